Background: an optimization exercise with open tools, aiming at small area, a short achievable clock period and few clock cycles. Do not read the settings as production practice. At most, simulation tests tie the RTL to the original design; equivalence was not proved. The runs stand in the order in which they began. Some may have run side by side, so a run need not build on the results above it, and the first need not be the original design. Not every run is shown, and edits may drop behaviour that the tests do not exercise. The RTL of run 8 was laid out without a check of its function.

==> flow/design.v <==
package kes_pkg;
	typedef struct packed {
		logic signed [31:0] mean_anomaly;
		logic [27:0]        eccentricity;
	} item_t;
	typedef struct packed {
		logic signed [31:0] eccentric_anomaly;
		logic [4:0]         step_count;
		logic               converged;
	} result_t;
	typedef enum logic [2:0] {
		MUL_AA = 3'd0,
		MUL_YT = 3'd1,
		MUL_NR = 3'd2,
		MUL_AT = 3'd3,
		MUL_ES = 3'd4,
		MUL_EC = 3'd5
	} mul_sel_t;
	typedef struct packed {
		logic       load;
		logic       fold;
		logic       mul_en;
		mul_sel_t   mul_sel;
		logic       lat_y;
		logic       lat_n;
		logic       hc;
		logic [3:0] kidx;
		logic       lat_sr;
		logic       quad;
		logic       lat_es;
		logic       lat_fd;
		logic       chk;
		logic       div;
		logic       div_first;
		logic       upd;
	} cmd_t;
	typedef struct packed {
		logic fold_done;
		logic big;
		logic finish;
	} status_t;
	localparam logic signed [34:0] QUARTER_PI = 35'sd843314856;
	localparam logic signed [34:0] HALF_PI    = 35'sd1686629713;
	localparam logic [30:0]        ONE30      = 31'h4000_0000;
	localparam logic [30:0]        Q_LIMIT    = 31'h2000_0000;
	localparam logic [27:0]        DQ_MAX     = 28'h800_0000;
	localparam logic [3:0]         SIN_FIRST  = 4'd0;
	localparam logic [3:0]         SIN_LAST   = 4'd4;
	localparam logic [3:0]         COS_FIRST  = 4'd5;
	localparam logic [3:0]         COS_LAST   = 4'd10;
	localparam logic [4:0]         DIV_LAST   = 5'd30;
	localparam logic               TOL_INDEX  = 1'b0;
	function automatic logic [7:0] horner_k(input logic [3:0] idx);
		logic [7:0] k;
		case (idx)
			4'd0:    k = 8'd110;
			4'd1:    k = 8'd72;
			4'd2:    k = 8'd42;
			4'd3:    k = 8'd20;
			4'd4:    k = 8'd6;
			4'd5:    k = 8'd132;
			4'd6:    k = 8'd90;
			4'd7:    k = 8'd56;
			4'd8:    k = 8'd30;
			4'd9:    k = 8'd12;
			4'd10:   k = 8'd2;
			default: k = 8'd2;
		endcase
		horner_k = k;
	endfunction
	function automatic logic [31:0] horner_r(input logic [3:0] idx);
		logic [31:0] r;
		case (idx)
			4'd0:    r = 32'd39045157;
			4'd1:    r = 32'd59652323;
			4'd2:    r = 32'd102261126;
			4'd3:    r = 32'd214748364;
			4'd4:    r = 32'd715827882;
			4'd5:    r = 32'd32537631;
			4'd6:    r = 32'd47721858;
			4'd7:    r = 32'd76695844;
			4'd8:    r = 32'd143165576;
			4'd9:    r = 32'd357913941;
			4'd10:   r = 32'd2147483648;
			default: r = 32'd2147483648;
		endcase
		horner_r = r;
	endfunction
endpackage
module kes_ctrl (
	input  logic             clk,
	input  logic             arst_n,
	input  logic             start,
	input  kes_pkg::status_t status,
	output kes_pkg::cmd_t    cmd,
	output logic             busy,
	output logic             done
);
	typedef enum logic [16:0] {
		S_IDLE = 17'h00001,
		S_FOLD = 17'h00002,
		S_SQ   = 17'h00004,
		S_Y    = 17'h00008,
		S_HT   = 17'h00010,
		S_HN   = 17'h00020,
		S_HC   = 17'h00040,
		S_SF   = 17'h00080,
		S_SL   = 17'h00100,
		S_QUAD = 17'h00200,
		S_ES   = 17'h00400,
		S_EC   = 17'h00800,
		S_FD   = 17'h01000,
		S_CHK  = 17'h02000,
		S_DIV  = 17'h04000,
		S_UPD  = 17'h08000,
		S_OUT  = 17'h10000
	} state_t;
	state_t     state_q, state_n;
	logic [3:0] kidx_q, kidx_n;
	logic [4:0] divc_q, divc_n;
	always_comb begin
		state_n = state_q;
		kidx_n  = kidx_q;
		divc_n  = divc_q;
		cmd     = '0;
		cmd.kidx = kidx_q;
		cmd.mul_sel = kes_pkg::MUL_AA;
		unique case (state_q)
			S_IDLE: begin
				if (start) begin
					cmd.load = 1'b1;
					state_n  = S_FOLD;
				end
			end
			S_FOLD: begin
				cmd.fold = 1'b1;
				if (status.fold_done)
					state_n = S_SQ;
			end
			S_SQ: begin
				cmd.mul_en = 1'b1;
				state_n    = S_Y;
			end
			S_Y: begin
				cmd.lat_y = 1'b1;
				kidx_n    = kes_pkg::SIN_FIRST;
				state_n   = S_HT;
			end
			S_HT: begin
				cmd.mul_en  = 1'b1;
				cmd.mul_sel = kes_pkg::MUL_YT;
				state_n     = S_HN;
			end
			S_HN: begin
				cmd.lat_n   = 1'b1;
				cmd.mul_en  = 1'b1;
				cmd.mul_sel = kes_pkg::MUL_NR;
				state_n     = S_HC;
			end
			S_HC: begin
				cmd.hc = 1'b1;
				kidx_n = kidx_q + 4'd1;
				if (kidx_q == kes_pkg::SIN_LAST)
					state_n = S_SF;
				else if (kidx_q == kes_pkg::COS_LAST)
					state_n = S_QUAD;
				else
					state_n = S_HT;
			end
			S_SF: begin
				cmd.mul_en  = 1'b1;
				cmd.mul_sel = kes_pkg::MUL_AT;
				state_n     = S_SL;
			end
			S_SL: begin
				cmd.lat_sr = 1'b1;
				kidx_n     = kes_pkg::COS_FIRST;
				state_n    = S_HT;
			end
			S_QUAD: begin
				cmd.quad = 1'b1;
				state_n  = S_ES;
			end
			S_ES: begin
				cmd.mul_en  = 1'b1;
				cmd.mul_sel = kes_pkg::MUL_ES;
				state_n     = S_EC;
			end
			S_EC: begin
				cmd.lat_es  = 1'b1;
				cmd.mul_en  = 1'b1;
				cmd.mul_sel = kes_pkg::MUL_EC;
				state_n     = S_FD;
			end
			S_FD: begin
				cmd.lat_fd = 1'b1;
				state_n    = S_CHK;
			end
			S_CHK: begin
				cmd.chk = 1'b1;
				divc_n  = '0;
				state_n = status.big ? S_UPD : S_DIV;
			end
			S_DIV: begin
				cmd.div       = 1'b1;
				cmd.div_first = divc_q == 5'd0;
				divc_n        = divc_q + 5'd1;
				if (divc_q == kes_pkg::DIV_LAST)
					state_n = S_UPD;
			end
			S_UPD: begin
				cmd.upd = 1'b1;
				state_n = status.finish ? S_OUT : S_FOLD;
			end
			S_OUT: begin
				state_n = S_IDLE;
			end
			default: begin
				state_n = S_IDLE;
			end
		endcase
	end
	always_ff @(posedge clk or negedge arst_n) begin
		if (!arst_n) begin
			state_q <= S_IDLE;
			kidx_q  <= '0;
			divc_q  <= '0;
		end else begin
			state_q <= state_n;
			kidx_q  <= kidx_n;
			divc_q  <= divc_n;
		end
	end
	assign busy = state_q != S_IDLE;
	assign done = state_q == S_OUT;
endmodule
module kes_datapath #(
	parameter int MAX_ITERATIONS = 30,
	localparam int CW = $clog2(MAX_ITERATIONS + 1)
) (
	input  logic             clk,
	input  kes_pkg::cmd_t    cmd,
	input  kes_pkg::item_t   item,
	input  logic [27:0]      tolerance,
	output kes_pkg::status_t status,
	output kes_pkg::result_t result
);
	logic signed [31:0] m_q, ea_q, s_q, c_q, es_q;
	logic [27:0]        e_q;
	logic signed [34:0] x_q;
	logic [1:0]         quad_q;
	logic [29:0]        y_q;
	logic [30:0]        t_q, sr_q, q_q;
	logic [31:0]        n_q, d_q, rem_q;
	logic signed [35:0] f_q;
	logic               big_q, conv_q;
	logic [CW-1:0]      cnt_q;
	logic [63:0]        prod_q;
	logic [34:0]        x_abs;
	logic [29:0]        a;
	logic               fold_hi, fold_lo;
	logic [31:0]        s_abs, c_abs, mul_a, mul_b;
	logic [31:0]        qe, qv;
	logic [7:0]         kc;
	logic [39:0]        qk, rr;
	logic signed [31:0] sr_e, sr_sig, cr_sig, ep_s, es_n, ec_n;
	logic signed [32:0] diff, d33;
	logic signed [35:0] f_n;
	logic [31:0]        d_n;
	logic [35:0]        mag;
	logic               big_n;
	logic [32:0]        sh, shd;
	logic               ge;
	logic [31:0]        qp2;
	logic [27:0]        dq;
	logic signed [33:0] ea_w, dq_s, ea_n;
	logic signed [31:0] ea_sat;
	logic [CW-1:0]      cnt_next;
	logic               conv_n;
	assign x_abs   = x_q[34] ? 35'(-x_q) : 35'(x_q);
	assign a       = x_abs[29:0];
	assign fold_hi = x_q > kes_pkg::QUARTER_PI;
	assign fold_lo = x_q < -kes_pkg::QUARTER_PI;
	assign s_abs   = s_q[31] ? 32'(-s_q) : 32'(s_q);
	assign c_abs   = c_q[31] ? 32'(-c_q) : 32'(c_q);
	always_comb begin
		case (cmd.mul_sel)
			kes_pkg::MUL_AA: begin mul_a = {2'b0, a};   mul_b = {2'b0, a}; end
			kes_pkg::MUL_YT: begin mul_a = {2'b0, y_q}; mul_b = {1'b0, t_q}; end
			kes_pkg::MUL_NR: begin
				mul_a = prod_q[61:30];
				mul_b = kes_pkg::horner_r(cmd.kidx);
			end
			kes_pkg::MUL_AT: begin mul_a = {2'b0, a};   mul_b = {1'b0, t_q}; end
			kes_pkg::MUL_ES: begin mul_a = {4'b0, e_q}; mul_b = s_abs; end
			kes_pkg::MUL_EC: begin mul_a = {4'b0, e_q}; mul_b = c_abs; end
			default:         begin mul_a = '0;          mul_b = '0; end
		endcase
	end
	assign qe = prod_q[63:32];
	assign kc = kes_pkg::horner_k(cmd.kidx);
	assign qk = 40'(qe) * 40'(kc);
	assign rr = 40'(n_q) - qk;
	assign qv = qe + 32'(rr >= 40'(kc));
	assign sr_e   = $signed({1'b0, sr_q});
	assign sr_sig = x_q[34] ? -sr_e : sr_e;
	assign cr_sig = $signed({1'b0, t_q});
	assign ep_s = $signed({1'b0, prod_q[58:28]});
	assign es_n = s_q[31] ? -ep_s : ep_s;
	assign ec_n = c_q[31] ? -ep_s : ep_s;
	assign diff = $signed({ea_q[31], ea_q}) - $signed({m_q[31], m_q});
	assign f_n  = ($signed({{3{diff[32]}}, diff}) <<< 2) - $signed({{4{es_q[31]}}, es_q});
	assign d33  = $signed({2'b0, kes_pkg::ONE30}) - $signed({ec_n[31], ec_n});
	assign d_n  = (d33 < 33'sd1) ? 32'd1 : d33[31:0];
	assign mag   = f_q[35] ? 36'(-f_q) : 36'(f_q);
	assign big_n = (mag[35:33] != 3'd0) || (mag[32:0] >= {d_q, 1'b0});
	assign sh  = {rem_q, cmd.div_first & f_q[0]};
	assign ge  = sh >= {1'b0, d_q};
	assign shd = sh - {1'b0, d_q};
	assign qp2 = {1'b0, q_q} + 32'd2;
	assign dq  = (big_q || (q_q > kes_pkg::Q_LIMIT)) ? kes_pkg::DQ_MAX : qp2[29:2];
	assign ea_w = $signed({{2{ea_q[31]}}, ea_q});
	assign dq_s = $signed({6'b0, dq});
	always_comb begin
		if (!f_q[35] && (f_q != 36'sd0))
			ea_n = ea_w - dq_s;
		else if (f_q[35])
			ea_n = ea_w + dq_s;
		else
			ea_n = ea_w;
		if (ea_n > 34'sd2147483647)
			ea_sat = 32'sh7fff_ffff;
		else if (ea_n < -34'sd2147483648)
			ea_sat = 32'sh8000_0000;
		else
			ea_sat = ea_n[31:0];
	end
	assign cnt_next = cnt_q + CW'(1);
	assign conv_n   = dq <= tolerance;
	always_ff @(posedge clk) begin
		if (cmd.load) begin
			m_q    <= item.mean_anomaly;
			ea_q   <= item.mean_anomaly;
			e_q    <= item.eccentricity;
			x_q    <= $signed({item.mean_anomaly[31], item.mean_anomaly, 2'b00});
			quad_q <= 2'd0;
			cnt_q  <= '0;
		end
		if (cmd.fold) begin
			if (fold_hi) begin
				x_q    <= x_q - kes_pkg::HALF_PI;
				quad_q <= quad_q + 2'd1;
			end else if (fold_lo) begin
				x_q    <= x_q + kes_pkg::HALF_PI;
				quad_q <= quad_q - 2'd1;
			end
		end
		if (cmd.mul_en)
			prod_q <= 64'(mul_a) * 64'(mul_b);
		if (cmd.lat_y) begin
			y_q <= prod_q[59:30];
			t_q <= kes_pkg::ONE30;
		end
		if (cmd.lat_n)
			n_q <= prod_q[61:30];
		if (cmd.hc)
			t_q <= kes_pkg::ONE30 - qv[30:0];
		if (cmd.lat_sr) begin
			sr_q <= prod_q[60:30];
			t_q  <= kes_pkg::ONE30;
		end
		if (cmd.quad) begin
			case (quad_q)
				2'd0:    begin s_q <= sr_sig;  c_q <= cr_sig; end
				2'd1:    begin s_q <= cr_sig;  c_q <= -sr_sig; end
				2'd2:    begin s_q <= -sr_sig; c_q <= -cr_sig; end
				default: begin s_q <= -cr_sig; c_q <= sr_sig; end
			endcase
		end
		if (cmd.lat_es)
			es_q <= es_n;
		if (cmd.lat_fd) begin
			f_q <= f_n;
			d_q <= d_n;
		end
		if (cmd.chk) begin
			big_q <= big_n;
			rem_q <= mag[32:1];
			q_q   <= '0;
		end
		if (cmd.div) begin
			rem_q <= ge ? shd[31:0] : sh[31:0];
			q_q   <= {q_q[29:0], ge};
		end
		if (cmd.upd) begin
			ea_q   <= ea_sat;
			x_q    <= $signed({ea_sat[31], ea_sat, 2'b00});
			quad_q <= 2'd0;
			cnt_q  <= cnt_next;
			conv_q <= conv_n;
		end
	end
	assign status.fold_done = !fold_hi && !fold_lo;
	assign status.big       = big_n;
	assign status.finish    = conv_n || (cnt_next == CW'(MAX_ITERATIONS));
	assign result.eccentric_anomaly = ea_q;
	assign result.step_count        = 5'(cnt_q);
	assign result.converged         = conv_q;
endmodule
module kepler_equation_solver_unit #(
	parameter int MAX_ITERATIONS = 30
) (
	input  logic             clk,
	input  logic             arst_n,
	input  logic             start,
	output logic             busy,
	input  logic [31:0]      mean_anomaly,
	input  logic [27:0]      eccentricity,
	output logic             done,
	output logic [31:0]      eccentric_anomaly,
	output logic [4:0]       step_count,
	output logic             converged,
	input  logic             psel,
	input  logic             penable,
	input  logic             pwrite,
	input  logic [2:0]       paddr,
	input  logic [31:0]      pwdata,
	output logic [31:0]      prdata,
	output logic             pready
);
	logic [27:0]      tol_q;
	kes_pkg::cmd_t    cmd;
	kes_pkg::status_t status;
	kes_pkg::item_t   item;
	kes_pkg::result_t result;
	assign item.mean_anomaly  = mean_anomaly;
	assign item.eccentricity  = eccentricity;
	assign eccentric_anomaly = result.eccentric_anomaly;
	assign step_count        = result.step_count;
	assign converged         = result.converged;
	assign pready = 1'b1;
	assign prdata = (paddr[2] == kes_pkg::TOL_INDEX) ? {4'b0, tol_q} : 32'd0;
	always_ff @(posedge clk or negedge arst_n) begin
		if (!arst_n)
			tol_q <= 28'd1;
		else if (psel && penable && pwrite && pready && (paddr[2] == kes_pkg::TOL_INDEX))
			tol_q <= pwdata[27:0];
	end
	kes_ctrl u_ctrl (
		.clk    (clk),
		.arst_n (arst_n),
		.start  (start),
		.status (status),
		.cmd    (cmd),
		.busy   (busy),
		.done   (done)
	);
	kes_datapath #(
		.MAX_ITERATIONS (MAX_ITERATIONS)
	) u_datapath (
		.clk       (clk),
		.cmd       (cmd),
		.item      (item),
		.tolerance (tol_q),
		.status    (status),
		.result    (result)
	);
endmodule
==> flow/run.sh <==
#!/bin/bash
# synth_recipe.tcl (not shown) runs the flow's synth.tcl, then flattens the netlist and writes it again
# the make line also repeats each setting of config.mk as NAME=value (left out here)
make -C /OpenROAD-flow-scripts/flow DESIGN_CONFIG=/design/flow/config.mk WORK_HOME=/design/flow/orfs CLKGATE_MAP_FILE= SYNTH_SCRIPT=/design/flow/synth_recipe.tcl finish
==> flow/config.mk <==
export PLATFORM = sky130hd
export DESIGN_NAME = kepler_equation_solver_unit
export DESIGN_NICKNAME = kepler_equation_solver_unit
export VERILOG_FILES = /design/flow/design.v
export SDC_FILE = /design/flow/constraint.sdc
export NUM_CORES = 4
export LEC_CHECK = 0
export CAP_MARGIN = 20
export CORE_MARGIN = 2
export CORE_UTILIZATION = 40
export SLEW_MARGIN = 20
==> flow/constraint.sdc <==
create_clock -name core_clock -period 13.0 [get_ports {clk}]
set_input_delay 2.6000 -clock core_clock [delete_from_list [all_inputs] [get_ports {clk}]]
set_output_delay 2.6000 -clock core_clock [all_outputs]
set_load 0.01 [all_outputs]
==> results of run 1 <==
-- synth_stat cells (23+ instances only) --
master	n
inv_1	1479
nor2_1	1255
fa_1	1081
nand2_1	974
ha_1	652
a21oi_1	474
clkbuf_1	455
edfxtp_1	455
o21ai_0	365
xnor2_1	347
xor2_1	175
nor3_1	151
nand3_1	125
a21o_1	124
nand2b_1	90
and2_1	81
a211oi_1	77
o31ai_1	71
dfxtp_1	68
or3_1	68
nand4_1	65
nor2b_1	59
nor4_1	53
dfrtp_1	52
o21a_1	51
a31oi_1	50
mux2i_1	50
a221o_1	45
and3_1	43
o21bai_1	43
buf_1	40
o22ai_1	40
mux2_2	39
a211o_1	37
a22o_1	37
or4_1	37
a22oi_1	31
or2_2	29
o41ai_1	28
nand3b_1	26
nor3b_1	25
o211ai_1	25
a221oi_1	23
-- path summary, 6_finish.rpt --
kind                                    startpoint                    end  slack, ps  cells past startpoint
worst min-delay path            u_datapath.es_q[0]      u_datapath.f_q[0]        490                      0
worst max-delay path             u_datapath.x_q[5]  u_datapath.prod_q[51]        420                     38
worst max register to register   u_datapath.x_q[5]  u_datapath.prod_q[51]        420                     38
min in group asynchronous                   arst_n              tol_q[18]       2070                      2
max in group asynchronous                   arst_n      u_ctrl.state_q[5]      10310                      2
worst min register to register  u_datapath.es_q[0]      u_datapath.f_q[0]        490                      0
-- per-stage QoR --
step / hold WS (ps) / setup slack, ps
after detailed placement: 478 / 311
after CTS: 493 / 218
after global routing: 513 / 45.5
after global placement: 467 / 332
after floorplan: 451 / 1820
final: 489 / 415
-- placed cells by master, fill, tap and decap left out, types with 39 or more instances in the layout --
master | netlist | final
dfrtp_1 | 52 | 52
a21o_1 | 124 | 124
a221o_1 | 45 | 45
nand2b_1 | 90 | 90
mux2_2 | 39 | 39
o22ai_1 | 40 | 40
dfxtp_1 | 68 | 67
xnor2_1 | 347 | 347
nor2b_1 | 59 | 58
nand2_1 | 974 | 973
a211oi_1 | 77 | 48
or3_1 | 68 | 68
nand3_1 | 125 | 125
edfxtp_1 | 455 | 455
nand4_1 | 65 | 65
mux2i_1 | 50 | 50
o21ai_0 | 365 | 363
a31oi_1 | 50 | 49
inv_1 | 1479 | 1476
ha_1 | 652 | 650
fa_1 | 1081 | 1081
clkbuf_16 | 0 | 74
o21a_1 | 51 | 51
o21bai_1 | 43 | 43
o31ai_1 | 71 | 71
xor2_1 | 175 | 175
nor2_1 | 1255 | 1250
buf_4 | 5 | 299
nor4_1 | 53 | 50
and2_1 | 81 | 80
and3_1 | 43 | 43
nor3_1 | 151 | 141
clkdlybuf4s50_1 | 0 | 160
a21oi_1 | 474 | 472
-- routing by layer --
metal	vias to the layer above	global-route usage (%)
li1	32300	-
met5	-	0
met1	36000	37.1
met4	10	13.4
met3	642	4.71
met2	3219	45.5
-- worst max-delay path: cells and delay by family, from the launching register on --
family | cells | cell delay, ps
adders and majority gates | 9 | 4540
AOI/OAI and AO/OA | 14 | 3950
and+or+nand+nor | 8 | 2450
xor gates and xnor gates | 2 | 610
buffers and inverters | 5 | 460
DFF | 1 | 310
-- cell families after synthesis --
| logic type | count (synthesis) | synth area share [%] |
|---|---|---|
| DFF | 577 | 19.4 |
| other | 2 | 0.00888 |
| xor gates and xnor gates | 522 | 5.40 |
| muxes | 91 | 1.14 |
| and+or+nand+nor | 3161 | 16.8 |
| AOI/OAI and AO/OA | 1706 | 13.1 |
| adders and majority gates | 1735 | 35.2 |
| buffers and inverters | 2013 | 8.98 |
-- state kept, by name, summed over array words and instances (netlist names), 4 cells and up --
name	cells
u_datapath.f_q	36
u_datapath.prod_q	36
u_datapath.x_q	35
u_datapath.c_q	32
u_datapath.d_q	32
u_datapath.ea_q	32
u_datapath.es_q	32
u_datapath.m_q	32
u_datapath.n_q	32
u_datapath.rem_q	32
u_datapath.s_q	32
u_datapath.q_q	31
u_datapath.sr_q	31
u_datapath.t_q	31
u_datapath.y_q	30
tol_q	28
u_datapath.e_q	28
u_ctrl.state_q	17
u_ctrl.divc_q	5
u_datapath.cnt_q	5
u_ctrl.kidx_q	4
-- layout make-up --
| type | instances | area, um2 | share of cell area, % |
|---|---|---|---|
| well taps | 2805 | 3510 | 3.76 |
| repair buffers | 473 | 4090 | 4.38 |
| clock inverters | 42 | 601 | 0.644 |
| flip-flops and latches | 577 | 16400 | 17.6 |
| inverters | 1506 | 5660 | 6.07 |
| diodes | 4 | 10.0 | 0.0107 |
| clock buffers | 94 | 1980 | 2.12 |
| multi-input cells | 7222 | 61100 | 65.5 |
-- timing repair --
item                                    in CTS  in global routing
endpoints found under the setup margin       0                 14
gates resized for setup                      0                  8
endpoints found under the hold margin        0                  0
==> impl_results.md, run 1 <==
* DPL Wire Length at 247,000 um
* Remaining DRCs at 0
* Crit-path max cell delay at about 590 ps
* Post-synth EDFFs at 455
* Register area share after synthesis at 19.4%
* Setup bufs post-CTS at 0
* GPL Wtd Cong at 0.970
* Via-to-Cell Ratio at approximately 5.7
* CP arrival at 13,010 ps
* Worst Setup End Kind: register
* DRT Pass-1 Iters at 8
* First-pass GRT wire length at 462,000 um
* Worst Path Required at between 10,000 and 15,000 ps
* Fmax at just under 0.08 GHz
* Routed WL per cell at 24.1 um
* CTS tree: done
* Setup violators final at 0
* CP Max Fanout at 6
* Unrepaired setup endpoints after global routing: false
* Die height at 464 um
* Cells after Synth at 9,807
* IO Count at about 170
* Met3 WL at 26,200 um
* Detail Route met2 WL at 140,000 um
* Final wirelength at 307,000 um
* Worst min-delay path category: reg2reg
* Placed Area at between 0.09 and 0.1 mm2
* Slowest cell on the critical path: or4_1
* Async set-reset flop share out of synthesis at 9.36%
* Design area at a little over 0.09 mm2
* Vias in the first global route at 73,100
* Pin count of the biggest net entering global routing at 93
* FILL cells at around 21,000
* Clock buffer count from CTS at 73
* Final Hold Viols at 0
* Setup TNS Final at 0 ps
* Status: finished clean
* Syn_area_per_cell at between 8 and 9 um2
* Max-cap violation count at 0
* Max layer used: met5
* Worst-margin pin slew at 1150 ps
* Util after Layout at between 40 and 50%
* Initial core utilization at 40.3%
* DR vias at 72,200
* Period utilization at 96.8%
* Rows at 168
* Routed Antenna Nets at 0
* Layout Cells excl Fill at ~13,000
* WS Path Type: reg2reg
* Layout Skew at 45.0 ps
* Clk root buf: clkbuf_16
* Worst Setup Start Kind: register
* Tmin final at 12,580 ps
* Syn. warnings at 3
* Slew headroom at 23.1%
* Nets at 11,700
* Die Footprint at 0.215 mm2
* Input/output buffers at approximately 160
* Wl on met1 at between 100,000 and 150,000 um
* CTS Hold Bufs at 0
* Total Routing Usage GR at 28.3%
* Prevailing post-synth register cell: edfxtp_1
* Dpl cells at 12,600
* Synth Cell Area at 0.0846 mm2
* Top cell type's share of synthesized area at 25.6%
* Cell taking the most area after synthesis: fa_1
* Slew Viols, Final at 0
* Die width at 464 um
* Core ar. at between 0.2 and 0.25 mm2
* Later-pin clock latency in the skew report at 680 ps
* H-tree lvl count at 3
* Grt ovf at 0
* Synth-to-layout area growth at 10.3%
* Largest cells by area after synthesis: fa_1, edfxtp_1, ha_1, inv_1, nor2_1
* CP dominant cell by count: fa_1
* Proportion of layout cells with a drive suffix above 1 at 6.39%
* Initial antenna violation count at 13
* Clk sinks at 577
* CTS max path bufs at 3
* Synth Register Bits at 577
* Clk slew on worst S/H paths at 60 ps
* Initial DRC Count at 6,754
* Distinct cell type count after synthesis at 110
Testbench counts, summed over its fixed seeds: cycles 392,601.
Power of run 1 is not shown: default switching activity piles up to over one toggle a cycle in this logic, so the estimate is an artifact.
==> run 2, diff against run 1 <==
==> flow/design.v (replaced) <==
package kes_pkg;
	localparam logic signed [34:0] QUARTER_PI = 35'sd843314856;
	localparam logic signed [34:0] HALF_PI    = 35'sd1686629713;
	localparam logic [30:0]        ONE30      = 31'h4000_0000;
	localparam logic [30:0]        Q_LIMIT    = 31'h2000_0000;
	localparam logic [27:0]        DQ_MAX     = 28'h800_0000;
	function automatic logic [7:0] horner_k(input logic [3:0] idx);
		logic [7:0] k;
		case (idx)
			4'd0:    k = 8'd110;
			4'd1:    k = 8'd72;
			4'd2:    k = 8'd42;
			4'd3:    k = 8'd20;
			4'd4:    k = 8'd6;
			4'd5:    k = 8'd132;
			4'd6:    k = 8'd90;
			4'd7:    k = 8'd56;
			4'd8:    k = 8'd30;
			4'd9:    k = 8'd12;
			default: k = 8'd2;
		endcase
		horner_k = k;
	endfunction
	function automatic logic [30:0] horner_r(input logic [3:0] idx);
		logic [30:0] r;
		case (idx)
			4'd0:    r = 31'd39045157;
			4'd1:    r = 31'd59652323;
			4'd2:    r = 31'd102261126;
			4'd3:    r = 31'd214748364;
			4'd4:    r = 31'd715827882;
			4'd5:    r = 31'd32537631;
			4'd6:    r = 31'd47721858;
			4'd7:    r = 31'd76695844;
			4'd8:    r = 31'd143165576;
			4'd9:    r = 31'd357913941;
			default: r = 31'd0;
		endcase
		horner_r = r;
	endfunction
endpackage
module kes_ctrl #(
	parameter int NDIV = 8
) (
	input  logic        clk,
	input  logic        arst_n,
	input  logic        start,
	input  logic        big,       
	input  logic        finish,    
	output logic        load,
	output logic        run,
	output logic        div,
	output logic        upd,
	output logic [23:0] cw,
	output logic        busy,
	output logic        done
);
	typedef enum logic [2:0] {
		S_IDLE = 3'd0,
		S_RUN  = 3'd1,
		S_DIV  = 3'd2,
		S_UPD  = 3'd3,
		S_DONE = 3'd4
	} state_t;
	function automatic logic [23:0] rom(input logic [4:0] pc);
		logic [5:0] sa;
		logic [4:0] sb;
		logic [3:0] sr, op, kc;
		sa = '0; sb = '0; sr = 4'd15; op = 4'd0; kc = 4'd0;
		case (pc)
			5'd0:  begin op = 4'd1; end
			5'd1:  begin sa = 6'b000001; sb = 5'b00001; end
			5'd2:  begin sa = 6'b000010; sr = 4'd0; op = 4'd2; end
			5'd3:  begin sa = 6'b000100; sr = 4'd5; op = 4'd5; kc = 4'd0; end
			5'd4:  begin sa = 6'b000100; sb = 5'b00010; op = 4'd6; kc = 4'd5; end
			5'd5:  begin sa = 6'b000100; sb = 5'b00100; op = 4'd3; end
			5'd6:  begin sa = 6'b001000; sr = 4'd1; op = 4'd4; end
			5'd7:  begin sa = 6'b010000; sr = 4'd6; op = 4'd5; kc = 4'd1; end
			5'd8:  begin sa = 6'b000100; sb = 5'b00010; op = 4'd6; kc = 4'd6; end
			5'd9:  begin sa = 6'b000100; sb = 5'b00100; op = 4'd3; end
			5'd10: begin sa = 6'b001000; sr = 4'd2; op = 4'd4; end
			5'd11: begin sa = 6'b010000; sr = 4'd7; op = 4'd5; kc = 4'd2; end
			5'd12: begin sa = 6'b000100; sb = 5'b00010; op = 4'd6; kc = 4'd7; end
			5'd13: begin sa = 6'b000100; sb = 5'b00100; op = 4'd3; end
			5'd14: begin sa = 6'b001000; sr = 4'd3; op = 4'd4; end
			5'd15: begin sa = 6'b010000; sr = 4'd8; op = 4'd5; kc = 4'd3; end
			5'd16: begin sa = 6'b000100; sb = 5'b00010; op = 4'd6; kc = 4'd8; end
			5'd17: begin sa = 6'b000100; sb = 5'b00100; op = 4'd3; end
			5'd18: begin sa = 6'b001000; sr = 4'd4; op = 4'd4; end
			5'd19: begin sa = 6'b010000; sr = 4'd9; op = 4'd5; kc = 4'd4; end
			5'd20: begin sa = 6'b000001; sb = 5'b00010; op = 4'd6; kc = 4'd9; end
			5'd21: begin sa = 6'b100000; sb = 5'b01000; end
			5'd22: begin sa = 6'b000100; sb = 5'b00100; op = 4'd7; end
			5'd23: begin sa = 6'b100000; sb = 5'b10000; end
			5'd24: begin op = 4'd8; end
			default: ;
		endcase
		rom = {sa, sb, sr, op, kc, 1'b0};
	endfunction
	localparam logic [4:0] PC_LAST = 5'd24;
	state_t      state_q, state_n;
	logic [4:0]  pc_q, pc_n;
	logic [$clog2(NDIV)-1:0] divc_q, divc_n;
	logic [23:0] cw_q, cw_n;
	always_comb begin
		state_n = state_q;
		pc_n    = '0;
		divc_n  = '0;
		load    = 1'b0;
		unique case (state_q)
			S_IDLE, S_DONE: begin
				if (start) begin
					load    = 1'b1;
					state_n = S_RUN;
				end else begin
					state_n = S_IDLE;
				end
			end
			S_RUN: begin
				pc_n = pc_q + 5'd1;
				if (pc_q == PC_LAST)
					state_n = big ? S_UPD : S_DIV;
			end
			S_DIV: begin
				divc_n = divc_q + 1'b1;
				if (divc_q == ($clog2(NDIV))'(NDIV - 1))
					state_n = S_UPD;
			end
			S_UPD: begin
				state_n = finish ? S_DONE : S_RUN;
			end
			default: state_n = S_IDLE;
		endcase
		cw_n = (state_n == S_RUN) ? rom(pc_n) : '0;
	end
	always_ff @(posedge clk or negedge arst_n) begin
		if (!arst_n) begin
			state_q <= S_IDLE;
			pc_q    <= '0;
			divc_q  <= '0;
			cw_q    <= '0;
		end else begin
			state_q <= state_n;
			pc_q    <= pc_n;
			divc_q  <= divc_n;
			cw_q    <= cw_n;
		end
	end
	assign run  = state_q == S_RUN;
	assign div  = state_q == S_DIV;
	assign upd  = state_q == S_UPD;
	assign cw   = cw_q;
	assign busy = (state_q != S_IDLE) && (state_q != S_DONE);
	assign done = state_q == S_DONE;
endmodule
module kes_datapath #(
	parameter int MAX_ITERATIONS = 30,
	parameter int DSTAGES = 2,
	localparam int CW = $clog2(MAX_ITERATIONS + 1),
	localparam int QB = 2 * DSTAGES * ((31 + 2 * DSTAGES - 1) / (2 * DSTAGES))
) (
	input  logic               clk,
	input  logic               load,
	input  logic               run,
	input  logic               div,
	input  logic               upd,
	input  logic [23:0]        cw,
	input  logic signed [31:0] mean_anomaly,
	input  logic [27:0]        eccentricity,
	input  logic [27:0]        tolerance,
	output logic               big,
	output logic               finish,
	output logic signed [31:0] eccentric_anomaly,
	output logic [4:0]         step_count,
	output logic               converged
);
	logic [5:0] sa;
	logic [4:0] sb;
	logic [3:0] sr, op, kc;
	assign {sa, sb, sr, op, kc} = cw[23:1];
	logic do_fold, do_yn, do_ns, do_nc, do_ts, do_tc, do_pes, do_chk;
	assign do_fold = run && (op == 4'd1);
	assign do_yn   = run && (op == 4'd2);
	assign do_ns   = run && (op == 4'd3);
	assign do_nc   = run && (op == 4'd4);
	assign do_ts   = run && (op == 4'd5);
	assign do_tc   = run && (op == 4'd6);
	assign do_pes  = run && (op == 4'd7);
	assign do_chk  = run && (op == 4'd8);
	logic signed [31:0] m_q, ea_q;
	logic [27:0]        e_q;
	logic [CW-1:0]      cnt_q;
	logic               conv_q;
	logic [29:0]        a_q;
	logic               xneg_q;
	logic [1:0]         quad_q;
	logic [60:28]       prod_q;
	logic [29:0]        y_q, ns_q, nc_q;
	logic [30:0]        ts_q, tc_q;
	logic [30:0]        pes_q;
	logic               fneg_q, fzero_q, big_q;
	logic [30:0]        d_q;
	logic [30:0]        rem_q;
	logic [QB-1:0]      rq_q;
	logic signed [34:0] x0, xf;
	logic signed [3:0]  kf;
	logic [34:0]        xabs;
	localparam logic signed [34:0] FT0 = 35'sd843314856;
	localparam logic signed [34:0] FT1 = 35'sd2529944569;
	localparam logic signed [34:0] FT2 = 35'sd4216574282;
	localparam logic signed [34:0] FT3 = 35'sd5903203995;
	localparam logic signed [34:0] FT4 = 35'sd7589833708;
	always_comb begin
		x0 = $signed({ea_q[31], ea_q, 2'b00});
		kf = 4'(x0 > FT0) + 4'(x0 > FT1) + 4'(x0 > FT2) + 4'(x0 > FT3) + 4'(x0 > FT4)
		   - 4'(x0 < -FT0) - 4'(x0 < -FT1) - 4'(x0 < -FT2) - 4'(x0 < -FT3) - 4'(x0 < -FT4);
		case (kf)
			4'sd1:   xf = x0 - 35'sd1686629713;
			4'sd2:   xf = x0 - 35'sd3373259426;
			4'sd3:   xf = x0 - 35'sd5059889139;
			4'sd4:   xf = x0 - 35'sd6746518852;
			4'sd5:   xf = x0 - 35'sd8433148565;
			-4'sd1:  xf = x0 + 35'sd1686629713;
			-4'sd2:  xf = x0 + 35'sd3373259426;
			-4'sd3:  xf = x0 + 35'sd5059889139;
			-4'sd4:  xf = x0 + 35'sd6746518852;
			-4'sd5:  xf = x0 + 35'sd8433148565;
			default: xf = x0;
		endcase
		xabs = xf[34] ? 35'(-xf) : 35'(xf);
	end
	logic [29:0] mul_a;
	logic [30:0] mul_b, rconst, cr_n;
	logic [60:0] prod_n;
	assign rconst = kes_pkg::horner_r(sr);
	assign cr_n = kes_pkg::ONE30 - {1'b0, prod_q[60:31]};
	always_comb begin
		mul_a = ({30{sa[0]}} & a_q)
		      | ({30{sa[1]}} & prod_q[59:30])
		      | ({30{sa[2]}} & y_q)
		      | ({30{sa[3]}} & ns_q)
		      | ({30{sa[4]}} & nc_q)
		      | ({30{sa[5]}} & {2'b0, e_q});
		mul_b = ({31{sb[0]}} & {1'b0, a_q})
		      | ({31{sb[1]}} & ts_q)
		      | ({31{sb[2]}} & tc_q)
		      | ({31{sb[3]}} & prod_q[60:30])
		      | ({31{sb[4]}} & cr_n)
		      | rconst;
	end
	assign prod_n = 61'(mul_a) * 61'(mul_b);
	logic [29:0] nsel;
	logic [28:0] qe;
	logic [7:0]  kk;
	logic [8:0]  rr9;
	logic        cup;
	logic [30:0] t_n;
	assign nsel = do_tc ? nc_q : ns_q;
	assign qe   = prod_q[60:32];
	assign kk   = kes_pkg::horner_k(kc);
	assign rr9  = nsel[8:0] - 9'(qe[8:0] * kk);
	assign cup  = rr9 >= {1'b0, kk};
	assign t_n  = kes_pkg::ONE30 - 31'(qe) - 31'(cup);
	logic [30:0]        p_sr, p_cr;
	logic               sneg, cneg;
	logic [30:0]        ps_mag, pc_mag;
	logic signed [31:0] es_n, ec_n;
	logic signed [32:0] diff, d33;
	logic signed [35:0] f_n;
	logic [30:0]        d_n;
	logic [35:0]        mag;
	assign p_sr = pes_q;
	assign p_cr = prod_q[58:28];
	always_comb begin
		case (quad_q)
			2'd0:    begin ps_mag = p_sr; sneg = xneg_q;  pc_mag = p_cr; cneg = 1'b0; end
			2'd1:    begin ps_mag = p_cr; sneg = 1'b0;    pc_mag = p_sr; cneg = !xneg_q; end
			2'd2:    begin ps_mag = p_sr; sneg = !xneg_q; pc_mag = p_cr; cneg = 1'b1; end
			default: begin ps_mag = p_cr; sneg = 1'b1;    pc_mag = p_sr; cneg = xneg_q; end
		endcase
		es_n = sneg ? -$signed({1'b0, ps_mag}) : $signed({1'b0, ps_mag});
		ec_n = cneg ? -$signed({1'b0, pc_mag}) : $signed({1'b0, pc_mag});
	end
	assign diff = $signed({ea_q[31], ea_q}) - $signed({m_q[31], m_q});
	assign f_n  = ($signed({{3{diff[32]}}, diff}) <<< 2) - $signed({{4{es_n[31]}}, es_n});
	assign d33  = $signed({2'b0, kes_pkg::ONE30}) - $signed({ec_n[31], ec_n});
	assign d_n  = (d33 < 33'sd1) ? 31'd1 : d33[30:0];
	assign mag  = f_n[35] ? 36'(-f_n) : 36'(f_n);
	assign big  = (mag[35:33] != 3'd0) || (mag[32:0] >= {1'b0, d_n, 1'b0});
	logic [32:0] d1, d2, d3;
	logic [30:0] rem_s [DSTAGES+1];
	logic [QB-1:0] rq_s [DSTAGES+1];
	assign d1 = {2'b0, d_q};
	assign d2 = {1'b0, d_q, 1'b0};
	assign d3 = d1 + d2;
	always_comb begin
		logic [32:0] sh;
		rem_s[0] = rem_q;
		rq_s[0]  = rq_q;
		for (int i = 0; i < DSTAGES; i++) begin
			sh = {rem_s[i], rq_s[i][QB-1:QB-2]};
			if (sh >= d3) begin
				rem_s[i+1] = 31'(sh - d3);
				rq_s[i+1]  = {rq_s[i][QB-3:0], 2'd3};
			end else if (sh >= d2) begin
				rem_s[i+1] = 31'(sh - d2);
				rq_s[i+1]  = {rq_s[i][QB-3:0], 2'd2};
			end else if (sh >= d1) begin
				rem_s[i+1] = 31'(sh - d1);
				rq_s[i+1]  = {rq_s[i][QB-3:0], 2'd1};
			end else begin
				rem_s[i+1] = sh[30:0];
				rq_s[i+1]  = {rq_s[i][QB-3:0], 2'd0};
			end
		end
	end
	logic [30:0]        q;
	logic [31:0]        qp2;
	logic [27:0]        dq;
	logic signed [33:0] ea_w, dq_s, ea_n;
	logic signed [31:0] ea_sat;
	logic [CW-1:0]      cnt_next;
	logic               conv_n;
	assign q    = rq_q[30:0];
	assign qp2  = {1'b0, q} + 32'd2;
	assign dq   = (big_q || (q > kes_pkg::Q_LIMIT)) ? kes_pkg::DQ_MAX : qp2[29:2];
	assign ea_w = $signed({{2{ea_q[31]}}, ea_q});
	assign dq_s = $signed({6'b0, dq});
	always_comb begin
		if (fzero_q)
			ea_n = ea_w;
		else if (fneg_q)
			ea_n = ea_w + dq_s;
		else
			ea_n = ea_w - dq_s;
		if (ea_n > 34'sd2147483647)
			ea_sat = 32'sh7fff_ffff;
		else if (ea_n < -34'sd2147483648)
			ea_sat = 32'sh8000_0000;
		else
			ea_sat = ea_n[31:0];
	end
	assign cnt_next = cnt_q + CW'(1);
	assign conv_n   = dq <= tolerance;
	assign finish   = conv_n || (cnt_next == CW'(MAX_ITERATIONS));
	always_ff @(posedge clk) begin
		if (load) begin
			m_q   <= mean_anomaly;
			ea_q  <= mean_anomaly;
			e_q   <= eccentricity;
			cnt_q <= '0;
		end
		if (do_fold) begin
			a_q    <= xabs[29:0];
			xneg_q <= xf[34];
			quad_q <= kf[1:0];
		end
		prod_q <= prod_n[60:28];
		if (do_yn) begin
			y_q  <= prod_q[59:30];
			ns_q <= prod_q[59:30];
			nc_q <= prod_q[59:30];
		end
		if (do_ns)
			ns_q <= prod_q[59:30];
		if (do_nc)
			nc_q <= prod_q[59:30];
		if (do_ts)
			ts_q <= t_n;
		if (do_tc)
			tc_q <= t_n;
		if (do_pes)
			pes_q <= prod_q[58:28];
		if (do_chk) begin
			fneg_q  <= f_n[35];
			fzero_q <= f_n == 36'sd0;
			big_q   <= big;
			d_q     <= d_n;
			rem_q   <= 31'(mag >> (QB - 30));
			rq_q    <= {mag[QB-31:0], 30'b0};
		end
		if (div) begin
			rem_q <= rem_s[DSTAGES];
			rq_q  <= rq_s[DSTAGES];
		end
		if (upd) begin
			ea_q   <= ea_sat;
			cnt_q  <= cnt_next;
			conv_q <= conv_n;
		end
	end
	assign eccentric_anomaly = ea_q;
	assign step_count        = 5'(cnt_q);
	assign converged         = conv_q;
endmodule
module kepler_equation_solver_unit #(
	parameter int MAX_ITERATIONS = 30
) (
	input  logic             clk,
	input  logic             arst_n,
	input  logic             start,
	output logic             busy,
	input  logic [31:0]      mean_anomaly,
	input  logic [27:0]      eccentricity,
	output logic             done,
	output logic [31:0]      eccentric_anomaly,
	output logic [4:0]       step_count,
	output logic             converged,
	input  logic             psel,
	input  logic             penable,
	input  logic             pwrite,
	input  logic [2:0]       paddr,
	input  logic [31:0]      pwdata,
	output logic [31:0]      prdata,
	output logic             pready
);
	localparam int DSTAGES = 2;
	localparam int NDIV    = (31 + 2 * DSTAGES - 1) / (2 * DSTAGES);
	logic [27:0] tol_q;
	logic        load, run, div, upd, big, finish;
	logic [23:0] cw;
	assign pready = 1'b1;
	assign prdata = (paddr[2] == 1'b0) ? {4'b0, tol_q} : 32'd0;
	always_ff @(posedge clk or negedge arst_n) begin
		if (!arst_n)
			tol_q <= 28'd1;
		else if (psel && penable && pwrite && (paddr[2] == 1'b0))
			tol_q <= pwdata[27:0];
	end
	kes_ctrl #(
		.NDIV (NDIV)
	) u_ctrl (
		.clk    (clk),
		.arst_n (arst_n),
		.start  (start),
		.big    (big),
		.finish (finish),
		.load   (load),
		.run    (run),
		.div    (div),
		.upd    (upd),
		.cw     (cw),
		.busy   (busy),
		.done   (done)
	);
	kes_datapath #(
		.MAX_ITERATIONS (MAX_ITERATIONS),
		.DSTAGES        (DSTAGES)
	) u_datapath (
		.clk               (clk),
		.load              (load),
		.run               (run),
		.div               (div),
		.upd               (upd),
		.cw                (cw),
		.mean_anomaly      (mean_anomaly),
		.eccentricity      (eccentricity),
		.tolerance         (tol_q),
		.big               (big),
		.finish            (finish),
		.eccentric_anomaly (eccentric_anomaly),
		.step_count        (step_count),
		.converged         (converged)
	);
endmodule
==> run 2 against run 1 <==
Die area decreased by 0.98%. Count of clock-buffer cells in the layout decreased by 17. Setup slack improved by 1100 ps. Critical path depth decreased by 3.
==> impl_results.md, run 2 <==
* Setup bufs post-CTS at 0 (unchanged)
* DR vias at 73,700 (+2.0%)
* CTS max path bufs at 3 (unchanged)
* Prevailing post-synth register cell: edfxtp_1
* Commonest non-fill, non-tap cell in the layout: inv_1
* Synth-to-layout area growth at 8.32%
* IO Count at 174 (unchanged)
* Vias in the first global route at 72,500 (-0.77%)
* DPL Wire Length at 232,000 um (-5.9%)
* Worst slack, placed at 1690 ps (+1380 ps)
* Register area at 0.0146 mm2 (-11%)
* Pin count of the biggest net entering global routing at 150 (+61%)
* Clk root buf: clkbuf_16
* Worst Setup End Kind: register
* CP bufs+invs at 4 (-1)
* Initial core utilization at 40.3% (+0.042 points)
* Input/output buffers at 162 (unchanged)
* Initial antenna violation count at 7 (-6)
* Cells after Synth at 9,855 (+0.49%)
* Nets at 11,600 (-1.1%)
* Max FFs per register at 33
* Multi-input logic area at 0.0629 mm2 (+2.9%)
* Slew Viols, Final at 0 (unchanged)
* Final Hold Viols at 0 (unchanged)
* Initial DRC Count at 7,014 (+3.8%)
* Setup TNS Final at 0 ps (unchanged)
* PnR worst setup slack at 1540 ps (+1130 ps)
* CTS Hold Bufs at 0 (unchanged)
* Distinct cell type count after synthesis at 109 (-0.91%)
* Max-cap violation count at 0 (unchanged)
* Delay-heaviest family, CP: compound AO/OA/AOI/OAI gates
* Largest Register: u_datapath.prod_q
* Via-to-Cell Ratio at 5.82 (+2.6%)
* Remaining DRCs at 0 (unchanged)
* Die Footprint at 0.213 mm2 (-0.98%)
* Post-synth EDFFs at 411 (-9.7%)
* H-tree lvl count at 2 (-1)
* Die width at 462 um (-0.49%)
* Proportion of layout cells with a drive suffix above 1 at 4.96% (-1.4 points)
* Fmax at 0.0873 GHz (+9.9%)
* Clock buffer count from CTS at 61 (-16%)
* Syn_area_per_cell at 8.50 um2 (-1.5%)
* Rows at 167 (-0.60%)
* CP dominant cell by count: fa_1
* Setup violators final at 0 (unchanged)
* Worst-margin pin slew at 1150 ps (-0.728 ps)
* CP Max Fanout at 15 (+9)
* Die height at 462 um (-0.49%)
* Worst Path Required at 13,410 ps (about the same)
* Post-CTS Resized at 0 (unchanged)
* Slowest cell on the critical path: a2111oi_0
* CTS tree: done
* Syn. warnings at 5 (+2)
* DRT Pass-1 Iters at 6 (-2)
* Most frequent cells in the layout: inv_1, nand2_1, fa_1, ha_1, nor2_1
* Worst Setup Start Kind: register
* Unrepaired setup endpoints after global routing: false
* Top cell type's share of synthesized area at 20.1% (-5.5 points)
* Ant diodes at 0 (-4)
* Final wirelength at 291,000 um (-5.1%)
* Synth Register Bits at 506 (-12%)
* Total Routing Usage GR at 27.0% (-1.3 points)
* Commonest cells in the netlist: inv_1, nand2_1, fa_1, ha_1, nor2_1
* Routed WL per cell at 23.0 um (-4.5%)
* CP arrival at 11,870 ps (-1140 ps)
* Register area share after synthesis at 17.4% (-2.0 points)
* Period utilization at 88.1% (-8.7 points)
* Core ar. at 0.208 mm2 (-1.1%)
* Routed Antenna Nets at 0 (unchanged)
* FILL cells at 20,500 (-0.15%)
* Layout Skew at 36.5 ps (-8.50 ps)
* Crit-path max cell delay at 860 ps (+270 ps)
* Tmin final at 11,460 ps (-1130 ps)
* GPL Wtd Cong at 0.968 (-0.23%)
* Async set-reset flop share out of synthesis at 12.3% (+2.9 points)
* Grt ovf at 0 (unchanged)
* Cell taking the most area after synthesis: fa_1
* Clk sinks at 506 (-12%)
* Worst min-delay path category: reg2reg
* WS Path Type: reg2reg
* Most instantiated library cell after synthesis: inv_1
* Synth Cell Area at 0.0838 mm2 (-0.99%)
* First-pass GRT wire length at 444,000 um (-3.8%)
* Later-pin clock latency in the skew report at 700 ps (+20 ps)
* Status: finished clean
* Largest cells by area after synthesis: fa_1, edfxtp_1, ha_1, inv_1, nand2_1
* Slew headroom at 22.1% (-0.93 points)
* Clk slew on worst S/H paths at 60 ps (about the same)
-- run 2: cell count changes after synthesis, sizes merged, moves of 133 or more --
cell   delta
nor2    -618
nand2   +254
inv     -247
fa      -242
ha      +149
a22oi   +133
-- run 2: layer usage --
| layer | share of wire, % | vias to the layer above | GRT usage, % |
|---|---|---|---|
| met3 | 7.2 | 465 | 3.09 |
| met4 | 3.6 | 4 | 8.60 |
| li1 | - | 33600 | - |
| met5 | 0.0089 | - | 0 |
| met2 | 45 | 2962 | 42.5 |
| met1 | 45 | 36600 | 38.6 |
-- run 2: cell families after synthesis --
| kind of cell | Yosys count | synth area share (%) |
|---|---|---|
| AO/OA/AOI/OAI | 2164 | 17.5 |
| buffers and inverters | 1726 | 7.80 |
| adder cells (fa/ha/maj) | 1641 | 32.0 |
| AND/OR/NAND/NOR | 3047 | 16.9 |
| other | 2 | 0.00897 |
| flip-flops | 506 | 17.4 |
| multiplexers | 155 | 1.96 |
| XOR/XNOR | 614 | 6.42 |
-- run 2: cell type report --
type,instances,share of cell area [%]
well taps,2788,3.84
inverters,1244,5.15
flip-flops and latches,506,16.0
clock inverters,38,0.313
clock buffers,77,1.84
multi-input cells,7626,69.3
repair buffers,373,3.54
-- run 2: final timing paths --
| path | from | to | slack, ps | depth (start not counted) |
|---|---|---|---|---|
| min reg2reg | u_ctrl.divc_q[0] | u_ctrl.divc_q[0] | 450 | 1 |
| max reg2reg | u_datapath.ea_q[6] | u_datapath.a_q[29] | 1540 | 35 |
| max in group asynchronous | arst_n | u_ctrl.cw_q[3] | 10190 | 2 |
| min | u_ctrl.divc_q[0] | u_ctrl.divc_q[0] | 450 | 1 |
| min in group asynchronous | arst_n | tol_q[27] | 2110 | 2 |
| max | u_datapath.ea_q[6] | u_datapath.a_q[29] | 1540 | 35 |
-- run 2: through the flow --
| step | area, um2 | instances | hold WS (ps) | utilization [%] |
|---|---|---|---|---|
| 6_report | 90700 | 12700 | 448 | 43.7 |
| 4_1_cts | 90700 | 12700 | 450 | 43.7 |
| 5_1_grt | 90700 | 12700 | 470 | 43.7 |
| 3_5_place_dp | 88800 | 12500 | 442 | 42.7 |
| 2_1_floorplan | 83800 | 9858 | 410 | - |
| 3_3_place_gp | 88800 | 12500 | 422 | 42.7 |
Testbench counts for the RTL of run 2, summed over its fixed seeds: cycles 170,796.
Power of run 2 is left out for the same reason.
==> run 3, diff against run 2 <==
--- a/flow/design.v
+++ b/flow/design.v
@@ -49,7 +49,14 @@
 	input  logic        finish,    
-	output logic        load,
-	output logic        run,
+	output logic        load,      
+	output logic        lctx,
+	output logic        pick,      
+	output logic        pick_ctx,
+	output logic        mrun,      
+	output logic        cur,
+	output logic [22:0] cw,        
+	output logic        chk,       
 	output logic        div,
 	output logic        upd,
-	output logic [23:0] cw,
+	output logic        pctx,
+	output logic        octx,      
 	output logic        busy,
@@ -57,10 +64,3 @@
 );
-	typedef enum logic [2:0] {
-		S_IDLE = 3'd0,
-		S_RUN  = 3'd1,
-		S_DIV  = 3'd2,
-		S_UPD  = 3'd3,
-		S_DONE = 3'd4
-	} state_t;
-	function automatic logic [23:0] rom(input logic [4:0] pc);
+	function automatic logic [22:0] rom(input logic [4:0] pc);
 		logic [5:0] sa;
@@ -94,42 +94,92 @@
 			5'd23: begin sa = 6'b100000; sb = 5'b10000; end
-			5'd24: begin op = 4'd8; end
 			default: ;
 		endcase
-		rom = {sa, sb, sr, op, kc, 1'b0};
+		rom = {sa, sb, sr, op, kc};
 	endfunction
-	localparam logic [4:0] PC_LAST = 5'd24;
-	state_t      state_q, state_n;
+	localparam logic [4:0] PC_LAST = 5'd23;
+	localparam logic [2:0] C_FREE  = 3'd0;
+	localparam logic [2:0] C_READY = 3'd1;
+	localparam logic [2:0] C_MULT  = 3'd2;
+	localparam logic [2:0] C_POST  = 3'd3;
+	localparam logic [2:0] C_WAIT  = 3'd4;
+	localparam logic [2:0] C_OUT   = 3'd5;
+	localparam logic [1:0] P_IDLE = 2'd0;
+	localparam logic [1:0] P_CHK  = 2'd1;
+	localparam logic [1:0] P_DIV  = 2'd2;
+	localparam logic [1:0] P_UPD  = 2'd3;
+	logic [2:0]  cs_q [2];
+	logic [2:0]  cs_n [2];
+	logic        head_q, head_n;
+	logic        mrun_q, mrun_n, cur_q, cur_n;
 	logic [4:0]  pc_q, pc_n;
+	logic [1:0]  ps_q, ps_n;
+	logic        pctx_q, pctx_n;
 	logic [$clog2(NDIV)-1:0] divc_q, divc_n;
-	logic [23:0] cw_q, cw_n;
+	logic [22:0] cw_q, cw_n;
+	logic [1:0]  freeish, rdy;
+	logic        mend, out_now, out_ctx;
 	always_comb begin
-		state_n = state_q;
-		pc_n    = '0;
-		divc_n  = '0;
-		load    = 1'b0;
-		unique case (state_q)
-			S_IDLE, S_DONE: begin
-				if (start) begin
-					load    = 1'b1;
-					state_n = S_RUN;
-				end else begin
-					state_n = S_IDLE;
-				end
-			end
-			S_RUN: begin
-				pc_n = pc_q + 5'd1;
-				if (pc_q == PC_LAST)
-					state_n = big ? S_UPD : S_DIV;
-			end
-			S_DIV: begin
+		for (int c = 0; c < 2; c++)
+			freeish[c] = (cs_q[c] == C_FREE) || (cs_q[c] == C_OUT);
+		busy = !(freeish[0] || freeish[1]);
+		load = start && !busy;
+		lctx = !freeish[0];
+		out_now = (cs_q[0] == C_OUT) || (cs_q[1] == C_OUT);
+		out_ctx = cs_q[1] == C_OUT;
+		for (int c = 0; c < 2; c++)
+			rdy[c] = (cs_q[c] == C_READY)
+			      || (load && (lctx == c[0]))
+			      || ((ps_q == P_UPD) && (pctx_q == c[0]) && !finish);
+		mend = mrun_q && (pc_q == PC_LAST);
+		pick = (!mrun_q || mend) && (rdy[0] || rdy[1]);
+		pick_ctx = (rdy[0] && rdy[1]) ? head_q : rdy[1];
+		for (int c = 0; c < 2; c++) begin
+			cs_n[c] = cs_q[c];
+			case (cs_q[c])
+				C_FREE, C_OUT: cs_n[c] = C_FREE;
+				C_MULT:        if (mend && (cur_q == c[0])) cs_n[c] = C_POST;
+				C_POST:        if ((ps_q == P_UPD) && (pctx_q == c[0]))
+				                   cs_n[c] = finish ? ((head_q == c[0]) ? C_OUT : C_WAIT) : C_READY;
+				C_WAIT:        if (head_q == c[0]) cs_n[c] = C_OUT;
+				default: ;
+			endcase
+			if (load && (lctx == c[0]))
+				cs_n[c] = C_READY;
+			if (rdy[c] && pick && (pick_ctx == c[0]))
+				cs_n[c] = C_MULT;
+		end
+		if (load && freeish[!lctx])
+			head_n = lctx;
+		else if (out_now)
+			head_n = !out_ctx;
+		else
+			head_n = head_q;
+		mrun_n = mrun_q;
+		cur_n  = cur_q;
+		pc_n   = pc_q + 5'd1;
+		if (mend)
+			mrun_n = 1'b0;
+		if (pick) begin
+			mrun_n = 1'b1;
+			cur_n  = pick_ctx;
+			pc_n   = '0;
+		end
+		cw_n = mrun_n ? rom(pc_n) : '0;
+		ps_n   = ps_q;
+		pctx_n = pctx_q;
+		divc_n = '0;
+		case (ps_q)
+			P_CHK: ps_n = big ? P_UPD : P_DIV;
+			P_DIV: begin
 				divc_n = divc_q + 1'b1;
 				if (divc_q == ($clog2(NDIV))'(NDIV - 1))
-					state_n = S_UPD;
-			end
-			S_UPD: begin
-				state_n = finish ? S_DONE : S_RUN;
+					ps_n = P_UPD;
 			end
-			default: state_n = S_IDLE;
+			P_UPD: ps_n = P_IDLE;
+			default: ;
 		endcase
-		cw_n = (state_n == S_RUN) ? rom(pc_n) : '0;
+		if (mend) begin
+			ps_n   = P_CHK;
+			pctx_n = cur_q;
+		end
 	end
@@ -137,4 +187,10 @@
 		if (!arst_n) begin
-			state_q <= S_IDLE;
+			cs_q[0] <= C_FREE;
+			cs_q[1] <= C_FREE;
+			head_q  <= 1'b0;
+			mrun_q  <= 1'b0;
+			cur_q   <= 1'b0;
 			pc_q    <= '0;
+			ps_q    <= P_IDLE;
+			pctx_q  <= 1'b0;
 			divc_q  <= '0;
@@ -142,4 +198,10 @@
 		end else begin
-			state_q <= state_n;
+			cs_q[0] <= cs_n[0];
+			cs_q[1] <= cs_n[1];
+			head_q  <= head_n;
+			mrun_q  <= mrun_n;
+			cur_q   <= cur_n;
 			pc_q    <= pc_n;
+			ps_q    <= ps_n;
+			pctx_q  <= pctx_n;
 			divc_q  <= divc_n;
@@ -148,8 +210,11 @@
 	end
-	assign run  = state_q == S_RUN;
-	assign div  = state_q == S_DIV;
-	assign upd  = state_q == S_UPD;
+	assign mrun = mrun_q;
+	assign cur  = cur_q;
 	assign cw   = cw_q;
-	assign busy = (state_q != S_IDLE) && (state_q != S_DONE);
-	assign done = state_q == S_DONE;
+	assign chk  = ps_q == P_CHK;
+	assign div  = ps_q == P_DIV;
+	assign upd  = ps_q == P_UPD;
+	assign pctx = pctx_q;
+	assign octx = out_ctx;
+	assign done = out_now;
 endmodule
@@ -163,6 +228,13 @@
 	input  logic               load,
-	input  logic               run,
+	input  logic               lctx,
+	input  logic               pick,
+	input  logic               pick_ctx,
+	input  logic               mrun,
+	input  logic               cur,
+	input  logic [22:0]        cw,
+	input  logic               chk,
 	input  logic               div,
 	input  logic               upd,
-	input  logic [23:0]        cw,
+	input  logic               pctx,
+	input  logic               octx,
 	input  logic signed [31:0] mean_anomaly,
@@ -179,16 +251,16 @@
 	logic [3:0] sr, op, kc;
-	assign {sa, sb, sr, op, kc} = cw[23:1];
-	logic do_fold, do_yn, do_ns, do_nc, do_ts, do_tc, do_pes, do_chk;
-	assign do_fold = run && (op == 4'd1);
-	assign do_yn   = run && (op == 4'd2);
-	assign do_ns   = run && (op == 4'd3);
-	assign do_nc   = run && (op == 4'd4);
-	assign do_ts   = run && (op == 4'd5);
-	assign do_tc   = run && (op == 4'd6);
-	assign do_pes  = run && (op == 4'd7);
-	assign do_chk  = run && (op == 4'd8);
-	logic signed [31:0] m_q, ea_q;
-	logic [27:0]        e_q;
-	logic [CW-1:0]      cnt_q;
-	logic               conv_q;
+	assign {sa, sb, sr, op, kc} = cw;
+	logic do_fold, do_yn, do_ns, do_nc, do_ts, do_tc, do_pes;
+	assign do_fold = mrun && (op == 4'd1);
+	assign do_yn   = mrun && (op == 4'd2);
+	assign do_ns   = mrun && (op == 4'd3);
+	assign do_nc   = mrun && (op == 4'd4);
+	assign do_ts   = mrun && (op == 4'd5);
+	assign do_tc   = mrun && (op == 4'd6);
+	assign do_pes  = mrun && (op == 4'd7);
+	logic signed [31:0] m_q [2];
+	logic signed [31:0] ea_q [2];
+	logic [27:0]        e_q [2];
+	logic [CW-1:0]      cnt_q [2];
+	logic               conv_q [2];
 	logic [29:0]        a_q;
@@ -202,30 +274,47 @@
 	logic [30:0]        d_q;
+	logic [27:0]        ecur_q;
+	logic signed [35:0] d4_q, nd4_q;
+	logic [32:0]        d3_q;
 	logic [30:0]        rem_q;
 	logic [QB-1:0]      rq_q;
-	logic signed [34:0] x0, xf;
-	logic signed [3:0]  kf;
-	logic [34:0]        xabs;
-	localparam logic signed [34:0] FT0 = 35'sd843314856;
-	localparam logic signed [34:0] FT1 = 35'sd2529944569;
-	localparam logic signed [34:0] FT2 = 35'sd4216574282;
-	localparam logic signed [34:0] FT3 = 35'sd5903203995;
-	localparam logic signed [34:0] FT4 = 35'sd7589833708;
-	always_comb begin
-		x0 = $signed({ea_q[31], ea_q, 2'b00});
-		kf = 4'(x0 > FT0) + 4'(x0 > FT1) + 4'(x0 > FT2) + 4'(x0 > FT3) + 4'(x0 > FT4)
-		   - 4'(x0 < -FT0) - 4'(x0 < -FT1) - 4'(x0 < -FT2) - 4'(x0 < -FT3) - 4'(x0 < -FT4);
-		case (kf)
-			4'sd1:   xf = x0 - 35'sd1686629713;
-			4'sd2:   xf = x0 - 35'sd3373259426;
-			4'sd3:   xf = x0 - 35'sd5059889139;
-			4'sd4:   xf = x0 - 35'sd6746518852;
-			4'sd5:   xf = x0 - 35'sd8433148565;
-			-4'sd1:  xf = x0 + 35'sd1686629713;
-			-4'sd2:  xf = x0 + 35'sd3373259426;
-			-4'sd3:  xf = x0 + 35'sd5059889139;
-			-4'sd4:  xf = x0 + 35'sd6746518852;
-			-4'sd5:  xf = x0 + 35'sd8433148565;
-			default: xf = x0;
+	function automatic logic signed [34:0] fold_t(input int j);
+		case (j)
+			0:       fold_t = 35'sd843314856;
+			1:       fold_t = 35'sd2529944569;
+			2:       fold_t = 35'sd4216574282;
+			3:       fold_t = 35'sd5903203995;
+			default: fold_t = 35'sd7589833708;
 		endcase
-		xabs = xf[34] ? 35'(-xf) : 35'(xf);
+	endfunction
+	function automatic logic signed [34:0] fold_kh(input int j);
+		case (j)
+			0:       fold_kh = 35'sd1686629713;
+			1:       fold_kh = 35'sd3373259426;
+			2:       fold_kh = 35'sd5059889139;
+			3:       fold_kh = 35'sd6746518852;
+			default: fold_kh = 35'sd8433148565;
+		endcase
+	endfunction
+	logic signed [34:0] x0, kh, xp, xn;
+	logic [4:0]         gt, lt;
+	logic [1:0]         kq;
+	always_comb begin
+		x0 = $signed({ea_q[cur][31], ea_q[cur], 2'b00});
+		for (int j = 0; j < 5; j++) begin
+			gt[j] = x0 > fold_t(j);
+			lt[j] = x0 < -fold_t(j);
+		end
+		kh = '0;
+		kq = 2'd0;
+		for (int j = 0; j < 5; j++) begin
+			if (gt[j]) begin
+				kh = fold_kh(j);
+				kq = 2'(j + 1);
+			end else if (lt[j]) begin
+				kh = -fold_kh(j);
+				kq = 2'(-(j + 1));
+			end
+		end
+		xp = x0 - kh;
+		xn = kh - x0;
 	end
@@ -233,5 +322,7 @@
 	logic [30:0] mul_b, rconst, cr_n;
+	logic [27:0] mul_c;
 	logic [60:0] prod_n;
 	assign rconst = kes_pkg::horner_r(sr);
-	assign cr_n = kes_pkg::ONE30 - {1'b0, prod_q[60:31]};
+	assign cr_n = {1'b0, ~prod_q[60:31]};
+	assign mul_c = sb[4] ? ecur_q : 28'd0;
 	always_comb begin
@@ -242,3 +333,3 @@
 		      | ({30{sa[4]}} & nc_q)
-		      | ({30{sa[5]}} & {2'b0, e_q});
+		      | ({30{sa[5]}} & {2'b0, ecur_q});
 		mul_b = ({31{sb[0]}} & {1'b0, a_q})
@@ -250,3 +341,3 @@
 	end
-	assign prod_n = 61'(mul_a) * 61'(mul_b);
+	assign prod_n = 61'(mul_a) * 61'(mul_b) + 61'(mul_c);
 	logic [29:0] nsel;
@@ -266,5 +357,6 @@
 	logic [30:0]        ps_mag, pc_mag;
-	logic signed [31:0] es_n, ec_n;
-	logic signed [32:0] diff, d33;
-	logic signed [35:0] f_n;
+	logic [35:0]        psx, npsx;
+	logic signed [35:0] f_n, nf_n;
+	logic [32:0]        pcx;
+	logic signed [32:0] d33;
 	logic [30:0]        d_n;
@@ -280,10 +372,11 @@
 		endcase
-		es_n = sneg ? -$signed({1'b0, ps_mag}) : $signed({1'b0, ps_mag});
-		ec_n = cneg ? -$signed({1'b0, pc_mag}) : $signed({1'b0, pc_mag});
+		psx  = sneg ? {5'b0, ps_mag} : ~{5'b0, ps_mag};
+		npsx = ~psx;
+		pcx  = cneg ? {2'b0, pc_mag} : ~{2'b0, pc_mag};
 	end
-	assign diff = $signed({ea_q[31], ea_q}) - $signed({m_q[31], m_q});
-	assign f_n  = ($signed({{3{diff[32]}}, diff}) <<< 2) - $signed({{4{es_n[31]}}, es_n});
-	assign d33  = $signed({2'b0, kes_pkg::ONE30}) - $signed({ec_n[31], ec_n});
+	assign f_n  = d4_q + $signed(psx) + 36'(!sneg);
+	assign nf_n = nd4_q + $signed(npsx) + 36'(sneg);
+	assign d33  = $signed({2'b0, kes_pkg::ONE30}) + $signed(pcx) + 33'(!cneg);
 	assign d_n  = (d33 < 33'sd1) ? 31'd1 : d33[30:0];
-	assign mag  = f_n[35] ? 36'(-f_n) : 36'(f_n);
+	assign mag  = f_n[35] ? nf_n : f_n;
 	assign big  = (mag[35:33] != 3'd0) || (mag[32:0] >= {1'b0, d_n, 1'b0});
@@ -294,3 +387,3 @@
 	assign d2 = {1'b0, d_q, 1'b0};
-	assign d3 = d1 + d2;
+	assign d3 = d3_q;
 	always_comb begin
@@ -326,3 +419,3 @@
 	assign dq   = (big_q || (q > kes_pkg::Q_LIMIT)) ? kes_pkg::DQ_MAX : qp2[29:2];
-	assign ea_w = $signed({{2{ea_q[31]}}, ea_q});
+	assign ea_w = $signed({{2{ea_q[pctx][31]}}, ea_q[pctx]});
 	assign dq_s = $signed({6'b0, dq});
@@ -342,3 +435,3 @@
 	end
-	assign cnt_next = cnt_q + CW'(1);
+	assign cnt_next = cnt_q[pctx] + CW'(1);
 	assign conv_n   = dq <= tolerance;
@@ -346,13 +439,24 @@
 	always_ff @(posedge clk) begin
-		if (load) begin
-			m_q   <= mean_anomaly;
-			ea_q  <= mean_anomaly;
-			e_q   <= eccentricity;
-			cnt_q <= '0;
+		for (int c = 0; c < 2; c++) begin
+			if (load && (lctx == c[0])) begin
+				m_q[c]   <= mean_anomaly;
+				ea_q[c]  <= mean_anomaly;
+				e_q[c]   <= eccentricity;
+				cnt_q[c] <= '0;
+			end
+			if (upd && (pctx == c[0])) begin
+				ea_q[c]   <= ea_sat;
+				cnt_q[c]  <= cnt_next;
+				conv_q[c] <= conv_n;
+			end
 		end
 		if (do_fold) begin
-			a_q    <= xabs[29:0];
-			xneg_q <= xf[34];
-			quad_q <= kf[1:0];
+			d4_q   <= 36'($signed({ea_q[cur][31], ea_q[cur]}) - $signed({m_q[cur][31], m_q[cur]})) <<< 2;
+			nd4_q  <= 36'($signed({m_q[cur][31], m_q[cur]}) - $signed({ea_q[cur][31], ea_q[cur]})) <<< 2;
+			a_q    <= xp[34] ? xn[29:0] : xp[29:0];
+			xneg_q <= xp[34];
+			quad_q <= kq;
 		end
+		if (pick)
+			ecur_q <= (load && (lctx == pick_ctx)) ? eccentricity : e_q[pick_ctx];
 		prod_q <= prod_n[60:28];
@@ -373,3 +477,3 @@
 			pes_q <= prod_q[58:28];
-		if (do_chk) begin
+		if (chk) begin
 			fneg_q  <= f_n[35];
@@ -378,2 +482,3 @@
 			d_q     <= d_n;
+			d3_q    <= {2'b0, d_n} + {1'b0, d_n, 1'b0};
 			rem_q   <= 31'(mag >> (QB - 30));
@@ -385,11 +490,6 @@
 		end
-		if (upd) begin
-			ea_q   <= ea_sat;
-			cnt_q  <= cnt_next;
-			conv_q <= conv_n;
-		end
 	end
-	assign eccentric_anomaly = ea_q;
-	assign step_count        = 5'(cnt_q);
-	assign converged         = conv_q;
+	assign eccentric_anomaly = ea_q[octx];
+	assign step_count        = 5'(cnt_q[octx]);
+	assign converged         = conv_q[octx];
 endmodule
@@ -419,4 +519,4 @@
 	logic [27:0] tol_q;
-	logic        load, run, div, upd, big, finish;
-	logic [23:0] cw;
+	logic        load, lctx, pick, pick_ctx, mrun, cur, chk, div, upd, pctx, octx, big, finish;
+	logic [22:0] cw;
 	assign pready = 1'b1;
@@ -438,6 +538,13 @@
 		.load   (load),
-		.run    (run),
+		.lctx   (lctx),
+		.pick   (pick),
+		.pick_ctx (pick_ctx),
+		.mrun   (mrun),
+		.cur    (cur),
+		.cw     (cw),
+		.chk    (chk),
 		.div    (div),
 		.upd    (upd),
-		.cw     (cw),
+		.pctx   (pctx),
+		.octx   (octx),
 		.busy   (busy),
@@ -451,6 +558,13 @@
 		.load              (load),
-		.run               (run),
+		.lctx              (lctx),
+		.pick              (pick),
+		.pick_ctx          (pick_ctx),
+		.mrun              (mrun),
+		.cur               (cur),
+		.cw                (cw),
+		.chk               (chk),
 		.div               (div),
 		.upd               (upd),
-		.cw                (cw),
+		.pctx              (pctx),
+		.octx              (octx),
 		.mean_anomaly      (mean_anomaly),
==> run 3 against run 2 <==
Final area is 12% higher. Largest cell class unchanged. Synthesized area is 12% higher. Synthesized cell count is 6.9% higher. Highest routed layer unchanged. Non-clock buffer count is 21 higher. Routed wire length is 19% higher.
==> impl_results.md, run 3 <==
* FF-to-FF End: u_datapath.prod_q[55]
* DPL Wire Length at 281,000 um (+21%)
* Synth Register Bits at 737 (+46%)
* Vias in the first global route at 78,700 (+8.5%)
* Slowest cell on the critical path: and3_1
* Post-CTS Resized at 0 (unchanged)
* Commonest cells in the netlist: inv_1, nand2_1, nor2_1, fa_1, ha_1
* Routed Antenna Nets at 0 (unchanged)
* Post-synth EDFFs at 634 (+54%)
* Initial antenna violation count at 14 (+7)
* Synth Cell Area at 0.0934 mm2 (+12%)
* Cell taking the most area after synthesis: edfxtp_1
* Initial core utilization at 40.2% (-0.14 points)
* Syn. warnings at 12 (+7)
* Tmin final at 11,450 ps (-8.46 ps)
* Initial DRC Count at 9,017 (+29%)
* Remaining DRCs at 0 (unchanged)
* Later-pin clock latency in the skew report at 760 ps (+60 ps)
* Total Routing Usage GR at 28.9% (+1.9 points)
* Rows at 177 (+6.0%)
* Largest cells by area after synthesis: edfxtp_1, fa_1, ha_1, inv_1, nand2_1
* Worst-margin pin slew at 1250 ps (+95.1 ps)
* Core ar. at 0.233 mm2 (+12%)
* Pin count of the biggest net entering global routing at 76 (-49%)
* Slew headroom at 16.8% (-5.4 points)
* Status: finished clean
* Nets at 12,400 (+7.1%)
* Top cell type's share of synthesized area at 20.4% (+0.32 points)
* Async set-reset flop share out of synthesis at 9.50% (-2.8 points)
* Slew Viols, Final at 0 (unchanged)
* CP dominant cell by count: fa_1
* DRT Pass-1 Iters at 9 (+3)
* Biggest regs: u_datapath.ea_q x64, u_datapath.m_q x64, u_datapath.e_q x56
* CTS Hold Bufs at 0 (unchanged)
* Syn_area_per_cell at 8.87 um2 (+4.3%)
* Register area share after synthesis at 23.0% (+5.6 points)
* Worst Setup Start Kind: register
* Worst setup endpoint: u_datapath.prod_q[55]
* Commonest non-fill, non-tap cell in the layout: inv_1
* Setup violators final at 0 (unchanged)
* Input/output buffers at 162 (unchanged)
* Final wirelength at 347,000 um (+19%)
* Layout Skew at 52.2 ps (+15.6 ps)
* CP arrival at 12,060 ps (+190 ps)
* Crit-path max cell delay at 1070 ps (+210 ps)
* Setup bufs post-CTS at 0 (unchanged)
* Routed WL per cell at 25.4 um (+10%)
* Max-cap violation count at 0 (unchanged)
* CTS max path bufs at 3 (unchanged)
* IO Count at 174 (unchanged)
* CP Max Fanout at 15 (unchanged)
* Proportion of layout cells with a drive suffix above 1 at 5.60% (+0.64 points)
* DR vias at 80,200 (+8.9%)
* Clock buffer count from CTS at 86 (+41%)
* WS Path Type: reg2reg
* Worst Reg-to-Reg Cells at 35 (unchanged)
* H-tree lvl count at 3 (+1)
* Die Footprint at 0.238 mm2 (+11%)
* Worst Setup End Kind: register
* Most frequent cells in the layout: inv_1, nand2_1, nor2_1, fa_1, ha_1
* Worst min-delay path category: reg2reg
* Die height at 487 um (+5.6%)
* GPL Wtd Cong at 0.997 (+3.0%)
* Final Hold Viols at 0 (unchanged)
* Grt ovf at 0 (unchanged)
* CTS tree: done
* Clk slew on worst S/H paths at 70 ps (about the same)
* Unrepaired setup endpoints after global routing: false
* FILL cells at 22,700 (+11%)
* Via-to-Cell Ratio at 5.86 (+0.70%)
* Crit path from: u_ctrl.cw_q[10]
* Period utilization at 88.1% (about the same)
* Most instantiated library cell after synthesis: inv_1
* Distinct cell type count after synthesis at 99 (-9.2%)
* Synth-to-layout area growth at 9.22%
* Clk root buf: clkbuf_16
* FF-to-FF setup slack at 1550 ps (about the same)
* Setup TNS Final at 0 ps (unchanged)
* First-pass GRT wire length at 514,000 um (+16%)
* Die width at 487 um (+5.6%)
* Clk sinks at 737 (+46%)
* Fmax at 0.0874 GHz (about the same)
* Worst Path Required at 13,610 ps (+200 ps)
* Cells after Synth at 10,500 (+6.9%)
* Prevailing post-synth register cell: edfxtp_1
* Worst r2r src: u_ctrl.cw_q[10]
run 3: changes by cell type in the layout (fill, tap and decap cells not counted), moves of 59 or more:
cell	before	now
inv_1	1231	1359
edfxtp_1	411	634
nor2_1	636	983
a21o_1	214	288
nand2_1	1229	1122
a21oi_1	522	581
mux2i_1	97	183
o21ai_0	338	413
run 3: cell type report:
type / count / area (um2) / share of cell area [%]
clock inverter: 52 / 731 / 0.716
antenna: 11 / 27.5 / 0.0270
sequential: 737 / 21500 / 21.0
timing repair buffer: 394 / 3380 / 3.32
multi-input combinational: 7968 / 65200 / 63.9
inverter: 1367 / 5130 / 5.03
clock buffer: 108 / 2280 / 2.24
tap: 3043 / 3810 / 3.73
run 3: worst min path at each step:
| stage | from | end | slack [ps] | depth (start not counted) |
|---|---|---|---|---|
| after floorplan | u_ctrl.divc_q[0] | u_ctrl.divc_q[0] | 400 | 1 |
| after global placement | u_ctrl.divc_q[0] | u_ctrl.divc_q[0] | 410 | 1 |
| after detailed placement | u_ctrl.divc_q[0] | u_ctrl.divc_q[0] | 430 | 1 |
| after CTS | u_ctrl.divc_q[0] | u_ctrl.divc_q[0] | 440 | 1 |
| after global routing | u_ctrl.divc_q[0] | u_ctrl.divc_q[0] | 450 | 1 |
| final | u_ctrl.divc_q[0] | u_ctrl.divc_q[0] | 440 | 1 |
run 3: through the flow:
step | cells | worst slack [ps] | instance area [um2] | hold WS (ps) | utilization [%]
global route | 13700 | 1100 | 102000 | 455 | 43.9
CTS | 13700 | 1750 | 102000 | 442 | 43.9
finish | 13700 | 1550 | 102000 | 440 | 43.9
floorplan | 10500 | 3560 | 93500 | 403 | -
detailed placement | 13500 | 1790 | 99000 | 433 | 42.6
global placement | 13500 | 1680 | 99000 | 414 | 42.6
run 3: cells by family (layout without fill, tap and decap cells):
kind of cell | count (synthesis) | count (layout) | share of synthesized area (%)
XOR/XNOR | 586 | 586 | 5.52
adder cells (fa/ha/maj) | 1729 | 1729 | 30.0
AO/OA/AOI/OAI | 2191 | 2191 | 15.3
AND/OR/NAND/NOR | 3159 | 3159 | 15.3
buffers and inverters | 1834 | 1921 | 7.50
flip-flops | 737 | 737 | 23.0
multiplexers | 298 | 298 | 3.34
other | 2 | 16 | 0.00804
run 3: metal layers:
layer | vias up | part of all wire, % | wire length (um) | GRT usage, %
li1 | 36000 | - | - | -
met1 | 39600 | 43 | 148000 | 40.3
met2 | 3942 | 43 | 149000 | 43.6
met3 | 701 | 9.9 | 34500 | 6.09
met4 | 6 | 4.6 | 16000 | 11.2
met5 | - | 0.012 | 40 | 0
run 3: worst max-delay path, delay by kind of cell (launching register included):
kind	cells	cell delay [ps]
adders and majority gates	9	4320
AOI/OAI and AO/OA	11	3020
and+or+nand+nor	5	2190
buffers and inverters	9	940
DFF	1	660
xor gates and xnor gates	1	130
Testbench counts for the RTL of run 3, summed over its fixed seeds: cycles 135,351.
Power of run 3 is left out for the same reason.
==> run 4, diff against run 3 <==
--- a/flow/config.mk
+++ b/flow/config.mk
@@ -10,2 +10,3 @@
 export CORE_UTILIZATION = 40
+export SETUP_SLACK_MARGIN = 3
 export SLEW_MARGIN = 20
==> run 4 against run 3 <==
Hold slack about the same. First-iteration DRC count decreased by 4.3%. Routed wire length increased by 0.43%. Count of clock-buffer cells in the layout unchanged. Final area increased by 0.75%. Via count increased by 0.45%. Global-route usage increased by 0.081 points. Critical endpoint is now u_datapath.prod_q[60]. Highest routed layer unchanged.
==> impl_results.md, run 4 <==
* Cells after Synth at 10,500 (unchanged)
* Input/output buffers at 162 (unchanged)
* GPL Wtd Cong at 0.997 (unchanged)
* Synth-to-layout area growth at 10.0%
* Cell taking the most area after synthesis: edfxtp_1
* DPL Wire Length at 281,000 um (unchanged)
* Distinct cell type count after synthesis at 99 (unchanged)
* IO Count at 174 (unchanged)
* Crit-path max cell delay at 630 ps (-440 ps)
* Max-cap violation count at 0 (unchanged)
* Nets at 12,400 (+0.36%)
* Initial core utilization at 40.2% (unchanged)
* Syn_area_per_cell at 8.87 um2 (unchanged)
* Multi-input logic area at 0.0656 mm2 (+0.54%)
* CTS tree: done
* Syn. warnings at 12 (unchanged)
* Most frequent cells in the layout: inv_1, nand2_1, nor2_1, fa_1, ha_1
* DR vias at 80,600 (+0.45%)
* H-tree lvl count at 3 (unchanged)
* Proportion of layout cells with a drive suffix above 1 at 6.77% (+1.2 points)
* Core ar. at 0.233 mm2 (unchanged)
* Die Footprint at 0.238 mm2 (unchanged)
* Remaining DRCs at 0 (unchanged)
* Layout Skew at 51.6 ps (-0.546 ps)
* Register area at 0.0215 mm2 (about the same)
* Routed Antenna Nets at 0 (unchanged)
* FILL cells at 22,700 (-0.13%)
* Die height at 487 um (unchanged)
* Synth Cell Area at 0.0934 mm2 (unchanged)
* FF-to-FF setup slack at 3090 ps (+1540 ps)
* Biggest regs: u_datapath.ea_q x64, u_datapath.m_q x64, u_datapath.e_q x56
* CP bufs+invs at 8 (-1)
* Clk slew on worst S/H paths at 70 ps (about the same)
* Worst Setup Start Kind: register
* Setup violators final at 0 (unchanged)
* Slowest cell on the critical path: fa_1
* Status: finished clean
* Synth Register Bits at 737 (unchanged)
* Period utilization at 76.2% (-12 points)
* Total Routing Usage GR at 28.9% (+0.081 points)
* Worst slack, placed at 1790 ps (unchanged)
* Most instantiated library cell after synthesis: inv_1
* Worst min-delay path category: reg2reg
* Initial antenna violation count at 15 (+1)
* Routed WL per cell at 25.4 um (about the same)
* Clk sinks at 737 (unchanged)
* PnR worst setup slack at 3090 ps (+1540 ps)
* Unrepaired setup endpoints after global routing: true
* Fmax at 0.101 GHz (+16%)
* Grt ovf at 0 (unchanged)
* Die width at 487 um (unchanged)
* CP Max Fanout at 33 (+18)
* Post-synth EDFFs at 634 (unchanged)
* Async set-reset flop share out of synthesis at 9.50% (unchanged)
* Register area share after synthesis at 23.0% (unchanged)
* Prevailing post-synth register cell: edfxtp_1
* Initial DRC Count at 8,629 (-4.3%)
* DRT Pass-1 Iters at 6 (-3)
* Pin count of the biggest net entering global routing at 76 (unchanged)
* Setup TNS Final at 0 ps (unchanged)
* Via-to-Cell Ratio at 5.87 (+0.12%)
* Worst-margin pin slew at 1120 ps (-126 ps)
* Commonest non-fill, non-tap cell in the layout: inv_1
* First-pass GRT wire length at 515,000 um (+0.26%)
* Clk root buf: clkbuf_16
* Tmin final at 9910 ps (-1540 ps)
* Slew headroom at 23.0% (+6.2 points)
* Top cell type's share of synthesized area at 20.4% (unchanged)
* Commonest cells in the netlist: inv_1, nand2_1, nor2_1, fa_1, ha_1
* Worst Path Required at 13,660 ps (+50 ps)
* CP dominant cell by count: fa_1
* Slew Viols, Final at 0 (unchanged)
* Later-pin clock latency in the skew report at 750 ps (about the same)
* Delay-heaviest family, CP: adder cells
* Rows at 177 (unchanged)
* Worst Setup End Kind: register
* Vias in the first global route at 78,900 (+0.31%)
* Clock buffer count from CTS at 86 (unchanged)
* Final Hold Viols at 0 (unchanged)
* WS Path Type: reg2reg
* CP arrival at 10,570 ps (-1490 ps)
* Final wirelength at 349,000 um (+0.43%)
* CTS max path bufs at 3 (unchanged)
* Largest cells by area after synthesis: edfxtp_1, fa_1, ha_1, inv_1, nand2_1
run 4: cell counts after synthesis:
Identical to the previous run, type by type.
run 4: final cells by class:
| type | instances | area share, % |
|---|---|---|
| Multi-Input combinational cell | 7968 | 63.8 |
| Sequential cell | 737 | 20.9 |
| Inverter | 1367 | 4.99 |
| Tap cell | 3043 | 3.70 |
| Timing Repair Buffer | 438 | 3.68 |
| Clock buffer | 108 | 2.22 |
| Clock inverter | 52 | 0.711 |
| Antenna cell | 12 | 0.0292 |
run 4: logic make-up after synthesis:
family / synth area share [%]
flip-flops: 23.0
multiplexers: 3.34
buffers and inverters: 7.50
AND/OR/NAND/NOR: 15.3
AO/OA/AOI/OAI: 15.3
adder cells (fa/ha/maj): 30.0
other: 0.00804
XOR/XNOR: 5.52
run 4: routing by layer:
metal	part of all wire, %	global-route usage, %	vias to the layer above
met4	4.6	11.5	8
met2	43	43.6	3970
met5	0.016	0	-
met3	10	6.67	716
met1	42	40.0	39800
li1	-	-	36000
run 4: stage by stage:
step	util, %	instance area, um2	hold slack, ps	cells
finish	44.2	103000	440	13700
global route	44.2	103000	455	13700
CTS	44.1	102000	442	13700
detailed placement	42.6	99000	433	13500
global placement	42.6	99000	414	13500
floorplan	-	93500	403	10500
run 4: worst reg2reg max path, delay by kind of cell (launching register included):
family | cells | cell delay [ps]
buffers and inverters | 8 | 1330
XOR/XNOR | 1 | 150
adder cells (fa/ha/maj) | 9 | 4880
AND/OR/NAND/NOR | 6 | 1290
AO/OA/AOI/OAI | 8 | 1760
flip-flops | 1 | 440
run 4: what timing repair did:
item                                   4_1_cts  5_1_grt
setup buffers                               27       17
hold buffers                                 0        0
endpoints found under the hold margin        0        0
gates resized for setup                     71       50
setup endpoints to repair                   27       37
pin swaps                                   12       11
run 4: path summary, 6_finish.rpt:
check                            startpoint                    end  cells past startpoint
min reg2reg                u_ctrl.divc_q[0]       u_ctrl.divc_q[0]                      1
min                        u_ctrl.divc_q[0]       u_ctrl.divc_q[0]                      1
max reg2reg                 u_ctrl.cw_q[15]  u_datapath.prod_q[60]                     32
max                         u_ctrl.cw_q[15]  u_datapath.prod_q[60]                     32
max in group asynchronous            arst_n        u_ctrl.cw_q[11]                      1
min in group asynchronous            arst_n              tol_q[27]                      1
Power of run 4 is left out for the same reason.
--- run 5: outline of the changes from run 4 ---
flow/design.v: 579 -> 3831 lines; modules unchanged: 0
  kes_ctrl: edited, 179 -> 229 lines
  kes_mul: new, 3162 lines, shown in part
  kes_datapath: edited, 275 -> 306 lines
  kepler_equation_solver_unit: edited, 84 -> 93 lines
==> module kes_ctrl as of run 5 <==
module kes_ctrl #(
	parameter int NDIV = 16
) (
	input  logic        clk,
	input  logic        arst_n,
	input  logic        start,
	input  logic        big,       
	input  logic        finish,    
	output logic        load,      
	output logic        lctx,
	output logic        pick,      
	output logic        pick_ctx,
	output logic        cur,       
	output logic [23:0] cw,        
	output logic        pctx,      
	output logic        p_t1,
	output logic        p_k1,
	output logic        p_k2,
	output logic        p_k3,
	output logic        p_div,
	output logic        p_u1,
	output logic        p_u2,
	output logic        bw,        
	output logic        bwctx,
	output logic        bslot,
	output logic [3:0]  osel,      
	output logic        busy,
	output logic        done
);
	function automatic logic [23:0] rom(input logic [4:0] pc);
		logic [4:0] sa;
		logic [3:0] sb, sr, kc;
		logic [2:0] sc, op;
		logic       cs;
		sa = '0; sb = '0; sr = 4'd15; sc = '0; op = '0; cs = 1'b0; kc = 4'd0;
		case (pc)
			5'd0:  begin op = 3'd1; end
			5'd1:  begin sa = 5'b00001; sb = 4'b0001; op = 3'd2; end
			5'd3:  begin sa = 5'b00010; sr = 4'd0; op = 3'd3; end
			5'd4:  begin sa = 5'b00100; sr = 4'd5; end
			5'd5:  begin sa = 5'b00100; sb = 4'b0010; sc = 3'b001; kc = 4'd0; end
			5'd6:  begin sa = 5'b00100; sb = 4'b0010; sc = 3'b001; cs = 1'b1; kc = 4'd5; end
			5'd7:  begin sa = 5'b00010; sr = 4'd1; op = 3'd4; end
			5'd8:  begin sa = 5'b00010; sr = 4'd6; op = 3'd5; end
			5'd9:  begin sa = 5'b00100; sb = 4'b0010; sc = 3'b001; kc = 4'd1; end
			5'd10: begin sa = 5'b00100; sb = 4'b0010; sc = 3'b001; cs = 1'b1; kc = 4'd6; end
			5'd11: begin sa = 5'b00010; sr = 4'd2; op = 3'd4; end
			5'd12: begin sa = 5'b00010; sr = 4'd7; op = 3'd5; end
			5'd13: begin sa = 5'b00100; sb = 4'b0010; sc = 3'b001; kc = 4'd2; end
			5'd14: begin sa = 5'b00100; sb = 4'b0010; sc = 3'b001; cs = 1'b1; kc = 4'd7; end
			5'd15: begin sa = 5'b00010; sr = 4'd3; op = 3'd4; end
			5'd16: begin sa = 5'b00010; sr = 4'd8; op = 3'd5; end
			5'd17: begin sa = 5'b00100; sb = 4'b0010; sc = 3'b001; kc = 4'd3; end
			5'd18: begin sa = 5'b00100; sb = 4'b0010; sc = 3'b001; cs = 1'b1; kc = 4'd8; end
			5'd19: begin sa = 5'b00010; sr = 4'd4; op = 3'd4; end
			5'd20: begin sa = 5'b00010; sr = 4'd9; op = 3'd5; end
			5'd21: begin sa = 5'b01000; sb = 4'b0010; sc = 3'b010; kc = 4'd4; end
			5'd22: begin sa = 5'b00100; sb = 4'b0010; sc = 3'b001; cs = 1'b1; kc = 4'd9; end
			5'd23: begin sa = 5'b10000; sb = 4'b0100; end
			5'd24: begin sa = 5'b10000; sb = 4'b1000; sc = 3'b100; end
			default: ;
		endcase
		rom = {sa, sb, sr, sc, op, cs, kc};
	endfunction
	localparam logic [4:0] PC_LAST = 5'd24;
	localparam logic [2:0] C_FREE  = 3'd0;
	localparam logic [2:0] C_READY = 3'd1;
	localparam logic [2:0] C_MULT  = 3'd2;
	localparam logic [2:0] C_POST  = 3'd3;
	localparam logic [2:0] C_FIN   = 3'd4;
	localparam logic [2:0] C_OUT   = 3'd5;
	localparam logic [2:0] P_IDLE = 3'd0;
	localparam logic [2:0] P_T1   = 3'd1;
	localparam logic [2:0] P_K1   = 3'd2;
	localparam logic [2:0] P_K2   = 3'd3;
	localparam logic [2:0] P_K3   = 3'd4;
	localparam logic [2:0] P_DIV  = 3'd5;
	localparam logic [2:0] P_U1   = 3'd6;
	localparam logic [2:0] P_U2   = 3'd7;
	logic [2:0]  cs_q [2];
	logic [2:0]  cs_n [2];
	logic [2:0]  seq_q [2];
	logic [2:0]  bseq_q [2];
	logic [1:0]  bv_q, bv_n, bout_q;
	logic [2:0]  inseq_q, outseq_q;
	logic [3:0]  osel_q, osel_n;
	logic        mrun_q, mrun_n, cur_q, cur_n;
	logic [4:0]  pc_q, pc_n;
	logic [2:0]  ps_q, ps_n;
	logic        pctx_q, pctx_n;
	logic [$clog2(NDIV)-1:0] divc_q, divc_n;
	logic [23:0] cw_q, cw_n;
	logic [1:0]  freeish, rdy, fin_now, o_ctx, o_buf, fin_wait;
	logic        mend, older1;
	logic [2:0]  age0, age1;
	always_comb begin
		for (int c = 0; c < 2; c++)
			freeish[c] = (cs_q[c] == C_FREE) || (cs_q[c] == C_OUT);
		busy = !(freeish[0] || freeish[1]);
		load = start && !busy;
		lctx = !freeish[0];
		for (int c = 0; c < 2; c++) begin
			fin_now[c] = (ps_q == P_U2) && (pctx_q == c[0]);
			rdy[c] = (cs_q[c] == C_READY) || (fin_now[c] && !finish);
		end
		mend = mrun_q && (pc_q == PC_LAST);
		pick = (!mrun_q || mend) && (rdy[0] || rdy[1]);
		age0 = seq_q[0] - outseq_q;
		age1 = seq_q[1] - outseq_q;
		older1 = age1 < age0;
		pick_ctx = (rdy[0] && rdy[1]) ? older1 : rdy[1];
		for (int c = 0; c < 2; c++) begin
			o_ctx[c] = (seq_q[c] == outseq_q)
			        && ((cs_q[c] == C_FIN) || (fin_now[c] && finish));
			o_buf[c] = bv_q[c] && !bout_q[c] && (bseq_q[c] == outseq_q);
			fin_wait[c] = (cs_q[c] == C_FIN) && !o_ctx[c];
		end
		osel_n = {o_buf, o_ctx};
		bw    = (fin_wait[0] || fin_wait[1]) && !(bv_q[0] && bv_q[1]);
		bwctx = !fin_wait[0];
		bslot = bv_q[0];
		bv_n  = bv_q & ~bout_q;
		if (bw)
			bv_n[bslot] = 1'b1;
		for (int c = 0; c < 2; c++) begin
			cs_n[c] = cs_q[c];
			case (cs_q[c])
				C_FREE, C_OUT: cs_n[c] = C_FREE;
				C_MULT:        if (mend && (cur_q == c[0])) cs_n[c] = C_POST;
				C_POST:        if (fin_now[c])
				                   cs_n[c] = finish ? (o_ctx[c] ? C_OUT : C_FIN) : C_READY;
				C_FIN:         if (o_ctx[c])
				                   cs_n[c] = C_OUT;
				               else if (bw && (bwctx == c[0]))
				                   cs_n[c] = C_FREE;
				default: ;
			endcase
			if (rdy[c] && pick && (pick_ctx == c[0]))
				cs_n[c] = C_MULT;
			if (load && (lctx == c[0]))
				cs_n[c] = C_READY;
		end
		mrun_n = mrun_q;
		cur_n  = cur_q;
		pc_n   = pc_q + 5'd1;
		if (mend)
			mrun_n = 1'b0;
		if (pick) begin
			mrun_n = 1'b1;
			cur_n  = pick_ctx;
			pc_n   = '0;
		end
		cw_n = mrun_n ? rom(pc_n) : '0;
		pctx_n = pctx_q;
		divc_n = '0;
		case (ps_q)
			P_T1:  ps_n = P_K1;
			P_K1:  ps_n = P_K2;
			P_K2:  ps_n = P_K3;
			P_K3:  ps_n = big ? P_U1 : P_DIV;
			P_DIV: begin
				ps_n   = P_DIV;
				divc_n = divc_q + 1'b1;
				if (divc_q == ($clog2(NDIV))'(NDIV - 1))
					ps_n = P_U1;
			end
			P_U1:  ps_n = P_U2;
			default: ps_n = P_IDLE;
		endcase
		if (mend) begin
			ps_n   = P_T1;
			pctx_n = cur_q;
		end
	end
	always_ff @(posedge clk or negedge arst_n) begin
		if (!arst_n) begin
			cs_q[0]   <= C_FREE;
			cs_q[1]   <= C_FREE;
			seq_q[0]  <= '0;
			seq_q[1]  <= '0;
			bseq_q[0] <= '0;
			bseq_q[1] <= '0;
			bv_q      <= '0;
			bout_q    <= '0;
			inseq_q   <= '0;
			outseq_q  <= '0;
			osel_q    <= '0;
			mrun_q    <= 1'b0;
			cur_q     <= 1'b0;
			pc_q      <= '0;
			ps_q      <= P_IDLE;
			pctx_q    <= 1'b0;
			divc_q    <= '0;
			cw_q      <= '0;
		end else begin
			cs_q[0]  <= cs_n[0];
			cs_q[1]  <= cs_n[1];
			if (load) begin
				seq_q[lctx] <= inseq_q;
				inseq_q     <= inseq_q + 3'd1;
			end
			if (bw)
				bseq_q[bslot] <= seq_q[bwctx];
			bv_q     <= bv_n;
			bout_q   <= o_buf;
			outseq_q <= outseq_q + 3'(|osel_n);
			osel_q   <= osel_n;
			mrun_q   <= mrun_n;
			cur_q    <= cur_n;
			pc_q     <= pc_n;
			ps_q     <= ps_n;
			pctx_q   <= pctx_n;
			divc_q   <= divc_n;
			cw_q     <= cw_n;
		end
	end
	assign cur   = cur_q;
	assign cw    = cw_q;
	assign pctx  = pctx_q;
	assign p_t1  = ps_q == P_T1;
	assign p_k1  = ps_q == P_K1;
	assign p_k2  = ps_q == P_K2;
	assign p_k3  = ps_q == P_K3;
	assign p_div = ps_q == P_DIV;
	assign p_u1  = ps_q == P_U1;
	assign p_u2  = ps_q == P_U2;
	assign osel  = osel_q;
	assign done  = |osel_q;
endmodule
==> module kes_mul as of run 5, first 7 of 3162 lines <==
module kes_mul (
	input  logic        clk,
	input  logic [29:0] a,
	input  logic [30:0] b,
	input  logic [29:0] c,
	output logic [60:0] p
);
==> module kes_datapath as of run 5 <==
module kes_datapath #(
	parameter int MAX_ITERATIONS = 30,
	localparam int CW = $clog2(MAX_ITERATIONS + 1),
	localparam int QB = 32
) (
	input  logic               clk,
	input  logic               load,
	input  logic               lctx,
	input  logic               pick,
	input  logic               pick_ctx,
	input  logic               cur,
	input  logic [23:0]        cw,
	input  logic               pctx,
	input  logic               p_t1,
	input  logic               p_k1,
	input  logic               p_k2,
	input  logic               p_k3,
	input  logic               p_div,
	input  logic               p_u1,
	input  logic               p_u2,
	input  logic               bw,
	input  logic               bwctx,
	input  logic               bslot,
	input  logic [3:0]         osel,
	input  logic signed [31:0] mean_anomaly,
	input  logic [27:0]        eccentricity,
	input  logic [27:0]        tolerance,
	output logic               big,
	output logic               finish,
	output logic signed [31:0] eccentric_anomaly,
	output logic [4:0]         step_count,
	output logic               converged
);
	logic [4:0] sa;
	logic [3:0] sb;
	logic [3:0] sr;
	logic [2:0] sc;
	logic [2:0] op;
	logic       cs;
	logic [3:0] kc;
	assign {sa, sb, sr, sc, op, cs, kc} = cw;
	logic signed [31:0] m_q [2];
	logic signed [31:0] ea_q [2];
	logic [27:0]        e_q [2];
	logic [CW-1:0]      cnt_q [2];
	logic               conv_q [2];
	logic signed [31:0] bea_q [2];
	logic [CW-1:0]      bcnt_q [2];
	logic               bconv_q [2];
	logic [27:0]        ecur_q;
	logic signed [34:0] kh_q;
	logic [1:0]         kq_q;
	logic [29:0]        a_q;
	logic               xneg_q;
	logic [1:0]         quad_q;
	logic [29:0]        y_q, ns_q, nc_q;
	logic [29:0]        opa_q;
	logic [30:0]        opb_q;
	logic [29:0]        opc_q, opc2_q;
	logic               msk_q, cupm2_q;
	logic [8:0]         qe9_q, n9_q;
	logic [3:0]         kc_q;
	logic [30:0]        pes_q, pcr_q;
	logic               pxneg_q;
	logic [1:0]         pquad_q;
	logic signed [35:0] d4_q, nd4_q, f_q, nf_q;
	logic               fneg_q, fzero_q, big_q;
	logic [30:0]        d_q;
	logic [32:0]        d3_q;
	logic [30:0]        rem_q;
	logic [QB-1:0]      rq_q;
	logic [27:0]        dq_q;
	logic               conv1_q;
	function automatic logic signed [34:0] fold_t(input int j);
		case (j)
			0:       fold_t = 35'sd843314856;
			1:       fold_t = 35'sd2529944569;
			2:       fold_t = 35'sd4216574282;
			3:       fold_t = 35'sd5903203995;
			default: fold_t = 35'sd7589833708;
		endcase
	endfunction
	function automatic logic signed [34:0] fold_kh(input int j);
		case (j)
			0:       fold_kh = 35'sd1686629713;
			1:       fold_kh = 35'sd3373259426;
			2:       fold_kh = 35'sd5059889139;
			3:       fold_kh = 35'sd6746518852;
			default: fold_kh = 35'sd8433148565;
		endcase
	endfunction
	logic signed [34:0] x0, kh, xp, xn;
	logic [1:0]         kq;
	logic [29:0]        fa;
	always_comb begin
		x0 = $signed({ea_q[cur][31], ea_q[cur], 2'b00});
		kh = '0;
		kq = 2'd0;
		for (int j = 0; j < 5; j++) begin
			if (x0 > fold_t(j)) begin
				kh = fold_kh(j);
				kq = 2'(j + 1);
			end else if (x0 < -fold_t(j)) begin
				kh = -fold_kh(j);
				kq = 2'(-(j + 1));
			end
		end
		xp = x0 - kh_q;
		xn = kh_q - x0;
		fa = xp[34] ? xn[29:0] : xp[29:0];
	end
	logic [60:0] prod;
	logic [28:0] qe;
	logic [29:0] nsel;
	logic [7:0]  kk;
	logic [8:0]  rr9;
	logic        cup;
	logic [29:0] opa_n;
	logic [30:0] opb_n;
	logic [29:0] opc_n;
	kes_mul u_mul (
		.clk (clk),
		.a   (opa_q),
		.b   (opb_q),
		.c   (opc2_q & ~{30{cupm2_q}}),
		.p   (prod)
	);
	assign qe   = prod[60:32];
	assign nsel = cs ? nc_q : ns_q;
	assign kk   = kes_pkg::horner_k(kc_q);
	assign rr9  = n9_q - 9'(qe9_q * kk);
	assign cup  = rr9 >= {1'b0, kk};
	always_comb begin
		opa_n = ({30{sa[0]}} & fa)
		      | ({30{sa[1]}} & prod[59:30])
		      | ({30{sa[2]}} & y_q)
		      | ({30{sa[3]}} & a_q)
		      | ({30{sa[4]}} & {2'b0, ecur_q});
		opb_n = ({31{sb[0]}} & {1'b0, fa})
		      | ({31{sb[1]}} & {2'b01, ~qe})
		      | ({31{sb[2]}} & prod[60:30])
		      | ({31{sb[3]}} & {1'b0, ~prod[60:31]})
		      | kes_pkg::horner_r(sr);
		opc_n = ({30{sc[0]}} & y_q)
		      | ({30{sc[1]}} & a_q)
		      | ({30{sc[2]}} & {2'b0, ecur_q});
	end
	logic               sneg, cneg;
	logic [30:0]        ps_mag, pc_mag;
	logic [35:0]        psx, npsx;
	logic [32:0]        pcx;
	logic signed [35:0] f_n, nf_n;
	logic signed [32:0] d33;
	logic [30:0]        d_n;
	logic [35:0]        mag;
	always_comb begin
		case (pquad_q)
			2'd0:    begin ps_mag = pes_q; sneg = pxneg_q;  pc_mag = pcr_q; cneg = 1'b0; end
			2'd1:    begin ps_mag = pcr_q; sneg = 1'b0;     pc_mag = pes_q; cneg = !pxneg_q; end
			2'd2:    begin ps_mag = pes_q; sneg = !pxneg_q; pc_mag = pcr_q; cneg = 1'b1; end
			default: begin ps_mag = pcr_q; sneg = 1'b1;     pc_mag = pes_q; cneg = pxneg_q; end
		endcase
		psx  = sneg ? {5'b0, ps_mag} : ~{5'b0, ps_mag};
		npsx = ~psx;
		pcx  = cneg ? {2'b0, pc_mag} : ~{2'b0, pc_mag};
	end
	assign f_n  = d4_q + $signed(psx) + 36'(!sneg);
	assign nf_n = nd4_q + $signed(npsx) + 36'(sneg);
	assign d33  = $signed({2'b0, kes_pkg::ONE30}) + $signed(pcx) + 33'(!cneg);
	assign d_n  = (d33 < 33'sd1) ? 31'd1 : d33[30:0];
	assign mag  = f_q[35] ? nf_q : f_q;
	assign big  = (mag[35:33] != 3'd0) || (mag[32:0] >= {1'b0, d_q, 1'b0});
	logic [32:0] sh, d1, d2;
	logic [30:0] rem_n;
	logic [1:0]  dig;
	assign d1 = {2'b0, d_q};
	assign d2 = {1'b0, d_q, 1'b0};
	assign sh = {rem_q, rq_q[QB-1:QB-2]};
	always_comb begin
		if (sh >= d3_q) begin
			rem_n = 31'(sh - d3_q);
			dig   = 2'd3;
		end else if (sh >= d2) begin
			rem_n = 31'(sh - d2);
			dig   = 2'd2;
		end else if (sh >= d1) begin
			rem_n = 31'(sh - d1);
			dig   = 2'd1;
		end else begin
			rem_n = sh[30:0];
			dig   = 2'd0;
		end
	end
	logic [30:0]        q;
	logic [31:0]        qp2;
	logic [27:0]        dq;
	logic signed [33:0] ea_w, dq_s, ea_n;
	logic signed [31:0] ea_sat;
	logic [CW-1:0]      cnt_next;
	assign q    = rq_q[30:0];
	assign qp2  = {1'b0, q} + 32'd2;
	assign dq   = (big_q || (q > kes_pkg::Q_LIMIT)) ? kes_pkg::DQ_MAX : qp2[29:2];
	assign ea_w = $signed({{2{ea_q[pctx][31]}}, ea_q[pctx]});
	assign dq_s = $signed({6'b0, dq_q});
	always_comb begin
		if (fzero_q)
			ea_n = ea_w;
		else if (fneg_q)
			ea_n = ea_w + dq_s;
		else
			ea_n = ea_w - dq_s;
		if (ea_n > 34'sd2147483647)
			ea_sat = 32'sh7fff_ffff;
		else if (ea_n < -34'sd2147483648)
			ea_sat = 32'sh8000_0000;
		else
			ea_sat = ea_n[31:0];
	end
	assign cnt_next = cnt_q[pctx] + CW'(1);
	assign finish   = conv1_q || (cnt_next == CW'(MAX_ITERATIONS));
	always_ff @(posedge clk) begin
		for (int c = 0; c < 2; c++) begin
			if (load && (lctx == c[0])) begin
				m_q[c]   <= mean_anomaly;
				ea_q[c]  <= mean_anomaly;
				e_q[c]   <= eccentricity;
				cnt_q[c] <= '0;
			end
			if (p_u2 && (pctx == c[0])) begin
				ea_q[c]   <= ea_sat;
				cnt_q[c]  <= cnt_next;
				conv_q[c] <= conv1_q;
			end
		end
		if (bw) begin
			bea_q[bslot]   <= ea_q[bwctx];
			bcnt_q[bslot]  <= cnt_q[bwctx];
			bconv_q[bslot] <= conv_q[bwctx];
		end
		if (pick)
			ecur_q <= e_q[pick_ctx];
		opa_q <= opa_n;
		opb_q <= opb_n;
		opc_q   <= opc_n;
		msk_q   <= sc[0] | sc[1];
		qe9_q   <= qe[8:0];
		n9_q    <= nsel[8:0];
		kc_q    <= kc;
		opc2_q  <= opc_q;
		cupm2_q <= msk_q & cup;
		if (op == 3'd1) begin
			kh_q <= kh;
			kq_q <= kq;
		end
		if (op == 3'd2) begin
			a_q    <= fa;
			xneg_q <= xp[34];
			quad_q <= kq_q;
		end
		if (op == 3'd3) begin
			y_q  <= prod[59:30];
			ns_q <= prod[59:30];
			nc_q <= prod[59:30];
		end
		if (op == 3'd4)
			ns_q <= prod[59:30];
		if (op == 3'd5)
			nc_q <= prod[59:30];
		if (p_t1)
			pes_q <= prod[58:28];
		if (p_k1) begin
			pcr_q   <= prod[58:28];
			pquad_q <= quad_q;
			pxneg_q <= xneg_q;
			d4_q    <= 36'($signed({ea_q[pctx][31], ea_q[pctx]}) - $signed({m_q[pctx][31], m_q[pctx]})) <<< 2;
			nd4_q   <= 36'($signed({m_q[pctx][31], m_q[pctx]}) - $signed({ea_q[pctx][31], ea_q[pctx]})) <<< 2;
		end
		if (p_k2) begin
			f_q  <= f_n;
			nf_q <= nf_n;
			d_q  <= d_n;
		end
		if (p_k3) begin
			fneg_q  <= f_q[35];
			fzero_q <= f_q == 36'sd0;
			big_q   <= big;
			d3_q    <= {2'b0, d_q} + {1'b0, d_q, 1'b0};
			rem_q   <= 31'(mag >> (QB - 30));
			rq_q    <= {mag[QB-31:0], 30'b0};
		end
		if (p_div) begin
			rem_q <= rem_n;
			rq_q  <= {rq_q[QB-3:0], dig};
		end
		if (p_u1) begin
			dq_q    <= dq;
			conv1_q <= dq <= tolerance;
		end
	end
	assign eccentric_anomaly = ({32{osel[0]}} & ea_q[0]) | ({32{osel[1]}} & ea_q[1])
	                         | ({32{osel[2]}} & bea_q[0]) | ({32{osel[3]}} & bea_q[1]);
	assign step_count        = 5'(({CW{osel[0]}} & cnt_q[0]) | ({CW{osel[1]}} & cnt_q[1])
	                         | ({CW{osel[2]}} & bcnt_q[0]) | ({CW{osel[3]}} & bcnt_q[1]));
	assign converged         = (osel[0] & conv_q[0]) | (osel[1] & conv_q[1])
	                         | (osel[2] & bconv_q[0]) | (osel[3] & bconv_q[1]);
endmodule
==> module kepler_equation_solver_unit as of run 5 <==
module kepler_equation_solver_unit #(
	parameter int MAX_ITERATIONS = 30
) (
	input  logic             clk,
	input  logic             arst_n,
	input  logic             start,
	output logic             busy,
	input  logic [31:0]      mean_anomaly,
	input  logic [27:0]      eccentricity,
	output logic             done,
	output logic [31:0]      eccentric_anomaly,
	output logic [4:0]       step_count,
	output logic             converged,
	input  logic             psel,
	input  logic             penable,
	input  logic             pwrite,
	input  logic [2:0]       paddr,
	input  logic [31:0]      pwdata,
	output logic [31:0]      prdata,
	output logic             pready
);
	logic [27:0] tol_q;
	logic        load, lctx, pick, pick_ctx, cur, pctx, big, finish, bw, bwctx, bslot;
	logic [3:0]  osel;
	logic        p_t1, p_k1, p_k2, p_k3, p_div, p_u1, p_u2;
	logic [23:0] cw;
	assign pready = 1'b1;
	assign prdata = (paddr[2] == 1'b0) ? {4'b0, tol_q} : 32'd0;
	always_ff @(posedge clk or negedge arst_n) begin
		if (!arst_n)
			tol_q <= 28'd1;
		else if (psel && penable && pwrite && (paddr[2] == 1'b0))
			tol_q <= pwdata[27:0];
	end
	kes_ctrl u_ctrl (
		.clk      (clk),
		.arst_n   (arst_n),
		.start    (start),
		.big      (big),
		.finish   (finish),
		.load     (load),
		.lctx     (lctx),
		.pick     (pick),
		.pick_ctx (pick_ctx),
		.cur      (cur),
		.cw       (cw),
		.pctx     (pctx),
		.p_t1     (p_t1),
		.p_k1     (p_k1),
		.p_k2     (p_k2),
		.p_k3     (p_k3),
		.p_div    (p_div),
		.p_u1     (p_u1),
		.p_u2     (p_u2),
		.bw       (bw),
		.bwctx    (bwctx),
		.bslot    (bslot),
		.osel     (osel),
		.busy     (busy),
		.done     (done)
	);
	kes_datapath #(
		.MAX_ITERATIONS (MAX_ITERATIONS)
	) u_datapath (
		.clk               (clk),
		.load              (load),
		.lctx              (lctx),
		.pick              (pick),
		.pick_ctx          (pick_ctx),
		.cur               (cur),
		.cw                (cw),
		.pctx              (pctx),
		.p_t1              (p_t1),
		.p_k1              (p_k1),
		.p_k2              (p_k2),
		.p_k3              (p_k3),
		.p_div             (p_div),
		.p_u1              (p_u1),
		.p_u2              (p_u2),
		.bw                (bw),
		.bwctx             (bwctx),
		.bslot             (bslot),
		.osel              (osel),
		.mean_anomaly      (mean_anomaly),
		.eccentricity      (eccentricity),
		.tolerance         (tol_q),
		.big               (big),
		.finish            (finish),
		.eccentric_anomaly (eccentric_anomaly),
		.step_count        (step_count),
		.converged         (converged)
	);
endmodule
--- a/flow/config.mk
+++ b/flow/config.mk
@@ -10,3 +10,2 @@
 export CORE_UTILIZATION = 40
-export SETUP_SLACK_MARGIN = 3
 export SLEW_MARGIN = 20
==> run 5 against run 4 <==
Setup slack improved by 2900 ps. Synthesized cell count fell by 7.6%. Cell count fell by 5.3%. Sequential share of layout area rose by 8.0 points. Count of clock-buffer cells in the layout rose by 35. Sequential cell count rose by 382. Utilization fell by 0.16 points. Clock skew rose by 6.3 ps. Final area rose by 3.0%. Maximum frequency rose by 41%. Via count fell by 9.3%.
==> impl_results.md, run 5 <==
* Status: finished clean
* Remaining DRCs at 0 (unchanged)
* DPL Wire Length at 224,000 um (-20%)
* Worst slack, placed at 5970 ps (+4170 ps)
* Core ar. at 0.240 mm2 (+3.3%)
* Worst Setup End Kind: output port
* Grt ovf at 0 (unchanged)
* Distinct cell type count after synthesis at 108 (+9.1%)
* WS Path Type: in2out
* Later-pin clock latency in the skew report at 790 ps (+40 ps)
* Design area at 0.106 mm2 (+3.0%)
* Routed WL per cell at 23.7 um (-6.7%)
* Async set-reset flop share out of synthesis at 8.40% (-1.1 points)
* Initial DRC Count at 7,359 (-15%)
* Synth-to-layout area growth at 9.70%
* Worst Setup Start Kind: input pin
* DR vias at 73,100 (-9.3%)
* Clock buffer count from CTS at 118 (+37%)
* Rows at 180 (+1.7%)
* Register area share after synthesis at 31.6% (+8.6 points)
* Clk sinks at 1,119 (+52%)
* Prevailing post-synth register cell: edfxtp_1
* Total Routing Usage GR at 24.9% (-4.0 points)
* Final wirelength at 308,000 um (-12%)
* GPL Wtd Cong at 0.920 (-7.7%)
* First-pass GRT wire length at 464,000 um (-10%)
* Final Hold Viols at 0 (unchanged)
* Tmin final at 7040 ps (-2870 ps)
* CP Max Fanout at 29 (-12%)
* Input/output buffers at 162 (unchanged)
* Synth Register Bits at 1,119 (+52%)
* Routed Antenna Nets at 0 (unchanged)
* Slew Viols, Final at 0 (unchanged)
* Initial antenna violation count at 28 (+13)
* Proportion of layout cells with a drive suffix above 1 at 6.72% (-0.044 points)
* IO Count at 174 (unchanged)
* Cell taking the most area after synthesis: edfxtp_1
* Commonest non-fill, non-tap cell in the layout: inv_1
* Post-CTS Resized at 0 (-100%)
* PnR worst setup slack at 5960 ps (+2870 ps)
* Initial core utilization at 40.2% (about the same)
* H-tree lvl count at 3 (unchanged)
* Die height at 495 um (+1.6%)
* Top cell type's share of synthesized area at 23.6% (+3.2 points)
* Nets at 11,300 (-9.2%)
* Hold slack at 326 ps (-114 ps)
* Biggest regs: u_datapath.bea_q x64, u_datapath.ea_q x64, u_datapath.m_q x64
* Worst-margin pin slew at 1290 ps (+164 ps)
* Die Footprint at 0.245 mm2 (+3.3%)
* CTS tree: done
* Synth Cell Area at 0.0965 mm2 (+3.3%)
* Worst min-delay path category: reg2reg
* Max-cap violation count at 0 (unchanged)
* Fmax at 0.142 GHz (+41%)
* Worst Path Required at 10,400 ps (-3260 ps)
* Unrepaired setup endpoints after global routing: false
* Setup violators final at 0 (unchanged)
* Die width at 495 um (+1.6%)
* DRT Pass-1 Iters at 6 (unchanged)
* Pin count of the biggest net entering global routing at 92 (+21%)
* CTS max path bufs at 3 (unchanged)
* CP arrival at 4440 ps (-6130 ps)
* Period utilization at 54.1% (-22 points)
* Commonest cells in the netlist: inv_1, and2_1, fa_1, edfxtp_1, ha_1
* Largest cells by area after synthesis: edfxtp_1, fa_1, ha_1, and2_1, dfxtp_1
* Setup TNS Final at 0 ps (unchanged)
* Clk root buf: clkbuf_16
* Cells after Synth at 9,733 (-7.6%)
* Clk slew on worst S/H paths at 60 ps (about the same)
* Slew headroom at 14.2% (-8.8 points)
* Syn. warnings at 13 (+1)
* Post-synth EDFFs at 759 (+20%)
* Syn_area_per_cell at 9.92 um2 (+12%)
* Most frequent cells in the layout: inv_1, and2_1, fa_1, edfxtp_1, ha_1
* Placed Area at 0.101 mm2 (+2.5%)
* Setup bufs post-CTS at 0 (-100%)
* Most instantiated library cell after synthesis: inv_1
* Via-to-Cell Ratio at 5.62 (-4.2%)
* CTS Hold Bufs at 0 (unchanged)
* Layout Skew at 57.9 ps (+6.29 ps)
* Vias in the first global route at 73,600 (-6.8%)
-- run 5: final timing paths --
| kind | start | endpoint | slack (ps) | cells after the start |
|---|---|---|---|---|
| worst max-delay path | paddr[2] | prdata[13] | 5960 | 3 |
| worst min-delay path | u_datapath.opc_q[15] | u_datapath.opc2_q[15] | 330 | 0 |
| worst max register to register | u_ctrl.cur_q | u_datapath.opb_q[25] | 6500 | 16 |
| worst min register to register | u_datapath.opc_q[15] | u_datapath.opc2_q[15] | 330 | 0 |
| max in group asynchronous | arst_n | u_ctrl.cw_q[22] | 9830 | 2 |
| min in group asynchronous | arst_n | tol_q[8] | 1780 | 1 |
-- run 5: stage by stage --
step	cells	utilization (%)
2_1_floorplan	9736	-
3_3_place_gp	12800	42.2
3_5_place_dp	12800	42.2
4_1_cts	13000	44.0
5_1_grt	13000	44.1
6_report	13000	44.1
-- run 5: critical path, stage by stage --
cell and delay (ps):
clkdlybuf4s50_1 920, nor2_1 340, clkdlybuf4s50_1 580
-- run 5: final cells by class --
cell class,count,area (um2)
diodes,11,27.5
clock buffers,143,3220
clock inverters,83,1110
fillers,22700,134000
inverters,1309,4910
multi-input cells,6871,59600
flip-flops and latches,1119,30500
well taps,3185,3990
repair buffers,278,2520
-- run 5: routing by layer --
| metal | vias up | routed length (um) | global-route usage (%) |
|---|---|---|---|
| li1 | 32800 | - | - |
| met1 | 36600 | 131000 | 34.7 |
| met2 | 3163 | 139000 | 39.1 |
| met3 | 542 | 25400 | 3.83 |
| met4 | 6 | 12400 | 9.29 |
| met5 | - | 46 | 0 |
-- run 5: cell families (layout without fill, tap and decap cells) --
family	after synthesis	in the layout	synth area share (%)
flip-flops	1119	1119	31.6
multiplexers	336	336	3.73
adder cells (fa/ha/maj)	1485	1485	26.0
XOR/XNOR	500	500	4.57
AO/OA/AOI/OAI	1822	1822	12.4
other	2	16	0.00778
AND/OR/NAND/NOR	2723	2723	14.8
buffers and inverters	1746	1813	6.90
Testbench counts for the RTL of run 5, summed over its fixed seeds: cycles 142,706.
Power of run 5 is left out for the same reason.
==> run 6, diff against run 5 <==
--- a/flow/design.v
+++ b/flow/design.v
@@ -128,2 +128,3 @@
 	logic        mrun_q, mrun_n, cur_q, cur_n;
+	logic        mlast_q, mlast_n, lastctx_q, lastctx_n;
 	logic [4:0]  pc_q, pc_n;
@@ -134,3 +135,3 @@
 	logic [1:0]  freeish, rdy, fin_now, o_ctx, o_buf, fin_wait;
-	logic        mend, older1;
+	logic        older1;
 	logic [2:0]  age0, age1;
@@ -146,4 +147,3 @@
 		end
-		mend = mrun_q && (pc_q == PC_LAST);
-		pick = (!mrun_q || mend) && (rdy[0] || rdy[1]);
+		pick = (!mrun_q || (pc_q == PC_LAST - 5'd1) || (pc_q == PC_LAST)) && (rdy[0] || rdy[1]);
 		age0 = seq_q[0] - outseq_q;
@@ -169,3 +169,3 @@
 				C_FREE, C_OUT: cs_n[c] = C_FREE;
-				C_MULT:        if (mend && (cur_q == c[0])) cs_n[c] = C_POST;
+				C_MULT:        if (mlast_q && (lastctx_q == c[0])) cs_n[c] = C_POST;
 				C_POST:        if (fin_now[c])
@@ -183,6 +183,8 @@
 		end
-		mrun_n = mrun_q;
-		cur_n  = cur_q;
-		pc_n   = pc_q + 5'd1;
-		if (mend)
+		mrun_n    = mrun_q;
+		cur_n     = cur_q;
+		pc_n      = pc_q + 5'd1;
+		mlast_n   = mrun_q && (pc_q == PC_LAST - 5'd1);
+		lastctx_n = cur_q;
+		if (mrun_q && (pc_q == PC_LAST))
 			mrun_n = 1'b0;
@@ -194,2 +196,4 @@
 		cw_n = mrun_n ? rom(pc_n) : '0;
+		if (mlast_n)
+			cw_n = cw_n | rom(PC_LAST);
 		pctx_n = pctx_q;
@@ -210,5 +214,5 @@
 		endcase
-		if (mend) begin
+		if (mlast_q) begin
 			ps_n   = P_T1;
-			pctx_n = cur_q;
+			pctx_n = lastctx_q;
 		end
@@ -229,2 +233,4 @@
 			mrun_q    <= 1'b0;
+			mlast_q   <= 1'b0;
+			lastctx_q <= 1'b0;
 			cur_q     <= 1'b0;
@@ -249,2 +255,4 @@
 			mrun_q   <= mrun_n;
+			mlast_q  <= mlast_n;
+			lastctx_q <= lastctx_n;
 			cur_q    <= cur_n;
@@ -3482,3 +3490,3 @@
 	logic [27:0]        ecur_q;
-	logic signed [34:0] kh_q;
+	logic [4:0]         kpos_q, kneg_q;
 	logic [1:0]         kq_q;
@@ -3487,3 +3495,4 @@
 	logic [1:0]         quad_q;
-	logic [29:0]        y_q, ns_q, nc_q;
+	logic [29:0]        y_q;
+	logic [8:0]         ns_q, nc_q;
 	logic [29:0]        opa_q;
@@ -3497,3 +3506,4 @@
 	logic [1:0]         pquad_q;
-	logic signed [35:0] d4_q, nd4_q, f_q, nf_q;
+	logic signed [35:0] d4_q;
+	logic [35:0]        mag_q;
 	logic               fneg_q, fzero_q, big_q;
@@ -3524,2 +3534,3 @@
 	logic signed [34:0] x0, kh, xp, xn;
+	logic [4:0]         kpos, kneg;
 	logic [1:0]         kq;
@@ -3528,3 +3539,4 @@
 		x0 = $signed({ea_q[cur][31], ea_q[cur], 2'b00});
-		kh = '0;
+		kpos = '0;
+		kneg = '0;
 		kq = 2'd0;
@@ -3532,11 +3544,14 @@
 			if (x0 > fold_t(j)) begin
-				kh = fold_kh(j);
-				kq = 2'(j + 1);
+				kpos = 5'd1 << j;
+				kq   = 2'(j + 1);
 			end else if (x0 < -fold_t(j)) begin
-				kh = -fold_kh(j);
-				kq = 2'(-(j + 1));
+				kneg = 5'd1 << j;
+				kq   = 2'(-(j + 1));
 			end
 		end
-		xp = x0 - kh_q;
-		xn = kh_q - x0;
+		kh = '0;
+		for (int j = 0; j < 5; j++)
+			kh = kh | ({35{kpos_q[j]}} & fold_kh(j)) | ({35{kneg_q[j]}} & -fold_kh(j));
+		xp = x0 - kh;
+		xn = kh - x0;
 		fa = xp[34] ? xn[29:0] : xp[29:0];
@@ -3545,3 +3560,3 @@
 	logic [28:0] qe;
-	logic [29:0] nsel;
+	logic [8:0]  nsel;
 	logic [7:0]  kk;
@@ -3599,7 +3614,7 @@
 	assign f_n  = d4_q + $signed(psx) + 36'(!sneg);
-	assign nf_n = nd4_q + $signed(npsx) + 36'(sneg);
+	assign nf_n = $signed(~d4_q) + $signed(npsx) + (sneg ? 36'sd2 : 36'sd1);
 	assign d33  = $signed({2'b0, kes_pkg::ONE30}) + $signed(pcx) + 33'(!cneg);
 	assign d_n  = (d33 < 33'sd1) ? 31'd1 : d33[30:0];
-	assign mag  = f_q[35] ? nf_q : f_q;
-	assign big  = (mag[35:33] != 3'd0) || (mag[32:0] >= {1'b0, d_q, 1'b0});
+	assign mag  = f_n[35] ? nf_n : f_n;
+	assign big  = (mag_q[35:33] != 3'd0) || (mag_q[32:0] >= {1'b0, d_q, 1'b0});
 	logic [32:0] sh, d1, d2;
@@ -3671,4 +3686,2 @@
 		end
-		if (pick)
-			ecur_q <= e_q[pick_ctx];
 		opa_q <= opa_n;
@@ -3678,3 +3691,3 @@
 		qe9_q   <= qe[8:0];
-		n9_q    <= nsel[8:0];
+		n9_q    <= nsel;
 		kc_q    <= kc;
@@ -3683,4 +3696,5 @@
 		if (op == 3'd1) begin
-			kh_q <= kh;
-			kq_q <= kq;
+			kpos_q <= kpos;
+			kneg_q <= kneg;
+			kq_q   <= kq;
 		end
@@ -3690,2 +3704,3 @@
 			quad_q <= kq_q;
+			ecur_q <= e_q[cur];
 		end
@@ -3693,30 +3708,29 @@
 			y_q  <= prod[59:30];
-			ns_q <= prod[59:30];
-			nc_q <= prod[59:30];
+			ns_q <= prod[38:30];
+			nc_q <= prod[38:30];
 		end
 		if (op == 3'd4)
-			ns_q <= prod[59:30];
+			ns_q <= prod[38:30];
 		if (op == 3'd5)
-			nc_q <= prod[59:30];
-		if (p_t1)
-			pes_q <= prod[58:28];
-		if (p_k1) begin
-			pcr_q   <= prod[58:28];
+			nc_q <= prod[38:30];
+		if (p_t1) begin
+			pes_q   <= prod[58:28];
 			pquad_q <= quad_q;
 			pxneg_q <= xneg_q;
+		end
+		if (p_k1) begin
+			pcr_q   <= prod[58:28];
 			d4_q    <= 36'($signed({ea_q[pctx][31], ea_q[pctx]}) - $signed({m_q[pctx][31], m_q[pctx]})) <<< 2;
-			nd4_q   <= 36'($signed({m_q[pctx][31], m_q[pctx]}) - $signed({ea_q[pctx][31], ea_q[pctx]})) <<< 2;
 		end
 		if (p_k2) begin
-			f_q  <= f_n;
-			nf_q <= nf_n;
-			d_q  <= d_n;
+			mag_q   <= mag;
+			fneg_q  <= f_n[35];
+			fzero_q <= f_n == 36'sd0;
+			d_q     <= d_n;
 		end
 		if (p_k3) begin
-			fneg_q  <= f_q[35];
-			fzero_q <= f_q == 36'sd0;
 			big_q   <= big;
 			d3_q    <= {2'b0, d_q} + {1'b0, d_q, 1'b0};
-			rem_q   <= 31'(mag >> (QB - 30));
-			rq_q    <= {mag[QB-31:0], 30'b0};
+			rem_q   <= 31'(mag_q >> (QB - 30));
+			rq_q    <= {mag_q[QB-31:0], 30'b0};
 		end
@@ -3764,4 +3778,5 @@
 	logic [23:0] cw;
+	logic [31:0] prdata_q;
 	assign pready = 1'b1;
-	assign prdata = (paddr[2] == 1'b0) ? {4'b0, tol_q} : 32'd0;
+	assign prdata = prdata_q;
 	always_ff @(posedge clk or negedge arst_n) begin
@@ -3772,2 +3787,4 @@
 	end
+	always_ff @(posedge clk)
+		prdata_q <= (paddr[2] == 1'b0) ? {4'b0, tol_q} : 32'd0;
 	kes_ctrl u_ctrl (
--- a/flow/config.mk
+++ b/flow/config.mk
@@ -10,2 +10,3 @@
 export CORE_UTILIZATION = 40
+export SETUP_SLACK_MARGIN = 5
 export SLEW_MARGIN = 20
==> run 6 against run 5 <==
Still clean. Via count shrank 5.2%. Sequential share of layout area down 0.26 points. Final area fell by 4.3%. Critical endpoint is now u_datapath.opb_q[29].
==> impl_results.md, run 6 <==
* Slew headroom at 9.50% (-4.7 points)
* Slew Viols, Final at 0 (unchanged)
* Status: finished clean
* Rows at 176 (-2.2%)
* Cells after Synth at 9,263 (-4.8%)
* Die height at 485 um (-2.1%)
* Clock buffer count from CTS at 114 (-3.4%)
* Nets at 10,800 (-4.0%)
* Hold worst-path end: u_datapath.opc2_q[3]
* Initial core utilization at 40.2% (+0.057 points)
* Clk sinks at 1,076 (-3.8%)
* Worst Setup Start Kind: register
* Syn_area_per_cell at 9.99 um2 (+0.76%)
* CTS Hold Bufs at 0 (unchanged)
* Setup violators final at 0 (unchanged)
* Pin count of the biggest net entering global routing at 93 (+1.1%)
* Input/output buffers at 162 (unchanged)
* Post-synth EDFFs at 686 (-9.6%)
* Async set-reset flop share out of synthesis at 8.92% (+0.52 points)
* Tmin final at 7020 ps (-17.5 ps)
* Prevailing post-synth register cell: edfxtp_1
* Top cell type's share of synthesized area at 22.3% (-1.4 points)
* Commonest cells in the netlist: inv_1, and2_1, fa_1, edfxtp_1, ha_1
* Final wirelength at 290,000 um (-6.1%)
* Worst Setup End Kind: register
* Final Hold Viols at 0 (unchanged)
* Register area share after synthesis at 31.2% (-0.36 points)
* Synth Cell Area at 0.0926 mm2 (-4.1%)
* Synth-to-layout area growth at 9.46%
* Syn. warnings at 13 (unchanged)
* First-pass GRT wire length at 436,000 um (-5.8%)
* Via-to-Cell Ratio at 5.60 (-0.50%)
* DR vias at 69,300 (-5.2%)
* DPL Wire Length at 208,000 um (-7.4%)
* Post-CTS Resized at 0 (unchanged)
* Routed WL per cell at 23.4 um (-1.5%)
* Hold Crit Depth at 0 (unchanged)
* Worst-margin pin slew at 1350 ps (+61.5 ps)
* IO Count at 174 (unchanged)
* Vias in the first global route at 70,200 (-4.7%)
* H-tree lvl count at 3 (unchanged)
* Initial DRC Count at 7,091 (-3.6%)
* Distinct cell type count after synthesis at 98 (-9.3%)
* Cell taking the most area after synthesis: edfxtp_1
* CP arrival at 7640 ps (+3200 ps)
* FF-to-FF End: u_datapath.opb_q[29]
* Worst r2r src: u_ctrl.cur_q
* Setup bufs post-CTS at 0 (unchanged)
* Initial antenna violation count at 35 (+25%)
* Proportion of layout cells with a drive suffix above 1 at 6.48% (-0.24 points)
* Slowest cell on the critical path: dfrtp_4
* Grt ovf at 0 (unchanged)
* Remaining DRCs at 0 (unchanged)
* CP Max Fanout at 42 (+45%)
* Core ar. at 0.230 mm2 (-4.2%)
* Worst Hold Launch: u_datapath.opc_q[3]
* Crit path cell chain: buf_4 > mux2i_1 > inv_1 > ha_1 > inv_1 > fa_1 > nor3b_1 > a221oi_1 > a221oi_1 > o21ai_0 > nand3_1 > a31oi_1 > mux2i_4 > buf_4 > mux2i_1 > o21ai_0 > xor2_1 > a221oi_1 > o211ai_1
* Worst Reg-to-Reg Cells at 19 (+3)
* CTS max path bufs at 3 (unchanged)
* Total Routing Usage GR at 24.3% (-0.61 points)
* Period utilization at 54.0% (-0.13 points)
* GPL Wtd Cong at 0.912 (-0.90%)
* Die width at 485 um (-2.1%)
* Routed Antenna Nets at 0 (unchanged)
* Crit-path max cell delay at 740 ps (-180 ps)
* Commonest non-fill, non-tap cell in the layout: inv_1
* DRT Pass-1 Iters at 7 (+1)
* CTS tree: done
* Clk root buf: clkbuf_16
* Later-pin clock latency in the skew report at 820 ps (+30 ps)
* Most instantiated library cell after synthesis: inv_1
* Clk slew on worst S/H paths at 60 ps (about the same)
* Unrepaired setup endpoints after global routing: false
* Biggest regs: u_datapath.bea_q x64, u_datapath.ea_q x64, u_datapath.m_q x64
* WS Path Type: reg2reg
* Most frequent cells in the layout: inv_1, and2_1, fa_1, edfxtp_1, ha_1
* Die Footprint at 0.235 mm2 (-4.1%)
* Max-cap violation count at 0 (unchanged)
* Layout Skew at 112 ps (+53.7 ps)
* Fmax at 0.142 GHz (+0.25%)
* Setup TNS Final at 0 ps (unchanged)
* Worst min-delay path category: reg2reg
* Worst Path Required at 13,620 ps (+3220 ps)
* FF-to-FF setup slack at 5980 ps (-520 ps)
* Synth Register Bits at 1,076 (-3.8%)
* Largest cells by area after synthesis: edfxtp_1, fa_1, ha_1, dfxtp_1, and2_1
* CP dominant cell by count: a221oi_1
==> run 6: cell types whose count changed in the layout (fill, tap and decap cells not counted), sizes merged, moves of 16 or more <==
cell,before,now
a21oi,520,466
nor2,491,454
nand2,557,470
maj3,16,0
inv,1318,1280
a21o,202,163
xnor2,329,304
o21bai,73,49
o21ai,326,285
dfxtp,266,294
o211ai,43,61
nand3,146,107
edfxtp,759,686
==> run 6: logic make-up after synthesis <==
logic type	Yosys count	synth area share, %
AOI/OAI and AO/OA	1619	11.5
xor gates and xnor gates	467	4.42
adders and majority gates	1470	26.9
buffers and inverters	1686	6.99
DFF	1076	31.2
muxes	343	3.94
other	2	0.00811
and+or+nand+nor	2600	15.0
==> run 6: final cells by class <==
type | instances | area (um2)
repair buffers | 270 | 2450
fillers | 21800 | 129000
clock buffers | 155 | 3170
multi-input cells | 6504 | 57400
clock inverters | 62 | 737
flip-flops and latches | 1076 | 29000
inverters | 1278 | 4800
well taps | 3026 | 3790
diodes | 16 | 40.0
==> run 6: worst max path at each step <==
stage / start / to / slack (ps) / cells past startpoint
6_report: u_ctrl.cur_q / u_datapath.opb_q[29] / 5980 / 19
5_1_grt: u_ctrl.cur_q / u_datapath.opb_q[29] / 5580 / 19
4_1_cts: u_ctrl.cur_q / u_datapath.opb_q[29] / 6000 / 19
3_5_place_dp: u_ctrl.cur_q / u_datapath.opb_q[29] / 6080 / 19
3_3_place_gp: u_ctrl.cur_q / u_datapath.opb_q[29] / 6130 / 19
2_1_floorplan: u_datapath.pquad_q[0] / u_datapath.mag_q[23] / 7010 / 24
==> run 6: critical path: cells and delay by family, from the launching register on <==
family	cells	cell delay (ps)
AOI/OAI and AO/OA	7	2340
and+or+nand+nor	2	440
adders and majority gates	2	680
buffers and inverters	4	1340
muxes	3	970
DFF	1	740
xor gates and xnor gates	1	230
==> run 6: through the flow <==
step / cells / hold slack (ps) / setup slack (ps) / util (%) / instance area (um2)
detailed placement: 12200 / 312 / 6080 / 42.3 / 97300
global placement: 12100 / 311 / 6130 / 42.3 / 97300
global route: 12400 / 306 / 5580 / 44.0 / 101000
CTS: 12400 / 309 / 6000 / 44.0 / 101000
floorplan: 9266 / 310 / 7010 / - / 92600
finish: 12400 / 314 / 5980 / 44.0 / 101000
==> run 6: routing by layer <==
layer	track usage (%)	vias to the layer above	share of wire, %
met1	33.4	34800	42
met5	0	-	0.028
met3	3.85	533	8.0
li1	-	31100	-
met4	8.94	12	3.8
met2	38.6	2857	46
Testbench counts for the RTL of run 6, summed over its fixed seeds: cycles 139,402.
Power of run 6 is not shown: the default activity estimate is doubtful for this run.
==> run 7, diff against run 6 <==
--- a/flow/design.v
+++ b/flow/design.v
@@ -56,2 +56,4 @@
 	output logic        pctx,      
+	output logic        p_t0,      
+	output logic        p_tv,
 	output logic        p_t1,
@@ -59,5 +61,5 @@
 	output logic        p_k2,
-	output logic        p_k3,
 	output logic        p_div,
-	output logic        p_u1,
+	output logic        p_dfirst,
+	output logic        p_dlast,
 	output logic        p_u2,
@@ -79,2 +81,3 @@
 			5'd1:  begin sa = 5'b00001; sb = 4'b0001; op = 3'd2; end
+			5'd2:  begin op = 3'd6; end
 			5'd3:  begin sa = 5'b00010; sr = 4'd0; op = 3'd3; end
@@ -105,3 +108,3 @@
 	endfunction
-	localparam logic [4:0] PC_LAST = 5'd24;
+	localparam logic [4:0] PC_LAST = 5'd22;
 	localparam logic [2:0] C_FREE  = 3'd0;
@@ -128,3 +131,4 @@
 	logic        mrun_q, mrun_n, cur_q, cur_n;
-	logic        mlast_q, mlast_n, lastctx_q, lastctx_n;
+	logic [3:0]  tq_q, tq_n;
+	logic        lastctx_q, lastctx_n;
 	logic [4:0]  pc_q, pc_n;
@@ -134,2 +138,3 @@
 	logic [23:0] cw_q, cw_n;
+	logic        dfirst_q, dlast_q;
 	logic [1:0]  freeish, rdy, fin_now, o_ctx, o_buf, fin_wait;
@@ -147,3 +152,3 @@
 		end
-		pick = (!mrun_q || (pc_q == PC_LAST - 5'd1) || (pc_q == PC_LAST)) && (rdy[0] || rdy[1]);
+		pick = ((mrun_q && (pc_q == PC_LAST)) || (!mrun_q && !tq_q[0])) && (rdy[0] || rdy[1]);
 		age0 = seq_q[0] - outseq_q;
@@ -169,3 +174,3 @@
 				C_FREE, C_OUT: cs_n[c] = C_FREE;
-				C_MULT:        if (mlast_q && (lastctx_q == c[0])) cs_n[c] = C_POST;
+				C_MULT:        if (tq_q[3] && (lastctx_q == c[0])) cs_n[c] = C_POST;
 				C_POST:        if (fin_now[c])
@@ -186,4 +191,4 @@
 		pc_n      = pc_q + 5'd1;
-		mlast_n   = mrun_q && (pc_q == PC_LAST - 5'd1);
-		lastctx_n = cur_q;
+		tq_n      = {tq_q[2:0], mrun_q && (pc_q == PC_LAST)};
+		lastctx_n = (mrun_q && (pc_q == PC_LAST)) ? cur_q : lastctx_q;
 		if (mrun_q && (pc_q == PC_LAST))
@@ -196,4 +201,6 @@
 		cw_n = mrun_n ? rom(pc_n) : '0;
-		if (mlast_n)
-			cw_n = cw_n | rom(PC_LAST);
+		if (tq_n[0])
+			cw_n = cw_n | rom(5'd23);
+		if (tq_n[2])
+			cw_n = cw_n | rom(5'd24);
 		pctx_n = pctx_q;
@@ -201,6 +208,4 @@
 		case (ps_q)
-			P_T1:  ps_n = P_K1;
 			P_K1:  ps_n = P_K2;
-			P_K2:  ps_n = P_K3;
-			P_K3:  ps_n = big ? P_U1 : P_DIV;
+			P_K2:  ps_n = P_DIV;
 			P_DIV: begin
@@ -208,10 +213,11 @@
 				divc_n = divc_q + 1'b1;
+				if ((divc_q == '0) && big)
+					ps_n = P_U2;
 				if (divc_q == ($clog2(NDIV))'(NDIV - 1))
-					ps_n = P_U1;
+					ps_n = P_U2;
 			end
-			P_U1:  ps_n = P_U2;
 			default: ps_n = P_IDLE;
 		endcase
-		if (mlast_q) begin
-			ps_n   = P_T1;
+		if (tq_q[3]) begin
+			ps_n   = P_K1;
 			pctx_n = lastctx_q;
@@ -233,3 +239,3 @@
 			mrun_q    <= 1'b0;
-			mlast_q   <= 1'b0;
+			tq_q      <= '0;
 			lastctx_q <= 1'b0;
@@ -241,2 +247,4 @@
 			cw_q      <= '0;
+			dfirst_q  <= 1'b0;
+			dlast_q   <= 1'b0;
 		end else begin
@@ -255,3 +263,3 @@
 			mrun_q   <= mrun_n;
-			mlast_q  <= mlast_n;
+			tq_q     <= tq_n;
 			lastctx_q <= lastctx_n;
@@ -263,2 +271,4 @@
 			cw_q     <= cw_n;
+			dfirst_q <= ps_q == P_K2;
+			dlast_q  <= (ps_q == P_DIV) && (divc_q == ($clog2(NDIV))'(NDIV - 2)) && !((divc_q == '0) && big);
 		end
@@ -268,8 +278,10 @@
 	assign pctx  = pctx_q;
-	assign p_t1  = ps_q == P_T1;
+	assign p_t1  = tq_q[2];
+	assign p_t0  = tq_q[0];
+	assign p_tv  = tq_q[1];
 	assign p_k1  = ps_q == P_K1;
 	assign p_k2  = ps_q == P_K2;
-	assign p_k3  = ps_q == P_K3;
 	assign p_div = ps_q == P_DIV;
-	assign p_u1  = ps_q == P_U1;
+	assign p_dfirst = dfirst_q;
+	assign p_dlast  = dlast_q;
 	assign p_u2  = ps_q == P_U2;
@@ -3453,2 +3465,4 @@
 	input  logic               pctx,
+	input  logic               p_t0,
+	input  logic               p_tv,
 	input  logic               p_t1,
@@ -3456,5 +3470,5 @@
 	input  logic               p_k2,
-	input  logic               p_k3,
 	input  logic               p_div,
-	input  logic               p_u1,
+	input  logic               p_dfirst,
+	input  logic               p_dlast,
 	input  logic               p_u2,
@@ -3492,2 +3506,3 @@
 	logic [1:0]         kq_q;
+	logic signed [34:0] x0_q;
 	logic [29:0]        a_q;
@@ -3495,3 +3510,3 @@
 	logic [1:0]         quad_q;
-	logic [29:0]        y_q;
+	logic [29:0]        y_q, v_q;
 	logic [8:0]         ns_q, nc_q;
@@ -3504,6 +3519,4 @@
 	logic [30:0]        pes_q, pcr_q;
-	logic               pxneg_q;
-	logic [1:0]         pquad_q;
-	logic signed [35:0] d4_q;
-	logic [35:0]        mag_q;
+	logic               peven_q, psneg_q, pcneg_q;
+	logic signed [35:0] d4_q, f_q, nf_q;
 	logic               fneg_q, fzero_q, big_q;
@@ -3514,3 +3527,2 @@
 	logic [27:0]        dq_q;
-	logic               conv1_q;
 	function automatic logic signed [34:0] fold_t(input int j);
@@ -3554,4 +3566,4 @@
 			kh = kh | ({35{kpos_q[j]}} & fold_kh(j)) | ({35{kneg_q[j]}} & -fold_kh(j));
-		xp = x0 - kh;
-		xn = kh - x0;
+		xp = x0_q - kh;
+		xn = kh - x0_q;
 		fa = xp[34] ? xn[29:0] : xp[29:0];
@@ -3588,3 +3600,3 @@
 		      | ({31{sb[2]}} & prod[60:30])
-		      | ({31{sb[3]}} & {1'b0, ~prod[60:31]})
+		      | ({31{sb[3]}} & {1'b0, ~v_q})
 		      | kes_pkg::horner_r(sr);
@@ -3595,3 +3607,2 @@
 	logic               sneg, cneg;
-	logic [30:0]        ps_mag, pc_mag;
 	logic [35:0]        psx, npsx;
@@ -3603,11 +3614,7 @@
 	always_comb begin
-		case (pquad_q)
-			2'd0:    begin ps_mag = pes_q; sneg = pxneg_q;  pc_mag = pcr_q; cneg = 1'b0; end
-			2'd1:    begin ps_mag = pcr_q; sneg = 1'b0;     pc_mag = pes_q; cneg = !pxneg_q; end
-			2'd2:    begin ps_mag = pes_q; sneg = !pxneg_q; pc_mag = pcr_q; cneg = 1'b1; end
-			default: begin ps_mag = pcr_q; sneg = 1'b1;     pc_mag = pes_q; cneg = pxneg_q; end
-		endcase
-		psx  = sneg ? {5'b0, ps_mag} : ~{5'b0, ps_mag};
+		sneg = psneg_q;
+		cneg = pcneg_q;
+		psx  = sneg ? {5'b0, pes_q} : ~{5'b0, pes_q};
 		npsx = ~psx;
-		pcx  = cneg ? {2'b0, pc_mag} : ~{2'b0, pc_mag};
+		pcx  = cneg ? {2'b0, pcr_q} : ~{2'b0, pcr_q};
 	end
@@ -3617,4 +3624,4 @@
 	assign d_n  = (d33 < 33'sd1) ? 31'd1 : d33[30:0];
-	assign mag  = f_n[35] ? nf_n : f_n;
-	assign big  = (mag_q[35:33] != 3'd0) || (mag_q[32:0] >= {1'b0, d_q, 1'b0});
+	assign mag  = fneg_q ? nf_q : f_q;
+	assign big  = (mag[35:33] != 3'd0) || (mag[32:0] >= {1'b0, d_q, 1'b0});
 	logic [32:0] sh, d1, d2;
@@ -3624,8 +3631,8 @@
 	assign d2 = {1'b0, d_q, 1'b0};
-	assign sh = {rem_q, rq_q[QB-1:QB-2]};
+	assign sh = p_dfirst ? mag[32:0] : {rem_q, rq_q[QB-1:QB-2]};
 	always_comb begin
-		if (sh >= d3_q) begin
+		if ((sh >= d3_q) && !p_dfirst) begin
 			rem_n = 31'(sh - d3_q);
 			dig   = 2'd3;
-		end else if (sh >= d2) begin
+		end else if ((sh >= d2) && !p_dfirst) begin
 			rem_n = 31'(sh - d2);
@@ -3640,5 +3647,6 @@
 	end
-	logic [30:0]        q;
-	logic [31:0]        qp2;
-	logic [27:0]        dq;
+	logic [28:0]        qhi, qhi1;
+	logic               qbig;
+	logic [27:0]        dq_last, dq;
+	logic               conv_n;
 	logic signed [33:0] ea_w, dq_s, ea_n;
@@ -3646,7 +3654,10 @@
 	logic [CW-1:0]      cnt_next;
-	assign q    = rq_q[30:0];
-	assign qp2  = {1'b0, q} + 32'd2;
-	assign dq   = (big_q || (q > kes_pkg::Q_LIMIT)) ? kes_pkg::DQ_MAX : qp2[29:2];
+	assign qhi     = rq_q[28:0];
+	assign qbig    = rq_q[28] || (rq_q[27] && ((rq_q[26:0] != 27'd0) || (dig != 2'd0)));
+	assign qhi1    = qhi + 29'd1;
+	assign dq_last = qbig ? kes_pkg::DQ_MAX : (dig[1] ? qhi1[27:0] : qhi[27:0]);
+	assign dq      = big_q ? kes_pkg::DQ_MAX : dq_q;
+	assign conv_n  = dq <= tolerance;
 	assign ea_w = $signed({{2{ea_q[pctx][31]}}, ea_q[pctx]});
-	assign dq_s = $signed({6'b0, dq_q});
+	assign dq_s = $signed({6'b0, dq});
 	always_comb begin
@@ -3666,3 +3677,3 @@
 	assign cnt_next = cnt_q[pctx] + CW'(1);
-	assign finish   = conv1_q || (cnt_next == CW'(MAX_ITERATIONS));
+	assign finish   = conv_n || (cnt_next == CW'(MAX_ITERATIONS));
 	always_ff @(posedge clk) begin
@@ -3678,3 +3689,3 @@
 				cnt_q[c]  <= cnt_next;
-				conv_q[c] <= conv1_q;
+				conv_q[c] <= conv_n;
 			end
@@ -3696,2 +3707,3 @@
 		if (op == 3'd1) begin
+			x0_q   <= x0;
 			kpos_q <= kpos;
@@ -3704,4 +3716,5 @@
 			quad_q <= kq_q;
-			ecur_q <= e_q[cur];
 		end
+		if (op == 3'd6)
+			ecur_q <= e_q[cur];
 		if (op == 3'd3) begin
@@ -3715,9 +3728,24 @@
 			nc_q <= prod[38:30];
+		if (p_t0) begin
+			peven_q <= !quad_q[0];
+			case (quad_q)
+				2'd0:    begin psneg_q <= xneg_q;  pcneg_q <= 1'b0; end
+				2'd1:    begin psneg_q <= 1'b0;    pcneg_q <= !xneg_q; end
+				2'd2:    begin psneg_q <= !xneg_q; pcneg_q <= 1'b1; end
+				default: begin psneg_q <= 1'b1;    pcneg_q <= xneg_q; end
+			endcase
+		end
+		if (p_tv)
+			v_q <= prod[60:31];
 		if (p_t1) begin
-			pes_q   <= prod[58:28];
-			pquad_q <= quad_q;
-			pxneg_q <= xneg_q;
+			if (peven_q)
+				pes_q <= prod[58:28];
+			else
+				pcr_q <= prod[58:28];
 		end
 		if (p_k1) begin
-			pcr_q   <= prod[58:28];
+			if (peven_q)
+				pcr_q <= prod[58:28];
+			else
+				pes_q <= prod[58:28];
 			d4_q    <= 36'($signed({ea_q[pctx][31], ea_q[pctx]}) - $signed({m_q[pctx][31], m_q[pctx]})) <<< 2;
@@ -3725,12 +3753,11 @@
 		if (p_k2) begin
-			mag_q   <= mag;
-			fneg_q  <= f_n[35];
-			fzero_q <= f_n == 36'sd0;
-			d_q     <= d_n;
+			f_q    <= f_n;
+			nf_q   <= nf_n;
+			fneg_q <= f_n[35];
+			d_q    <= d_n;
 		end
-		if (p_k3) begin
+		if (p_dfirst) begin
 			big_q   <= big;
+			fzero_q <= mag == 36'd0;
 			d3_q    <= {2'b0, d_q} + {1'b0, d_q, 1'b0};
-			rem_q   <= 31'(mag_q >> (QB - 30));
-			rq_q    <= {mag_q[QB-31:0], 30'b0};
 		end
@@ -3738,8 +3765,6 @@
 			rem_q <= rem_n;
-			rq_q  <= {rq_q[QB-3:0], dig};
-		end
-		if (p_u1) begin
-			dq_q    <= dq;
-			conv1_q <= dq <= tolerance;
+			rq_q  <= p_dfirst ? {30'b0, dig} : {rq_q[QB-3:0], dig};
 		end
+		if (p_dlast)
+			dq_q <= dq_last;
 	end
@@ -3776,3 +3801,3 @@
 	logic [3:0]  osel;
-	logic        p_t1, p_k1, p_k2, p_k3, p_div, p_u1, p_u2;
+	logic        p_t0, p_tv, p_t1, p_k1, p_k2, p_div, p_dfirst, p_dlast, p_u2;
 	logic [23:0] cw;
@@ -3802,2 +3827,4 @@
 		.pctx     (pctx),
+		.p_t0     (p_t0),
+		.p_tv     (p_tv),
 		.p_t1     (p_t1),
@@ -3805,5 +3832,5 @@
 		.p_k2     (p_k2),
-		.p_k3     (p_k3),
 		.p_div    (p_div),
-		.p_u1     (p_u1),
+		.p_dfirst (p_dfirst),
+		.p_dlast  (p_dlast),
 		.p_u2     (p_u2),
@@ -3827,2 +3854,4 @@
 		.pctx              (pctx),
+		.p_t0              (p_t0),
+		.p_tv              (p_tv),
 		.p_t1              (p_t1),
@@ -3830,5 +3859,5 @@
 		.p_k2              (p_k2),
-		.p_k3              (p_k3),
 		.p_div             (p_div),
-		.p_u1              (p_u1),
+		.p_dfirst          (p_dfirst),
+		.p_dlast           (p_dlast),
 		.p_u2              (p_u2),
==> run 7 against run 6 <==
Still clean on timing, DRC and antenna. Count of clock-buffer cells in the layout increased by 23. Routed wire length rose by 3.7%. Setup slack gained 360 ps. Critical path type unchanged. Sequential cell count grew 100. Utilization is 0.12 points higher. Register-to-register slack better by 360 ps. Highest routed layer unchanged. Largest cell class unchanged. Final area is 4.5% higher.
==> impl_results.md, run 7 <==
* CTS Hold Bufs at 0 (unchanged)
* Final wirelength at 300,000 um (+3.7%)
* Die width at 494 um (+1.9%)
* Clk root buf: clkbuf_16
* Distinct cell type count after synthesis at 93 (-5.1%)
* Die Footprint at 0.245 mm2 (+3.9%)
* Grt ovf at 0 (unchanged)
* Synth Cell Area at 0.0962 mm2 (+4.0%)
* Clk slew on worst S/H paths at 60 ps (about the same)
* Input/output buffers at 162 (unchanged)
* IO Count at 174 (unchanged)
* Clk sinks at 1,176 (+9.3%)
* Routed WL per cell at 23.2 um (-0.79%)
* Die height at 494 um (+1.9%)
* Layout Skew at 54.1 ps (-57.5 ps)
* Setup violators final at 0 (unchanged)
* WS Path Type: reg2reg
* Tmin final at 6660 ps (-363 ps)
* Total Routing Usage GR at 24.2% (-0.046 points)
* CP arrival at 7230 ps (-410 ps)
* Slew headroom at 17.5% (+8.0 points)
* Fmax at 0.150 GHz (+5.5%)
* Unrepaired setup endpoints after global routing: false
* Worst min-delay path category: reg2reg
* Prevailing post-synth register cell: edfxtp_1
* Cell taking the most area after synthesis: edfxtp_1
* Rows at 180 (+2.3%)
* Clock buffer count from CTS at 132 (+16%)
* Worst Setup End Kind: register
* Commonest non-fill, non-tap cell in the layout: inv_1
* Layout Cells excl Fill at 13,000 (+4.6%)
* Async set-reset flop share out of synthesis at 8.59% (-0.33 points)
* Register area share after synthesis at 32.5% (+1.3 points)
* Slew Viols, Final at 0 (unchanged)
* Max-cap violation count at 0 (unchanged)
* H-tree lvl count at 4 (+1)
* Pin count of the biggest net entering global routing at 81 (-13%)
* Dpl cells at 12,700 (+4.4%)
* Worst-margin pin slew at 1240 ps (-110 ps)
* Cells after Synth at 9,660 (+4.3%)
* Remaining DRCs at 0 (unchanged)
* Post-CTS Resized at 0 (unchanged)
* GPL Wtd Cong at 0.950 (+4.1%)
* Synth-to-layout area growth at 10.0%
* Via-to-Cell Ratio at 5.57 (-0.44%)
* Status: finished clean
* Post-synth EDFFs at 719 (+4.8%)
* CP Max Fanout at 24 (-43%)
* DRT Pass-1 Iters at 9 (+2)
* CTS max path bufs at 3 (unchanged)
* Period utilization at 51.2% (-2.8 points)
* Biggest regs: u_datapath.bea_q x64, u_datapath.ea_q x64, u_datapath.m_q x64
* Syn. warnings at 13 (unchanged)
* Nets at 11,200 (+3.7%)
* Vias in the first global route at 72,500 (+3.3%)
* Routed Antenna Nets at 0 (unchanged)
* Top cell type's share of synthesized area at 22.4% (+0.18 points)
* Initial core utilization at 40.1% (-0.10 points)
* Setup TNS Final at 0 ps (unchanged)
* Initial DRC Count at 7,108 (+0.24%)
* Proportion of layout cells with a drive suffix above 1 at 6.75% (+0.27 points)
* Most instantiated library cell after synthesis: inv_1
* Worst Path Required at 13,570 ps (-50 ps)
* Commonest cells in the netlist: inv_1, and2_1, fa_1, edfxtp_1, ha_1
* CTS tree: done
* Most frequent cells in the layout: inv_1, and2_1, fa_1, edfxtp_1, ha_1
* Syn_area_per_cell at 9.96 um2 (-0.31%)
* Design area at 0.106 mm2 (+4.5%)
* Placed Area at 0.101 mm2 (+4.0%)
* Worst Setup Start Kind: register
* Initial antenna violation count at 31 (-11%)
* Later-pin clock latency in the skew report at 820 ps (about the same)
* Largest cells by area after synthesis: edfxtp_1, fa_1, ha_1, dfxtp_1, and2_1
* Setup bufs post-CTS at 0 (unchanged)
* Final Hold Viols at 0 (unchanged)
* DPL Wire Length at 215,000 um (+3.8%)
* DR vias at 72,200 (+4.1%)
* First-pass GRT wire length at 451,000 um (+3.3%)
* Synth Register Bits at 1,176 (+9.3%)
* Core ar. at 0.240 mm2 (+4.2%)
-- run 7: cell types whose count changed after synthesis, moves of 23 or more --
cell | before | now
a21o_1 | 163 | 133
edfxtp_1 | 686 | 719
inv_1 | 1273 | 1326
mux2_2 | 164 | 208
clkbuf_1 | 351 | 387
nand2b_1 | 85 | 61
a21oi_1 | 464 | 434
nor2b_1 | 113 | 136
dfxtp_1 | 294 | 356
a31oi_1 | 82 | 56
o21ai_0 | 281 | 382
nand2_1 | 470 | 564
-- run 7: final cells by class --
class | count | area [um2]
multi-input combinational | 6722 | 58500
tap | 3185 | 3990
clock buffer | 178 | 3630
timing repair buffer | 268 | 2440
antenna | 21 | 52.6
inverter | 1335 | 5010
sequential | 1176 | 31300
fill | 22700 | 134000
clock inverter | 67 | 997
-- run 7: cells by family after synthesis --
group                      Yosys count  share of synthesized area, %
AOI/OAI and AO/OA                 1675                          11.4
xor gates and xnor gates           450                          4.11
adders and majority gates         1479                          26.0
buffers and inverters             1765                          6.92
DFF                               1176                          32.5
muxes                              364                          4.06
other                                2                       0.00780
and+or+nand+nor                   2749                          15.0
-- run 7: metal layers --
| metal | wire length, um | GRT usage (%) | share of wire (%) | vias up |
|---|---|---|---|---|
| li1 | - | - | - | 32400 |
| met1 | 127000 | 33.2 | 42 | 36200 |
| met2 | 139000 | 39.2 | 46 | 3059 |
| met3 | 23900 | 3.75 | 8.0 | 515 |
| met4 | 10400 | 8.02 | 3.5 | 6 |
| met5 | 29 | 0 | 0.0097 | - |
-- run 7: worst paths after layout --
kind,slack (ps),endpoint,cells past startpoint,start
max,6340,u_datapath.ea_q[1][21],19,u_datapath.big_q
min in group asynchronous,1810,tol_q[20],1,arst_n
min reg2reg,300,u_datapath.opc2_q[29],0,u_datapath.opc_q[29]
min,300,u_datapath.opc2_q[29],0,u_datapath.opc_q[29]
max in group asynchronous,9780,u_ctrl.cur_q,2,arst_n
max reg2reg,6340,u_datapath.ea_q[1][21],19,u_datapath.big_q
-- run 7: per-stage QoR --
| step | setup WS, ps | hold slack, ps | utilization [%] |
|---|---|---|---|
| finish | 6340 | 304 | 44.1 |
| global route | 5840 | 307 | 44.1 |
| CTS | 6010 | 301 | 44.1 |
| detailed placement | 6030 | 312 | 42.2 |
| global placement | 6140 | 312 | 42.2 |
| floorplan | 6680 | 310 | - |
-- run 7: critical path, stage by stage, from the launching register on --
cell and delay [ps]:
edfxtp_1 730, nor2b_1 280, nor3_1 300, or3b_2 480, nor3_1 290, o21a_1 220
nor2b_1 290, and2_1 250, a21oi_1 100, xor2_1 290, ha_1 340, nor2b_1 150
o21ai_0 240, a2111oi_0 170, a211oi_1 430, a21oi_1 220, nor3_1 360, nand2_1 650
a21o_1 370, mux2_2 260
Testbench counts for the RTL of run 7, summed over its fixed seeds: cycles 135,079.
Power of run 7 is left out: the tool's default activity adds up to more than one toggle a clock period on the data nets, which glitch-free logic cannot reach.
==> run 8, diff against run 7 <==
--- a/flow/design.v
+++ b/flow/design.v
@@ -42,3 +42,6 @@
 module kes_ctrl #(
-	parameter int NDIV = 16
+	parameter int NDIV = 16,
+	parameter int NB = 6,                  
+	localparam int BW = $clog2(NB),
+	localparam int SW = $clog2(NB + 2) + 1  
 ) (
@@ -67,4 +70,4 @@
 	output logic        bwctx,
-	output logic        bslot,
-	output logic [3:0]  osel,      
+	output logic [BW-1:0] bslot,
+	output logic [NB+1:0] osel,    
 	output logic        busy,
@@ -125,7 +128,7 @@
 	logic [2:0]  cs_n [2];
-	logic [2:0]  seq_q [2];
-	logic [2:0]  bseq_q [2];
-	logic [1:0]  bv_q, bv_n, bout_q;
-	logic [2:0]  inseq_q, outseq_q;
-	logic [3:0]  osel_q, osel_n;
+	logic [SW-1:0] seq_q [2];
+	logic [SW-1:0] bseq_q [NB];
+	logic [NB-1:0] bv_q, bv_n, bout_q, o_buf;
+	logic [SW-1:0] inseq_q, outseq_q;
+	logic [NB+1:0] osel_q, osel_n;
 	logic        mrun_q, mrun_n, cur_q, cur_n;
@@ -139,5 +142,5 @@
 	logic        dfirst_q, dlast_q;
-	logic [1:0]  freeish, rdy, fin_now, o_ctx, o_buf, fin_wait;
+	logic [1:0]  freeish, rdy, fin_now, o_ctx, fin_wait;
 	logic        older1;
-	logic [2:0]  age0, age1;
+	logic [SW-1:0] age0, age1;
 	always_comb begin
@@ -160,9 +163,13 @@
 			        && ((cs_q[c] == C_FIN) || (fin_now[c] && finish));
-			o_buf[c] = bv_q[c] && !bout_q[c] && (bseq_q[c] == outseq_q);
 			fin_wait[c] = (cs_q[c] == C_FIN) && !o_ctx[c];
 		end
+		for (int b = 0; b < NB; b++)
+			o_buf[b] = bv_q[b] && !bout_q[b] && (bseq_q[b] == outseq_q);
 		osel_n = {o_buf, o_ctx};
-		bw    = (fin_wait[0] || fin_wait[1]) && !(bv_q[0] && bv_q[1]);
+		bw    = (fin_wait[0] || fin_wait[1]) && !(&bv_q);
 		bwctx = !fin_wait[0];
-		bslot = bv_q[0];
+		bslot = '0;
+		for (int b = NB - 1; b >= 0; b--)
+			if (!bv_q[b])
+				bslot = BW'(b);
 		bv_n  = bv_q & ~bout_q;
@@ -231,4 +238,4 @@
 			seq_q[1]  <= '0;
-			bseq_q[0] <= '0;
-			bseq_q[1] <= '0;
+			for (int b = 0; b < NB; b++)
+				bseq_q[b] <= '0;
 			bv_q      <= '0;
@@ -254,3 +261,3 @@
 				seq_q[lctx] <= inseq_q;
-				inseq_q     <= inseq_q + 3'd1;
+				inseq_q     <= inseq_q + SW'(1);
 			end
@@ -260,3 +267,3 @@
 			bout_q   <= o_buf;
-			outseq_q <= outseq_q + 3'(|osel_n);
+			outseq_q <= outseq_q + SW'(|osel_n);
 			osel_q   <= osel_n;
@@ -3454,2 +3461,4 @@
 	parameter int MAX_ITERATIONS = 30,
+	parameter int NB = 6,
+	localparam int BW = $clog2(NB),
 	localparam int CW = $clog2(MAX_ITERATIONS + 1),
@@ -3476,4 +3485,4 @@
 	input  logic               bwctx,
-	input  logic               bslot,
-	input  logic [3:0]         osel,
+	input  logic [BW-1:0]      bslot,
+	input  logic [NB+1:0]      osel,
 	input  logic signed [31:0] mean_anomaly,
@@ -3500,5 +3509,5 @@
 	logic               conv_q [2];
-	logic signed [31:0] bea_q [2];
-	logic [CW-1:0]      bcnt_q [2];
-	logic               bconv_q [2];
+	logic signed [31:0] bea_q [NB];
+	logic [CW-1:0]      bcnt_q [NB];
+	logic               bconv_q [NB];
 	logic [27:0]        ecur_q;
@@ -3770,8 +3779,23 @@
 	end
-	assign eccentric_anomaly = ({32{osel[0]}} & ea_q[0]) | ({32{osel[1]}} & ea_q[1])
-	                         | ({32{osel[2]}} & bea_q[0]) | ({32{osel[3]}} & bea_q[1]);
-	assign step_count        = 5'(({CW{osel[0]}} & cnt_q[0]) | ({CW{osel[1]}} & cnt_q[1])
-	                         | ({CW{osel[2]}} & bcnt_q[0]) | ({CW{osel[3]}} & bcnt_q[1]));
-	assign converged         = (osel[0] & conv_q[0]) | (osel[1] & conv_q[1])
-	                         | (osel[2] & bconv_q[0]) | (osel[3] & bconv_q[1]);
+	always_comb begin
+		logic signed [31:0] r_ea;
+		logic [CW-1:0]      r_cnt;
+		logic               r_conv;
+		r_ea   = '0;
+		r_cnt  = '0;
+		r_conv = 1'b0;
+		for (int c = 0; c < 2; c++) begin
+			r_ea   = r_ea | ({32{osel[c]}} & ea_q[c]);
+			r_cnt  = r_cnt | ({CW{osel[c]}} & cnt_q[c]);
+			r_conv = r_conv | (osel[c] & conv_q[c]);
+		end
+		for (int b = 0; b < NB; b++) begin
+			r_ea   = r_ea | ({32{osel[b + 2]}} & bea_q[b]);
+			r_cnt  = r_cnt | ({CW{osel[b + 2]}} & bcnt_q[b]);
+			r_conv = r_conv | (osel[b + 2] & bconv_q[b]);
+		end
+		eccentric_anomaly = r_ea;
+		step_count        = 5'(r_cnt);
+		converged         = r_conv;
+	end
 endmodule
@@ -3799,4 +3823,6 @@
 	logic [27:0] tol_q;
-	logic        load, lctx, pick, pick_ctx, cur, pctx, big, finish, bw, bwctx, bslot;
-	logic [3:0]  osel;
+	localparam int NB = 6;
+	logic        load, lctx, pick, pick_ctx, cur, pctx, big, finish, bw, bwctx;
+	logic [$clog2(NB)-1:0] bslot;
+	logic [NB+1:0] osel;
 	logic        p_t0, p_tv, p_t1, p_k1, p_k2, p_div, p_dfirst, p_dlast, p_u2;
@@ -3814,3 +3840,5 @@
 		prdata_q <= (paddr[2] == 1'b0) ? {4'b0, tol_q} : 32'd0;
-	kes_ctrl u_ctrl (
+	kes_ctrl #(
+		.NB (NB)
+	) u_ctrl (
 		.clk      (clk),
@@ -3844,3 +3872,4 @@
 	kes_datapath #(
-		.MAX_ITERATIONS (MAX_ITERATIONS)
+		.MAX_ITERATIONS (MAX_ITERATIONS),
+		.NB             (NB)
 	) u_datapath (
==> flow/flow/run.sh (new file) <==
#!/bin/bash
set -euo pipefail
bash standard.sh finish SETUP_SLACK_MARGIN=7 > flow_make.log 2>&1
==> flow/standard.sh (new file) <==
#!/bin/bash
# synth_recipe.tcl (not shown) runs the flow's synth.tcl, then flattens the netlist and writes it again
# the make line also repeats each setting of config.mk as NAME=value (left out here)
make -C /OpenROAD-flow-scripts/flow DESIGN_CONFIG=/design/flow/config.mk WORK_HOME=/design/flow/orfs CLKGATE_MAP_FILE= SYNTH_SCRIPT=/design/flow/synth_recipe.tcl "${@:-finish}"
--- a/flow/config.mk
+++ b/flow/config.mk
@@ -10,3 +10,2 @@
 export CORE_UTILIZATION = 40
-export SETUP_SLACK_MARGIN = 5
 export SLEW_MARGIN = 20
removed: flow/run.sh
==> run 8 against run 7 <==
Still clean. Setup slack better by 960 ps. Synthesized cell count is 4.1% higher. Critical path depth is 1 lower. Via count is 5.5% higher. Cell count is 4.7% higher. Clock skew is 5.6 ps lower. Highest routed layer unchanged.
==> impl_results.md, run 8 <==
* Initial DRC Count at 7,567 (+6.5%)
* Proportion of layout cells with a drive suffix above 1 at 7.38% (+0.63 points)
* Worst Path Required at 13,520 ps (-50 ps)
* Async set-reset flop share out of synthesis at 9.65% (+1.1 points)
* Most frequent cells in the layout: inv_1, and2_1, edfxtp_1, fa_1, ha_1
* Crit path cell chain: buf_8 > mux2i_1 > nand2_1 > o21ai_0 > inv_1 > ha_1 > a21oi_1 > nand2_1 > o2bb2ai_1 > a211oi_2 > a211o_1 > a41oi_2 > a31oi_4 > buf_6 > nand3b_1 > mux2_1 > a211oi_1 > a21oi_1
* Fmax at 0.176 GHz (+17%)
* Period utilization at 43.8% (-7.4 points)
* Total Routing Usage GR at 24.2% (-0.078 points)
* Slew Viols, Final at 0 (unchanged)
* Core ar. at 0.257 mm2 (+7.1%)
* CTS max path bufs at 3 (unchanged)
* Rows at 186 (+3.3%)
* Initial antenna violation count at 28 (-9.7%)
* Slew headroom at 18.0% (+0.52 points)
* Distinct cell type count after synthesis at 132 (+42%)
* Cell taking the most area after synthesis: edfxtp_1
* Cells after Synth at 10,100 (+4.1%)
* Register area share after synthesis at 35.4% (+2.9 points)
* Worst-margin pin slew at 1230 ps (-12.0 ps)
* Vias in the first global route at 76,500 (+5.5%)
* Worst Setup End Kind: register
* CP arrival at 6210 ps (-1020 ps)
* Tmin final at 5690 ps (-965 ps)
* Slowest cell on the critical path: a211oi_2
* Status: finished clean
* Later-pin clock latency in the skew report at 830 ps (about the same)
* Die width at 512 um (+3.6%)
* Syn_area_per_cell at 10.3 um2 (+3.2%)
* Syn. warnings at 13 (unchanged)
* Die height at 512 um (+3.6%)
* IO Count at 174 (unchanged)
* Clk slew on worst S/H paths at 70 ps (about the same)
* Routed Antenna Nets at 0 (unchanged)
* CTS tree: done
* Synth-to-layout area growth at 10.2%
* Pin count of the biggest net entering global routing at 71 (-12%)
* Clk sinks at 1,358 (+15%)
* Commonest cells in the netlist: inv_1, and2_1, edfxtp_1, fa_1, ha_1
* Die Footprint at 0.263 mm2 (+7.4%)
* Crit-path max cell delay at 500 ps (-230 ps)
* Via-to-Cell Ratio at 5.61 (+0.70%)
* Worst Setup Start Kind: register
* DPL Wire Length at 227,000 um (+5.5%)
* Worst min-delay path category: reg2reg
* Grt ovf at 0 (unchanged)
* Setup TNS Final at 0 ps (unchanged)
* First-pass GRT wire length at 482,000 um (+6.9%)
* CP Max Fanout at 67 (+180%)
* Clk root buf: clkbuf_16
* CTS Hold Bufs at 0 (unchanged)
* Largest Register: u_datapath.bea_q
* Routed WL per cell at 23.8 um (+2.6%)
* Layout Skew at 48.5 ps (-5.57 ps)
* H-tree lvl count at 4 (unchanged)
* Largest cells by area after synthesis: edfxtp_1, fa_1, ha_1, dfxtp_1, and2_1
* DRT Pass-1 Iters at 8 (-1)
* Final wirelength at 323,000 um (+7.5%)
* Multi-input logic area at 0.0603 mm2 (+3.2%)
* Input/output buffers at 162 (unchanged)
* WS Path Type: reg2reg
* Register area at 0.0366 mm2 (+17%)
* Final Hold Viols at 0 (unchanged)
* Clock buffer count from CTS at 151 (+14%)
* CP bufs+invs at 3 (+3)
* Most instantiated library cell after synthesis: inv_1
* Unrepaired setup endpoints after global routing: false
* FILL cells at 24,200 (+6.4%)
* Nets at 11,600 (+3.8%)
* DR vias at 76,100 (+5.5%)
* Delay-heaviest family, CP: compound AO/OA/AOI/OAI gates
* Synth Cell Area at 0.103 mm2 (+7.5%)
* Remaining DRCs at 0 (unchanged)
* Setup violators final at 0 (unchanged)
* Commonest non-fill, non-tap cell in the layout: inv_1
* Post-synth EDFFs at 871 (+21%)
* Prevailing post-synth register cell: edfxtp_1
* Initial core utilization at 40.3% (+0.13 points)
* Max FFs per register at ~190
* Max-cap violation count at 0 (unchanged)
* GPL Wtd Cong at 0.949 (about the same)
* Biggest regs: u_datapath.bea_q x192, u_datapath.ea_q x64, u_datapath.m_q x64
* Synth Register Bits at 1,358 (+15%)
* Top cell type's share of synthesized area at 25.3% (+2.9 points)
[run 8: cell types whose count changed after synthesis, sizes merged, moves of 30 or more]
cell    delta
a21o      +55
a22oi     +73
buf       +38
dfrtp     +30
edfxtp   +152
mux2i     -33
[run 8: worst paths after layout]
kind	cells after the start	slack, ps	from	endpoint
setup / recovery	18	7310	u_datapath.fneg_q	u_datapath.rem_q[0]
hold / removal	0	310	u_datapath.opc_q[4]	u_datapath.opc2_q[4]
setup reg to reg	18	7310	u_datapath.fneg_q	u_datapath.rem_q[0]
hold reg to reg	0	310	u_datapath.opc_q[4]	u_datapath.opc2_q[4]
max in group asynchronous	2	9690	arst_n	u_ctrl.cur_q
min in group asynchronous	1	1890	arst_n	tol_q[12]
[run 8: logic make-up (layout without fill, tap and decap cells)]
family,Yosys count,in the layout,share of synthesized area (%)
AO/OA/AOI/OAI,1837,1838,11.9
XOR/XNOR,453,453,3.84
adder cells (fa/ha/maj),1496,1496,24.4
buffers and inverters,1780,1891,6.57
flip-flops,1358,1358,35.4
multiplexers,335,335,3.54
other,2,12,0.00726
AND/OR/NAND/NOR,2799,2799,14.5
[run 8: worst register-to-register path, stage by stage (launching register included)]
cell,delay (ps)
edfxtp_1,360
buf_8,430
mux2i_1,480
nand2_1,100
o21ai_0,220
inv_1,180
ha_1,410
a21oi_1,150
nand2_1,140
o2bb2ai_1,300
a211oi_2,500
a211o_1,220
a41oi_2,190
a31oi_4,330
buf_6,420
nand3b_1,300
mux2_1,370
a211oi_1,240
a21oi_1,60
[run 8: repair_timing]
| action | in CTS | in global routing |
|---|---|---|
| pin swaps | 1 | 2 |
| endpoints found under the setup margin | 117 | 88 |
| cloned | 1 | 0 |
| setup buffers | 2 | 5 |
| resized for setup | 6 | 12 |
[run 8: layout make-up]
cell class | count | share of cell area (%)
clock inverters | 72 | 0.886
diodes | 7 | 0.0154
repair buffers | 281 | 2.28
multi-input cells | 6926 | 52.9
inverters | 1333 | 4.39
clock buffers | 205 | 3.68
well taps | 3384 | 3.71
flip-flops and latches | 1358 | 32.1
[run 8: layer usage]
layer / wire length (um) / track usage [%] / part of all wire (%) / up-vias
met4: 14200 / 10.1 / 4.4 / 12
met2: 150000 / 38.9 / 46 / 3071
met5: 80 / 0 / 0.025 / -
li1: - / - / - / 34100
met1: 135000 / 32.1 / 42 / 38300
met3: 23700 / 4.11 / 7.4 / 607
[run 8: stage by stage]
stage	hold WS, ps	instance area, um2	cells	util, %	worst slack, ps
6_report	313	114000	13600	44.4	7310
3_3_place_gp	311	109000	13300	42.3	6430
2_1_floorplan	310	103000	10100	-	7140
5_1_grt	319	114000	13600	44.4	7050
4_1_cts	314	114000	13600	44.3	7000
3_5_place_dp	312	109000	13300	42.3	6240
Power of run 8 is left out for the same reason.
==> run 9, diff against run 8 <==
--- a/flow/design.v
+++ b/flow/design.v
@@ -84,6 +84,5 @@
 			5'd1:  begin sa = 5'b00001; sb = 4'b0001; op = 3'd2; end
-			5'd2:  begin op = 3'd6; end
 			5'd3:  begin sa = 5'b00010; sr = 4'd0; op = 3'd3; end
 			5'd4:  begin sa = 5'b00100; sr = 4'd5; end
-			5'd5:  begin sa = 5'b00100; sb = 4'b0010; sc = 3'b001; kc = 4'd0; end
+			5'd5:  begin sa = 5'b00100; sb = 4'b0010; sc = 3'b001; kc = 4'd0; op = 3'd6; end
 			5'd6:  begin sa = 5'b00100; sb = 4'b0010; sc = 3'b001; cs = 1'b1; kc = 4'd5; end
@@ -3523,3 +3522,3 @@
 	logic [30:0]        opb_q;
-	logic [29:0]        opc_q, opc2_q;
+	logic [2:0]         sc1_q, sc2_q;
 	logic               msk_q, cupm2_q;
@@ -3530,2 +3529,3 @@
 	logic signed [35:0] d4_q, f_q, nf_q;
+	logic signed [31:0] pea_q;
 	logic               fneg_q, fzero_q, big_q;
@@ -3587,3 +3587,3 @@
 	logic [30:0] opb_n;
-	logic [29:0] opc_n;
+	logic [29:0] opc;
 	kes_mul u_mul (
@@ -3592,3 +3592,3 @@
 		.b   (opb_q),
-		.c   (opc2_q & ~{30{cupm2_q}}),
+		.c   (opc),
 		.p   (prod)
@@ -3611,5 +3611,5 @@
 		      | kes_pkg::horner_r(sr);
-		opc_n = ({30{sc[0]}} & y_q)
-		      | ({30{sc[1]}} & a_q)
-		      | ({30{sc[2]}} & {2'b0, ecur_q});
+		opc   = (({30{sc2_q[0]}} & y_q)
+		      | ({30{sc2_q[1]}} & a_q)
+		      | ({30{sc2_q[2]}} & {2'b0, ecur_q})) & ~{30{cupm2_q}};
 	end
@@ -3669,3 +3669,3 @@
 	assign conv_n  = dq <= tolerance;
-	assign ea_w = $signed({{2{ea_q[pctx][31]}}, ea_q[pctx]});
+	assign ea_w = $signed({{2{pea_q[31]}}, pea_q});
 	assign dq_s = $signed({6'b0, dq});
@@ -3708,3 +3708,3 @@
 		opb_q <= opb_n;
-		opc_q   <= opc_n;
+		sc1_q   <= sc;
 		msk_q   <= sc[0] | sc[1];
@@ -3713,3 +3713,3 @@
 		kc_q    <= kc;
-		opc2_q  <= opc_q;
+		sc2_q   <= sc1_q;
 		cupm2_q <= msk_q & cup;
@@ -3755,2 +3755,3 @@
 		if (p_k1) begin
+			pea_q   <= ea_q[pctx];
 			if (peven_q)
==> run 9 against run 8 <==
Critical path type unchanged. Cell count shrank 0.66%. Global-route usage up 0.12 points. Maximum frequency fell by 5.1%.
==> impl_results.md, run 9 <==
* FILL cells at 23,600 (-2.3%)
* Initial antenna violation count at 35 (+25%)
* Final wirelength at 319,000 um (-1.3%)
* Clk sinks at 1,336 (-1.6%)
* Fmax at 0.167 GHz (-5.1%)
* Unrepaired setup endpoints after global routing: false
* Rows at 185 (-0.54%)
* DPL Wire Length at 225,000 um (-0.87%)
* Syn_area_per_cell at 10.3 um2 (+0.33%)
* Worst Setup Start Kind: register
* Initial DRC Count at 7,631 (+0.85%)
* Final Hold Viols at 0 (unchanged)
* Util after Layout at 44.7% (+0.30 points)
* Die width at 510 um (-0.50%)
* Syn. warnings at 13 (unchanged)
* Tmin final at 6000 ps (+306 ps)
* CTS Hold Bufs at 0 (unchanged)
* Max-cap violation count at 0 (unchanged)
* H-tree lvl count at 4 (unchanged)
* Hold Crit Depth at 0 (unchanged)
* Most frequent cells in the layout: inv_1, and2_1, edfxtp_1, fa_1, ha_1
* GPL Wtd Cong at 0.916 (-3.5%)
* Register area at 0.0365 mm2 (-0.32%)
* Dpl cells at 13,200 (-0.87%)
* Multi-input logic area at 0.0598 mm2 (-0.80%)
* Met3 WL at 28,500 um (+20%)
* Worst Hold Launch: u_datapath.sc1_q[0]
* Proportion of layout cells with a drive suffix above 1 at 8.31% (+0.93 points)
* Top cell type's share of synthesized area at 26.5% (+1.2 points)
* Biggest regs: u_datapath.bea_q x192, u_datapath.ea_q x64, u_datapath.m_q x64
* Max layer used: met5
* Crit-path max cell delay at 710 ps (+210 ps)
* CTS max path bufs at 3 (unchanged)
* Detail Route met2 WL at 145,000 um (-3.3%)
* Nets at 11,600 (-0.68%)
* Input/output buffers at 162 (unchanged)
* Synth Cell Area at 0.102 mm2 (-1.0%)
* CP dominant cell by count: o21bai_1
* Synth-to-layout area growth at 11.0%
* Setup violators final at 0 (unchanged)
* Cell taking the most area after synthesis: edfxtp_1
* Worst Path Required at 13,670 ps (+150 ps)
* Routed WL per cell at 23.6 um (-0.68%)
* Commonest non-fill, non-tap cell in the layout: inv_1
* Via-to-Cell Ratio at 5.56 (-0.82%)
* CP Max Fanout at 30 (-55%)
* Most instantiated library cell after synthesis: inv_1
* Clock buffer count from CTS at 152 (+0.66%)
* Total Routing Usage GR at 24.3% (+0.12 points)
* Hold worst-path end: u_datapath.sc2_q[0]
* CP arrival at 6670 ps (+460 ps)
* Crit path cell chain: buf_4 > a222oi_1 > nor2_1 > fa_1 > ha_1 > and4_1 > o211ai_1 > o21ai_1 > a41oi_2 > a2111oi_4 > o21bai_1 > o22ai_1 > a31oi_1 > o21bai_1 > xnor2_4 > mux2_2
* DRT Pass-1 Iters at 7 (-1)
* Clk slew on worst S/H paths at 60 ps (about the same)
* First-pass GRT wire length at 477,000 um (-1.1%)
* Synth Register Bits at 1,336 (-1.6%)
* Slew Viols, Final at 0 (unchanged)
* Initial core utilization at 40.3% (about the same)
* CP bufs+invs at 1 (-2)
* FF-to-FF End: u_datapath.pcr_q[26]
* Commonest cells in the netlist: inv_1, and2_1, edfxtp_1, fa_1, ha_1
* Async set-reset flop share out of synthesis at 9.81% (+0.16 points)
* Core ar. at 0.254 mm2 (-0.99%)
* Period utilization at 46.1% (+2.4 points)
* PnR worst setup slack at 7000 ps (-306 ps)
* Worst min-delay path category: reg2reg
* Die Footprint at 0.260 mm2 (-0.99%)
* Vias in the first global route at 76,000 (-0.57%)
* Prevailing post-synth register cell: edfxtp_1
* WS Path Type: reg2reg
* Distinct cell type count after synthesis at 113 (-14%)
* Layout Cells excl Fill at 13,500 (-0.66%)
* Post-synth EDFFs at 903 (+3.7%)
* Largest cells by area after synthesis: edfxtp_1, fa_1, ha_1, dfxtp_1, and2_1
* Die height at 510 um (-0.50%)
* Routed Antenna Nets at 0 (unchanged)
* FF-to-FF setup slack at 7000 ps (-310 ps)
* Slowest cell on the critical path: a2111oi_4
* CTS tree: done
* Worst Reg-to-Reg Cells at 16 (-2)
* Layout Skew at 98.7 ps (+50.1 ps)
* Wl on met1 at 133,000 um (-1.5%)
* Slew headroom at 23.8% (+5.8 points)
* Largest Register: u_datapath.bea_q
* DR vias at 75,000 (-1.5%)
* IO Count at 174 (unchanged)
* Grt ovf at 0 (unchanged)
* Crit path from: u_datapath.sc2_q[0]
* Worst r2r src: u_datapath.sc2_q[0]
* Clk root buf: clkbuf_16
* Cells after Synth at 9,927 (-1.3%)
* Setup TNS Final at 0 ps (unchanged)
* Worst-margin pin slew at 1130 ps (-92.9 ps)
* Worst slack, placed at 6060 ps (-183 ps)
* Status: finished clean
* Delay-heaviest family, CP: compound AO/OA/AOI/OAI gates
* Max FFs per register at 192 (unchanged)
* Worst Setup End Kind: register
* Remaining DRCs at 0 (unchanged)
* Pin count of the biggest net entering global routing at 71 (unchanged)
* Later-pin clock latency in the skew report at 860 ps (+30 ps)
* Register area share after synthesis at 35.6% (+0.24 points)
## run 9: cell count changes after synthesis, sizes merged, moves of 18 or more
| cell | delta |
|---|---|
| a211oi | -27 |
| buf | -19 |
| dfxtp | -54 |
| edfxtp | +32 |
| inv | -24 |
| nand2b | -31 |
| nor2 | +68 |
| nor2b | -35 |
| o21ai | -39 |
| o21bai | +18 |
| xnor2 | +42 |
| xor2 | -28 |
## run 9: kinds of logic after synthesis
group	Yosys count	share of synthesized area (%)
flops	1336	35.6
mux	340	3.59
buf+inv	1738	6.47
xor+xnor	467	4.01
compound gates	1788	11.6
other cells	2	0.00733
simple gates	2749	14.0
fa+ha+maj	1507	24.7
## run 9: worst max path at each step
stage | to | slack [ps] | depth (start not counted)
4_1_cts | u_datapath.ea_q[0][8] | 6990 | 23
5_1_grt | u_datapath.ea_q[1][7] | 6980 | 23
3_5_place_dp | u_datapath.ea_q[1][23] | 6060 | 22
3_3_place_gp | u_datapath.ea_q[0][23] | 6170 | 22
2_1_floorplan | u_ctrl.ps_q[2] | 7520 | 3
6_report | u_datapath.pcr_q[26] | 7000 | 16
## run 9: metal layers
metal | GRT usage (%) | up-vias
met2 | 38.3 | 3093
met1 | 33.1 | 37500
met4 | 8.75 | 28
met5 | 0 | -
met3 | 4.90 | 625
li1 | - | 33700
## run 9: area by class of cell
type / instances / share of cell area [%]
multi-input combinational: 6859 / 52.6
sequential: 1336 / 32.1
inverter: 1311 / 4.34
tap: 3366 / 3.71
clock buffer: 198 / 3.67
timing repair buffer: 313 / 2.51
clock inverter: 86 / 0.984
antenna: 8 / 0.0176
## run 9: worst register-to-register path, cell delays in order (launching register included)
cell and delay, ps:
dfxtp_1 300, buf_4 250, a222oi_1 680, nor2_1 270
fa_1 530, ha_1 340, and4_1 250, o211ai_1 90
o21ai_1 300, a41oi_2 330, a2111oi_4 720, o21bai_1 240
o22ai_1 390, a31oi_1 190, o21bai_1 360, xnor2_4 250
mux2_2 350
## run 9: repair_timing
item / CTS / global route
endpoints found under the setup margin: 175 / 158
pin swaps: 4 / 5
setup buffers: 14 / 10
cloned: 3 / 0
resized for setup: 27 / 39
## run 9: stage by stage
stage	area [um2]	hold WS, ps
CTS	113000	329
global placement	108000	310
finish	114000	326
detailed placement	108000	315
global route	114000	336
floorplan	102000	310
Testbench counts for the RTL of run 9, summed over its fixed seeds: cycles 123,189.
Power of run 9 is not shown: the default activity estimate is doubtful for this run.
==> run 10, diff against run 9 <==
==> flow/flow/run.sh (replaced) <==
#!/bin/bash
set -euo pipefail
bash standard.sh finish SETUP_SLACK_MARGIN=8 > flow_make.log 2>&1
==> run 10 against run 9 <==
Routed wire length up 3.1%. Setup slack better by 910 ps. Hold slack worse by 20 ps. Sequential share of layout area down 0.83 points. Die area unchanged. Synthesized cell count unchanged. Synthesized area unchanged. Global-route usage up 0.53 points. Final area up 2.8%. Critical path type unchanged. Largest cell class unchanged.
==> impl_results.md, run 10 <==
* Via-to-Cell Ratio at 5.60 (+0.63%)
* Prevailing post-synth register cell: edfxtp_1
* Worst Setup End Kind: register
* Period utilization at 39.1% (-7.0 points)
* Worst Setup Start Kind: register
* Synth Register Bits at 1,336 (unchanged)
* Worst Path Required at 13,710 ps (+40 ps)
* Pin count of the biggest net entering global routing at 85 (+20%)
* Syn. warnings at 13 (unchanged)
* Vias in the first global route at 76,700 (+0.85%)
* Max FFs per register at 192 (unchanged)
* Clk root buf: clkbuf_16
* Synth Cell Area at 0.102 mm2 (unchanged)
* Slew headroom at 20.9% (-2.9 points)
* Largest cells by area after synthesis: edfxtp_1, fa_1, ha_1, dfxtp_1, and2_1
* Rows at 185 (unchanged)
* Commonest cells in the netlist: inv_1, and2_1, edfxtp_1, fa_1, ha_1
* FILL cells at 23,400 (-1.1%)
* Initial core utilization at 40.3% (unchanged)
* Later-pin clock latency in the skew report at 840 ps (-20 ps)
* Nets at 11,700 (+1.1%)
* Tmin final at 5090 ps (-910 ps)
* Unrepaired setup endpoints after global routing: true
* DPL Wire Length at 226,000 um (+0.48%)
* Worst min-delay path category: reg2reg
* Cell taking the most area after synthesis: edfxtp_1
* Routed Antenna Nets at 0 (unchanged)
* FF-to-FF setup slack at 7910 ps (+910 ps)
* Synth-to-layout area growth at 14.1%
* Clock buffer count from CTS at 153 (+0.66%)
* CTS Hold Bufs at 0 (unchanged)
* Commonest non-fill, non-tap cell in the layout: inv_1
* Proportion of layout cells with a drive suffix above 1 at 11.9% (+3.6 points)
* Routed WL per cell at 24.1 um (+2.0%)
* Initial antenna violation count at 45 (+29%)
* Syn_area_per_cell at 10.3 um2 (unchanged)
* Multi-input logic area at 0.0613 mm2 (+2.5%)
* Final Hold Viols at 0 (unchanged)
* Top cell type's share of synthesized area at 26.5% (unchanged)
* Die height at 510 um (unchanged)
* Status: finished clean
* Core ar. at 0.254 mm2 (unchanged)
* Register area share after synthesis at 35.6% (unchanged)
* Die Footprint at 0.260 mm2 (unchanged)
* Max-cap violation count at 0 (unchanged)
* Async set-reset flop share out of synthesis at 9.81% (unchanged)
* CTS max path bufs at 3 (unchanged)
* Final wirelength at 328,000 um (+3.1%)
* First-pass GRT wire length at 485,000 um (+1.7%)
* CP arrival at 5800 ps (-870 ps)
* Cells after Synth at 9,927 (unchanged)
* Die width at 510 um (unchanged)
* WS Path Type: reg2reg
* H-tree lvl count at 4 (unchanged)
* Post-synth EDFFs at 903 (unchanged)
* Setup TNS Final at 0 ps (unchanged)
* Input/output buffers at 162 (unchanged)
* Clk sinks at 1,336 (unchanged)
* Worst-margin pin slew at 1180 ps (+47.7 ps)
* GPL Wtd Cong at 0.919 (+0.32%)
* Design area at 0.117 mm2 (+2.8%)
* Setup violators final at 0 (unchanged)
* Placed Area at 0.108 mm2 (about the same)
* CP Max Fanout at 15 (-50%)
* Biggest regs: u_datapath.bea_q x192, u_datapath.ea_q x64, u_datapath.m_q x64
* Fmax at 0.197 GHz (+18%)
* Total Routing Usage GR at 24.8% (+0.53 points)
* Most instantiated library cell after synthesis: inv_1
* Clk slew on worst S/H paths at 60 ps (about the same)
* Register area at 0.0366 mm2 (about the same)
* Grt ovf at 0 (unchanged)
* DRT Pass-1 Iters at 8 (+1)
* IO Count at 174 (unchanged)
* Slew Viols, Final at 0 (unchanged)
* Largest Register: u_datapath.bea_q
* CTS tree: done
* Initial DRC Count at 8,159 (+6.9%)
* Most frequent cells in the layout: inv_1, and2_1, edfxtp_1, fa_1, ha_1
* Layout Skew at 59.9 ps (-38.7 ps)
* Distinct cell type count after synthesis at 113 (unchanged)
* DR vias at 76,200 (+1.7%)
* Remaining DRCs at 0 (unchanged)
==> run 10: per-layer routing <==
layer  up-vias  wire, um  track usage, %
met5         -       123               0
met4        18     11100            8.23
met3       581     28600            5.08
met2      3276    151000            39.4
met1     38400    138000            33.8
li1      33900         -               -
==> run 10: cell type report <==
cell class / instances / area share (%)
clock inverters: 87 / 0.955
diodes: 16 / 0.0343
multi-input cells: 6858 / 52.5
flip-flops and latches: 1336 / 31.3
repair buffers: 442 / 3.76
clock buffers: 198 / 3.59
inverters: 1311 / 4.24
well taps: 3366 / 3.61
==> run 10: metrics by stage <==
step	std cells	hold WS, ps	util (%)	setup WS (ps)
floorplan	9930	310	-	8020
global placement	13200	311	42.3	5970
detailed placement	13200	312	42.3	5850
CTS	13500	313	45.2	7890
global route	13600	318	45.9	7790
finish	13600	306	45.9	7910
==> run 10: kinds of logic (layout without fill, tap and decap cells) <==
kind of cell,count (synthesis),in the layout,synth area share (%)
AOI/OAI and AO/OA,1788,1789,11.6
xor gates and xnor gates,467,468,4.01
adders and majority gates,1507,1507,24.7
buffers and inverters,1738,2038,6.47
DFF,1336,1336,35.6
muxes,340,340,3.59
other,2,21,0.00733
and+or+nand+nor,2749,2749,14.0
==> run 10: worst max-delay path: stages, from the launching register on <==
cell,delay (ps)
dfxtp_4,360
buf_12,130
clkbuf_16,180
a222oi_1,490
nor2_2,240
fa_1,540
ha_1,310
nand2_2,80
nor3_4,210
inv_1,70
o211ai_1,260
a22oi_2,100
buf_6,160
a2111oi_4,310
buf_6,190
o21bai_4,110
buf_6,170
a21boi_4,210
buf_6,130
o31a_1,130
buf_6,140
clkinvlp_4,90
a221o_1,340
==> run 10: what timing repair did <==
action,in CTS,in global routing
pin swaps,58,103
endpoints found under the setup margin,422,328
setup buffers,72,72
cloned,7,5
gates resized for setup,301,290
==> run 10: worst paths after layout <==
kind / to / from / cells after the start
max: u_datapath.opb_q[15] / u_datapath.sc2_q[0] / 22
min: u_datapath.sc2_q[0] / u_datapath.sc1_q[0] / 0
max reg2reg: u_datapath.opb_q[15] / u_datapath.sc2_q[0] / 22
min reg2reg: u_datapath.sc2_q[0] / u_datapath.sc1_q[0] / 0
max in group asynchronous: u_ctrl.cur_q / arst_n / 2
min in group asynchronous: tol_q[21] / arst_n / 1
Power of run 10 is not shown: the default activity estimate is doubtful for this run.
==> run 11, diff against run 10 <==
--- a/flow/design.v
+++ b/flow/design.v
@@ -141,3 +141,4 @@
 	logic        dfirst_q, dlast_q;
-	logic [1:0]  freeish, rdy, fin_now, o_ctx, fin_wait;
+	logic [1:0]  freeish_n, rdy, fin_now, o_ctx, fin_wait;
+	logic        busy_q, lctx_q;
 	logic        older1;
@@ -145,7 +146,5 @@
 	always_comb begin
-		for (int c = 0; c < 2; c++)
-			freeish[c] = (cs_q[c] == C_FREE) || (cs_q[c] == C_OUT);
-		busy = !(freeish[0] || freeish[1]);
-		load = start && !busy;
-		lctx = !freeish[0];
+		busy = busy_q;
+		load = start && !busy_q;
+		lctx = lctx_q;
 		for (int c = 0; c < 2; c++) begin
@@ -194,2 +193,4 @@
 		end
+		for (int c = 0; c < 2; c++)
+			freeish_n[c] = (cs_n[c] == C_FREE) || (cs_n[c] == C_OUT);
 		mrun_n    = mrun_q;
@@ -234,2 +235,4 @@
 			cs_q[0]   <= C_FREE;
+			busy_q    <= 1'b0;
+			lctx_q    <= 1'b0;
 			cs_q[1]   <= C_FREE;
@@ -257,2 +260,4 @@
 			cs_q[0]  <= cs_n[0];
+			busy_q   <= !(freeish_n[0] || freeish_n[1]);
+			lctx_q   <= !freeish_n[0];
 			cs_q[1]  <= cs_n[1];
@@ -3512,3 +3517,3 @@
 	logic [27:0]        ecur_q;
-	logic [4:0]         kpos_q, kneg_q;
+	logic signed [34:0] kh_q;
 	logic [1:0]         kq_q;
@@ -3528,3 +3533,4 @@
 	logic               peven_q, psneg_q, pcneg_q;
-	logic signed [35:0] d4_q, f_q, nf_q;
+	logic signed [35:0] d4_q;
+	logic [2:0]         maghi_q;
 	logic signed [31:0] pea_q;
@@ -3535,3 +3541,6 @@
 	logic [QB-1:0]      rq_q;
-	logic [27:0]        dq_q;
+	logic [28:0]        qinc_q;
+	logic               cinc_q;
+	logic [CW-1:0]      pcnt_q;
+	logic               plast_q;
 	function automatic logic signed [34:0] fold_t(input int j);
@@ -3574,5 +3583,5 @@
 		for (int j = 0; j < 5; j++)
-			kh = kh | ({35{kpos_q[j]}} & fold_kh(j)) | ({35{kneg_q[j]}} & -fold_kh(j));
-		xp = x0_q - kh;
-		xn = kh - x0_q;
+			kh = kh | ({35{kpos[j]}} & fold_kh(j)) | ({35{kneg[j]}} & -fold_kh(j));
+		xp = x0_q - kh_q;
+		xn = kh_q - x0_q;
 		fa = xp[34] ? xn[29:0] : xp[29:0];
@@ -3633,4 +3642,4 @@
 	assign d_n  = (d33 < 33'sd1) ? 31'd1 : d33[30:0];
-	assign mag  = fneg_q ? nf_q : f_q;
-	assign big  = (mag[35:33] != 3'd0) || (mag[32:0] >= {1'b0, d_q, 1'b0});
+	assign mag  = f_n[35] ? nf_n : f_n;
+	assign big  = (maghi_q != 3'd0) || ({rem_q, rq_q[QB-1:QB-2]} >= {1'b0, d_q, 1'b0});
 	logic [32:0] sh, d1, d2;
@@ -3640,3 +3649,3 @@
 	assign d2 = {1'b0, d_q, 1'b0};
-	assign sh = p_dfirst ? mag[32:0] : {rem_q, rq_q[QB-1:QB-2]};
+	assign sh = {rem_q, rq_q[QB-1:QB-2]};
 	always_comb begin
@@ -3656,5 +3665,5 @@
 	end
-	logic [28:0]        qhi, qhi1;
+	logic [30:0]        q;
 	logic               qbig;
-	logic [27:0]        dq_last, dq;
+	logic [27:0]        dq;
 	logic               conv_n;
@@ -3663,8 +3672,7 @@
 	logic [CW-1:0]      cnt_next;
-	assign qhi     = rq_q[28:0];
-	assign qbig    = rq_q[28] || (rq_q[27] && ((rq_q[26:0] != 27'd0) || (dig != 2'd0)));
-	assign qhi1    = qhi + 29'd1;
-	assign dq_last = qbig ? kes_pkg::DQ_MAX : (dig[1] ? qhi1[27:0] : qhi[27:0]);
-	assign dq      = big_q ? kes_pkg::DQ_MAX : dq_q;
-	assign conv_n  = dq <= tolerance;
+	assign q       = rq_q[30:0];
+	assign qbig    = q[30] || (q[29] && (q[28:0] != 29'd0));
+	assign dq      = (big_q || qbig) ? kes_pkg::DQ_MAX : (q[1] ? qinc_q[27:0] : q[29:2]);
+	assign conv_n  = (big_q || qbig) ? (kes_pkg::DQ_MAX <= tolerance)
+	               : (q[1] ? cinc_q : (q[29:2] <= tolerance));
 	assign ea_w = $signed({{2{pea_q[31]}}, pea_q});
@@ -3685,4 +3693,4 @@
 	end
-	assign cnt_next = cnt_q[pctx] + CW'(1);
-	assign finish   = conv_n || (cnt_next == CW'(MAX_ITERATIONS));
+	assign cnt_next = pcnt_q;
+	assign finish   = conv_n || plast_q;
 	always_ff @(posedge clk) begin
@@ -3717,4 +3725,3 @@
 			x0_q   <= x0;
-			kpos_q <= kpos;
-			kneg_q <= kneg;
+			kh_q   <= kh;
 			kq_q   <= kq;
@@ -3756,2 +3763,4 @@
 			pea_q   <= ea_q[pctx];
+			pcnt_q  <= cnt_q[pctx] + CW'(1);
+			plast_q <= cnt_q[pctx] + CW'(1) == CW'(MAX_ITERATIONS);
 			if (peven_q)
@@ -3763,6 +3772,7 @@
 		if (p_k2) begin
-			f_q    <= f_n;
-			nf_q   <= nf_n;
-			fneg_q <= f_n[35];
-			d_q    <= d_n;
+			fneg_q  <= f_n[35];
+			maghi_q <= mag[35:33];
+			rem_q   <= mag[32:2];
+			rq_q    <= {mag[1:0], 30'b0};
+			d_q     <= d_n;
 		end
@@ -3770,3 +3780,3 @@
 			big_q   <= big;
-			fzero_q <= mag == 36'd0;
+			fzero_q <= (maghi_q == 3'd0) && (sh == 33'd0);
 			d3_q    <= {2'b0, d_q} + {1'b0, d_q, 1'b0};
@@ -3775,6 +3785,8 @@
 			rem_q <= rem_n;
-			rq_q  <= p_dfirst ? {30'b0, dig} : {rq_q[QB-3:0], dig};
+			rq_q  <= {rq_q[QB-3:0], dig};
+		end
+		if (p_dlast) begin
+			qinc_q <= rq_q[28:0] + 29'd1;
+			cinc_q <= (rq_q[28:0] + 29'd1) <= 29'(tolerance);
 		end
-		if (p_dlast)
-			dq_q <= dq_last;
 	end
==> run 11 against run 10 <==
Still clean on timing, DRC and antenna. Sequential share of layout area down 0.92 points. Critical path depth up 5. Synthesized cell count down 0.15%. First-iteration DRC count down 11%. Global-route usage up 0.33 points. Cell count down 0.18%. Count of clock-buffer cells in the layout down 14. Clock skew down 13 ps. Hold slack better by 21 ps.
==> impl_results.md, run 11 <==
* Status: finished clean
* CP Max Fanout at 6 (-9)
* Synth Cell Area at 0.101 mm2 (-1.4%)
* Total Routing Usage GR at 25.1% (+0.33 points)
* DPL Wire Length at 223,000 um (-1.2%)
* Routed WL per cell at 24.1 um (-0.16%)
* Distinct cell type count after synthesis at 100 (-12%)
* Worst r2r src: u_datapath.rq_q[1]
* Most frequent cells in the layout: inv_1, and2_1, fa_1, edfxtp_1, ha_1
* Cell taking the most area after synthesis: edfxtp_1
* Register area share after synthesis at 34.6% (-0.96 points)
* Period utilization at 42.8% (+3.7 points)
* Worst Path Required at 13,660 ps (-50 ps)
* Clk slew on worst S/H paths at 60 ps (about the same)
* Max-cap violation count at 0 (unchanged)
* CP arrival at 6230 ps (+430 ps)
* Async set-reset flop share out of synthesis at 10.3% (+0.53 points)
* Max FFs per register at 192 (unchanged)
* Die height at 506 um (-0.70%)
* Hold Crit Depth at 0 (unchanged)
* Slew headroom at 20.4% (-0.44 points)
* DR vias at 76,500 (+0.40%)
* Commonest non-fill, non-tap cell in the layout: inv_1
* Synth-to-layout area growth at 14.3%
* Final Hold Viols at 0 (unchanged)
* Routed Antenna Nets at 0 (unchanged)
* Worst setup endpoint: u_datapath.ea_q[0][30]
* Syn_area_per_cell at 10.2 um2 (-1.2%)
* Unrepaired setup endpoints after global routing: true
* Die width at 506 um (-0.70%)
* Hold slack at 327 ps (+21.2 ps)
* Tmin final at 5560 ps (+475 ps)
* Prevailing post-synth register cell: edfxtp_1
* Largest Register: u_datapath.bea_q
* WS Path Type: reg2reg
* Setup TNS Final at 0 ps (unchanged)
* Commonest cells in the netlist: inv_1, and2_1, fa_1, edfxtp_1, ha_1
* Worst Setup Start Kind: register
* Most instantiated library cell after synthesis: inv_1
* Worst Setup End Kind: register
* FF-to-FF End: u_datapath.ea_q[0][30]
* Fmax at 0.180 GHz (-8.5%)
* Slowest cell on the critical path: o21ai_0
* Grt ovf at 0 (unchanged)
* CTS Hold Bufs at 0 (unchanged)
* Clk sinks at 1,287 (-3.7%)
* Syn. warnings at 13 (unchanged)
* Core ar. at 0.251 mm2 (-1.3%)
* Biggest regs: u_datapath.bea_q x192, u_datapath.ea_q x64, u_datapath.m_q x64
* Clock buffer count from CTS at 152 (-0.65%)
* Later-pin clock latency in the skew report at 830 ps (about the same)
* Layout Cells excl Fill at 13,600 (-0.18%)
* Proportion of layout cells with a drive suffix above 1 at 11.2% (-0.75 points)
* Clk root buf: clkbuf_16
* Die Footprint at 0.256 mm2 (-1.4%)
* Initial core utilization at 40.2% (-0.055 points)
* H-tree lvl count at 4 (unchanged)
* Crit path from: u_datapath.rq_q[1]
* CTS max path bufs at 3 (unchanged)
* Crit-path max cell delay at 630 ps (+90 ps)
* Setup violators final at 0 (unchanged)
* IO Count at 174 (unchanged)
* Initial DRC Count at 7,282 (-11%)
* Post-synth EDFFs at 852 (-5.6%)
* CTS tree: done
* FF-to-FF setup slack at 7440 ps (-480 ps)
* Slew Viols, Final at 0 (unchanged)
* Worst-margin pin slew at 1190 ps (+12.4 ps)
* Input/output buffers at 162 (unchanged)
* Synth Register Bits at 1,287 (-3.7%)
* Cells after Synth at 9,912 (-0.15%)
* DRT Pass-1 Iters at 8 (unchanged)
* Layout Skew at 47.0 ps (-12.9 ps)
* Worst Hold Launch: u_datapath.sc1_q[0]
* Util after Layout at 45.9% (about the same)
* Final wirelength at 327,000 um (-0.33%)
* First-pass GRT wire length at 489,000 um (+0.72%)
* Worst min-delay path category: reg2reg
* Worst Reg-to-Reg Cells at 27 (+23%)
* Dpl cells at 13,100 (-0.36%)
* GPL Wtd Cong at 0.910 (-0.95%)
* Nets at 11,700 (-0.068%)
* Vias in the first global route at 77,600 (+1.1%)
* Rows at 184 (-0.54%)
* FILL cells at 23,100 (-0.94%)
* Via-to-Cell Ratio at 5.63 (+0.58%)
* Initial antenna violation count at 35 (-22%)
* Largest cells by area after synthesis: edfxtp_1, fa_1, ha_1, and2_1, dfxtp_1
* Pin count of the biggest net entering global routing at 71 (-16%)
* Top cell type's share of synthesized area at 25.3% (-1.1 points)
* Remaining DRCs at 0 (unchanged)
run 11: final cells by class:
class,count,area [um2],area share [%]
repair buffers,474,4870,4.22
diodes,17,42.5,0.0369
flip-flops and latches,1287,35000,30.4
inverters,1292,4890,4.24
well taps,3348,4190,3.63
clock inverters,100,1080,0.940
repair inverters,1,7.51,0.00651
multi-input cells,6887,61200,53.1
clock buffers,184,3980,3.45
run 11: stage by stage:
step,area [um2],setup WS (ps)
final,115000,7440
after global routing,115000,7220
after CTS,114000,7500
after detailed placement,106000,6030
after global placement,106000,6100
after floorplan,101000,7720
run 11: cell families after synthesis:
group | share of synthesized area, %
other | 0.00744
buffers and inverters | 6.58
muxes | 3.41
adders and majority gates | 25.1
xor gates and xnor gates | 3.94
DFF | 34.6
and+or+nand+nor | 14.2
AOI/OAI and AO/OA | 12.1
run 11: how the worst min path moves through the flow:
stage,to
4_1_cts,u_datapath.sc2_q[0]
2_1_floorplan,u_datapath.sc2_q[0]
6_report,u_datapath.sc2_q[0]
5_1_grt,u_datapath.sc2_q[0]
3_5_place_dp,u_datapath.sc2_q[1]
3_3_place_gp,u_datapath.sc2_q[1]
run 11: layer usage:
layer,track usage (%),vias to the layer above,part of all wire (%)
met3,3.98,714,7.7
met1,33.5,38500,41
met4,11.3,18,4.8
li1,-,34100,-
met2,40.3,3198,46
met5,0,-,0.034
run 11: worst max-delay path: cells and delay by family (launching register included):
family | cells | cell delay, ps
AOI/OAI and AO/OA | 13 | 2980
adders and majority gates | 3 | 550
buffers and inverters | 6 | 760
DFF | 1 | 450
xor gates and xnor gates | 1 | 110
and+or+nand+nor | 4 | 560
run 11: what timing repair did:
item                                    CTS  global route
endpoints found under the setup margin  466           366
setup buffers                            99            68
gates resized for setup                 266           276
hold endpoints to repair                  0             0
pin swaps                               120           114
gates cloned                             10             1
Testbench counts for the RTL of run 11, summed over its fixed seeds: cycles 123,189.
Power of run 11 is not shown: the default activity estimate is doubtful for this run.
==> run 12, diff against run 11 <==
--- a/flow/design.v
+++ b/flow/design.v
@@ -159,4 +159,3 @@
 		for (int c = 0; c < 2; c++) begin
-			o_ctx[c] = (seq_q[c] == outseq_q)
-			        && ((cs_q[c] == C_FIN) || (fin_now[c] && finish));
+			o_ctx[c] = (seq_q[c] == outseq_q) && (cs_q[c] == C_FIN);
 			fin_wait[c] = (cs_q[c] == C_FIN) && !o_ctx[c];
@@ -181,3 +180,3 @@
 				C_POST:        if (fin_now[c])
-				                   cs_n[c] = finish ? (o_ctx[c] ? C_OUT : C_FIN) : C_READY;
+				                   cs_n[c] = finish ? C_FIN : C_READY;
 				C_FIN:         if (o_ctx[c])
@@ -298,3 +297,3 @@
 	assign p_u2  = ps_q == P_U2;
-	assign osel  = osel_q;
+	assign osel  = osel_n;
 	assign done  = |osel_q;
@@ -3490,3 +3489,3 @@
 	input  logic [BW-1:0]      bslot,
-	input  logic [NB+1:0]      osel,
+	input  logic [NB+1:0]      osel,      
 	input  logic signed [31:0] mean_anomaly,
@@ -3541,4 +3540,4 @@
 	logic [QB-1:0]      rq_q;
-	logic [28:0]        qinc_q;
-	logic               cinc_q;
+	logic [27:0]        dq_q;
+	logic               conv1_q;
 	logic [CW-1:0]      pcnt_q;
@@ -3665,5 +3664,5 @@
 	end
-	logic [30:0]        q;
-	logic               qbig;
-	logic [27:0]        dq;
+	logic [28:0]        qhi, qhi1;
+	logic               qbig, cmax, cv_last;
+	logic [27:0]        dq_last, dq;
 	logic               conv_n;
@@ -3672,7 +3671,10 @@
 	logic [CW-1:0]      cnt_next;
-	assign q       = rq_q[30:0];
-	assign qbig    = q[30] || (q[29] && (q[28:0] != 29'd0));
-	assign dq      = (big_q || qbig) ? kes_pkg::DQ_MAX : (q[1] ? qinc_q[27:0] : q[29:2]);
-	assign conv_n  = (big_q || qbig) ? (kes_pkg::DQ_MAX <= tolerance)
-	               : (q[1] ? cinc_q : (q[29:2] <= tolerance));
+	assign qhi     = rq_q[28:0];
+	assign qhi1    = qhi + 29'd1;
+	assign qbig    = rq_q[28] || (rq_q[27] && ((rq_q[26:0] != 27'd0) || (dig != 2'd0)));
+	assign dq_last = qbig ? kes_pkg::DQ_MAX : (dig[1] ? qhi1[27:0] : qhi[27:0]);
+	assign cmax    = kes_pkg::DQ_MAX <= tolerance;
+	assign cv_last = qbig ? cmax : (dig[1] ? (qhi1 <= 29'(tolerance)) : (qhi <= 29'(tolerance)));
+	assign dq      = big_q ? kes_pkg::DQ_MAX : dq_q;
+	assign conv_n  = big_q ? cmax : conv1_q;
 	assign ea_w = $signed({{2{pea_q[31]}}, pea_q});
@@ -3788,6 +3790,9 @@
 		if (p_dlast) begin
-			qinc_q <= rq_q[28:0] + 29'd1;
-			cinc_q <= (rq_q[28:0] + 29'd1) <= 29'(tolerance);
+			dq_q    <= dq_last;
+			conv1_q <= cv_last;
 		end
 	end
+	logic signed [31:0] rea_n, rea_q;
+	logic [CW-1:0]      rcnt_n, rcnt_q;
+	logic               rconv_n, rconv_q;
 	always_comb begin
@@ -3809,6 +3814,14 @@
 		end
-		eccentric_anomaly = r_ea;
-		step_count        = 5'(r_cnt);
-		converged         = r_conv;
+		rea_n   = r_ea;
+		rcnt_n  = r_cnt;
+		rconv_n = r_conv;
 	end
+	always_ff @(posedge clk) begin
+		rea_q   <= rea_n;
+		rcnt_q  <= rcnt_n;
+		rconv_q <= rconv_n;
+	end
+	assign eccentric_anomaly = rea_q;
+	assign step_count        = 5'(rcnt_q);
+	assign converged         = rconv_q;
 endmodule
==> run 12 against run 11 <==
Utilization decreased by 0.41 points. Hold slack got worse by 2.1 ps. Routed wire length decreased by 0.96%. First-iteration DRC count increased by 7.4%. Global-route usage decreased by 0.28 points. Maximum frequency increased by 3.5%. Via count decreased by 0.78%. Register-to-register slack improved by 190 ps. Critical endpoint is now u_datapath.opb_q[15].
==> impl_results.md, run 12 <==
* Status: finished clean
* Nets at 11,500 (-1.2%)
* Routed WL per cell at 24.1 um (+0.13%)
* Syn. warnings at 13 (unchanged)
* Detail Route met2 WL at 150,000 um (-0.79%)
* Clk slew on worst S/H paths at 60 ps (about the same)
* Remaining DRCs at 0 (unchanged)
* Cell taking the most area after synthesis: edfxtp_1
* Clk sinks at 1,325 (+3.0%)
* Period utilization at 41.3% (-1.5 points)
* FF-to-FF setup slack at 7630 ps (+190 ps)
* Commonest cells in the netlist: inv_1, and2_1, fa_1, edfxtp_1, ha_1
* Register area share after synthesis at 35.3% (+0.68 points)
* CP arrival at 6070 ps (-160 ps)
* Initial DRC Count at 7,819 (+7.4%)
* Core ar. at 0.251 mm2 (about the same)
* Die width at 507 um (about the same)
* Initial core utilization at 40.2% (+0.042 points)
* Synth Cell Area at 0.101 mm2 (+0.20%)
* Synth Register Bits at 1,325 (+3.0%)
* Clock buffer count from CTS at 149 (-2.0%)
* IO Count at 174 (unchanged)
* Max-cap violation count at 0 (unchanged)
* Top cell type's share of synthesized area at 25.3% (-0.050 points)
* Die Footprint at 0.257 mm2 (+0.20%)
* Syn_area_per_cell at 10.3 um2 (+1.1%)
* Worst Path Required at 13,700 ps (+40 ps)
* Worst-margin pin slew at 1190 ps (+0.107 ps)
* Via-to-Cell Ratio at 5.65 (+0.31%)
* Most frequent cells in the layout: inv_1, and2_1, fa_1, edfxtp_1, ha_1
* Cells after Synth at 9,828 (-0.85%)
* Biggest regs: u_datapath.bea_q x192, u_datapath.ea_q x64, u_datapath.m_q x64
* Vias in the first global route at 76,700 (-1.1%)
* Layout Skew at 44.8 ps (-2.25 ps)
* CP bufs+invs at 4 (-2)
* CTS max path bufs at 3 (unchanged)
* Setup violators final at 0 (unchanged)
* Largest cells by area after synthesis: edfxtp_1, fa_1, ha_1, dfxtp_1, and2_1
* FILL cells at 23,400 (+1.2%)
* Clk root buf: clkbuf_16
* Prevailing post-synth register cell: edfxtp_1
* Met3 WL at 24,800 um (-1.6%)
* Routed Antenna Nets at 0 (unchanged)
* Fmax at 0.186 GHz (+3.5%)
* Tmin final at 5370 ps (-190 ps)
* Unrepaired setup endpoints after global routing: true
* DR vias at 75,900 (-0.78%)
* Slowest cell on the critical path: a222oi_1
* Die height at 507 um (about the same)
* CTS tree: done
* Later-pin clock latency in the skew report at 830 ps (about the same)
* Crit-path max cell delay at 940 ps (+310 ps)
* First-pass GRT wire length at 485,000 um (-0.80%)
* Max FFs per register at 192 (unchanged)
* Util after Layout at 45.5% (-0.41 points)
* DRT Pass-1 Iters at 12 (+4)
* CP Max Fanout at 8 (+2)
* Slew headroom at 20.4% (about the same)
* Crit path cell chain: buf_12 > buf_12 > a222oi_1 > nor2_1 > fa_1 > ha_4 > nand4_1 > nor4_2 > nand2_1 > o211a_4 > a31oi_4 > a2111o_1 > buf_6 > a21o_1 > a21oi_2 > xnor2_2 > inv_2 > a221oi_4 > nand2_1
* Input/output buffers at 162 (unchanged)
* Delay-heaviest family, CP: compound AO/OA/AOI/OAI gates
* Commonest non-fill, non-tap cell in the layout: inv_1
* Distinct cell type count after synthesis at 109 (+9.0%)
* Final Hold Viols at 0 (unchanged)
* Rows at 184 (unchanged)
* H-tree lvl count at 4 (unchanged)
* Most instantiated library cell after synthesis: inv_1
* Largest Register: u_datapath.bea_q
* Worst Setup End Kind: register
* Initial antenna violation count at 33 (-5.7%)
* Slew Viols, Final at 0 (unchanged)
* Async set-reset flop share out of synthesis at 10.0% (-0.30 points)
* Pin count of the biggest net entering global routing at 71 (unchanged)
* Proportion of layout cells with a drive suffix above 1 at 10.2% (-0.96 points)
* CTS Hold Bufs at 0 (unchanged)
* Worst min-delay path category: reg2reg
* Final wirelength at 324,000 um (-0.96%)
* Post-synth EDFFs at 852 (unchanged)
* Wl on met1 at 135,000 um (+0.12%)
* Setup TNS Final at 0 ps (unchanged)
* Total Routing Usage GR at 24.9% (-0.28 points)
* GPL Wtd Cong at 0.925 (+1.6%)
* Grt ovf at 0 (unchanged)
* DPL Wire Length at 222,000 um (-0.50%)
* Synth-to-layout area growth at 13.1%
* Worst Setup Start Kind: register
* Max layer used: met5
* WS Path Type: reg2reg
-- run 12: cell types whose count changed after synthesis, moves of 10 or more --
cell / previous run / this run
xor2_1: 146 / 181
mux2i_1: 128 / 102
dfxtp_1: 302 / 340
nand3_1: 127 / 141
xnor2_1: 308 / 296
o21ai_0: 393 / 417
nand4_1: 113 / 68
inv_1: 1287 / 1270
a21o_1: 183 / 162
a22oi_1: 166 / 58
a222oi_1: 55 / 131
nor2_1: 481 / 435
a221o_1: 8 / 18
-- run 12: what timing repair did --
action | in CTS | in global routing
pin swaps | 74 | 108
setup buffers | 50 | 61
resized for setup | 162 | 304
endpoints found under the setup margin | 314 | 332
gates cloned | 6 | 3
-- run 12: layer usage --
metal / global-route usage [%] / up-vias
met2: 40.1 / 3173
met3: 3.93 / 655
li1: - / 33700
met5: 0 / -
met1: 33.5 / 38400
met4: 9.89 / 12
-- run 12: cells by family after synthesis --
group,share of synthesized area [%]
fa+ha+maj,25.0
xor+xnor,4.18
other cells,0.00742
buf+inv,6.42
flops,35.3
compound gates,12.0
mux,3.07
simple gates,14.0
-- run 12: cell type report --
cell class | count | area, um2 | share of cell area, %
Multi-Input combinational cell | 6800 | 60500 | 52.9
Sequential cell | 1325 | 35800 | 31.3
Inverter | 1278 | 4850 | 4.24
Tap cell | 3348 | 4190 | 3.66
Clock buffer | 197 | 4100 | 3.58
Timing Repair Buffer | 403 | 4000 | 3.50
Clock inverter | 80 | 886 | 0.774
Antenna cell | 11 | 27.5 | 0.0241
-- run 12: worst register-to-register path: stages (launching register included) --
cell	delay (ps)
dfxtp_4	350
buf_12	140
buf_12	150
a222oi_1	950
nor2_1	210
fa_1	500
ha_4	310
nand4_1	160
nor4_2	220
nand2_1	110
o211a_4	270
a31oi_4	320
a2111o_1	360
buf_6	140
a21o_1	130
a21oi_2	70
xnor2_2	360
inv_2	120
a221oi_4	320
nand2_1	80
-- run 12: path summary, 6_finish.rpt --
path / startpoint / endpoint / cells after the start
setup / recovery: u_datapath.sc2_q[0] / u_datapath.opb_q[15] / 19
hold / removal: u_datapath.sc1_q[2] / u_datapath.sc2_q[2] / 0
setup reg to reg: u_datapath.sc2_q[0] / u_datapath.opb_q[15] / 19
hold reg to reg: u_datapath.sc1_q[2] / u_datapath.sc2_q[2] / 0
max in group asynchronous: arst_n / u_ctrl.dlast_q / 2
min in group asynchronous: arst_n / u_ctrl.cs_q[0][1] / 1
-- run 12: per-stage QoR --
| stage | instance area [um2] | std cells | worst slack, ps | hold WS, ps |
|---|---|---|---|---|
| 6_report | 114000 | 13400 | 7630 | 325 |
| 4_1_cts | 113000 | 13400 | 7830 | 325 |
| 5_1_grt | 114000 | 13400 | 7570 | 332 |
| 2_1_floorplan | 101000 | 9831 | 7960 | 310 |
| 3_3_place_gp | 106000 | 13000 | 6450 | 310 |
| 3_5_place_dp | 106000 | 13000 | 6590 | 312 |
Testbench counts for the RTL of run 12, summed over its fixed seeds: cycles 123,624.
Power of run 12 is left out: the tool's default activity adds up to more than one toggle a clock period on the data nets, which glitch-free logic cannot reach.
==> run 13, diff against run 12 <==
--- a/flow/config.mk
+++ b/flow/config.mk
@@ -9,3 +9,3 @@
 export CORE_MARGIN = 2
-export CORE_UTILIZATION = 40
+export CORE_UTILIZATION = 55
 export SLEW_MARGIN = 20
==> run 13 against run 12 <==
Still clean on timing, DRC and antenna. Utilization is 17 points higher. Cell count decreased by 6.2%. Routed wire length rose by 1.4%. First-iteration DRC count grew 0.84%. Maximum frequency up 0.40%. Final area decreased by 0.38%. Synthesized area unchanged. Via count is 0.43% higher. Count of clock-buffer cells in the layout fell by 8. Largest cell class unchanged. Highest routed layer is now met4.
==> impl_results.md, run 13 <==
* Status: finished clean
* Commonest cells in the netlist: inv_1, and2_1, fa_1, edfxtp_1, ha_1
* DRT Pass-1 Iters at 10 (-2)
* Clk slew on worst S/H paths at 60 ps (about the same)
* Most frequent cells in the layout: inv_1, and2_1, fa_1, edfxtp_1, ha_1
* Die width at 433 um (-15%)
* Syn. warnings at 13 (unchanged)
* Crit-path max cell delay at 950 ps (about the same)
* WS Path Type: reg2reg
* Prevailing post-synth register cell: edfxtp_1
* Synth Cell Area at 0.101 mm2 (unchanged)
* Largest Register: u_datapath.bea_q
* Period utilization at 41.2% (-0.17 points)
* CP Max Fanout at 30 (+22)
* Syn_area_per_cell at 10.3 um2 (unchanged)
* Util after Layout at 62.3% (+17 points)
* Later-pin clock latency in the skew report at 830 ps (about the same)
* Commonest non-fill, non-tap cell in the layout: inv_1
* Largest cells by area after synthesis: edfxtp_1, fa_1, ha_1, dfxtp_1, and2_1
* Worst-margin pin slew at 1220 ps (+31.3 ps)
* Core ar. at 0.183 mm2 (-27%)
* Register area share after synthesis at 35.3% (unchanged)
* Proportion of layout cells with a drive suffix above 1 at 10.7% (+0.48 points)
* Clk root buf: clkbuf_16
* Max FFs per register at 192 (unchanged)
* Post-synth EDFFs at 852 (unchanged)
* Routed WL per cell at 26.1 um (+8.1%)
* Top cell type's share of synthesized area at 25.3% (unchanged)
* Fmax at 0.187 GHz (+0.40%)
* Routed Antenna Nets at 0 (unchanged)
* Worst min-delay path category: reg2reg
* GPL Wtd Cong at 0.959 (+3.6%)
* Remaining DRCs at 0 (unchanged)
* Tmin final at 5350 ps (-21.6 ps)
* Via-to-Cell Ratio at 6.05 (+7.1%)
* Async set-reset flop share out of synthesis at 10.0% (unchanged)
* Worst Setup End Kind: register
* Crit path cell chain: buf_12 > a222oi_1 > nor2_1 > fa_1 > ha_1 > nand4_1 > nor4_2 > nand2_1 > o211a_1 > a31oi_2 > buf_6 > a211oi_4 > buf_6 > nor3_4 > buf_4 > a21oi_2 > xnor2_1 > buf_4 > nand2_2 > o211ai_1 > a221o_1
* Synth-to-layout area growth at 12.7%
* Die Footprint at 0.187 mm2 (-27%)
* H-tree lvl count at 4 (unchanged)
* DR vias at 76,300 (+0.43%)
* Final wirelength at 329,000 um (+1.4%)
* DPL Wire Length at 228,000 um (+2.5%)
* Multi-input logic area at 0.0607 mm2 (+0.20%)
* Layout Skew at 62.6 ps (+17.9 ps)
* Initial antenna violation count at 49 (+48%)
* CTS max path bufs at 3 (unchanged)
* Cells after Synth at 9,828 (unchanged)
* CTS Hold Bufs at 0 (unchanged)
* FILL cells at 15,200 (-35%)
* Slew Viols, Final at 0 (unchanged)
* Clock buffer count from CTS at 144 (-3.4%)
* Most instantiated library cell after synthesis: inv_1
* Register area at 0.0358 mm2 (about the same)
* Initial DRC Count at 7,885 (+0.84%)
* CTS tree: done
* Setup violators final at 0 (unchanged)
* Slowest cell on the critical path: a222oi_1
* CP bufs+invs at 5 (+1)
* Clk sinks at 1,325 (unchanged)
* Biggest regs: u_datapath.bea_q x192, u_datapath.ea_q x64, u_datapath.m_q x64
* Placed Area at 0.105 mm2 (-1.1%)
* Worst Path Required at 13,700 ps (about the same)
* Grt ovf at 0 (unchanged)
* Input/output buffers at 162 (unchanged)
* Cell taking the most area after synthesis: edfxtp_1
* CP arrival at 6060 ps (about the same)
* Synth Register Bits at 1,325 (unchanged)
* Final Hold Viols at 0 (unchanged)
* Nets at 11,600 (+0.21%)
* Max-cap violation count at 0 (unchanged)
* Rows at 157 (-15%)
* Worst Setup Start Kind: register
* Die height at 433 um (-15%)
* Setup TNS Final at 0 ps (unchanged)
* Vias in the first global route at 76,400 (-0.36%)
* Unrepaired setup endpoints after global routing: true
* Hold slack at 329 ps (+3.52 ps)
* Delay-heaviest family, CP: compound AO/OA/AOI/OAI gates
* Total Routing Usage GR at 34.9% (+10 points)
* Design area at 0.114 mm2 (-0.38%)
* First-pass GRT wire length at 486,000 um (+0.23%)
* Pin count of the biggest net entering global routing at 78 (+9.9%)
* Distinct cell type count after synthesis at 109 (unchanged)
* Slew headroom at 18.3% (-2.1 points)
* IO Count at 174 (unchanged)
* Initial core utilization at 55.3% (+15 points)
==> run 13: cell counts after synthesis <==
Identical to the previous run, type by type.
==> run 13: through the flow <==
step / std cells / setup WS [ps]
after floorplan: 9831 / 7960
after global placement: 12100 / 6150
after detailed placement: 12100 / 6110
after CTS: 12500 / 7780
after global routing: 12600 / 7490
final: 12600 / 7650
==> run 13: logic make-up after synthesis <==
group                      share of synthesized area [%]
and+or+nand+nor                                     14.0
AOI/OAI and AO/OA                                   12.0
buffers and inverters                               6.42
adders and majority gates                           25.0
DFF                                                 35.3
xor gates and xnor gates                            4.18
muxes                                               3.07
other                                            0.00742
==> run 13: final cells by class <==
type	instances	share of cell area, %
Multi-Input combinational cell	6799	53.2
Sequential cell	1325	31.4
Inverter	1278	4.26
Timing Repair Buffer	433	3.88
Clock buffer	189	3.45
Tap cell	2464	2.70
Clock inverter	79	0.959
Antenna cell	37	0.0812
==> run 13: worst paths after layout <==
path / from / endpoint / slack (ps) / depth (start not counted)
max: u_datapath.sc2_q[1] / u_datapath.opb_q[23] / 7650 / 21
min: u_datapath.sc1_q[1] / u_datapath.sc2_q[1] / 330 / 0
max reg2reg: u_datapath.sc2_q[1] / u_datapath.opb_q[23] / 7650 / 21
min reg2reg: u_datapath.sc1_q[1] / u_datapath.sc2_q[1] / 330 / 0
max in group asynchronous: arst_n / u_ctrl.cur_q / 9620 / 2
min in group asynchronous: arst_n / tol_q[24] / 1750 / 1
==> run 13: repair_timing <==
action	in CTS	in global routing
setup buffers	81	65
setup endpoints to repair	271	343
gates cloned	3	6
gates resized for setup	220	317
pin swaps	78	118
==> run 13: routing by layer <==
| layer | track usage, % | vias up | share of wire (%) |
|---|---|---|---|
| met5 | 0 | - | 0 |
| met4 | 18.9 | 0 | 5.7 |
| met3 | 4.92 | 839 | 7.4 |
| met2 | 56.5 | 3389 | 47 |
| met1 | 45.4 | 38300 | 40 |
| li1 | - | 33800 | - |
Power of run 13 is left out for the same reason.
==> run 14, diff against run 13 <==
==> flow/run.sh (new file) <==
#!/bin/bash
# synth_recipe.tcl (not shown) runs the flow's synth.tcl, then flattens the netlist and writes it again
# the make line also repeats each setting of config.mk as NAME=value (left out here)
make -C /OpenROAD-flow-scripts/flow DESIGN_CONFIG=/design/flow/config.mk WORK_HOME=/design/flow/orfs CLKGATE_MAP_FILE= SYNTH_SCRIPT=/design/flow/synth_recipe.tcl finish
--- a/flow/config.mk
+++ b/flow/config.mk
@@ -9,3 +9,4 @@
 export CORE_MARGIN = 2
-export CORE_UTILIZATION = 55
+export CORE_UTILIZATION = 40
+export SETUP_SLACK_MARGIN = 5
 export SLEW_MARGIN = 20
removed: flow/flow/run.sh
removed: flow/standard.sh
==> run 14 against run 13 <==
Final area decreased by 1.9%. Routed wire length decreased by 2.7%. Cell count up 5.8%. Register-to-register slack worse by 1300 ps. Critical path depth rose by 1. Global-route usage down 10 points. Count of clock-buffer cells in the layout increased by 11. Clock skew decreased by 28 ps. First-iteration DRC count is 0.19% higher. Sequential share of layout area rose by 0.58 points. Synthesized cell count is the same. Utilization decreased by 18 points. Critical path type unchanged. Critical endpoint is now u_datapath.ea_q[1][28].
==> impl_results.md, run 14 <==
* Input/output buffers at 162 (unchanged)
* Crit-path max cell delay at 720 ps (-230 ps)
* Worst Path Required at 13,530 ps (-170 ps)
* Grt ovf at 0 (unchanged)
* First-pass GRT wire length at 481,000 um (-1.0%)
* Detail Route met2 WL at 149,000 um (-4.2%)
* Die width at 507 um (+17%)
* Most instantiated library cell after synthesis: inv_1
* Largest Register: u_datapath.bea_q
* Worst Setup Start Kind: register
* Slowest cell on the critical path: a2111oi_0
* CP arrival at 7170 ps (+1110 ps)
* Worst-margin pin slew at 1240 ps (+10.6 ps)
* Via-to-Cell Ratio at 5.63 (-7.0%)
* Clk sinks at 1,325 (unchanged)
* DPL Wire Length at 223,000 um (-2.1%)
* IO Count at 174 (unchanged)
* FF-to-FF setup slack at 6360 ps (-1290 ps)
* Slew Viols, Final at 0 (unchanged)
* Clock buffer count from CTS at 150 (+4.2%)
* Syn_area_per_cell at 10.3 um2 (unchanged)
* Setup violators final at 0 (unchanged)
* WS Path Type: reg2reg
* CTS tree: done
* Worst min-delay path category: reg2reg
* H-tree lvl count at 4 (unchanged)
* Rows at 184 (+17%)
* Final wirelength at 320,000 um (-2.7%)
* Largest cells by area after synthesis: edfxtp_1, fa_1, ha_1, dfxtp_1, and2_1
* Post-CTS Resized at 0 (-100%)
* Biggest regs: u_datapath.bea_q x192, u_datapath.ea_q x64, u_datapath.m_q x64
* Adder-cell share of the synthesized area at 25.0% (unchanged)
* CTS max path bufs at 3 (unchanged)
* Initial antenna violation count at 27 (-45%)
* Proportion of layout cells with a drive suffix above 1 at 7.29% (-3.4 points)
* Hold Crit Depth at 0 (unchanged)
* Distinct cell type count after synthesis at 109 (unchanged)
* Worst r2r src: u_datapath.big_q
* Unrepaired setup endpoints after global routing: false
* Setup bufs post-CTS at 0 (-100%)
* CP Max Fanout at 24 (-20%)
* Crit path cell chain: buf_4 > clkinv_1 > nand2_1 > ha_1 > a21boi_2 > nor2_1 > o31ai_1 > a31oi_1 > ha_1 > inv_1 > a2111oi_0 > o21ai_1 > a2111oi_2 > o21ai_1 > a21oi_2 > a21oi_1 > xnor2_2 > mux2i_1 > buf_4 > nor2_2 > a2111oi_0 > o21ai_0
* Tmin final at 6640 ps (+1290 ps)
* Commonest cells in the netlist: inv_1, and2_1, fa_1, edfxtp_1, ha_1
* CTS Hold Bufs at 0 (unchanged)
* Status: finished clean
* Synth Register Bits at 1,325 (unchanged)
* Commonest non-fill, non-tap cell in the layout: inv_1
* Post-synth EDFFs at 852 (unchanged)
* Final Hold Viols at 0 (unchanged)
* Routed WL per cell at 24.0 um (-8.0%)
* Die Footprint at 0.257 mm2 (+37%)
* Syn. warnings at 13 (unchanged)
* Worst Setup End Kind: register
* Pin count of the biggest net entering global routing at 70 (-10%)
* Crit path from: u_datapath.big_q
* Cell taking the most area after synthesis: edfxtp_1
* Met3 WL at 23,600 um (-2.9%)
* Initial core utilization at 40.2% (-15 points)
* Vias in the first global route at 76,100 (-0.35%)
* Layout Skew at 34.5 ps (-28.1 ps)
* Synth Cell Area at 0.101 mm2 (unchanged)
* Max-cap violation count at 0 (unchanged)
* Post-synthesis compound-gate area fraction at 12.0% (unchanged)
* Clk slew on worst S/H paths at 60 ps (about the same)
* Die height at 507 um (+17%)
* Total Routing Usage GR at 24.7% (-10 points)
* Prevailing post-synth register cell: edfxtp_1
* GPL Wtd Cong at 0.941 (-1.8%)
* Mux cell area share after synthesis at 3.07% (unchanged)
* DR vias at 75,100 (-1.6%)
* Worst Reg-to-Reg Cells at 22 (+4.8%)
* Remaining DRCs at 0 (unchanged)
* Later-pin clock latency in the skew report at 810 ps (-20 ps)
* Xor/xnor share of the synthesized area at 4.18% (unchanged)
* Setup TNS Final at 0 ps (unchanged)
* Core ar. at 0.251 mm2 (+37%)
* Wl on met1 at 134,000 um (+2.9%)
* Register area share after synthesis at 35.3% (unchanged)
* Fmax at 0.151 GHz (-19%)
* Post-synthesis simple-gate area fraction at 14.0% (unchanged)
* Hold worst-path end: u_datapath.sc2_q[1]
* Period utilization at 51.1% (+9.9 points)
* Cells after Synth at 9,828 (unchanged)
* Max layer used: met5
* Synth-to-layout area growth at 10.5%
* Slew headroom at 17.4% (-0.99 points)
* Initial DRC Count at 7,900 (+0.19%)
* DRT Pass-1 Iters at 11 (+1)
* Nets at 11,400 (-1.1%)
* Max FFs per register at 192 (unchanged)
* Worst Hold Launch: u_datapath.sc1_q[1]
* Clk root buf: clkbuf_16
* Routed Antenna Nets at 0 (unchanged)
* Async set-reset flop share out of synthesis at 10.0% (unchanged)
* FF-to-FF End: u_datapath.ea_q[1][28]
* Most frequent cells in the layout: inv_1, and2_1, fa_1, edfxtp_1, ha_1
* Top cell type's share of synthesized area at 25.3% (unchanged)
* Largest family of logic cells by synthesized area: adder cells
run 14: per-layer routing:
layer  GRT usage (%)  vias up
met5               0        -
met4            9.51        2
met3            3.82      626
met2            40.1     3046
met1            33.1    37900
li1                -    33500
run 14: through the flow:
| stage | utilization, % | worst slack (ps) | instance area [um2] | std cells | hold slack [ps] |
|---|---|---|---|---|---|
| finish | 44.5 | 6360 | 112000 | 13300 | 326 |
| CTS | 44.4 | 6310 | 112000 | 13300 | 325 |
| global placement | 42.4 | 6460 | 107000 | 13000 | 312 |
| floorplan | - | 6570 | 101000 | 9831 | 310 |
| detailed placement | 42.4 | 6350 | 107000 | 13000 | 312 |
| global route | 44.5 | 5760 | 112000 | 13300 | 332 |
run 14: area by class of cell:
cell class,count,area [um2]
fillers,23700,140000
multi-input cells,6798,59100
flip-flops and latches,1325,35800
inverters,1278,4800
clock buffers,200,4210
well taps,3348,4190
repair buffers,302,2690
clock inverters,78,965
diodes,10,25.0
run 14: worst max path at each step:
stage | end | slack [ps] | depth (start not counted)
after global placement | u_datapath.ea_q[1][28] | 6460 | 22
final | u_datapath.ea_q[1][28] | 6360 | 22
after global routing | u_datapath.ea_q[1][28] | 5760 | 22
after detailed placement | u_datapath.ea_q[0][28] | 6350 | 22
after floorplan | u_datapath.bcnt_q[3][0] | 6570 | 8
after CTS | u_datapath.ea_q[1][28] | 6310 | 22
run 14: critical path: cells and delay by family (launching register included):
| family | cells | cell delay [ps] |
|---|---|---|
| buffers and inverters | 4 | 1240 |
| and+or+nand+nor | 3 | 660 |
| adders and majority gates | 2 | 650 |
| xor gates and xnor gates | 1 | 160 |
| DFF | 1 | 350 |
| AOI/OAI and AO/OA | 11 | 3160 |
| muxes | 1 | 150 |
run 14: cell families (layout without fill, tap and decap cells):
group / count (synthesis) / after routing
XOR/XNOR: 480 / 480
flip-flops: 1325 / 1325
AND/OR/NAND/NOR: 2699 / 2699
multiplexers: 287 / 287
adder cells (fa/ha/maj): 1504 / 1504
buffers and inverters: 1708 / 1858
other: 2 / 15
AO/OA/AOI/OAI: 1823 / 1823
Power of run 14 is left out for the same reason.

-- what the ideal ports hide --
The results above use ideal ports. As a check the final layouts listed here were re-extracted and re-timed, cells and wires unchanged.
Step 1, drivers: a clkbuf_16 drives clk and a buf_2 each remaining input, both assumed.
Step 2 adds t to the input delays and takes it off the output delays; t is the mean of the earliest and latest rising clock arrival at the registers after step 1. Input paths then give back, and output paths get back, about the clock's delay inside the block.
Slacks: ideal / step 1 / step 2; pairs: ideal / step 1.
| run | shift t [ns] | setup WS [ns] | latest minus earliest clock arrival (ns) | worst data-port slew with drivers (ns) | cell pins on the clock port's net |
|---|---|---|---|---|---|
| run 1 | 0.738 | 0.415 / 0.415 / 0.415 | 0.046 / 0.047 | 0.14 | 1 |
| run 2 | 0.742 | 1.545 / 1.545 / 1.545 | 0.037 / 0.037 | 0.14 | 1 |
| run 3 | 0.813 | 1.553 / 1.553 / 1.553 | 0.052 / 0.052 | 0.10 | 1 |
| run 4 | 0.809 | 3.091 / 3.091 / 3.091 | 0.054 / 0.053 | 0.09 | 1 |
| run 5 | 0.837 | 5.964 / 5.937 / 5.937 | 0.060 / 0.060 | 0.14 | 1 |
| run 6 | 0.849 | 5.981 / 5.981 / 5.981 | 0.112 / 0.112 | 0.18 | 1 |
| run 7 | 0.869 | 6.344 / 6.344 / 6.344 | 0.055 / 0.055 | 0.14 | 1 |
| run 8 | 0.889 | 7.309 / 7.309 / 7.309 | 0.049 / 0.049 | 0.22 | 1 |
| run 9 | 0.905 | 7.003 / 7.003 / 7.003 | 0.100 / 0.100 | 0.20 | 1 |
| run 10 | 0.900 | 7.913 / 7.913 / 7.260 | 0.064 / 0.064 | 0.17 | 1 |
| run 11 | 0.899 | 7.438 / 7.438 / 7.246 | 0.048 / 0.048 | 0.15 | 1 |
| run 12 | 0.893 | 7.628 / 7.628 / 7.406 | 0.052 / 0.052 | 0.19 | 1 |
| run 13 | 0.891 | 7.649 / 7.649 / 7.431 | 0.067 / 0.066 | 0.22 | 1 |
| run 14 | 0.887 | 6.362 / 6.362 / 6.362 | 0.040 / 0.041 | 0.15 | 1 |
After both steps every run listed still meets setup and hold. For run 10, which loses most, drivers alone change the setup slack by 0.000 ns; drivers and shift together by -0.653 ns.
